Source: an optimization exercise on an open RTL-to-GDS flow (aim: small area, a short achievable clock period and few clock cycles per item). Production flows keep margins and buffers that such runs may drop. RTL that was checked went through simulation tests only; none was proved equivalent to the original. Order is by start time. A run may have started before the one above it ended, and the first run may already hold edits. Not every run is shown, and edits may drop behaviour that the tests do not exercise. Only the layout flow was run in runs 3 and 5; the RTL was not checked for function there. Power figures rest on the tool's default switching activity, not on a simulated workload.

--- config.mk ---
export PLATFORM = sky130hd
export DESIGN_NAME = battery_voltage_average_soc_lookup
export DESIGN_NICKNAME = battery_voltage_average_soc_lookup
export VERILOG_FILES = /design/flow/design.v
export SDC_FILE = /design/flow/constraint.sdc
export NUM_CORES = 4
export LEC_CHECK = 0
export CAP_MARGIN = 20
export CORE_MARGIN = 2
export CORE_UTILIZATION = 40
export SLEW_MARGIN = 20
--- constraint.sdc ---
create_clock -name core_clock -period 8.0 [get_ports {clk_i}]
set_input_delay 1.6000 -clock core_clock [delete_from_list [all_inputs] [get_ports {clk_i}]]
set_output_delay 1.6000 -clock core_clock [all_outputs]
set_load 0.01 [all_outputs]
--- run.sh ---
#!/bin/bash
# synth_recipe.tcl (not shown) runs the flow's synth.tcl, then flattens the netlist and writes it again
# the make line also repeats each setting of config.mk as NAME=value (left out here)
make -C /OpenROAD-flow-scripts/flow DESIGN_CONFIG=/design/flow/config.mk WORK_HOME=/design/flow/orfs CLKGATE_MAP_FILE= SYNTH_SCRIPT=/design/flow/synth_recipe.tcl finish
--- design.v ---
`default_nettype none
module bvsoc_ram #(
  parameter int unsigned Width = 16,
  parameter int unsigned Depth = 100
) (
  input  wire logic                     clk_i,
  input  wire logic                     we_i,
  input  wire logic [$clog2(Depth)-1:0] waddr_i,
  input  wire logic [Width-1:0]         wdata_i,
  input  wire logic [$clog2(Depth)-1:0] raddr_i,
  output      logic [Width-1:0]         rdata_o
);
  logic [Width-1:0] mem_q [Depth];
  logic [Width-1:0] rdata_q;
  always_ff @(posedge clk_i) begin
    if (we_i) begin
      mem_q[waddr_i] <= wdata_i;
    end
    rdata_q <= mem_q[raddr_i];
  end
  assign rdata_o = rdata_q;
endmodule
`default_nettype wire
`default_nettype none
module bvsoc_queue #(
  parameter int unsigned Width = 48
) (
  input  wire logic             clk_i,
  input  wire logic             rst_ni,
  input  wire logic             push_i,
  input  wire logic [Width-1:0] op_i,
  output      logic             full_o,
  output      logic             empty_o,
  input  wire logic             pop_i,
  output      logic [Width-1:0] op_o
);
  logic [Width-1:0] slot0_q, slot1_q;
  logic             wptr_q, wptr_d;
  logic             rptr_q, rptr_d;
  logic [1:0]       count_q, count_d;
  logic             do_push, do_pop;
  assign full_o  = count_q == 2'd2;
  assign empty_o = count_q == 2'd0;
  assign do_push = push_i & ~full_o;
  assign do_pop  = pop_i & ~empty_o;
  assign op_o    = rptr_q ? slot1_q : slot0_q;
  always_comb begin
    wptr_d  = do_push ? ~wptr_q : wptr_q;
    rptr_d  = do_pop ? ~rptr_q : rptr_q;
    count_d = count_q;
    if (do_push && !do_pop) begin
      count_d = count_q + 1'b1;
    end else if (do_pop && !do_push) begin
      count_d = count_q - 1'b1;
    end
  end
  always_ff @(posedge clk_i or negedge rst_ni) begin
    if (!rst_ni) begin
      wptr_q  <= 1'b0;
      rptr_q  <= 1'b0;
      count_q <= 2'd0;
    end else begin
      wptr_q  <= wptr_d;
      rptr_q  <= rptr_d;
      count_q <= count_d;
    end
  end
  always_ff @(posedge clk_i) begin
    if (do_push && !wptr_q) begin
      slot0_q <= op_i;
    end
    if (do_push && wptr_q) begin
      slot1_q <= op_i;
    end
  end
endmodule
`default_nettype wire
`default_nettype none
module bvsoc_front #(
  parameter int unsigned TableEntries = 100
) (
  input  wire logic        in_valid_i,
  output      logic        in_stall_o,
  input  wire logic        cmd_i,
  input  wire logic [22:0] sample_uv_i,
  input  wire logic [6:0]  entry_index_i,
  input  wire logic [15:0] entry_mv_i,
  input  wire logic        q_full_i,
  output      logic        push_o,
  output      logic [47:0] op_o
);
  logic       in_range;
  logic [1:0] kind;
  assign in_range = {1'b0, entry_index_i} < TableEntries;
  always_comb begin
    if (cmd_i) begin
      kind = in_range ? 2'd1 : 2'd2;
    end else begin
      kind = 2'd0;
    end
  end
  assign op_o       = {kind, sample_uv_i, entry_index_i, entry_mv_i};
  assign in_stall_o = q_full_i;
  assign push_o     = in_valid_i & ~q_full_i;
endmodule
`default_nettype wire
`default_nettype none
module bvsoc_back #(
  parameter int unsigned TableEntries = 100
) (
  input  wire logic        clk_i,
  input  wire logic        rst_ni,
  input  wire logic        op_valid_i,
  input  wire logic [47:0] op_i,
  output      logic        op_pop_o,
  input  wire logic        cfg_valid_i,
  input  wire logic [1:0]  cfg_index_i,
  input  wire logic [3:0]  cfg_data_i,
  output      logic        out_valid_o,
  input  wire logic        out_stall_i,
  output      logic [45:0] res_o
);
  localparam int unsigned SampleW  = 23;
  localparam int unsigned MvW      = 16;
  localparam int unsigned SocW     = 11;
  localparam int unsigned ShiftW   = 4;
  localparam int unsigned LeftW    = 9;
  localparam int unsigned SumW     = 32;
  localparam logic [ShiftW-1:0] MaxShift        = 4'd8;
  localparam logic [ShiftW-1:0] LongShiftReset  = 4'd8;
  localparam logic [ShiftW-1:0] ShortShiftReset = 4'd4;
  localparam int unsigned  RecipShift = 33;
  localparam int unsigned  RecipW     = 24;
  localparam logic [RecipW-1:0] RecipMult = 24'd8589935;
  localparam int unsigned  ProdW      = SampleW + RecipW;
  localparam int unsigned SocScaleLog = 4;
  localparam logic [SocW-1:0] FullSoc = 11'd1600;
  localparam logic [1:0] OP_SAMPLE = 2'd0;
  localparam logic [1:0] OP_WRITE  = 2'd1;
  localparam logic [1:0] REG_LONG_SHIFT  = 2'd0;
  localparam logic [1:0] REG_SHORT_SHIFT = 2'd1;
  localparam int unsigned TIdxW = $clog2(TableEntries);
  localparam logic [TIdxW-1:0] LastIdx  = TableEntries - 1;
  localparam logic [TIdxW-1:0] FirstMid = (TableEntries - 1) / 2;
  localparam logic [7:0] S_IDLE   = 8'b0000_0001;
  localparam logic [7:0] S_DIVL   = 8'b0000_0010;
  localparam logic [7:0] S_DIVS   = 8'b0000_0100;
  localparam logic [7:0] S_DIVE   = 8'b0000_1000;
  localparam logic [7:0] S_PFIRST = 8'b0001_0000;
  localparam logic [7:0] S_PLAST  = 8'b0010_0000;
  localparam logic [7:0] S_SRCH   = 8'b0100_0000;
  localparam logic [7:0] S_DONE   = 8'b1000_0000;
  function automatic logic [ShiftW-1:0] eff_shift(input logic [ShiftW-1:0] s);
    eff_shift = (s > MaxShift) ? MaxShift : s;
  endfunction
  function automatic logic [LeftW-1:0] win_len(input logic [ShiftW-1:0] s);
    win_len = 9'd1 << s;
  endfunction
  logic [1:0]         op_kind;
  logic [SampleW-1:0] op_sample;
  logic [6:0]         op_index;
  logic [MvW-1:0]     op_mv;
  assign op_kind   = op_i[47:46];
  assign op_sample = op_i[45:23];
  assign op_index  = op_i[22:16];
  assign op_mv     = op_i[15:0];
  logic [7:0]         state_q, state_d;
  logic [ShiftW-1:0]  long_shift_q, short_shift_q;
  logic [SumW-1:0]    long_sum_q, short_sum_q;
  logic [LeftW-1:0]   long_left_q, short_left_q;
  logic [MvW-1:0]     long_avg_q, short_avg_q;
  logic               long_done_q, short_done_q;
  logic [SocW-1:0]    soc_q;
  logic               init_q;
  logic               out_valid_q;
  logic [45:0]        res_q;
  logic [SampleW-1:0] long_x_q, short_x_q;
  logic [ProdW-1:0]   prod_q;
  logic [TIdxW-1:0]   lo_q, hi_q;
  logic [SumW-1:0]    long_sum_n, short_sum_n;
  logic [SumW-1:0]    long_scaled, short_scaled;
  logic [LeftW-1:0]   long_left_n, short_left_n;
  logic               long_wrap, short_wrap;
  logic [SampleW-1:0] mul_a;
  logic [ProdW-1:0]   prod_n;
  logic [MvW-1:0]     quot;
  logic [TIdxW:0]     sum_cur, sum_n;
  logic [TIdxW-1:0]   mid_cur, lo_n, hi_n, mid_n;
  logic               more;
  logic               avg_gt, avg_lt;
  logic               out_free;
  logic               ram_we;
  logic [TIdxW-1:0]   ram_raddr;
  logic [MvW-1:0]     ram_rdata;
  logic [ShiftW-1:0]  cfg_shift;
  bvsoc_ram #(
    .Width (MvW),
    .Depth (TableEntries)
  ) u_table (
    .clk_i   (clk_i),
    .we_i    (ram_we),
    .waddr_i (op_index[TIdxW-1:0]),
    .wdata_i (op_mv),
    .raddr_i (ram_raddr),
    .rdata_o (ram_rdata)
  );
  assign long_sum_n   = long_sum_q + {9'd0, op_sample};
  assign short_sum_n  = short_sum_q + {9'd0, op_sample};
  assign long_left_n  = long_left_q - 1'b1;
  assign short_left_n = short_left_q - 1'b1;
  assign long_wrap    = long_left_n == '0;
  assign short_wrap   = short_left_n == '0;
  assign long_scaled  = long_sum_n >> long_shift_q;
  assign short_scaled = short_sum_n >> short_shift_q;
  assign mul_a  = (state_q == S_DIVL) ? long_x_q : short_x_q;
  assign prod_n = {24'd0, mul_a} * {23'd0, RecipMult};
  assign quot   = {{(MvW + RecipShift - ProdW){1'b0}}, prod_q[ProdW-1:RecipShift]};
  assign avg_gt  = short_avg_q > ram_rdata;
  assign avg_lt  = short_avg_q < ram_rdata;
  assign sum_cur = {1'b0, lo_q} + {1'b0, hi_q};
  assign mid_cur = sum_cur[TIdxW:1];
  assign lo_n    = avg_gt ? mid_cur : lo_q;
  assign hi_n    = avg_gt ? hi_q : mid_cur;
  assign sum_n   = {1'b0, lo_n} + {1'b0, hi_n};
  assign mid_n   = sum_n[TIdxW:1];
  assign more    = ({1'b0, lo_n} + 1'b1) < {1'b0, hi_n};
  assign out_free  = ~out_valid_q | ~out_stall_i;
  assign op_pop_o  = (state_q == S_IDLE) & op_valid_i;
  assign ram_we    = op_pop_o & (op_kind == OP_WRITE);
  assign cfg_shift = eff_shift(cfg_data_i);
  always_comb begin
    case (state_q)
      S_DIVE:   ram_raddr = '0;
      S_PFIRST: ram_raddr = LastIdx;
      S_PLAST:  ram_raddr = FirstMid;
      S_SRCH:   ram_raddr = mid_n;
      default:  ram_raddr = '0;
    endcase
  end
  always_comb begin
    state_d = state_q;
    case (state_q)
      S_IDLE: begin
        if (op_valid_i) begin
          if (op_kind == OP_SAMPLE && (long_wrap || short_wrap)) begin
            state_d = S_DIVL;
          end else begin
            state_d = S_DONE;
          end
        end
      end
      S_DIVL:   state_d = S_DIVS;
      S_DIVS:   state_d = S_DIVE;
      S_DIVE:   state_d = short_done_q ? S_PFIRST : S_DONE;
      S_PFIRST: state_d = avg_lt ? S_DONE : S_PLAST;
      S_PLAST:  state_d = avg_gt ? S_DONE : S_SRCH;
      S_SRCH:   state_d = more ? S_SRCH : S_DONE;
      S_DONE:   state_d = out_free ? S_IDLE : S_DONE;
      default:  state_d = S_IDLE;
    endcase
  end
  always_ff @(posedge clk_i or negedge rst_ni) begin
    if (!rst_ni) begin
      state_q       <= S_IDLE;
      long_shift_q  <= LongShiftReset;
      short_shift_q <= ShortShiftReset;
      long_sum_q    <= '0;
      short_sum_q   <= '0;
      long_left_q   <= win_len(LongShiftReset);
      short_left_q  <= win_len(ShortShiftReset);
      long_avg_q    <= '0;
      short_avg_q   <= '0;
      long_done_q   <= 1'b0;
      short_done_q  <= 1'b0;
      soc_q         <= '0;
      init_q        <= 1'b0;
      out_valid_q   <= 1'b0;
      res_q         <= '0;
    end else begin
      state_q <= state_d;
      if (out_valid_q && !out_stall_i && state_q != S_DONE) begin
        out_valid_q <= 1'b0;
      end
      case (state_q)
        S_IDLE: begin
          if (op_valid_i) begin
            long_done_q  <= 1'b0;
            short_done_q <= 1'b0;
            if (op_kind == OP_SAMPLE) begin
              if (long_wrap) begin
                long_sum_q  <= '0;
                long_left_q <= win_len(long_shift_q);
                long_done_q <= 1'b1;
                init_q      <= 1'b1;
              end else begin
                long_sum_q  <= long_sum_n;
                long_left_q <= long_left_n;
              end
              if (short_wrap) begin
                short_sum_q  <= '0;
                short_left_q <= win_len(short_shift_q);
                short_done_q <= 1'b1;
              end else begin
                short_sum_q  <= short_sum_n;
                short_left_q <= short_left_n;
              end
            end
          end
        end
        S_DIVS: begin
          if (long_done_q) begin
            long_avg_q <= quot;
          end
        end
        S_DIVE: begin
          if (short_done_q) begin
            short_avg_q <= quot;
          end
        end
        S_PFIRST: begin
          if (avg_lt) begin
            soc_q <= '0;
          end
        end
        S_PLAST: begin
          if (avg_gt) begin
            soc_q <= FullSoc;
          end
        end
        S_SRCH: begin
          if (!more) begin
            soc_q <= {{(SocW - TIdxW - SocScaleLog){1'b0}}, hi_n, 4'd0};
          end
        end
        S_DONE: begin
          if (out_free) begin
            out_valid_q <= 1'b1;
            res_q       <= {long_avg_q, long_done_q, short_avg_q, short_done_q,
                            soc_q, init_q};
          end
        end
        default: begin
        end
      endcase
      if (cfg_valid_i) begin
        case (cfg_index_i)
          REG_LONG_SHIFT: begin
            long_shift_q <= cfg_shift;
            long_sum_q   <= '0;
            long_left_q  <= win_len(cfg_shift);
          end
          REG_SHORT_SHIFT: begin
            short_shift_q <= cfg_shift;
            short_sum_q   <= '0;
            short_left_q  <= win_len(cfg_shift);
          end
          default: begin
          end
        endcase
      end
    end
  end
  always_ff @(posedge clk_i) begin
    if (state_q == S_IDLE && op_valid_i) begin
      long_x_q  <= long_scaled[SampleW-1:0];
      short_x_q <= short_scaled[SampleW-1:0];
    end
    if (state_q == S_DIVL || state_q == S_DIVS) begin
      prod_q <= prod_n;
    end
    if (state_q == S_PLAST) begin
      lo_q <= '0;
      hi_q <= LastIdx;
    end else if (state_q == S_SRCH) begin
      lo_q <= lo_n;
      hi_q <= hi_n;
    end
  end
  assign out_valid_o = out_valid_q;
  assign res_o       = res_q;
endmodule
`default_nettype wire
`default_nettype none
module battery_voltage_average_soc_lookup #(
  parameter int unsigned TABLE_ENTRIES = 100
) (
  input  wire logic        clk_i,
  input  wire logic        rst_ni,
  input  wire logic        in_valid_i,
  output      logic        in_stall_o,
  input  wire logic        cmd_i,
  input  wire logic [22:0] sample_uv_i,
  input  wire logic [6:0]  entry_index_i,
  input  wire logic [15:0] entry_mv_i,
  output      logic        out_valid_o,
  input  wire logic        out_stall_i,
  output      logic [15:0] long_avg_mv_o,
  output      logic        long_done_o,
  output      logic [15:0] short_avg_mv_o,
  output      logic        short_done_o,
  output      logic [10:0] soc_x16_o,
  output      logic        init_seen_o,
  input  wire logic        cfg_valid_i,
  output      logic        cfg_ready_o,
  input  wire logic [1:0]  cfg_index_i,
  input  wire logic [3:0]  cfg_data_i
);
  logic [47:0] push_op, head_op;
  logic        push, pop;
  logic        q_full, q_empty;
  logic [45:0] res;
  bvsoc_front #(
    .TableEntries (TABLE_ENTRIES)
  ) u_front (
    .in_valid_i    (in_valid_i),
    .in_stall_o    (in_stall_o),
    .cmd_i         (cmd_i),
    .sample_uv_i   (sample_uv_i),
    .entry_index_i (entry_index_i),
    .entry_mv_i    (entry_mv_i),
    .q_full_i      (q_full),
    .push_o        (push),
    .op_o          (push_op)
  );
  bvsoc_queue #(
    .Width (48)
  ) u_queue (
    .clk_i   (clk_i),
    .rst_ni  (rst_ni),
    .push_i  (push),
    .op_i    (push_op),
    .full_o  (q_full),
    .empty_o (q_empty),
    .pop_i   (pop),
    .op_o    (head_op)
  );
  bvsoc_back #(
    .TableEntries (TABLE_ENTRIES)
  ) u_back (
    .clk_i       (clk_i),
    .rst_ni      (rst_ni),
    .op_valid_i  (~q_empty),
    .op_i        (head_op),
    .op_pop_o    (pop),
    .cfg_valid_i (cfg_valid_i),
    .cfg_index_i (cfg_index_i),
    .cfg_data_i  (cfg_data_i),
    .out_valid_o (out_valid_o),
    .out_stall_i (out_stall_i),
    .res_o       (res)
  );
  assign cfg_ready_o = 1'b1;
  assign {long_avg_mv_o, long_done_o, short_avg_mv_o, short_done_o,
          soc_x16_o, init_seen_o} = res;
endmodule
`default_nettype wire
==> metrics.csv, run 1 <==
stage,metric,value,unit
clock_tree,CTS Sinks,1965,
sta,minimum clock period,7.61,ns
floorplanning,core area,235000,um^2
logic_synthesis,Syn Inst Count,7499,
critical_path,Worst Path Max Fanout,18,
logic_synthesis,top_reg_cell synth,edfxtp_1,
placed_design,DP Cell Count,10600,
logic_synthesis,synth unique cells,87,
route,WL per Instance,23.2,um
critical_path,Worst Path Required,8.59,ns
layout,layout cell share with drive strength beyond 1,9.96,%
route,First-pass DRT Iterations,5,
logic_synthesis,share of Yosys cell area claimed by the top area cell type,55.9,%
sta,final setup margin,0.385,ns
sta,Clock Skews,0.0876,ns
sta,worst relative slew slack,9.67,%
global_route,All-Layer GR Usage,20.9,%
logic_synthesis,Area contributors post-synth,"edfxtp_1 56%, mux2i_1 5.2%, nand2_1 5.2%",
sta,Least-Margin Pin Slew,1.35,ns
logic_synthesis,Post-synth EDFFs,1756,
clock_tree,Bufs on Longest Clock Path,3,
clock_tree,clock latency (worst-skew pair),0.87,ns
clock_tree,H-tree depth,4,
clock_tree,CTS Hold Bufs,0,
route,post-route DRC violation count,0,
floorplanning,Die Span X,490,um
sta,final worst-path cycle share,95.2,%
status,outcome,"complete, no violations",
logic_synthesis,sequential area share after synthesis,61.3,%
route,DRT antenna net count,0,
floorplanning,IO Count,107,
sta,FMAX,131,MHz
sta,Max Slew Vio Count,0,
route,Vias,60400,
layout,final non-filler cell total,11000,
global_route,first-pass GRT wire length,379000,um
job,maxcap violations,0,
critical_path,Worst Setup End Kind,register,
placed_design,Post-DP HPWL,166000,um
logic_synthesis,Avg Synthesized Cell Area,12.6,um^2
layout,fill count,20900,
route,Via density,5.51,
global_route,grt total ovfl,0,
sta,RSZ-0062 raised after global routing,true,
sta,Final Hold Viols,0,
floorplanning,height of the die,490,um
logic_synthesis,Synth Cell Area,94400,um^2
clock_tree,CTS Root Cell,clkbuf_16,
logic_synthesis,YS warnings,4,
clock_tree,Clock Pin Slew Worst Setup and Hold Paths,0.06,ns
sta,setup TNS,0,ns
global_route,pin count of the biggest net entering global routing,169,
layout,Layout area overhead,13.2,%
global_route,initial antenna violation count,14,
critical_path,CP Launch Type,register,
hold_path,Hold WC Path Type,reg -> reg,
logic_synthesis,Yosys top cell by area,edfxtp_1,
layout,post-layout util,45.5,%
clock_tree,CTS Buf Count,206,
global_route,vias in the first global route,58200,
critical_path,CP arrival,8.21,ns
logic_synthesis,async set or reset register ratio after synthesis,9.11,%
placed_design,global placement routability congestion,0.883,
placed_design,I/O Buffers,97,
critical_path,critical path class,reg -> reg,
floorplanning,row count,178,
layout,nets,8165,
placed_design,pre-CTS setup slack,0.188,ns
route,initial DRC count,6165,
sta,Setup Viol. Count Final,0,
floorplanning,initial core utilization,40.2,%
floorplanning,die area,240000,um^2
clock_tree,CTS tree,done,
logic_synthesis,Yosys reg bits,1965,
route,final wirelength,255000,um
[layer usage]
metal	up-vias	track usage (%)	share of wire, %
met5	-	0	0.029
met4	12	4.89	1.9
met3	305	3.35	7.0
met2	1947	31.6	44
met1	30300	31.6	47
li1	27800	-	-
[per-stage QoR]
step | instance area [um^2] | hold slack [ns]
floorplan | 94400 | 0.430
finish | 107000 | 0.482
detailed placement | 99900 | 0.464
global route | 107000 | 0.505
CTS | 107000 | 0.479
global placement | 99900 | 0.459
[area by class of cell]
cell class	instances	area [um^2]	area share [%]
clock buffers	249	5390	5.04
flip-flops and latches	1965	57800	54.1
clock inverters	143	1440	1.34
multi-input cells	4738	33600	31.4
diodes	5	12.5	0.0117
well taps	3150	3940	3.69
repair buffers	347	3260	3.05
inverters	370	1390	1.30
[worst max-delay path: stages (launching register included)]
cell and delay, ns:
dfrtp_1 0.41, nor4_4 0.31, nand4b_1 0.14, buf_4 0.20
buf_4 0.24, mux2i_1 0.35, inv_1 0.11, ha_1 0.23
inv_1 0.19, fa_1 0.45, fa_1 0.43, fa_1 0.49
inv_1 0.05, fa_1 0.45, fa_1 0.48, fa_1 0.40
ha_1 0.32, a211oi_1 0.25, o21ai_0 0.15, o2bb2ai_1 0.15
o211ai_1 0.27, nor2b_4 0.21, a21oi_1 0.10, o2111a_1 0.26
o21ai_0 0.18, buf_4 0.15, a31oi_1 0.08, or2_2 0.28
[cells by family (layout without fill, tap and decap cells)]
logic type               Yosys count  after routing  synth area share [%]
multiplexers                     636            636                  7.20
AO/OA/AOI/OAI                   1296           1296                  9.38
flip-flops                      1965           1965                  61.3
XOR/XNOR                          91             91                 0.845
buffers and inverters            803           1109                  3.46
adder cells (fa/ha/maj)          479            479                  7.61
AND/OR/NAND/NOR                 2227           2227                  10.2
other                              2             14               0.00796
[what timing repair did]
item	CTS	global route
endpoints found under the hold margin	0	0
endpoints found under the setup margin	0	10
gates resized for setup	0	15
setup buffers	0	1
[layout by cell type (no fill, tap or decap), types with 97 or more instances in the layout]
| cell | count |
|---|---|
| a21oi_1 | 186 |
| a31oi_1 | 97 |
| clkbuf_16 | 208 |
| buf_4 | 216 |
| edfxtp_1 | 1756 |
| dfrtp_1 | 173 |
| inv_1 | 364 |
| o21ai_0 | 221 |
| fa_1 | 158 |
| mux2i_1 | 491 |
| nor2_1 | 299 |
| nand3_1 | 192 |
| nand2_1 | 1298 |
| mux2_2 | 104 |
| o211ai_1 | 166 |
| ha_1 | 321 |
| a211oi_1 | 268 |
| and2_1 | 164 |
[sequential cells by signal, summed over array words and instances (netlist names), 23 cells and up]
register and count:
u_back.long_x_q 23, u_queue.slot0_q 48, u_back.u_table.mem_q 1600, u_queue.slot1_q 48, u_back.long_sum_q 32, u_back.short_sum_q 32, u_back.res_q 38, u_back.short_x_q 23
[cells in the mapped netlist, types with 11 or more instances]
| cell | count |
|---|---|
| mux2_2 | 120 |
| nand2_1 | 1301 |
| buf_4 | 20 |
| or3_1 | 16 |
| mux4_2 | 22 |
| a211oi_1 | 269 |
| nor2b_1 | 20 |
| nand4_1 | 22 |
| buf_2 | 139 |
| fa_1 | 158 |
| dfrtp_1 | 174 |
| or4_1 | 11 |
| xnor2_1 | 59 |
| mux2i_1 | 494 |
| o21a_1 | 21 |
| a2111oi_0 | 11 |
| a21o_1 | 47 |
| a22oi_1 | 38 |
| o211ai_1 | 166 |
| a31oi_1 | 99 |
| buf_1 | 42 |
| inv_1 | 367 |
| ha_1 | 321 |
| edfxtp_1 | 1756 |
| dfxtp_1 | 30 |
| o21ai_0 | 222 |
| o21bai_1 | 11 |
| clkbuf_1 | 232 |
| nand3_1 | 194 |
| and2_1 | 164 |
| a311oi_1 | 85 |
| nor3_1 | 84 |
| a21oi_1 | 186 |
| nor2_1 | 312 |
| nand2b_1 | 24 |
| xor2_1 | 32 |
| and3_1 | 32 |
| o22ai_1 | 13 |
[final timing paths]
check,from,end,slack (ns),cells past startpoint
setup / recovery,u_back.state_q[2]$_DFFE_PN0P_,u_back.prod_q[46]$_DFFE_PP_,0.39,27
hold / removal,u_back.prod_q[34]$_DFFE_PP_,u_back.short_avg_q[1]$_DFFE_PN0P_,0.48,2
setup reg to reg,u_back.state_q[2]$_DFFE_PN0P_,u_back.prod_q[46]$_DFFE_PP_,0.39,27
hold reg to reg,u_back.prod_q[34]$_DFFE_PP_,u_back.short_avg_q[1]$_DFFE_PN0P_,0.48,2
max in group asynchronous,rst_ni,u_back.res_q[18]$_DFFE_PN0P_,5.90,2
min in group asynchronous,rst_ni,u_back.short_avg_q[2]$_DFFE_PN0P_,0.79,1
Testbench counts, summed over its fixed seeds: cycles 43,344, items 9,216.
Power of run 1 is left out: the tool's default activity adds up to more than one toggle a clock period on the data nets, which glitch-free logic cannot reach.
==> run 2, diff against run 1 <==
==> design.v (replaced) <==
`default_nettype none
module bvsoc_table #(
  parameter int unsigned Depth = 100,
  parameter int unsigned Width = 14
) (
  input  wire logic             clk_i,
  input  wire logic             we_i,
  input  wire logic [6:0]       waddr_i,
  input  wire logic [Width-1:0] wdata_i,
  input  wire logic [Width-1:0] a_i,
  output      logic [Depth-1:0] gt_o,    
  output      logic             lt0_o    
);
  logic [Width-1:0] mem_q [Depth];
  always_ff @(posedge clk_i) begin
    if (we_i) begin
      mem_q[waddr_i] <= wdata_i;
    end
  end
  for (genvar i = 0; i < Depth; i++) begin : g_cmp
    assign gt_o[i] = a_i > mem_q[i];
  end
  assign lt0_o = a_i < mem_q[0];
endmodule
`default_nettype wire
`default_nettype none
module bvsoc_queue #(
  parameter int unsigned Width = 24
) (
  input  wire logic             clk_i,
  input  wire logic             rst_ni,
  input  wire logic             en_i,
  input  wire logic             in_valid_i,
  output      logic             in_stall_o,
  input  wire logic [Width-1:0] in_word_i,
  output      logic             valid_o,
  output      logic [Width-1:0] word_o
);
  logic             skid_v_q, head_v_q;
  logic [Width-1:0] skid_q, head_q;
  assign in_stall_o = skid_v_q;
  always_ff @(posedge clk_i or negedge rst_ni) begin
    if (!rst_ni) begin
      skid_v_q <= 1'b0;
      head_v_q <= 1'b0;
    end else if (en_i) begin
      skid_v_q <= 1'b0;
      head_v_q <= skid_v_q | in_valid_i;
    end else if (in_valid_i) begin
      skid_v_q <= 1'b1;
    end
  end
  always_ff @(posedge clk_i) begin
    if (en_i) begin
      head_q <= skid_v_q ? skid_q : in_word_i;
    end else if (!skid_v_q) begin
      skid_q <= in_word_i;
    end
  end
  assign valid_o = head_v_q;
  assign word_o  = head_q;
endmodule
`default_nettype wire
`default_nettype none
module bvsoc_front #(
  parameter int unsigned TableEntries = 100
) (
  input  wire logic        clk_i,
  input  wire logic        rst_ni,
  input  wire logic        en_i,
  input  wire logic        valid_i,
  input  wire logic [23:0] word_i,
  input  wire logic        cfg_valid_i,
  input  wire logic [1:0]  cfg_index_i,
  input  wire logic [3:0]  cfg_data_i,
  output      logic        valid_o,
  output      logic        write_o,
  output      logic        ldone_o,
  output      logic        sdone_o,
  output      logic [19:0] lx_o,
  output      logic [19:0] sx_o
);
  logic        cmd;
  logic [22:0] sample;
  logic [6:0]  index;
  logic [15:0] mv;
  logic [13:0] mv_clip;
  logic        is_sample, is_write;
  assign cmd       = word_i[23];
  assign sample    = word_i[22:0];
  assign index     = word_i[22:16];
  assign mv        = word_i[15:0];
  assign mv_clip   = (|mv[15:14]) ? 14'h3fff : mv[13:0];
  assign is_sample = valid_i & ~cmd;
  assign is_write  = valid_i & cmd & ({1'b0, index} < TableEntries);
  logic [3:0]  lshift_q, sshift_q;
  logic [8:0]  lleft_q, sleft_q;
  logic        lclr_q, sclr_q;
  logic [30:0] lsum_q, ssum_q;
  logic [30:0] lsum_n, ssum_n;
  logic [30:0] lsum_sh, ssum_sh;
  logic        lwrap, swrap;
  logic [3:0]  cfg_shift;
  assign cfg_shift = (cfg_data_i > 4'd8) ? 4'd8 : cfg_data_i;
  assign lsum_n = (lclr_q ? 31'd0 : lsum_q) + {8'd0, sample};
  assign ssum_n = (sclr_q ? 31'd0 : ssum_q) + {8'd0, sample};
  assign lsum_sh = lsum_n >> (lshift_q + 4'd3);
  assign ssum_sh = ssum_n >> (sshift_q + 4'd3);
  assign lwrap  = lleft_q == 9'd1;
  assign swrap  = sleft_q == 9'd1;
  always_ff @(posedge clk_i or negedge rst_ni) begin
    if (!rst_ni) begin
      lshift_q <= 4'd8;
      sshift_q <= 4'd4;
      lleft_q  <= 9'd256;
      sleft_q  <= 9'd16;
      lclr_q   <= 1'b1;
      sclr_q   <= 1'b1;
      valid_o  <= 1'b0;
      write_o  <= 1'b0;
      ldone_o  <= 1'b0;
      sdone_o  <= 1'b0;
    end else begin
      if (en_i) begin
        valid_o <= valid_i;
        write_o <= is_write;
        ldone_o <= is_sample & lwrap;
        sdone_o <= is_sample & swrap;
        if (is_sample) begin
          lclr_q  <= lwrap;
          sclr_q  <= swrap;
          lleft_q <= lwrap ? (9'd1 << lshift_q) : lleft_q - 9'd1;
          sleft_q <= swrap ? (9'd1 << sshift_q) : sleft_q - 9'd1;
        end
      end
      if (cfg_valid_i && cfg_index_i == 2'd0) begin
        lshift_q <= cfg_shift;
        lleft_q  <= 9'd1 << cfg_shift;
        lclr_q   <= 1'b1;
      end
      if (cfg_valid_i && cfg_index_i == 2'd1) begin
        sshift_q <= cfg_shift;
        sleft_q  <= 9'd1 << cfg_shift;
        sclr_q   <= 1'b1;
      end
    end
  end
  always_ff @(posedge clk_i) begin
    if (en_i) begin
      if (is_sample) begin
        lsum_q <= lsum_n;
        ssum_q <= ssum_n;
      end
      lx_o    <= cmd ? {13'd0, index} : lsum_sh[19:0];
      sx_o    <= cmd ? {6'd0, mv_clip} : ssum_sh[19:0];
    end
  end
endmodule
`default_nettype wire
`default_nettype none
module bvsoc_back #(
  parameter int unsigned TableEntries = 100
) (
  input  wire logic        clk_i,
  input  wire logic        rst_ni,
  input  wire logic        en_i,
  input  wire logic        valid_i,
  input  wire logic        write_i,
  input  wire logic        ldone_i,
  input  wire logic        sdone_i,
  input  wire logic [19:0] lx_i,
  input  wire logic [19:0] sx_i,
  output      logic        out_valid_o,
  output      logic [45:0] res_o
);
  function automatic logic [13:0] div125(input logic [19:0] x);
    logic [39:0] p;
    p = {20'd0, x} * 40'd536871;
    div125 = p[39:26];
  endfunction
  logic        v2_q, w2_q, ld2_q, sd2_q;
  logic [13:0] lq2_q, sq2_q;
  always_ff @(posedge clk_i or negedge rst_ni) begin
    if (!rst_ni) begin
      v2_q  <= 1'b0;
      w2_q  <= 1'b0;
      ld2_q <= 1'b0;
      sd2_q <= 1'b0;
    end else if (en_i) begin
      v2_q  <= valid_i;
      w2_q  <= write_i;
      ld2_q <= ldone_i;
      sd2_q <= sdone_i;
    end
  end
  always_ff @(posedge clk_i) begin
    if (en_i) begin
      lq2_q <= write_i ? lx_i[13:0] : div125(lx_i);
      sq2_q <= write_i ? sx_i[13:0] : div125(sx_i);
    end
  end
  logic [TableEntries-1:0] gt;
  logic                    lt0;
  logic [6:0]              hi;
  logic [6:0]              soc;
  bvsoc_table #(
    .Depth (TableEntries),
    .Width (14)
  ) u_table (
    .clk_i   (clk_i),
    .we_i    (w2_q),
    .waddr_i (lq2_q[6:0]),
    .wdata_i (sq2_q),
    .a_i     (sq2_q),
    .gt_o    (gt),
    .lt0_o   (lt0)
  );
  bvsoc_walk u_walk (
    .c_i  (gt[98:1]),
    .hi_o (hi)
  );
  assign soc = lt0 ? 7'd0 : (gt[99] ? 7'd100 : hi);
  logic        out_v_q, ld_q, sd_q, init_q;
  logic [13:0] lavg_q, savg_q;
  logic [6:0]  soc_q;
  always_ff @(posedge clk_i or negedge rst_ni) begin
    if (!rst_ni) begin
      out_v_q <= 1'b0;
      ld_q    <= 1'b0;
      sd_q    <= 1'b0;
      init_q  <= 1'b0;
      lavg_q  <= '0;
      savg_q  <= '0;
      soc_q   <= '0;
    end else if (en_i) begin
      out_v_q <= v2_q;
      ld_q    <= ld2_q;
      sd_q    <= sd2_q;
      if (ld2_q) begin
        lavg_q <= lq2_q;
        init_q <= 1'b1;
      end
      if (sd2_q) begin
        savg_q <= sq2_q;
        soc_q  <= soc;
      end
    end
  end
  assign out_valid_o = out_v_q;
  assign res_o = {2'b00, lavg_q, ld_q, 2'b00, savg_q, sd_q, soc_q, 4'b0000, init_q};
endmodule
`default_nettype wire
module bvsoc_walk (
  input  wire logic [98:1] c_i,
  output      logic [6:0]  hi_o
);
  logic [6:0] b;
  wire logic [98:1] c = c_i;
  assign b[0] = c[49];
  assign b[1] = (b[0] ? c[74] : c[24]);
  assign b[2] = (b[1] ? (b[0] ? c[86] : c[36]) : (b[0] ? c[61] : c[12]));
  assign b[3] = (b[2] ? (b[1] ? (b[0] ? c[92] : c[42]) : (b[0] ? c[67] : c[18])) : (b[1] ? (b[0] ? c[80] : c[30]) : (b[0] ? c[55] : c[6])));
  assign b[4] = (b[3] ? (b[2] ? (b[1] ? (b[0] ? c[95] : c[45]) : (b[0] ? c[70] : c[21])) : (b[1] ? (b[0] ? c[83] : c[33]) : (b[0] ? c[58] : c[9]))) : (b[2] ? (b[1] ? (b[0] ? c[89] : c[39]) : (b[0] ? c[64] : c[15])) : (b[1] ? (b[0] ? c[77] : c[27]) : (b[0] ? c[52] : c[3]))));
  assign b[5] = (b[4] ? (b[3] ? (b[2] ? (b[1] ? (b[0] ? c[97] : c[47]) : (b[0] ? c[72] : c[22])) : (b[1] ? (b[0] ? c[84] : c[34]) : (b[0] ? c[59] : c[10]))) : (b[2] ? (b[1] ? (b[0] ? c[90] : c[40]) : (b[0] ? c[65] : c[16])) : (b[1] ? (b[0] ? c[78] : c[28]) : (b[0] ? c[53] : c[4])))) : (b[3] ? (b[2] ? (b[1] ? (b[0] ? c[93] : c[43]) : (b[0] ? c[68] : c[19])) : (b[1] ? (b[0] ? c[81] : c[31]) : (b[0] ? c[56] : c[7]))) : (b[2] ? (b[1] ? (b[0] ? c[87] : c[37]) : (b[0] ? c[62] : c[13])) : (b[1] ? (b[0] ? c[75] : c[25]) : (b[0] ? c[50] : c[1])))));
  assign b[6] = (b[5] ? (b[4] ? (b[3] ? (b[2] ? (b[1] ? (b[0] ? c[98] : c[48]) : (b[0] ? c[73] : c[23])) : (b[1] ? (b[0] ? c[85] : c[35]) : (b[0] ? c[60] : c[11]))) : (b[2] ? (b[1] ? (b[0] ? c[91] : c[41]) : (b[0] ? c[66] : c[17])) : (b[1] ? (b[0] ? c[79] : c[29]) : (b[0] ? c[54] : c[5])))) : (b[3] ? (b[2] ? (b[1] ? (b[0] ? c[94] : c[44]) : (b[0] ? c[69] : c[20])) : (b[1] ? (b[0] ? c[82] : c[32]) : (b[0] ? c[57] : c[8]))) : (b[2] ? (b[1] ? (b[0] ? c[88] : c[38]) : (b[0] ? c[63] : c[14])) : (b[1] ? (b[0] ? c[76] : c[26]) : (b[0] ? c[51] : c[2]))))) : (b[4] ? (b[3] ? (b[2] ? (b[1] ? (b[0] ? c[96] : c[46]) : (b[0] ? c[71] : 1'b0)) : 1'b0) : 1'b0) : 1'b0));
  assign hi_o = (b[6] ? (b[5] ? (b[4] ? (b[3] ? (b[2] ? (b[1] ? (b[0] ? 7'd99 : 7'd49) : (b[0] ? 7'd74 : 7'd24)) : (b[1] ? (b[0] ? 7'd86 : 7'd36) : (b[0] ? 7'd61 : 7'd12))) : (b[2] ? (b[1] ? (b[0] ? 7'd92 : 7'd42) : (b[0] ? 7'd67 : 7'd18)) : (b[1] ? (b[0] ? 7'd80 : 7'd30) : (b[0] ? 7'd55 : 7'd6)))) : (b[3] ? (b[2] ? (b[1] ? (b[0] ? 7'd95 : 7'd45) : (b[0] ? 7'd70 : 7'd21)) : (b[1] ? (b[0] ? 7'd83 : 7'd33) : (b[0] ? 7'd58 : 7'd9))) : (b[2] ? (b[1] ? (b[0] ? 7'd89 : 7'd39) : (b[0] ? 7'd64 : 7'd15)) : (b[1] ? (b[0] ? 7'd77 : 7'd27) : (b[0] ? 7'd52 : 7'd3))))) : (b[4] ? (b[3] ? (b[2] ? (b[1] ? (b[0] ? 7'd97 : 7'd47) : (b[0] ? 7'd72 : 7'd22)) : (b[1] ? (b[0] ? 7'd84 : 7'd34) : (b[0] ? 7'd59 : 7'd10))) : (b[2] ? (b[1] ? (b[0] ? 7'd90 : 7'd40) : (b[0] ? 7'd65 : 7'd16)) : (b[1] ? (b[0] ? 7'd78 : 7'd28) : (b[0] ? 7'd53 : 7'd4)))) : (b[3] ? (b[2] ? (b[1] ? (b[0] ? 7'd93 : 7'd43) : (b[0] ? 7'd68 : 7'd19)) : (b[1] ? (b[0] ? 7'd81 : 7'd31) : (b[0] ? 7'd56 : 7'd7))) : (b[2] ? (b[1] ? (b[0] ? 7'd87 : 7'd37) : (b[0] ? 7'd62 : 7'd13)) : (b[1] ? (b[0] ? 7'd75 : 7'd25) : (b[0] ? 7'd50 : 7'd1)))))) : (b[5] ? (b[4] ? (b[3] ? (b[2] ? (b[1] ? (b[0] ? 7'd98 : 7'd48) : (b[0] ? 7'd73 : 7'd23)) : (b[1] ? (b[0] ? 7'd85 : 7'd35) : (b[0] ? 7'd60 : 7'd11))) : (b[2] ? (b[1] ? (b[0] ? 7'd91 : 7'd41) : (b[0] ? 7'd66 : 7'd17)) : (b[1] ? (b[0] ? 7'd79 : 7'd29) : (b[0] ? 7'd54 : 7'd5)))) : (b[3] ? (b[2] ? (b[1] ? (b[0] ? 7'd94 : 7'd44) : (b[0] ? 7'd69 : 7'd20)) : (b[1] ? (b[0] ? 7'd82 : 7'd32) : (b[0] ? 7'd57 : 7'd8))) : (b[2] ? (b[1] ? (b[0] ? 7'd88 : 7'd38) : (b[0] ? 7'd63 : 7'd14)) : (b[1] ? (b[0] ? 7'd76 : 7'd26) : (b[0] ? 7'd51 : 7'd2))))) : (b[4] ? (b[3] ? (b[2] ? (b[1] ? (b[0] ? 7'd96 : 7'd46) : (b[0] ? 7'd71 : 7'd22)) : (b[1] ? (b[0] ? 7'd84 : 7'd34) : (b[0] ? 7'd59 : 7'd10))) : (b[2] ? (b[1] ? (b[0] ? 7'd90 : 7'd40) : (b[0] ? 7'd65 : 7'd16)) : (b[1] ? (b[0] ? 7'd78 : 7'd28) : (b[0] ? 7'd53 : 7'd4)))) : (b[3] ? (b[2] ? (b[1] ? (b[0] ? 7'd93 : 7'd43) : (b[0] ? 7'd68 : 7'd19)) : (b[1] ? (b[0] ? 7'd81 : 7'd31) : (b[0] ? 7'd56 : 7'd7))) : (b[2] ? (b[1] ? (b[0] ? 7'd87 : 7'd37) : (b[0] ? 7'd62 : 7'd13)) : (b[1] ? (b[0] ? 7'd75 : 7'd25) : (b[0] ? 7'd50 : 7'd1)))))));
endmodule
`default_nettype none
module battery_voltage_average_soc_lookup #(
  parameter int unsigned TABLE_ENTRIES = 100
) (
  input  wire logic        clk_i,
  input  wire logic        rst_ni,
  input  wire logic        in_valid_i,
  output      logic        in_stall_o,
  input  wire logic        cmd_i,
  input  wire logic [22:0] sample_uv_i,
  input  wire logic [6:0]  entry_index_i,
  input  wire logic [15:0] entry_mv_i,
  output      logic        out_valid_o,
  input  wire logic        out_stall_i,
  output      logic [15:0] long_avg_mv_o,
  output      logic        long_done_o,
  output      logic [15:0] short_avg_mv_o,
  output      logic        short_done_o,
  output      logic [10:0] soc_x16_o,
  output      logic        init_seen_o,
  input  wire logic        cfg_valid_i,
  output      logic        cfg_ready_o,
  input  wire logic [1:0]  cfg_index_i,
  input  wire logic [3:0]  cfg_data_i
);
  logic        en;
  logic        v0, v1, w1, ld1, sd1;
  logic [23:0] in_word, word0;
  logic [19:0] lx1, sx1;
  logic [45:0] res;
  assign en = ~(out_valid_o & out_stall_i);
  assign in_word = {cmd_i, cmd_i ? {entry_index_i, entry_mv_i} : sample_uv_i};
  bvsoc_queue #(
    .Width (24)
  ) u_queue (
    .clk_i      (clk_i),
    .rst_ni     (rst_ni),
    .en_i       (en),
    .in_valid_i (in_valid_i),
    .in_stall_o (in_stall_o),
    .in_word_i  (in_word),
    .valid_o    (v0),
    .word_o     (word0)
  );
  bvsoc_front #(
    .TableEntries (TABLE_ENTRIES)
  ) u_front (
    .clk_i       (clk_i),
    .rst_ni      (rst_ni),
    .en_i        (en),
    .valid_i     (v0),
    .word_i      (word0),
    .cfg_valid_i (cfg_valid_i),
    .cfg_index_i (cfg_index_i),
    .cfg_data_i  (cfg_data_i),
    .valid_o     (v1),
    .write_o     (w1),
    .ldone_o     (ld1),
    .sdone_o     (sd1),
    .lx_o        (lx1),
    .sx_o        (sx1)
  );
  bvsoc_back #(
    .TableEntries (TABLE_ENTRIES)
  ) u_back (
    .clk_i       (clk_i),
    .rst_ni      (rst_ni),
    .en_i        (en),
    .valid_i     (v1),
    .write_i     (w1),
    .ldone_i     (ld1),
    .sdone_i     (sd1),
    .lx_i        (lx1),
    .sx_i        (sx1),
    .out_valid_o (out_valid_o),
    .res_o       (res)
  );
  assign cfg_ready_o = 1'b1;
  assign {long_avg_mv_o, long_done_o, short_avg_mv_o, short_done_o,
          soc_x16_o, init_seen_o} = res;
endmodule
`default_nettype wire
==> run 2 against run 1 <==
Against the previous run: fmax is 2.1% higher; largest cell class unchanged; critical path depth decreased by 3; highest routed layer is now met4; still clean; critical endpoint is now u_back.sq2_q[12]$_DFFE_PN_; via count up 16%.
==> metrics.csv, run 2 <==
stage,metric,value,unit
logic_synthesis,Area contributors post-synth,"edfxtp_1 45%, ha_1 22%, inv_1 6.4%",
global_route,All-Layer GR Usage,20.2,%
floorplanning,Die Span X,515,um
route,DRT antenna net count,0,
layout,max reg flops,1400,
route,First-pass DRT Iterations,6,
clock_tree,CTS Root Cell,clkbuf_16,
sta,Max Slew Vio Count,0,
clock_tree,CTS tree,done,
critical_path,Worst Path Max Fanout,7,
sta,worst relative slew slack,28.8,%
job,maxcap violations,0,
logic_synthesis,top_reg_cell synth,edfxtp_1,
sta,Hold WS,0.456,ns
clock_tree,Bufs on Longest Clock Path,3,
logic_synthesis,synth unique cells,97,
clock_tree,Clock Pin Slew Worst Setup and Hold Paths,0.06,ns
logic_synthesis,share of Yosys cell area claimed by the top area cell type,45.3,%
sta,Final Hold Viols,0,
sta,FMAX,134,MHz
global_route,pin count of the biggest net entering global routing,101,
logic_synthesis,Post-synth EDFFs,1578,
route,Via density,5.34,
floorplanning,core area,260000,um^2
floorplanning,IO Count,107,
logic_synthesis,YS warnings,4,
floorplanning,die area,265000,um^2
global_route,first-pass GRT wire length,415000,um
placed_design,Post-DP HPWL,181000,um
route,WL per Instance,20.5,um
sta,RSZ-0062 raised after global routing,false,
floorplanning,initial core utilization,40.2,%
sta,setup TNS,0,ns
layout,"commonest non-fill, non-tap cell in the layout",ha_1,
route,Vias,70000,
sta,final worst-path cycle share,93.2,%
layout,nets,11600,
placed_design,placed cell areas,111000,um^2
layout,top flop regs,"u_back.u_table.mem_q (1400), u_front.lsum_q (31), u_front.ssum_q (31)",
logic_synthesis,"count leader, synth",ha_1,
sta,Least-Margin Pin Slew,1.06,ns
global_route,GR peak layer,met2,
global_route,GR Layer Usage met2,34.0,%
critical_path,CP arrival,8.03,ns
sta,minimum clock period,7.46,ns
critical_path,critical path class,reg -> reg,
logic_synthesis,Yosys reg bits,1655,
global_route,vias in the first global route,71300,
logic_synthesis,Synth Cell Area,105000,um^2
logic_synthesis,async set or reset register ratio after synthesis,4.65,%
global_route,met1 usage,27.1,%
layout,most frequent cells in the layout,"1,799 x ha_1, 1,789 x inv_1, 1,578 x edfxtp_1",
clock_tree,H-tree depth,4,
layout,Largest Register,u_back.u_table.mem_q,
route,final wirelength,269000,um
placed_design,pre-CTS setup slack,0.540,ns
clock_tree,CTS Sinks,1655,
floorplanning,row count,187,
layout,multi-input logic area,48200,um^2
clock_tree,clock latency (worst-skew pair),0.87,ns
logic_synthesis,sequential area share after synthesis,47.2,%
critical_path,Worst Setup End Kind,register,
layout,Reg area,49300,um^2
logic_synthesis,Yosys top cell by area,edfxtp_1,
global_route,initial antenna violation count,6,
clock_tree,Post-CTS Setup Inserts,0,
floorplanning,height of the die,515,um
hold_path,Hold WC Path Type,reg -> reg,
sta,final setup margin,0.544,ns
status,outcome,"complete, no violations",
global_route,grt total ovfl,0,
logic_synthesis,Avg Synthesized Cell Area,11.4,um^2
layout,layout cell share with drive strength beyond 1,6.49,%
placed_design,I/O Buffers,97,
global_route,met3 Use GR,2.73,%
layout,Layout area overhead,12.3,%
logic_synthesis,Syn Inst Count,9179,
logic_synthesis,most common library cells after synthesis,"1,799 x ha_1, 1,791 x inv_1, 1,578 x edfxtp_1",
route,post-route DRC violation count,0,
route,initial DRC count,4724,
sta,Clock Skews,0.0601,ns
clock_tree,# resized after CTS,0,
clock_tree,CTS Hold Bufs,0,
layout,post-route cell area,117000,um^2
placed_design,global placement routability congestion,0.873,
critical_path,Worst Path Required,8.57,ns
sta,Setup Viol. Count Final,0,
clock_tree,CTS Buf Count,185,
layout,fill count,23600,
critical_path,CP Launch Type,register,
==> run 2: changes by cell type in the layout (fill, tap and decap cells not counted), moves of 103 or more <==
cell      before   now
a211oi_1     268    89
inv_1        364  1789
mux2i_1      491   106
o211ai_1     166    41
and2_1       164    26
ha_1         321  1799
nor2b_1       18   163
a21oi_1      186   465
dfrtp_1      173    70
edfxtp_1    1756  1578
nand2_1     1298   370
a21o_1        47   386
o21ai_0      221   343
nand4_1       22   240
==> run 2: layout make-up <==
type / instances / share of cell area [%]
clock inverters: 108 / 1.05
inverters: 1796 / 5.75
flip-flops and latches: 1655 / 42.0
clock buffers: 235 / 4.17
well taps: 3402 / 3.63
diodes: 7 / 0.0149
repair buffers: 289 / 2.33
multi-input cells: 5609 / 41.0
==> run 2: logic make-up after synthesis <==
| kind of cell | after synthesis | synth area share (%) |
|---|---|---|
| AO/OA/AOI/OAI | 1719 | 10.7 |
| XOR/XNOR | 81 | 0.679 |
| adder cells (fa/ha/maj) | 1971 | 24.8 |
| buffers and inverters | 1922 | 6.96 |
| flip-flops | 1655 | 47.2 |
| multiplexers | 158 | 1.64 |
| other | 2 | 0.00718 |
| AND/OR/NAND/NOR | 1671 | 7.99 |
==> run 2: worst max-delay path, stage by stage (launching register included) <==
cell and delay [ns]:
edfxtp_1 0.54, ha_1 0.36, ha_1 0.21, inv_1 0.08, fa_1 0.46, fa_1 0.49, inv_1 0.05, fa_1 0.46
fa_1 0.54, inv_1 0.05, fa_1 0.50, inv_1 0.05, ha_1 0.19, or4_1 0.53, a221oi_1 0.23, o21ai_1 0.13
a41oi_1 0.35, nor2b_1 0.13, a311o_1 0.43, a31o_2 0.29, a41o_1 0.28, o41a_1 0.35, a21oi_1 0.23, xnor2_1 0.14
o21ai_1 0.08
==> run 2: final timing paths <==
path	from	cells after the start	slack, ns	to
min	u_back.ld2_q$_DFFE_PN0N_	2	0.46	u_back.ld2_q$_DFFE_PN0N_
max in group asynchronous	rst_ni	2	6.00	u_front.write_o$_DFFE_PN0N_
min in group asynchronous	rst_ni	1	0.71	u_back.sd_q$_DFFE_PN0N_
max reg2reg	u_front.sx_o[3]$_DFFE_PN_	24	0.54	u_back.sq2_q[12]$_DFFE_PN_
min reg2reg	u_back.ld2_q$_DFFE_PN0N_	2	0.46	u_back.ld2_q$_DFFE_PN0N_
max	u_front.sx_o[3]$_DFFE_PN_	24	0.54	u_back.sq2_q[12]$_DFFE_PN_
==> run 2: stage by stage <==
stage | std cells | utilization [%]
3_3_place_gp | 12700 | 42.8
6_report | 13100 | 45.2
3_5_place_dp | 12700 | 42.8
5_1_grt | 13100 | 45.2
4_1_cts | 13100 | 45.1
2_1_floorplan | 9186 | -
==> run 2: metal layers <==
layer | wire [um] | vias up
li1 | - | 33600
met1 | 122000 | 34500
met2 | 127000 | 1493
met3 | 12700 | 380
met4 | 7010 | 0
met5 | 0 | -
Testbench counts for the RTL of run 2, summed over its fixed seeds: cycles 9,312, items 9,216.
Power of run 2 is left out for the same reason.
==> run 3, diff against run 2 <==
--- a/design.v
+++ b/design.v
@@ -1,26 +1,349 @@
 `default_nettype none
-module bvsoc_table #(
-  parameter int unsigned Depth = 100,
-  parameter int unsigned Width = 14
-) (
-  input  wire logic             clk_i,
-  input  wire logic             we_i,
-  input  wire logic [6:0]       waddr_i,
-  input  wire logic [Width-1:0] wdata_i,
-  input  wire logic [Width-1:0] a_i,
-  output      logic [Depth-1:0] gt_o,    
-  output      logic             lt0_o    
+module bvsoc_search (
+  input  wire logic        clk_i,
+  input  wire logic        rst_ni,
+  input  wire logic        en_i,
+  input  wire logic        v_i,
+  input  wire logic        w_i,
+  input  wire logic        ld_i,
+  input  wire logic        sd_i,
+  input  wire logic [13:0] a_i,
+  input  wire logic [13:0] l_i,
+  output      logic        v_o,
+  output      logic        ld_o,
+  output      logic        sd_o,
+  output      logic [13:0] a_o,
+  output      logic [13:0] l_o,
+  output      logic [6:0]  soc_o
 );
-  logic [Width-1:0] mem_q [Depth];
+  function automatic logic greater(input logic [13:0] x, input logic [13:0] y);
+    logic c;
+    c = 1'b0;
+    for (int k = 0; k < 14; k++) begin
+      c = (x[k] & ~y[k]) | ((x[k] | ~y[k]) & c);
+    end
+    greater = c;
+  endfunction
+  logic        v2_q, w2_q, ld2_q, sd2_q, lt0_2_q, gt99_2_q;
+  logic [13:0] a2_q, l2_q;
+  logic [2:0]  b2_q;
+  logic        v3_q, w3_q, ld3_q, sd3_q, lt0_3_q, gt99_3_q;
+  logic [13:0] a3_q, l3_q;
+  logic [4:0]  b3_q;
+  logic [13:0] t0_q;
+  logic [13:0] t99_q;
+  logic [13:0] t49_q;
+  logic [13:0] t24_q;
+  logic [13:0] t74_q;
+  logic [13:0] t12_q;
+  logic [13:0] t36_q;
+  logic [13:0] t61_q;
+  logic [13:0] t86_q;
   always_ff @(posedge clk_i) begin
-    if (we_i) begin
-      mem_q[waddr_i] <= wdata_i;
+    if (w_i) begin
+      case (l_i[6:0])
+        7'd0: t0_q <= a_i;
+        7'd99: t99_q <= a_i;
+        7'd49: t49_q <= a_i;
+        7'd24: t24_q <= a_i;
+        7'd74: t74_q <= a_i;
+        7'd12: t12_q <= a_i;
+        7'd36: t36_q <= a_i;
+        7'd61: t61_q <= a_i;
+        7'd86: t86_q <= a_i;
+        default: ;
+      endcase
     end
   end
-  for (genvar i = 0; i < Depth; i++) begin : g_cmp
-    assign gt_o[i] = a_i > mem_q[i];
+  logic [6:0] b1;
+  logic c0;
+  assign c0 = greater(a_i, t49_q);
+  assign b1[0] = c0;
+  logic c1_0;
+  assign c1_0 = greater(a_i, t24_q);
+  logic c1_1;
+  assign c1_1 = greater(a_i, t74_q);
+  assign b1[1] = (b1[0] ? c1_1 : c1_0);
+  logic c2_00;
+  assign c2_00 = greater(a_i, t12_q);
+  logic c2_01;
+  assign c2_01 = greater(a_i, t36_q);
+  logic c2_10;
+  assign c2_10 = greater(a_i, t61_q);
+  logic c2_11;
+  assign c2_11 = greater(a_i, t86_q);
+  assign b1[2] = (b1[1] ? (b1[0] ? c2_11 : c2_01) : (b1[0] ? c2_10 : c2_00));
+  logic lt0, gt99;
+  assign lt0  = greater(t0_q, a_i);
+  assign gt99 = greater(a_i, t99_q);
+  always_ff @(posedge clk_i or negedge rst_ni) begin
+    if (!rst_ni) begin
+      v2_q  <= 1'b0;
+      w2_q  <= 1'b0;
+      ld2_q <= 1'b0;
+      sd2_q <= 1'b0;
+    end else if (en_i) begin
+      v2_q  <= v_i;
+      w2_q  <= w_i;
+      ld2_q <= ld_i;
+      sd2_q <= sd_i;
+    end
+  end
+  always_ff @(posedge clk_i) begin
+    if (en_i) begin
+      a2_q <= a_i;
+      l2_q <= l_i;
+      b2_q <= b1[2:0];
+      lt0_2_q  <= lt0;
+      gt99_2_q <= gt99;
+    end
   end
-  assign lt0_o = a_i < mem_q[0];
+  logic [13:0] t6_q;
+  logic [13:0] t18_q;
+  logic [13:0] t30_q;
+  logic [13:0] t42_q;
+  logic [13:0] t55_q;
+  logic [13:0] t67_q;
+  logic [13:0] t80_q;
+  logic [13:0] t92_q;
+  logic [13:0] t3_q;
+  logic [13:0] t9_q;
+  logic [13:0] t15_q;
+  logic [13:0] t21_q;
+  logic [13:0] t27_q;
+  logic [13:0] t33_q;
+  logic [13:0] t39_q;
+  logic [13:0] t45_q;
+  logic [13:0] t52_q;
+  logic [13:0] t58_q;
+  logic [13:0] t64_q;
+  logic [13:0] t70_q;
+  logic [13:0] t77_q;
+  logic [13:0] t83_q;
+  logic [13:0] t89_q;
+  logic [13:0] t95_q;
+  always_ff @(posedge clk_i) begin
+    if (w2_q) begin
+      case (l2_q[6:0])
+        7'd6: t6_q <= a2_q;
+        7'd18: t18_q <= a2_q;
+        7'd30: t30_q <= a2_q;
+        7'd42: t42_q <= a2_q;
+        7'd55: t55_q <= a2_q;
+        7'd67: t67_q <= a2_q;
+        7'd80: t80_q <= a2_q;
+        7'd92: t92_q <= a2_q;
+        7'd3: t3_q <= a2_q;
+        7'd9: t9_q <= a2_q;
+        7'd15: t15_q <= a2_q;
+        7'd21: t21_q <= a2_q;
+        7'd27: t27_q <= a2_q;
+        7'd33: t33_q <= a2_q;
+        7'd39: t39_q <= a2_q;
+        7'd45: t45_q <= a2_q;
+        7'd52: t52_q <= a2_q;
+        7'd58: t58_q <= a2_q;
+        7'd64: t64_q <= a2_q;
+        7'd70: t70_q <= a2_q;
+        7'd77: t77_q <= a2_q;
+        7'd83: t83_q <= a2_q;
+        7'd89: t89_q <= a2_q;
+        7'd95: t95_q <= a2_q;
+        default: ;
+      endcase
+    end
+  end
+  logic [6:0] b2;
+  assign b2[2:0] = b2_q;
+  logic c3;
+  assign c3 = greater(a2_q, (b2[2] ? (b2[1] ? (b2[0] ? t92_q : t42_q) : (b2[0] ? t67_q : t18_q)) : (b2[1] ? (b2[0] ? t80_q : t30_q) : (b2[0] ? t55_q : t6_q))));
+  assign b2[3] = c3;
+  logic c4_0;
+  assign c4_0 = greater(a2_q, (b2[2] ? (b2[1] ? (b2[0] ? t89_q : t39_q) : (b2[0] ? t64_q : t15_q)) : (b2[1] ? (b2[0] ? t77_q : t27_q) : (b2[0] ? t52_q : t3_q))));
+  logic c4_1;
+  assign c4_1 = greater(a2_q, (b2[2] ? (b2[1] ? (b2[0] ? t95_q : t45_q) : (b2[0] ? t70_q : t21_q)) : (b2[1] ? (b2[0] ? t83_q : t33_q) : (b2[0] ? t58_q : t9_q))));
+  assign b2[4] = (b2[3] ? c4_1 : c4_0);
+  always_ff @(posedge clk_i or negedge rst_ni) begin
+    if (!rst_ni) begin
+      v3_q  <= 1'b0;
+      w3_q  <= 1'b0;
+      ld3_q <= 1'b0;
+      sd3_q <= 1'b0;
+    end else if (en_i) begin
+      v3_q  <= v2_q;
+      w3_q  <= w2_q;
+      ld3_q <= ld2_q;
+      sd3_q <= sd2_q;
+    end
+  end
+  always_ff @(posedge clk_i) begin
+    if (en_i) begin
+      a3_q <= a2_q;
+      l3_q <= l2_q;
+      b3_q <= b2[4:0];
+      lt0_3_q  <= lt0_2_q;
+      gt99_3_q <= gt99_2_q;
+    end
+  end
+  logic [13:0] t1_q;
+  logic [13:0] t4_q;
+  logic [13:0] t7_q;
+  logic [13:0] t10_q;
+  logic [13:0] t13_q;
+  logic [13:0] t16_q;
+  logic [13:0] t19_q;
+  logic [13:0] t22_q;
+  logic [13:0] t25_q;
+  logic [13:0] t28_q;
+  logic [13:0] t31_q;
+  logic [13:0] t34_q;
+  logic [13:0] t37_q;
+  logic [13:0] t40_q;
+  logic [13:0] t43_q;
+  logic [13:0] t47_q;
+  logic [13:0] t50_q;
+  logic [13:0] t53_q;
+  logic [13:0] t56_q;
+  logic [13:0] t59_q;
+  logic [13:0] t62_q;
+  logic [13:0] t65_q;
+  logic [13:0] t68_q;
+  logic [13:0] t72_q;
+  logic [13:0] t75_q;
+  logic [13:0] t78_q;
+  logic [13:0] t81_q;
+  logic [13:0] t84_q;
+  logic [13:0] t87_q;
+  logic [13:0] t90_q;
+  logic [13:0] t93_q;
+  logic [13:0] t97_q;
+  logic [13:0] t2_q;
+  logic [13:0] t5_q;
+  logic [13:0] t8_q;
+  logic [13:0] t11_q;
+  logic [13:0] t14_q;
+  logic [13:0] t17_q;
+  logic [13:0] t20_q;
+  logic [13:0] t23_q;
+  logic [13:0] t26_q;
+  logic [13:0] t29_q;
+  logic [13:0] t32_q;
+  logic [13:0] t35_q;
+  logic [13:0] t38_q;
+  logic [13:0] t41_q;
+  logic [13:0] t44_q;
+  logic [13:0] t46_q;
+  logic [13:0] t48_q;
+  logic [13:0] t51_q;
+  logic [13:0] t54_q;
+  logic [13:0] t57_q;
+  logic [13:0] t60_q;
+  logic [13:0] t63_q;
+  logic [13:0] t66_q;
+  logic [13:0] t69_q;
+  logic [13:0] t71_q;
+  logic [13:0] t73_q;
+  logic [13:0] t76_q;
+  logic [13:0] t79_q;
+  logic [13:0] t82_q;
+  logic [13:0] t85_q;
+  logic [13:0] t88_q;
+  logic [13:0] t91_q;
+  logic [13:0] t94_q;
+  logic [13:0] t96_q;
+  logic [13:0] t98_q;
+  always_ff @(posedge clk_i) begin
+    if (w3_q) begin
+      case (l3_q[6:0])
+        7'd1: t1_q <= a3_q;
+        7'd4: t4_q <= a3_q;
+        7'd7: t7_q <= a3_q;
+        7'd10: t10_q <= a3_q;
+        7'd13: t13_q <= a3_q;
+        7'd16: t16_q <= a3_q;
+        7'd19: t19_q <= a3_q;
+        7'd22: t22_q <= a3_q;
+        7'd25: t25_q <= a3_q;
+        7'd28: t28_q <= a3_q;
+        7'd31: t31_q <= a3_q;
+        7'd34: t34_q <= a3_q;
+        7'd37: t37_q <= a3_q;
+        7'd40: t40_q <= a3_q;
+        7'd43: t43_q <= a3_q;
+        7'd47: t47_q <= a3_q;
+        7'd50: t50_q <= a3_q;
+        7'd53: t53_q <= a3_q;
+        7'd56: t56_q <= a3_q;
+        7'd59: t59_q <= a3_q;
+        7'd62: t62_q <= a3_q;
+        7'd65: t65_q <= a3_q;
+        7'd68: t68_q <= a3_q;
+        7'd72: t72_q <= a3_q;
+        7'd75: t75_q <= a3_q;
+        7'd78: t78_q <= a3_q;
+        7'd81: t81_q <= a3_q;
+        7'd84: t84_q <= a3_q;
+        7'd87: t87_q <= a3_q;
+        7'd90: t90_q <= a3_q;
+        7'd93: t93_q <= a3_q;
+        7'd97: t97_q <= a3_q;
+        7'd2: t2_q <= a3_q;
+        7'd5: t5_q <= a3_q;
+        7'd8: t8_q <= a3_q;
+        7'd11: t11_q <= a3_q;
+        7'd14: t14_q <= a3_q;
+        7'd17: t17_q <= a3_q;
+        7'd20: t20_q <= a3_q;
+        7'd23: t23_q <= a3_q;
+        7'd26: t26_q <= a3_q;
+        7'd29: t29_q <= a3_q;
+        7'd32: t32_q <= a3_q;
+        7'd35: t35_q <= a3_q;
+        7'd38: t38_q <= a3_q;
+        7'd41: t41_q <= a3_q;
+        7'd44: t44_q <= a3_q;
+        7'd46: t46_q <= a3_q;
+        7'd48: t48_q <= a3_q;
+        7'd51: t51_q <= a3_q;
+        7'd54: t54_q <= a3_q;
+        7'd57: t57_q <= a3_q;
+        7'd60: t60_q <= a3_q;
+        7'd63: t63_q <= a3_q;
+        7'd66: t66_q <= a3_q;
+        7'd69: t69_q <= a3_q;
+        7'd71: t71_q <= a3_q;
+        7'd73: t73_q <= a3_q;
+        7'd76: t76_q <= a3_q;
+        7'd79: t79_q <= a3_q;
+        7'd82: t82_q <= a3_q;
+        7'd85: t85_q <= a3_q;
+        7'd88: t88_q <= a3_q;
+        7'd91: t91_q <= a3_q;
+        7'd94: t94_q <= a3_q;
+        7'd96: t96_q <= a3_q;
+        7'd98: t98_q <= a3_q;
+        default: ;
+      endcase
+    end
+  end
+  logic [6:0] b3;
+  assign b3[4:0] = b3_q;
+  logic c5;
+  assign c5 = greater(a3_q, (b3[4] ? (b3[3] ? (b3[2] ? (b3[1] ? (b3[0] ? t97_q : t47_q) : (b3[0] ? t72_q : t22_q)) : (b3[1] ? (b3[0] ? t84_q : t34_q) : (b3[0] ? t59_q : t10_q))) : (b3[2] ? (b3[1] ? (b3[0] ? t90_q : t40_q) : (b3[0] ? t65_q : t16_q)) : (b3[1] ? (b3[0] ? t78_q : t28_q) : (b3[0] ? t53_q : t4_q)))) : (b3[3] ? (b3[2] ? (b3[1] ? (b3[0] ? t93_q : t43_q) : (b3[0] ? t68_q : t19_q)) : (b3[1] ? (b3[0] ? t81_q : t31_q) : (b3[0] ? t56_q : t7_q))) : (b3[2] ? (b3[1] ? (b3[0] ? t87_q : t37_q) : (b3[0] ? t62_q : t13_q)) : (b3[1] ? (b3[0] ? t75_q : t25_q) : (b3[0] ? t50_q : t1_q))))));
+  assign b3[5] = c5;
+  logic c6_0;
+  assign c6_0 = greater(a3_q, (b3[4] ? (b3[3] ? (b3[2] ? (b3[1] ? (b3[0] ? t96_q : t46_q) : (b3[0] ? t71_q : 14'd0)) : 14'd0) : 14'd0) : 14'd0));
+  logic c6_1;
+  assign c6_1 = greater(a3_q, (b3[4] ? (b3[3] ? (b3[2] ? (b3[1] ? (b3[0] ? t98_q : t48_q) : (b3[0] ? t73_q : t23_q)) : (b3[1] ? (b3[0] ? t85_q : t35_q) : (b3[0] ? t60_q : t11_q))) : (b3[2] ? (b3[1] ? (b3[0] ? t91_q : t41_q) : (b3[0] ? t66_q : t17_q)) : (b3[1] ? (b3[0] ? t79_q : t29_q) : (b3[0] ? t54_q : t5_q)))) : (b3[3] ? (b3[2] ? (b3[1] ? (b3[0] ? t94_q : t44_q) : (b3[0] ? t69_q : t20_q)) : (b3[1] ? (b3[0] ? t82_q : t32_q) : (b3[0] ? t57_q : t8_q))) : (b3[2] ? (b3[1] ? (b3[0] ? t88_q : t38_q) : (b3[0] ? t63_q : t14_q)) : (b3[1] ? (b3[0] ? t76_q : t26_q) : (b3[0] ? t51_q : t2_q))))));
+  assign b3[6] = (b3[5] ? c6_1 : c6_0);
+  logic [6:0] hi;
+  assign hi = (b3[6] ? (b3[5] ? (b3[4] ? (b3[3] ? (b3[2] ? (b3[1] ? (b3[0] ? 7'd99 : 7'd49) : (b3[0] ? 7'd74 : 7'd24)) : (b3[1] ? (b3[0] ? 7'd86 : 7'd36) : (b3[0] ? 7'd61 : 7'd12))) : (b3[2] ? (b3[1] ? (b3[0] ? 7'd92 : 7'd42) : (b3[0] ? 7'd67 : 7'd18)) : (b3[1] ? (b3[0] ? 7'd80 : 7'd30) : (b3[0] ? 7'd55 : 7'd6)))) : (b3[3] ? (b3[2] ? (b3[1] ? (b3[0] ? 7'd95 : 7'd45) : (b3[0] ? 7'd70 : 7'd21)) : (b3[1] ? (b3[0] ? 7'd83 : 7'd33) : (b3[0] ? 7'd58 : 7'd9))) : (b3[2] ? (b3[1] ? (b3[0] ? 7'd89 : 7'd39) : (b3[0] ? 7'd64 : 7'd15)) : (b3[1] ? (b3[0] ? 7'd77 : 7'd27) : (b3[0] ? 7'd52 : 7'd3))))) : (b3[4] ? (b3[3] ? (b3[2] ? (b3[1] ? (b3[0] ? 7'd97 : 7'd47) : (b3[0] ? 7'd72 : 7'd22)) : (b3[1] ? (b3[0] ? 7'd84 : 7'd34) : (b3[0] ? 7'd59 : 7'd10))) : (b3[2] ? (b3[1] ? (b3[0] ? 7'd90 : 7'd40) : (b3[0] ? 7'd65 : 7'd16)) : (b3[1] ? (b3[0] ? 7'd78 : 7'd28) : (b3[0] ? 7'd53 : 7'd4)))) : (b3[3] ? (b3[2] ? (b3[1] ? (b3[0] ? 7'd93 : 7'd43) : (b3[0] ? 7'd68 : 7'd19)) : (b3[1] ? (b3[0] ? 7'd81 : 7'd31) : (b3[0] ? 7'd56 : 7'd7))) : (b3[2] ? (b3[1] ? (b3[0] ? 7'd87 : 7'd37) : (b3[0] ? 7'd62 : 7'd13)) : (b3[1] ? (b3[0] ? 7'd75 : 7'd25) : (b3[0] ? 7'd50 : 7'd1)))))) : (b3[5] ? (b3[4] ? (b3[3] ? (b3[2] ? (b3[1] ? (b3[0] ? 7'd98 : 7'd48) : (b3[0] ? 7'd73 : 7'd23)) : (b3[1] ? (b3[0] ? 7'd85 : 7'd35) : (b3[0] ? 7'd60 : 7'd11))) : (b3[2] ? (b3[1] ? (b3[0] ? 7'd91 : 7'd41) : (b3[0] ? 7'd66 : 7'd17)) : (b3[1] ? (b3[0] ? 7'd79 : 7'd29) : (b3[0] ? 7'd54 : 7'd5)))) : (b3[3] ? (b3[2] ? (b3[1] ? (b3[0] ? 7'd94 : 7'd44) : (b3[0] ? 7'd69 : 7'd20)) : (b3[1] ? (b3[0] ? 7'd82 : 7'd32) : (b3[0] ? 7'd57 : 7'd8))) : (b3[2] ? (b3[1] ? (b3[0] ? 7'd88 : 7'd38) : (b3[0] ? 7'd63 : 7'd14)) : (b3[1] ? (b3[0] ? 7'd76 : 7'd26) : (b3[0] ? 7'd51 : 7'd2))))) : (b3[4] ? (b3[3] ? (b3[2] ? (b3[1] ? (b3[0] ? 7'd96 : 7'd46) : (b3[0] ? 7'd71 : 7'd22)) : (b3[1] ? (b3[0] ? 7'd84 : 7'd34) : (b3[0] ? 7'd59 : 7'd10))) : (b3[2] ? (b3[1] ? (b3[0] ? 7'd90 : 7'd40) : (b3[0] ? 7'd65 : 7'd16)) : (b3[1] ? (b3[0] ? 7'd78 : 7'd28) : (b3[0] ? 7'd53 : 7'd4)))) : (b3[3] ? (b3[2] ? (b3[1] ? (b3[0] ? 7'd93 : 7'd43) : (b3[0] ? 7'd68 : 7'd19)) : (b3[1] ? (b3[0] ? 7'd81 : 7'd31) : (b3[0] ? 7'd56 : 7'd7))) : (b3[2] ? (b3[1] ? (b3[0] ? 7'd87 : 7'd37) : (b3[0] ? 7'd62 : 7'd13)) : (b3[1] ? (b3[0] ? 7'd75 : 7'd25) : (b3[0] ? 7'd50 : 7'd1)))))));
+  assign soc_o = lt0_3_q ? 7'd0 : (gt99_3_q ? 7'd100 : hi);
+  assign v_o  = v3_q;
+  assign ld_o = ld3_q;
+  assign sd_o = sd3_q;
+  assign a_o  = a3_q;
+  assign l_o  = l3_q;
 endmodule
 `default_nettype wire
 `default_nettype none
@@ -174,9 +497,10 @@
   output      logic [45:0] res_o
 );
   function automatic logic [13:0] div125(input logic [19:0] x);
-    logic [39:0] p;
-    p = {20'd0, x} * 40'd536871;
-    div125 = p[39:26];
+    logic [23:0] s;
+    s = {1'b0, x, 3'b000} + {6'd0, x[19:2]} - {8'd0, x[19:4]} + {12'd0, x[19:8]}
+      + {15'd0, x[19:11]} + {17'd0, x[19:13]} - {20'd0, x[19:16]} + 24'd4;
+    div125 = s[23:10];
   endfunction
   logic        v2_q, w2_q, ld2_q, sd2_q;
   logic [13:0] lq2_q, sq2_q;
@@ -199,27 +523,26 @@
       sq2_q <= write_i ? sx_i[13:0] : div125(sx_i);
     end
   end
-  logic [TableEntries-1:0] gt;
-  logic                    lt0;
-  logic [6:0]              hi;
-  logic [6:0]              soc;
-  bvsoc_table #(
-    .Depth (TableEntries),
-    .Width (14)
-  ) u_table (
-    .clk_i   (clk_i),
-    .we_i    (w2_q),
-    .waddr_i (lq2_q[6:0]),
-    .wdata_i (sq2_q),
-    .a_i     (sq2_q),
-    .gt_o    (gt),
-    .lt0_o   (lt0)
-  );
-  bvsoc_walk u_walk (
-    .c_i  (gt[98:1]),
-    .hi_o (hi)
+  logic        v5, ld5, sd5;
+  logic [13:0] l5, a5;
+  logic [6:0]  soc;
+  bvsoc_search u_search (
+    .clk_i  (clk_i),
+    .rst_ni (rst_ni),
+    .en_i   (en_i),
+    .v_i    (v2_q),
+    .w_i    (w2_q),
+    .ld_i   (ld2_q),
+    .sd_i   (sd2_q),
+    .a_i    (sq2_q),
+    .l_i    (lq2_q),
+    .v_o    (v5),
+    .ld_o   (ld5),
+    .sd_o   (sd5),
+    .a_o    (a5),
+    .l_o    (l5),
+    .soc_o  (soc)
   );
-  assign soc = lt0 ? 7'd0 : (gt[99] ? 7'd100 : hi);
   logic        out_v_q, ld_q, sd_q, init_q;
   logic [13:0] lavg_q, savg_q;
   logic [6:0]  soc_q;
@@ -233,15 +556,15 @@
       savg_q  <= '0;
       soc_q   <= '0;
     end else if (en_i) begin
-      out_v_q <= v2_q;
-      ld_q    <= ld2_q;
-      sd_q    <= sd2_q;
-      if (ld2_q) begin
-        lavg_q <= lq2_q;
+      out_v_q <= v5;
+      ld_q    <= ld5;
+      sd_q    <= sd5;
+      if (ld5) begin
+        lavg_q <= l5;
         init_q <= 1'b1;
       end
-      if (sd2_q) begin
-        savg_q <= sq2_q;
+      if (sd5) begin
+        savg_q <= a5;
         soc_q  <= soc;
       end
     end
@@ -250,21 +573,6 @@
   assign res_o = {2'b00, lavg_q, ld_q, 2'b00, savg_q, sd_q, soc_q, 4'b0000, init_q};
 endmodule
 `default_nettype wire
-module bvsoc_walk (
-  input  wire logic [98:1] c_i,
-  output      logic [6:0]  hi_o
-);
-  logic [6:0] b;
-  wire logic [98:1] c = c_i;
-  assign b[0] = c[49];
-  assign b[1] = (b[0] ? c[74] : c[24]);
-  assign b[2] = (b[1] ? (b[0] ? c[86] : c[36]) : (b[0] ? c[61] : c[12]));
-  assign b[3] = (b[2] ? (b[1] ? (b[0] ? c[92] : c[42]) : (b[0] ? c[67] : c[18])) : (b[1] ? (b[0] ? c[80] : c[30]) : (b[0] ? c[55] : c[6])));
-  assign b[4] = (b[3] ? (b[2] ? (b[1] ? (b[0] ? c[95] : c[45]) : (b[0] ? c[70] : c[21])) : (b[1] ? (b[0] ? c[83] : c[33]) : (b[0] ? c[58] : c[9]))) : (b[2] ? (b[1] ? (b[0] ? c[89] : c[39]) : (b[0] ? c[64] : c[15])) : (b[1] ? (b[0] ? c[77] : c[27]) : (b[0] ? c[52] : c[3]))));
-  assign b[5] = (b[4] ? (b[3] ? (b[2] ? (b[1] ? (b[0] ? c[97] : c[47]) : (b[0] ? c[72] : c[22])) : (b[1] ? (b[0] ? c[84] : c[34]) : (b[0] ? c[59] : c[10]))) : (b[2] ? (b[1] ? (b[0] ? c[90] : c[40]) : (b[0] ? c[65] : c[16])) : (b[1] ? (b[0] ? c[78] : c[28]) : (b[0] ? c[53] : c[4])))) : (b[3] ? (b[2] ? (b[1] ? (b[0] ? c[93] : c[43]) : (b[0] ? c[68] : c[19])) : (b[1] ? (b[0] ? c[81] : c[31]) : (b[0] ? c[56] : c[7]))) : (b[2] ? (b[1] ? (b[0] ? c[87] : c[37]) : (b[0] ? c[62] : c[13])) : (b[1] ? (b[0] ? c[75] : c[25]) : (b[0] ? c[50] : c[1])))));
-  assign b[6] = (b[5] ? (b[4] ? (b[3] ? (b[2] ? (b[1] ? (b[0] ? c[98] : c[48]) : (b[0] ? c[73] : c[23])) : (b[1] ? (b[0] ? c[85] : c[35]) : (b[0] ? c[60] : c[11]))) : (b[2] ? (b[1] ? (b[0] ? c[91] : c[41]) : (b[0] ? c[66] : c[17])) : (b[1] ? (b[0] ? c[79] : c[29]) : (b[0] ? c[54] : c[5])))) : (b[3] ? (b[2] ? (b[1] ? (b[0] ? c[94] : c[44]) : (b[0] ? c[69] : c[20])) : (b[1] ? (b[0] ? c[82] : c[32]) : (b[0] ? c[57] : c[8]))) : (b[2] ? (b[1] ? (b[0] ? c[88] : c[38]) : (b[0] ? c[63] : c[14])) : (b[1] ? (b[0] ? c[76] : c[26]) : (b[0] ? c[51] : c[2]))))) : (b[4] ? (b[3] ? (b[2] ? (b[1] ? (b[0] ? c[96] : c[46]) : (b[0] ? c[71] : 1'b0)) : 1'b0) : 1'b0) : 1'b0));
-  assign hi_o = (b[6] ? (b[5] ? (b[4] ? (b[3] ? (b[2] ? (b[1] ? (b[0] ? 7'd99 : 7'd49) : (b[0] ? 7'd74 : 7'd24)) : (b[1] ? (b[0] ? 7'd86 : 7'd36) : (b[0] ? 7'd61 : 7'd12))) : (b[2] ? (b[1] ? (b[0] ? 7'd92 : 7'd42) : (b[0] ? 7'd67 : 7'd18)) : (b[1] ? (b[0] ? 7'd80 : 7'd30) : (b[0] ? 7'd55 : 7'd6)))) : (b[3] ? (b[2] ? (b[1] ? (b[0] ? 7'd95 : 7'd45) : (b[0] ? 7'd70 : 7'd21)) : (b[1] ? (b[0] ? 7'd83 : 7'd33) : (b[0] ? 7'd58 : 7'd9))) : (b[2] ? (b[1] ? (b[0] ? 7'd89 : 7'd39) : (b[0] ? 7'd64 : 7'd15)) : (b[1] ? (b[0] ? 7'd77 : 7'd27) : (b[0] ? 7'd52 : 7'd3))))) : (b[4] ? (b[3] ? (b[2] ? (b[1] ? (b[0] ? 7'd97 : 7'd47) : (b[0] ? 7'd72 : 7'd22)) : (b[1] ? (b[0] ? 7'd84 : 7'd34) : (b[0] ? 7'd59 : 7'd10))) : (b[2] ? (b[1] ? (b[0] ? 7'd90 : 7'd40) : (b[0] ? 7'd65 : 7'd16)) : (b[1] ? (b[0] ? 7'd78 : 7'd28) : (b[0] ? 7'd53 : 7'd4)))) : (b[3] ? (b[2] ? (b[1] ? (b[0] ? 7'd93 : 7'd43) : (b[0] ? 7'd68 : 7'd19)) : (b[1] ? (b[0] ? 7'd81 : 7'd31) : (b[0] ? 7'd56 : 7'd7))) : (b[2] ? (b[1] ? (b[0] ? 7'd87 : 7'd37) : (b[0] ? 7'd62 : 7'd13)) : (b[1] ? (b[0] ? 7'd75 : 7'd25) : (b[0] ? 7'd50 : 7'd1)))))) : (b[5] ? (b[4] ? (b[3] ? (b[2] ? (b[1] ? (b[0] ? 7'd98 : 7'd48) : (b[0] ? 7'd73 : 7'd23)) : (b[1] ? (b[0] ? 7'd85 : 7'd35) : (b[0] ? 7'd60 : 7'd11))) : (b[2] ? (b[1] ? (b[0] ? 7'd91 : 7'd41) : (b[0] ? 7'd66 : 7'd17)) : (b[1] ? (b[0] ? 7'd79 : 7'd29) : (b[0] ? 7'd54 : 7'd5)))) : (b[3] ? (b[2] ? (b[1] ? (b[0] ? 7'd94 : 7'd44) : (b[0] ? 7'd69 : 7'd20)) : (b[1] ? (b[0] ? 7'd82 : 7'd32) : (b[0] ? 7'd57 : 7'd8))) : (b[2] ? (b[1] ? (b[0] ? 7'd88 : 7'd38) : (b[0] ? 7'd63 : 7'd14)) : (b[1] ? (b[0] ? 7'd76 : 7'd26) : (b[0] ? 7'd51 : 7'd2))))) : (b[4] ? (b[3] ? (b[2] ? (b[1] ? (b[0] ? 7'd96 : 7'd46) : (b[0] ? 7'd71 : 7'd22)) : (b[1] ? (b[0] ? 7'd84 : 7'd34) : (b[0] ? 7'd59 : 7'd10))) : (b[2] ? (b[1] ? (b[0] ? 7'd90 : 7'd40) : (b[0] ? 7'd65 : 7'd16)) : (b[1] ? (b[0] ? 7'd78 : 7'd28) : (b[0] ? 7'd53 : 7'd4)))) : (b[3] ? (b[2] ? (b[1] ? (b[0] ? 7'd93 : 7'd43) : (b[0] ? 7'd68 : 7'd19)) : (b[1] ? (b[0] ? 7'd81 : 7'd31) : (b[0] ? 7'd56 : 7'd7))) : (b[2] ? (b[1] ? (b[0] ? 7'd87 : 7'd37) : (b[0] ? 7'd62 : 7'd13)) : (b[1] ? (b[0] ? 7'd75 : 7'd25) : (b[0] ? 7'd50 : 7'd1)))))));
-endmodule
 `default_nettype none
 module battery_voltage_average_soc_lookup #(
   parameter int unsigned TABLE_ENTRIES = 100
--- a/config.mk
+++ b/config.mk
@@ -5,7 +5,9 @@
 export SDC_FILE = /design/flow/constraint.sdc
 export NUM_CORES = 4
 export LEC_CHECK = 0
+export ABC_CLOCK_PERIOD_IN_PS = 3500
 export CAP_MARGIN = 20
 export CORE_MARGIN = 2
 export CORE_UTILIZATION = 40
+export SETUP_SLACK_MARGIN = 4.5
 export SLEW_MARGIN = 20
==> run 3 against run 2 <==
Against the previous run: synthesized area fell by 24%; synthesized cell count is 45% lower; global-route usage decreased by 0.48 points; critical path depth decreased by 2; largest cell class unchanged; fmax is 32% higher; setup slack better by 1.8 ns.
==> metrics.csv, run 3 <==
stage,metric,value,unit
status,outcome,"complete, no violations",
critical_path,Critical Path Sink,u_back.sq2_q[13]$_DFFE_PN_,
global_route,first-pass GRT wire length,302000,um
clock_tree,CTS tree,done,
route,Via density,5.65,
sta,Clock Skews,0.0261,ns
sta,RSZ-0062 raised after global routing,true,
sta,final setup margin,2.34,ns
critical_path,Slowest cell on crit path,fa_1,
floorplanning,die area,202000,um^2
clock_tree,clock latency (worst-skew pair),0.81,ns
route,WL per Instance,24.7,um
logic_synthesis,Avg Synthesized Cell Area,15.9,um^2
sta,FMAX,177,MHz
critical_path,CP Launch Type,register,
placed_design,pre-CTS setup slack,1.88,ns
sta,worst relative slew slack,15.9,%
logic_synthesis,synth unique cells,89,
placed_design,DP Cell Count,7665,
layout,layout cell share with drive strength beyond 1,28.0,%
layout,post-layout util,48.2,%
global_route,grt total ovfl,0,
critical_path,Critical R2R Capture,u_back.sq2_q[13]$_DFFE_PN_,
floorplanning,row count,163,
logic_synthesis,Area contributors post-synth,"edfxtp_1 62%, mux4_2 9.9%, ha_1 3.1%",
global_route,vias in the first global route,46700,
layout,final non-filler cell total,8227,
sta,Least-Margin Pin Slew,1.23,ns
hold_path,Hold WC Path Type,reg -> reg,
clock_tree,CTS Sinks,1731,
logic_synthesis,YS warnings,4,
critical_path,CP Cell Sequence,"inv_2, fa_1, fa_1, fa_1, fa_1, ha_1, a41o_1, a21o_1, a21o_1, a21o_1, a21o_1, a21oi_2, nor2b_1, o21a_1, o21a_2, o31ai_4, a2111oi_4, o311ai_2, a21boi_1, a21oi_1, xnor2_1, mux2i_1",
layout,top flop regs,"u_front.lsum_q (31), u_front.ssum_q (31)",
sta,Final Hold Viols,0,
critical_path,CP arrival,6.19,ns
critical_path,critical path class,reg -> reg,
floorplanning,core area,197000,um^2
clock_tree,H-tree depth,4,
global_route,pin count of the biggest net entering global routing,82,
critical_path,Reg2Reg Launch Point,u_front.sx_o[7]$_DFFE_PN_,
job,maxcap violations,0,
logic_synthesis,Post-synth EDFFs,1646,
logic_synthesis,Syn Inst Count,5004,
layout,most frequent cells in the layout,"1,646 x edfxtp_1, 349 x mux4_2, 304 x nand2_1",
floorplanning,IO Count,107,
logic_synthesis,share of Yosys cell area claimed by the top area cell type,62.2,%
route,First-pass DRT Iterations,5,
sta,minimum clock period,5.66,ns
layout,ant diodes,0,
logic_synthesis,Yosys top cell by area,edfxtp_1,
clock_tree,Clock Pin Slew Worst Setup and Hold Paths,0.06,ns
layout,"commonest non-fill, non-tap cell in the layout",edfxtp_1,
logic_synthesis,"count leader, synth",edfxtp_1,
placed_design,Post-DP HPWL,121000,um
critical_path,Worst Path Max Fanout,2,
sta,Setup Viol. Count Final,0,
critical_path,origin of the worst setup path,u_front.sx_o[7]$_DFFE_PN_,
clock_tree,CTS Root Cell,clkbuf_16,
floorplanning,Die Span X,450,um
critical_path,CP max stage delay,0.51,ns
clock_tree,CTS Buf Count,181,
layout,nets,5793,
logic_synthesis,sequential area share after synthesis,64.9,%
logic_synthesis,Yosys reg bits,1731,
sta,Max Slew Vio Count,0,
global_route,initial antenna violation count,3,
logic_synthesis,most common library cells after synthesis,"1,646 x edfxtp_1, 349 x mux4_2, 319 x nand2_1",
placed_design,I/O Buffers,97,
logic_synthesis,Synth Cell Area,79500,um^2
layout,Layout area overhead,19.7,%
route,final wirelength,204000,um
floorplanning,initial core utilization,40.3,%
route,DRT antenna net count,0,
route,post-route DRC violation count,0,
global_route,All-Layer GR Usage,19.8,%
clock_tree,Bufs on Longest Clock Path,3,
placed_design,global placement routability congestion,0.838,
sta,setup TNS,0,ns
critical_path,"setup slack, reg-to-reg",2.34,ns
sta,final worst-path cycle share,70.8,%
critical_path,Worst Setup End Kind,register,
route,initial DRC count,4799,
logic_synthesis,async set or reset register ratio after synthesis,4.91,%
logic_synthesis,top_reg_cell synth,edfxtp_1,
route,Vias,46500,
critical_path,cell depth of the worst flop-to-flop path,22,
critical_path,Worst Path Required,8.53,ns
floorplanning,height of the die,450,um
[run 3: repair_timing]
item                       4_1_cts  5_1_grt
hold buffers                     0        0
cloned                          22        2
gates resized for setup        292      162
setup endpoints to repair      209      158
setup buffers                  175       40
pin swaps                      183      136
[run 3: routing by layer]
metal / up-vias / global-route usage [%] / routed length, um
met3: 343 / 2.74 / 11600
met4: 2 / 5.93 / 5980
met2: 1557 / 32.9 / 99100
met1: 24100 / 27.0 / 86800
met5: - / 0 / 13
li1: 20500 / - / -
[run 3: how the worst min path moves through the flow]
| stage | start | endpoint | slack, ns | cells past startpoint |
|---|---|---|---|---|
| after floorplan | u_back.u_search.gt99_2_q$_DFFE_PN_ | u_back.u_search.gt99_3_q$_DFFE_PN_ | 0.40 | 0 |
| after global placement | u_back.u_search.l2_q[10]$_DFFE_PN_ | u_back.u_search.l3_q[10]$_DFFE_PN_ | 0.40 | 0 |
| after detailed placement | u_back.lq2_q[10]$_DFFE_PN_ | u_back.u_search.l2_q[10]$_DFFE_PN_ | 0.41 | 0 |
| after CTS | u_back.lq2_q[10]$_DFFE_PN_ | u_back.u_search.l2_q[10]$_DFFE_PN_ | 0.42 | 0 |
| after global routing | u_back.u_search.l2_q[12]$_DFFE_PN_ | u_back.u_search.l3_q[12]$_DFFE_PN_ | 0.42 | 0 |
| final | u_back.lq2_q[10]$_DFFE_PN_ | u_back.u_search.l2_q[10]$_DFFE_PN_ | 0.42 | 0 |
[run 3: area by class of cell]
| cell class | count | area [um^2] |
|---|---|---|
| fill | 16800 | 102000 |
| multi-input combinational | 2810 | 28600 |
| clock buffer | 218 | 4770 |
| tap | 2640 | 3300 |
| sequential | 1731 | 51600 |
| clock inverter | 105 | 998 |
| inverter | 233 | 942 |
| timing repair buffer | 488 | 4900 |
| timing repair inverter | 2 | 13.8 |
[run 3: logic make-up (layout without fill, tap and decap cells)]
logic type,Yosys count,count (layout),synth area share (%)
DFF,1731,1731,64.9
muxes,576,576,12.8
AOI/OAI and AO/OA,747,748,6.29
other,2,9,0.00945
buffers and inverters,472,1046,2.33
and+or+nand+nor,990,991,5.82
adders and majority gates,417,417,7.08
xor gates and xnor gates,69,69,0.760
[run 3: metrics by stage]
stage	hold WS (ns)	area, um^2
after floorplan	0.400	80600
after global placement	0.402	85000
after detailed placement	0.405	85000
after CTS	0.419	94000
after global routing	0.424	95200
final	0.417	95200
[run 3: critical path: cells and delay by family, from the launching register on]
kind,cells,cell delay [ns]
AO/OA/AOI/OAI,13,2.43
XOR/XNOR,1,0.13
adder cells (fa/ha/maj),5,2.15
buffers and inverters,1,0.09
flip-flops,1,0.42
multiplexers,1,0.08
AND/OR/NAND/NOR,1,0.07
Power of run 3 is not shown: the default activity estimate is doubtful for this run.
==> run 4, diff against run 3 <==
--- a/design.v
+++ b/design.v
@@ -17,12 +17,37 @@
   output      logic [6:0]  soc_o
 );
   function automatic logic greater(input logic [13:0] x, input logic [13:0] y);
-    logic c;
-    c = 1'b0;
-    for (int k = 0; k < 14; k++) begin
-      c = (x[k] & ~y[k]) | ((x[k] | ~y[k]) & c);
-    end
-    greater = c;
+    logic [13:0] g, p;
+    logic [12:0] gg, pp;
+    g = x & ~y;
+    p = x | ~y;
+    gg[0] = g[2] | (p[2] & g[1]);
+    pp[0] = p[2] & p[1];
+    gg[1] = gg[0] | (pp[0] & g[0]);
+    pp[1] = pp[0] & p[0];
+    gg[2] = g[4] | (p[4] & g[3]);
+    pp[2] = p[4] & p[3];
+    gg[3] = g[6] | (p[6] & g[5]);
+    pp[3] = p[6] & p[5];
+    gg[4] = gg[3] | (pp[3] & gg[2]);
+    pp[4] = pp[3] & pp[2];
+    gg[5] = gg[4] | (pp[4] & gg[1]);
+    pp[5] = pp[4] & pp[1];
+    gg[6] = g[9] | (p[9] & g[8]);
+    pp[6] = p[9] & p[8];
+    gg[7] = gg[6] | (pp[6] & g[7]);
+    pp[7] = pp[6] & p[7];
+    gg[8] = g[11] | (p[11] & g[10]);
+    pp[8] = p[11] & p[10];
+    gg[9] = g[13] | (p[13] & g[12]);
+    pp[9] = p[13] & p[12];
+    gg[10] = gg[9] | (pp[9] & gg[8]);
+    pp[10] = pp[9] & pp[8];
+    gg[11] = gg[10] | (pp[10] & gg[7]);
+    pp[11] = pp[10] & pp[7];
+    gg[12] = gg[11] | (pp[11] & gg[5]);
+    pp[12] = pp[11] & pp[5];
+    greater = gg[12];
   endfunction
   logic        v2_q, w2_q, ld2_q, sd2_q, lt0_2_q, gt99_2_q;
   logic [13:0] a2_q, l2_q;
@@ -30,6 +55,9 @@
   logic        v3_q, w3_q, ld3_q, sd3_q, lt0_3_q, gt99_3_q;
   logic [13:0] a3_q, l3_q;
   logic [4:0]  b3_q;
+  logic        v4_q, w4_q, ld4_q, sd4_q, lt0_4_q, gt99_4_q;
+  logic [13:0] a4_q, l4_q;
+  logic [6:0]  b4_q;
   logic [13:0] t0_q;
   logic [13:0] t99_q;
   logic [13:0] t49_q;
@@ -155,13 +183,15 @@
   end
   logic [6:0] b2;
   assign b2[2:0] = b2_q;
+  logic [7:0] d2;   
+  assign d2 = 8'd1 << b2_q;
   logic c3;
-  assign c3 = greater(a2_q, (b2[2] ? (b2[1] ? (b2[0] ? t92_q : t42_q) : (b2[0] ? t67_q : t18_q)) : (b2[1] ? (b2[0] ? t80_q : t30_q) : (b2[0] ? t55_q : t6_q))));
+  assign c3 = greater(a2_q, ({14{d2[0]}} & t6_q) | ({14{d2[4]}} & t18_q) | ({14{d2[2]}} & t30_q) | ({14{d2[6]}} & t42_q) | ({14{d2[1]}} & t55_q) | ({14{d2[5]}} & t67_q) | ({14{d2[3]}} & t80_q) | ({14{d2[7]}} & t92_q));
   assign b2[3] = c3;
   logic c4_0;
-  assign c4_0 = greater(a2_q, (b2[2] ? (b2[1] ? (b2[0] ? t89_q : t39_q) : (b2[0] ? t64_q : t15_q)) : (b2[1] ? (b2[0] ? t77_q : t27_q) : (b2[0] ? t52_q : t3_q))));
+  assign c4_0 = greater(a2_q, ({14{d2[0]}} & t3_q) | ({14{d2[4]}} & t15_q) | ({14{d2[2]}} & t27_q) | ({14{d2[6]}} & t39_q) | ({14{d2[1]}} & t52_q) | ({14{d2[5]}} & t64_q) | ({14{d2[3]}} & t77_q) | ({14{d2[7]}} & t89_q));
   logic c4_1;
-  assign c4_1 = greater(a2_q, (b2[2] ? (b2[1] ? (b2[0] ? t95_q : t45_q) : (b2[0] ? t70_q : t21_q)) : (b2[1] ? (b2[0] ? t83_q : t33_q) : (b2[0] ? t58_q : t9_q))));
+  assign c4_1 = greater(a2_q, ({14{d2[0]}} & t9_q) | ({14{d2[4]}} & t21_q) | ({14{d2[2]}} & t33_q) | ({14{d2[6]}} & t45_q) | ({14{d2[1]}} & t58_q) | ({14{d2[5]}} & t70_q) | ({14{d2[3]}} & t83_q) | ({14{d2[7]}} & t95_q));
   assign b2[4] = (b2[3] ? c4_1 : c4_0);
   always_ff @(posedge clk_i or negedge rst_ni) begin
     if (!rst_ni) begin
@@ -328,22 +358,46 @@
   end
   logic [6:0] b3;
   assign b3[4:0] = b3_q;
+  logic [31:0] d3;   
+  assign d3 = 32'd1 << b3_q;
   logic c5;
-  assign c5 = greater(a3_q, (b3[4] ? (b3[3] ? (b3[2] ? (b3[1] ? (b3[0] ? t97_q : t47_q) : (b3[0] ? t72_q : t22_q)) : (b3[1] ? (b3[0] ? t84_q : t34_q) : (b3[0] ? t59_q : t10_q))) : (b3[2] ? (b3[1] ? (b3[0] ? t90_q : t40_q) : (b3[0] ? t65_q : t16_q)) : (b3[1] ? (b3[0] ? t78_q : t28_q) : (b3[0] ? t53_q : t4_q)))) : (b3[3] ? (b3[2] ? (b3[1] ? (b3[0] ? t93_q : t43_q) : (b3[0] ? t68_q : t19_q)) : (b3[1] ? (b3[0] ? t81_q : t31_q) : (b3[0] ? t56_q : t7_q))) : (b3[2] ? (b3[1] ? (b3[0] ? t87_q : t37_q) : (b3[0] ? t62_q : t13_q)) : (b3[1] ? (b3[0] ? t75_q : t25_q) : (b3[0] ? t50_q : t1_q))))));
+  assign c5 = greater(a3_q, ({14{d3[0]}} & t1_q) | ({14{d3[16]}} & t4_q) | ({14{d3[8]}} & t7_q) | ({14{d3[24]}} & t10_q) | ({14{d3[4]}} & t13_q) | ({14{d3[20]}} & t16_q) | ({14{d3[12]}} & t19_q) | ({14{d3[28]}} & t22_q) | ({14{d3[2]}} & t25_q) | ({14{d3[18]}} & t28_q) | ({14{d3[10]}} & t31_q) | ({14{d3[26]}} & t34_q) | ({14{d3[6]}} & t37_q) | ({14{d3[22]}} & t40_q) | ({14{d3[14]}} & t43_q) | ({14{d3[30]}} & t47_q) | ({14{d3[1]}} & t50_q) | ({14{d3[17]}} & t53_q) | ({14{d3[9]}} & t56_q) | ({14{d3[25]}} & t59_q) | ({14{d3[5]}} & t62_q) | ({14{d3[21]}} & t65_q) | ({14{d3[13]}} & t68_q) | ({14{d3[29]}} & t72_q) | ({14{d3[3]}} & t75_q) | ({14{d3[19]}} & t78_q) | ({14{d3[11]}} & t81_q) | ({14{d3[27]}} & t84_q) | ({14{d3[7]}} & t87_q) | ({14{d3[23]}} & t90_q) | ({14{d3[15]}} & t93_q) | ({14{d3[31]}} & t97_q));
   assign b3[5] = c5;
   logic c6_0;
-  assign c6_0 = greater(a3_q, (b3[4] ? (b3[3] ? (b3[2] ? (b3[1] ? (b3[0] ? t96_q : t46_q) : (b3[0] ? t71_q : 14'd0)) : 14'd0) : 14'd0) : 14'd0));
+  assign c6_0 = greater(a3_q, ({14{d3[30]}} & t46_q) | ({14{d3[29]}} & t71_q) | ({14{d3[31]}} & t96_q));
   logic c6_1;
-  assign c6_1 = greater(a3_q, (b3[4] ? (b3[3] ? (b3[2] ? (b3[1] ? (b3[0] ? t98_q : t48_q) : (b3[0] ? t73_q : t23_q)) : (b3[1] ? (b3[0] ? t85_q : t35_q) : (b3[0] ? t60_q : t11_q))) : (b3[2] ? (b3[1] ? (b3[0] ? t91_q : t41_q) : (b3[0] ? t66_q : t17_q)) : (b3[1] ? (b3[0] ? t79_q : t29_q) : (b3[0] ? t54_q : t5_q)))) : (b3[3] ? (b3[2] ? (b3[1] ? (b3[0] ? t94_q : t44_q) : (b3[0] ? t69_q : t20_q)) : (b3[1] ? (b3[0] ? t82_q : t32_q) : (b3[0] ? t57_q : t8_q))) : (b3[2] ? (b3[1] ? (b3[0] ? t88_q : t38_q) : (b3[0] ? t63_q : t14_q)) : (b3[1] ? (b3[0] ? t76_q : t26_q) : (b3[0] ? t51_q : t2_q))))));
+  assign c6_1 = greater(a3_q, ({14{d3[0]}} & t2_q) | ({14{d3[16]}} & t5_q) | ({14{d3[8]}} & t8_q) | ({14{d3[24]}} & t11_q) | ({14{d3[4]}} & t14_q) | ({14{d3[20]}} & t17_q) | ({14{d3[12]}} & t20_q) | ({14{d3[28]}} & t23_q) | ({14{d3[2]}} & t26_q) | ({14{d3[18]}} & t29_q) | ({14{d3[10]}} & t32_q) | ({14{d3[26]}} & t35_q) | ({14{d3[6]}} & t38_q) | ({14{d3[22]}} & t41_q) | ({14{d3[14]}} & t44_q) | ({14{d3[30]}} & t48_q) | ({14{d3[1]}} & t51_q) | ({14{d3[17]}} & t54_q) | ({14{d3[9]}} & t57_q) | ({14{d3[25]}} & t60_q) | ({14{d3[5]}} & t63_q) | ({14{d3[21]}} & t66_q) | ({14{d3[13]}} & t69_q) | ({14{d3[29]}} & t73_q) | ({14{d3[3]}} & t76_q) | ({14{d3[19]}} & t79_q) | ({14{d3[11]}} & t82_q) | ({14{d3[27]}} & t85_q) | ({14{d3[7]}} & t88_q) | ({14{d3[23]}} & t91_q) | ({14{d3[15]}} & t94_q) | ({14{d3[31]}} & t98_q));
   assign b3[6] = (b3[5] ? c6_1 : c6_0);
+  always_ff @(posedge clk_i or negedge rst_ni) begin
+    if (!rst_ni) begin
+      v4_q  <= 1'b0;
+      w4_q  <= 1'b0;
+      ld4_q <= 1'b0;
+      sd4_q <= 1'b0;
+    end else if (en_i) begin
+      v4_q  <= v3_q;
+      w4_q  <= w3_q;
+      ld4_q <= ld3_q;
+      sd4_q <= sd3_q;
+    end
+  end
+  always_ff @(posedge clk_i) begin
+    if (en_i) begin
+      a4_q <= a3_q;
+      l4_q <= l3_q;
+      b4_q <= b3[6:0];
+      lt0_4_q  <= lt0_3_q;
+      gt99_4_q <= gt99_3_q;
+    end
+  end
   logic [6:0] hi;
-  assign hi = (b3[6] ? (b3[5] ? (b3[4] ? (b3[3] ? (b3[2] ? (b3[1] ? (b3[0] ? 7'd99 : 7'd49) : (b3[0] ? 7'd74 : 7'd24)) : (b3[1] ? (b3[0] ? 7'd86 : 7'd36) : (b3[0] ? 7'd61 : 7'd12))) : (b3[2] ? (b3[1] ? (b3[0] ? 7'd92 : 7'd42) : (b3[0] ? 7'd67 : 7'd18)) : (b3[1] ? (b3[0] ? 7'd80 : 7'd30) : (b3[0] ? 7'd55 : 7'd6)))) : (b3[3] ? (b3[2] ? (b3[1] ? (b3[0] ? 7'd95 : 7'd45) : (b3[0] ? 7'd70 : 7'd21)) : (b3[1] ? (b3[0] ? 7'd83 : 7'd33) : (b3[0] ? 7'd58 : 7'd9))) : (b3[2] ? (b3[1] ? (b3[0] ? 7'd89 : 7'd39) : (b3[0] ? 7'd64 : 7'd15)) : (b3[1] ? (b3[0] ? 7'd77 : 7'd27) : (b3[0] ? 7'd52 : 7'd3))))) : (b3[4] ? (b3[3] ? (b3[2] ? (b3[1] ? (b3[0] ? 7'd97 : 7'd47) : (b3[0] ? 7'd72 : 7'd22)) : (b3[1] ? (b3[0] ? 7'd84 : 7'd34) : (b3[0] ? 7'd59 : 7'd10))) : (b3[2] ? (b3[1] ? (b3[0] ? 7'd90 : 7'd40) : (b3[0] ? 7'd65 : 7'd16)) : (b3[1] ? (b3[0] ? 7'd78 : 7'd28) : (b3[0] ? 7'd53 : 7'd4)))) : (b3[3] ? (b3[2] ? (b3[1] ? (b3[0] ? 7'd93 : 7'd43) : (b3[0] ? 7'd68 : 7'd19)) : (b3[1] ? (b3[0] ? 7'd81 : 7'd31) : (b3[0] ? 7'd56 : 7'd7))) : (b3[2] ? (b3[1] ? (b3[0] ? 7'd87 : 7'd37) : (b3[0] ? 7'd62 : 7'd13)) : (b3[1] ? (b3[0] ? 7'd75 : 7'd25) : (b3[0] ? 7'd50 : 7'd1)))))) : (b3[5] ? (b3[4] ? (b3[3] ? (b3[2] ? (b3[1] ? (b3[0] ? 7'd98 : 7'd48) : (b3[0] ? 7'd73 : 7'd23)) : (b3[1] ? (b3[0] ? 7'd85 : 7'd35) : (b3[0] ? 7'd60 : 7'd11))) : (b3[2] ? (b3[1] ? (b3[0] ? 7'd91 : 7'd41) : (b3[0] ? 7'd66 : 7'd17)) : (b3[1] ? (b3[0] ? 7'd79 : 7'd29) : (b3[0] ? 7'd54 : 7'd5)))) : (b3[3] ? (b3[2] ? (b3[1] ? (b3[0] ? 7'd94 : 7'd44) : (b3[0] ? 7'd69 : 7'd20)) : (b3[1] ? (b3[0] ? 7'd82 : 7'd32) : (b3[0] ? 7'd57 : 7'd8))) : (b3[2] ? (b3[1] ? (b3[0] ? 7'd88 : 7'd38) : (b3[0] ? 7'd63 : 7'd14)) : (b3[1] ? (b3[0] ? 7'd76 : 7'd26) : (b3[0] ? 7'd51 : 7'd2))))) : (b3[4] ? (b3[3] ? (b3[2] ? (b3[1] ? (b3[0] ? 7'd96 : 7'd46) : (b3[0] ? 7'd71 : 7'd22)) : (b3[1] ? (b3[0] ? 7'd84 : 7'd34) : (b3[0] ? 7'd59 : 7'd10))) : (b3[2] ? (b3[1] ? (b3[0] ? 7'd90 : 7'd40) : (b3[0] ? 7'd65 : 7'd16)) : (b3[1] ? (b3[0] ? 7'd78 : 7'd28) : (b3[0] ? 7'd53 : 7'd4)))) : (b3[3] ? (b3[2] ? (b3[1] ? (b3[0] ? 7'd93 : 7'd43) : (b3[0] ? 7'd68 : 7'd19)) : (b3[1] ? (b3[0] ? 7'd81 : 7'd31) : (b3[0] ? 7'd56 : 7'd7))) : (b3[2] ? (b3[1] ? (b3[0] ? 7'd87 : 7'd37) : (b3[0] ? 7'd62 : 7'd13)) : (b3[1] ? (b3[0] ? 7'd75 : 7'd25) : (b3[0] ? 7'd50 : 7'd1)))))));
-  assign soc_o = lt0_3_q ? 7'd0 : (gt99_3_q ? 7'd100 : hi);
-  assign v_o  = v3_q;
-  assign ld_o = ld3_q;
-  assign sd_o = sd3_q;
-  assign a_o  = a3_q;
-  assign l_o  = l3_q;
+  assign hi = (b4_q[6] ? (b4_q[5] ? (b4_q[4] ? (b4_q[3] ? (b4_q[2] ? (b4_q[1] ? (b4_q[0] ? 7'd99 : 7'd49) : (b4_q[0] ? 7'd74 : 7'd24)) : (b4_q[1] ? (b4_q[0] ? 7'd86 : 7'd36) : (b4_q[0] ? 7'd61 : 7'd12))) : (b4_q[2] ? (b4_q[1] ? (b4_q[0] ? 7'd92 : 7'd42) : (b4_q[0] ? 7'd67 : 7'd18)) : (b4_q[1] ? (b4_q[0] ? 7'd80 : 7'd30) : (b4_q[0] ? 7'd55 : 7'd6)))) : (b4_q[3] ? (b4_q[2] ? (b4_q[1] ? (b4_q[0] ? 7'd95 : 7'd45) : (b4_q[0] ? 7'd70 : 7'd21)) : (b4_q[1] ? (b4_q[0] ? 7'd83 : 7'd33) : (b4_q[0] ? 7'd58 : 7'd9))) : (b4_q[2] ? (b4_q[1] ? (b4_q[0] ? 7'd89 : 7'd39) : (b4_q[0] ? 7'd64 : 7'd15)) : (b4_q[1] ? (b4_q[0] ? 7'd77 : 7'd27) : (b4_q[0] ? 7'd52 : 7'd3))))) : (b4_q[4] ? (b4_q[3] ? (b4_q[2] ? (b4_q[1] ? (b4_q[0] ? 7'd97 : 7'd47) : (b4_q[0] ? 7'd72 : 7'd22)) : (b4_q[1] ? (b4_q[0] ? 7'd84 : 7'd34) : (b4_q[0] ? 7'd59 : 7'd10))) : (b4_q[2] ? (b4_q[1] ? (b4_q[0] ? 7'd90 : 7'd40) : (b4_q[0] ? 7'd65 : 7'd16)) : (b4_q[1] ? (b4_q[0] ? 7'd78 : 7'd28) : (b4_q[0] ? 7'd53 : 7'd4)))) : (b4_q[3] ? (b4_q[2] ? (b4_q[1] ? (b4_q[0] ? 7'd93 : 7'd43) : (b4_q[0] ? 7'd68 : 7'd19)) : (b4_q[1] ? (b4_q[0] ? 7'd81 : 7'd31) : (b4_q[0] ? 7'd56 : 7'd7))) : (b4_q[2] ? (b4_q[1] ? (b4_q[0] ? 7'd87 : 7'd37) : (b4_q[0] ? 7'd62 : 7'd13)) : (b4_q[1] ? (b4_q[0] ? 7'd75 : 7'd25) : (b4_q[0] ? 7'd50 : 7'd1)))))) : (b4_q[5] ? (b4_q[4] ? (b4_q[3] ? (b4_q[2] ? (b4_q[1] ? (b4_q[0] ? 7'd98 : 7'd48) : (b4_q[0] ? 7'd73 : 7'd23)) : (b4_q[1] ? (b4_q[0] ? 7'd85 : 7'd35) : (b4_q[0] ? 7'd60 : 7'd11))) : (b4_q[2] ? (b4_q[1] ? (b4_q[0] ? 7'd91 : 7'd41) : (b4_q[0] ? 7'd66 : 7'd17)) : (b4_q[1] ? (b4_q[0] ? 7'd79 : 7'd29) : (b4_q[0] ? 7'd54 : 7'd5)))) : (b4_q[3] ? (b4_q[2] ? (b4_q[1] ? (b4_q[0] ? 7'd94 : 7'd44) : (b4_q[0] ? 7'd69 : 7'd20)) : (b4_q[1] ? (b4_q[0] ? 7'd82 : 7'd32) : (b4_q[0] ? 7'd57 : 7'd8))) : (b4_q[2] ? (b4_q[1] ? (b4_q[0] ? 7'd88 : 7'd38) : (b4_q[0] ? 7'd63 : 7'd14)) : (b4_q[1] ? (b4_q[0] ? 7'd76 : 7'd26) : (b4_q[0] ? 7'd51 : 7'd2))))) : (b4_q[4] ? (b4_q[3] ? (b4_q[2] ? (b4_q[1] ? (b4_q[0] ? 7'd96 : 7'd46) : (b4_q[0] ? 7'd71 : 7'd22)) : (b4_q[1] ? (b4_q[0] ? 7'd84 : 7'd34) : (b4_q[0] ? 7'd59 : 7'd10))) : (b4_q[2] ? (b4_q[1] ? (b4_q[0] ? 7'd90 : 7'd40) : (b4_q[0] ? 7'd65 : 7'd16)) : (b4_q[1] ? (b4_q[0] ? 7'd78 : 7'd28) : (b4_q[0] ? 7'd53 : 7'd4)))) : (b4_q[3] ? (b4_q[2] ? (b4_q[1] ? (b4_q[0] ? 7'd93 : 7'd43) : (b4_q[0] ? 7'd68 : 7'd19)) : (b4_q[1] ? (b4_q[0] ? 7'd81 : 7'd31) : (b4_q[0] ? 7'd56 : 7'd7))) : (b4_q[2] ? (b4_q[1] ? (b4_q[0] ? 7'd87 : 7'd37) : (b4_q[0] ? 7'd62 : 7'd13)) : (b4_q[1] ? (b4_q[0] ? 7'd75 : 7'd25) : (b4_q[0] ? 7'd50 : 7'd1)))))));
+  assign soc_o = lt0_4_q ? 7'd0 : (gt99_4_q ? 7'd100 : hi);
+  assign v_o  = v4_q;
+  assign ld_o = ld4_q;
+  assign sd_o = sd4_q;
+  assign a_o  = a4_q;
+  assign l_o  = l4_q;
 endmodule
 `default_nettype wire
 `default_nettype none
@@ -400,49 +454,51 @@
   output      logic        write_o,
   output      logic        ldone_o,
   output      logic        sdone_o,
-  output      logic [19:0] lx_o,
-  output      logic [19:0] sx_o
+  output      logic [6:0]  index_o,
+  output      logic [13:0] value_o,
+  output      logic [30:0] lsum_o,
+  output      logic [30:0] ssum_o
 );
   logic        cmd;
   logic [22:0] sample;
   logic [6:0]  index;
   logic [15:0] mv;
-  logic [13:0] mv_clip;
   logic        is_sample, is_write;
   assign cmd       = word_i[23];
   assign sample    = word_i[22:0];
   assign index     = word_i[22:16];
   assign mv        = word_i[15:0];
-  assign mv_clip   = (|mv[15:14]) ? 14'h3fff : mv[13:0];
   assign is_sample = valid_i & ~cmd;
   assign is_write  = valid_i & cmd & ({1'b0, index} < TableEntries);
-  logic [3:0]  lshift_q, sshift_q;
+  logic [8:0]  lsel_q, ssel_q;
   logic [8:0]  lleft_q, sleft_q;
   logic        lclr_q, sclr_q;
   logic [30:0] lsum_q, ssum_q;
-  logic [30:0] lsum_n, ssum_n;
-  logic [30:0] lsum_sh, ssum_sh;
   logic        lwrap, swrap;
-  logic [3:0]  cfg_shift;
-  assign cfg_shift = (cfg_data_i > 4'd8) ? 4'd8 : cfg_data_i;
-  assign lsum_n = (lclr_q ? 31'd0 : lsum_q) + {8'd0, sample};
-  assign ssum_n = (sclr_q ? 31'd0 : ssum_q) + {8'd0, sample};
-  assign lsum_sh = lsum_n >> (lshift_q + 4'd3);
-  assign ssum_sh = ssum_n >> (sshift_q + 4'd3);
-  assign lwrap  = lleft_q == 9'd1;
-  assign swrap  = sleft_q == 9'd1;
+  logic [8:0]  cfg_sel;
+  assign cfg_sel = (cfg_data_i > 4'd8) ? 9'h100 : (9'd1 << cfg_data_i);
+  function automatic logic [30:0] align(input logic [22:0] s, input logic [8:0] sel);
+    logic [30:0] y;
+    y = '0;
+    for (int k = 0; k < 9; k++) begin
+      y = y | ({31{sel[k]}} & ({8'd0, s} << (8 - k)));
+    end
+    align = y;
+  endfunction
+  assign lwrap = lleft_q == 9'd1;
+  assign swrap = sleft_q == 9'd1;
   always_ff @(posedge clk_i or negedge rst_ni) begin
     if (!rst_ni) begin
-      lshift_q <= 4'd8;
-      sshift_q <= 4'd4;
-      lleft_q  <= 9'd256;
-      sleft_q  <= 9'd16;
-      lclr_q   <= 1'b1;
-      sclr_q   <= 1'b1;
-      valid_o  <= 1'b0;
-      write_o  <= 1'b0;
-      ldone_o  <= 1'b0;
-      sdone_o  <= 1'b0;
+      lsel_q  <= 9'h100;
+      ssel_q  <= 9'h010;
+      lleft_q <= 9'd256;
+      sleft_q <= 9'd16;
+      lclr_q  <= 1'b1;
+      sclr_q  <= 1'b1;
+      valid_o <= 1'b0;
+      write_o <= 1'b0;
+      ldone_o <= 1'b0;
+      sdone_o <= 1'b0;
     end else begin
       if (en_i) begin
         valid_o <= valid_i;
@@ -452,38 +508,38 @@
         if (is_sample) begin
           lclr_q  <= lwrap;
           sclr_q  <= swrap;
-          lleft_q <= lwrap ? (9'd1 << lshift_q) : lleft_q - 9'd1;
-          sleft_q <= swrap ? (9'd1 << sshift_q) : sleft_q - 9'd1;
+          lleft_q <= lwrap ? lsel_q : lleft_q - 9'd1;
+          sleft_q <= swrap ? ssel_q : sleft_q - 9'd1;
         end
       end
       if (cfg_valid_i && cfg_index_i == 2'd0) begin
-        lshift_q <= cfg_shift;
-        lleft_q  <= 9'd1 << cfg_shift;
-        lclr_q   <= 1'b1;
+        lsel_q  <= cfg_sel;
+        lleft_q <= cfg_sel;
+        lclr_q  <= 1'b1;
       end
       if (cfg_valid_i && cfg_index_i == 2'd1) begin
-        sshift_q <= cfg_shift;
-        sleft_q  <= 9'd1 << cfg_shift;
-        sclr_q   <= 1'b1;
+        ssel_q  <= cfg_sel;
+        sleft_q <= cfg_sel;
+        sclr_q  <= 1'b1;
       end
     end
   end
   always_ff @(posedge clk_i) begin
     if (en_i) begin
       if (is_sample) begin
-        lsum_q <= lsum_n;
-        ssum_q <= ssum_n;
+        lsum_q <= (lclr_q ? 31'd0 : lsum_q) + align(sample, lsel_q);
+        ssum_q <= (sclr_q ? 31'd0 : ssum_q) + align(sample, ssel_q);
       end
-      lx_o    <= cmd ? {13'd0, index} : lsum_sh[19:0];
-      sx_o    <= cmd ? {6'd0, mv_clip} : ssum_sh[19:0];
+      index_o <= index;
+      value_o <= (|mv[15:14]) ? 14'h3fff : mv[13:0];
     end
   end
+  assign lsum_o = lsum_q;
+  assign ssum_o = ssum_q;
 endmodule
 `default_nettype wire
 `default_nettype none
-module bvsoc_back #(
-  parameter int unsigned TableEntries = 100
-) (
+module bvsoc_back (
   input  wire logic        clk_i,
   input  wire logic        rst_ni,
   input  wire logic        en_i,
@@ -491,56 +547,85 @@
   input  wire logic        write_i,
   input  wire logic        ldone_i,
   input  wire logic        sdone_i,
-  input  wire logic [19:0] lx_i,
-  input  wire logic [19:0] sx_i,
+  input  wire logic [6:0]  index_i,
+  input  wire logic [13:0] value_i,
+  input  wire logic [30:0] lsum_i,
+  input  wire logic [30:0] ssum_i,
   output      logic        out_valid_o,
   output      logic [45:0] res_o
 );
-  function automatic logic [13:0] div125(input logic [19:0] x);
-    logic [23:0] s;
-    s = {1'b0, x, 3'b000} + {6'd0, x[19:2]} - {8'd0, x[19:4]} + {12'd0, x[19:8]}
-      + {15'd0, x[19:11]} + {17'd0, x[19:13]} - {20'd0, x[19:16]} + 24'd4;
-    div125 = s[23:10];
+  function automatic logic [12:0] div_low(input logic [19:0] x);
+    div_low = {1'b0, x[19:8]} + {4'd0, x[19:11]} + {6'd0, x[19:13]}
+            - {9'd0, x[19:16]} + 13'd4;
+  endfunction
+  function automatic logic [13:0] div_high(input logic [19:0] x, input logic [12:0] w);
+    logic [23:0] t;
+    t = {1'b0, x, 3'b000} + {6'd0, x[19:2]} - {8'd0, x[19:4]} + {11'd0, w};
+    div_high = t[23:10];
   endfunction
-  logic        v2_q, w2_q, ld2_q, sd2_q;
-  logic [13:0] lq2_q, sq2_q;
+  logic        vc_q, wc_q, ldc_q, sdc_q;
+  logic [19:0] lxc_q, sxc_q;
+  logic [12:0] lwc_q, swc_q;
   always_ff @(posedge clk_i or negedge rst_ni) begin
     if (!rst_ni) begin
-      v2_q  <= 1'b0;
-      w2_q  <= 1'b0;
-      ld2_q <= 1'b0;
-      sd2_q <= 1'b0;
+      vc_q  <= 1'b0;
+      wc_q  <= 1'b0;
+      ldc_q <= 1'b0;
+      sdc_q <= 1'b0;
+    end else if (en_i) begin
+      vc_q  <= valid_i;
+      wc_q  <= write_i;
+      ldc_q <= ldone_i;
+      sdc_q <= sdone_i;
+    end
+  end
+  always_ff @(posedge clk_i) begin
+    if (en_i) begin
+      lxc_q <= write_i ? {13'd0, index_i} : lsum_i[30:11];
+      sxc_q <= write_i ? {6'd0, value_i} : ssum_i[30:11];
+      lwc_q <= div_low(lsum_i[30:11]);
+      swc_q <= div_low(ssum_i[30:11]);
+    end
+  end
+  logic        vd_q, wd_q, ldd_q, sdd_q;
+  logic [13:0] lqd_q, sqd_q;
+  always_ff @(posedge clk_i or negedge rst_ni) begin
+    if (!rst_ni) begin
+      vd_q  <= 1'b0;
+      wd_q  <= 1'b0;
+      ldd_q <= 1'b0;
+      sdd_q <= 1'b0;
     end else if (en_i) begin
-      v2_q  <= valid_i;
-      w2_q  <= write_i;
-      ld2_q <= ldone_i;
-      sd2_q <= sdone_i;
+      vd_q  <= vc_q;
+      wd_q  <= wc_q;
+      ldd_q <= ldc_q;
+      sdd_q <= sdc_q;
     end
   end
   always_ff @(posedge clk_i) begin
     if (en_i) begin
-      lq2_q <= write_i ? lx_i[13:0] : div125(lx_i);
-      sq2_q <= write_i ? sx_i[13:0] : div125(sx_i);
+      lqd_q <= wc_q ? lxc_q[13:0] : div_high(lxc_q, lwc_q);
+      sqd_q <= wc_q ? sxc_q[13:0] : div_high(sxc_q, swc_q);
     end
   end
-  logic        v5, ld5, sd5;
-  logic [13:0] l5, a5;
+  logic        vs, lds, sds;
+  logic [13:0] ls, as;
   logic [6:0]  soc;
   bvsoc_search u_search (
     .clk_i  (clk_i),
     .rst_ni (rst_ni),
     .en_i   (en_i),
-    .v_i    (v2_q),
-    .w_i    (w2_q),
-    .ld_i   (ld2_q),
-    .sd_i   (sd2_q),
-    .a_i    (sq2_q),
-    .l_i    (lq2_q),
-    .v_o    (v5),
-    .ld_o   (ld5),
-    .sd_o   (sd5),
-    .a_o    (a5),
-    .l_o    (l5),
+    .v_i    (vd_q),
+    .w_i    (wd_q),
+    .ld_i   (ldd_q),
+    .sd_i   (sdd_q),
+    .a_i    (sqd_q),
+    .l_i    (lqd_q),
+    .v_o    (vs),
+    .ld_o   (lds),
+    .sd_o   (sds),
+    .a_o    (as),
+    .l_o    (ls),
     .soc_o  (soc)
   );
   logic        out_v_q, ld_q, sd_q, init_q;
@@ -556,15 +641,15 @@
       savg_q  <= '0;
       soc_q   <= '0;
     end else if (en_i) begin
-      out_v_q <= v5;
-      ld_q    <= ld5;
-      sd_q    <= sd5;
-      if (ld5) begin
-        lavg_q <= l5;
+      out_v_q <= vs;
+      ld_q    <= lds;
+      sd_q    <= sds;
+      if (lds) begin
+        lavg_q <= ls;
         init_q <= 1'b1;
       end
-      if (sd5) begin
-        savg_q <= a5;
+      if (sds) begin
+        savg_q <= as;
         soc_q  <= soc;
       end
     end
@@ -601,7 +686,9 @@
   logic        en;
   logic        v0, v1, w1, ld1, sd1;
   logic [23:0] in_word, word0;
-  logic [19:0] lx1, sx1;
+  logic [6:0]  index1;
+  logic [13:0] value1;
+  logic [30:0] lsum1, ssum1;
   logic [45:0] res;
   assign en = ~(out_valid_o & out_stall_i);
   assign in_word = {cmd_i, cmd_i ? {entry_index_i, entry_mv_i} : sample_uv_i};
@@ -632,12 +719,12 @@
     .write_o     (w1),
     .ldone_o     (ld1),
     .sdone_o     (sd1),
-    .lx_o        (lx1),
-    .sx_o        (sx1)
+    .index_o     (index1),
+    .value_o     (value1),
+    .lsum_o      (lsum1),
+    .ssum_o      (ssum1)
   );
-  bvsoc_back #(
-    .TableEntries (TABLE_ENTRIES)
-  ) u_back (
+  bvsoc_back u_back (
     .clk_i       (clk_i),
     .rst_ni      (rst_ni),
     .en_i        (en),
@@ -645,8 +732,10 @@
     .write_i     (w1),
     .ldone_i     (ld1),
     .sdone_i     (sd1),
-    .lx_i        (lx1),
-    .sx_i        (sx1),
+    .index_i     (index1),
+    .value_i     (value1),
+    .lsum_i      (lsum1),
+    .ssum_i      (ssum1),
     .out_valid_o (out_valid_o),
     .res_o       (res)
   );
--- a/config.mk
+++ b/config.mk
@@ -5,9 +5,9 @@
 export SDC_FILE = /design/flow/constraint.sdc
 export NUM_CORES = 4
 export LEC_CHECK = 0
-export ABC_CLOCK_PERIOD_IN_PS = 3500
+export ABC_CLOCK_PERIOD_IN_PS = 3000
 export CAP_MARGIN = 20
 export CORE_MARGIN = 2
 export CORE_UTILIZATION = 40
-export SETUP_SLACK_MARGIN = 4.5
+export SETUP_SLACK_MARGIN = 5
 export SLEW_MARGIN = 20
==> run 4 against run 3 <==
Against the previous run: synthesized cell count rose by 14%; die area rose by 1.9%; non-clock buffer count rose by 223; setup slack improved by 1.3 ns; critical path type unchanged; largest cell class unchanged.
==> metrics.csv, run 4 <==
stage,metric,value,unit
route,initial DRC count,7590,
placed_design,pre-CTS setup slack,2.97,ns
layout,fill count,16900,
layout,layout cell share with drive strength beyond 1,24.3,%
floorplanning,row count,165,
sta,final setup margin,3.67,ns
logic_synthesis,share of Yosys cell area claimed by the top area cell type,64.1,%
sta,Least-Margin Pin Slew,1.18,ns
route,M1 wire length,96000,um
layout,Reg area,54600,um^2
job,maxcap violations,0,
sta,Final Hold Viols,0,
clock_tree,H-tree depth,4,
critical_path,CP arrival,4.91,ns
hold_path,Hold WC Path Type,reg -> reg,
sta,Max Slew Vio Count,0,
logic_synthesis,sequential area share after synthesis,67.3,%
logic_synthesis,Syn Inst Count,5717,
layout,top flop regs,"u_front.lsum_q (31), u_front.ssum_q (31)",
layout,most frequent cells in the layout,"1,730 x edfxtp_1, 459 x buf_4, 403 x a22oi_1",
critical_path,Critical R2R Capture,u_back.u_search.b4_q[6]$_DFFE_PN_,
global_route,first-pass GRT wire length,361000,um
logic_synthesis,YS warnings,4,
floorplanning,Die Span X,454,um
clock_tree,CTS Hold Bufs,0,
critical_path,Worst Path Required,8.58,ns
floorplanning,die area,206000,um^2
route,First-pass DRT Iterations,9,
sta,Clock Skews,0.0471,ns
critical_path,CP Launch Type,register,
floorplanning,IO Count,107,
global_route,grt total ovfl,0,
route,met2 WL post-DR,120000,um
logic_synthesis,top_reg_cell synth,edfxtp_1,
placed_design,global placement routability congestion,0.895,
global_route,vias in the first global route,52900,
sta,minimum clock period,4.33,ns
logic_synthesis,Yosys top cell by area,edfxtp_1,
clock_tree,clock latency (worst-skew pair),0.83,ns
hold_path,Hold Path Origin,u_back.lqd_q[8]$_DFFE_PN_,
placed_design,I/O Buffers,97,
sta,setup TNS,0,ns
route,WL per Instance,27.5,um
logic_synthesis,Area contributors post-synth,"edfxtp_1 64%, a22oi_1 3.8%, ha_1 3.3%",
layout,ant diodes,0,
layout,multi-input logic area,26800,um^2
global_route,initial antenna violation count,4,
clock_tree,CTS tree,done,
route,DRT antenna net count,0,
hold_path,Min-Delay Endpoint,u_back.u_search.l2_q[8]$_DFFE_PN_,
global_route,All-Layer GR Usage,23.7,%
critical_path,Slowest cell on crit path,or3b_4,
sta,final worst-path cycle share,54.1,%
route,post-route DRC violation count,0,
sta,FMAX,231,MHz
layout,Layout area overhead,21.6,%
placed_design,Post-DP HPWL,145000,um
logic_synthesis,"count leader, synth",edfxtp_1,
floorplanning,initial core utilization,40.2,%
critical_path,CP Cell Sequence,"buf_6, buf_4, or3b_4, nor2_4, buf_4, a22oi_1, nand4_1, nor4_1, maj3_1, maj3_1, maj3_1, nand2_1, a211oi_2, a211oi_2, nor3_2",
critical_path,"setup slack, reg-to-reg",3.67,ns
route,Max Used Layer,met4,
critical_path,Reg2Reg Launch Point,u_back.u_search.b3_q[2]$_DFFE_PN_,
status,outcome,"complete, no violations",
logic_synthesis,async set or reset register ratio after synthesis,5.57,%
sta,Setup Viol. Count Final,0,
sta,RSZ-0062 raised after global routing,true,
critical_path,critical path class,reg -> reg,
route,Vias,54400,
global_route,pin count of the biggest net entering global routing,75,
critical_path,Worst Path Max Fanout,15,
floorplanning,height of the die,454,um
logic_synthesis,synth unique cells,94,
route,final wirelength,251000,um
route,met3 wire length,24400,um
critical_path,cell mode on critical path,maj3_1,
hold_path,Worst Hold Path Cells,0,
clock_tree,Clock Pin Slew Worst Setup and Hold Paths,0.06,ns
logic_synthesis,most common library cells after synthesis,"1,730 x edfxtp_1, 408 x a22oi_1, 364 x nand2_1",
route,Via density,5.97,
clock_tree,CTS Sinks,1832,
sta,worst relative slew slack,21.1,%
critical_path,cell depth of the worst flop-to-flop path,15,
layout,nets,6644,
logic_synthesis,Avg Synthesized Cell Area,14.2,um^2
critical_path,CP max stage delay,0.45,ns
logic_synthesis,Yosys reg bits,1832,
logic_synthesis,Synth Cell Area,81000,um^2
clock_tree,CTS Buf Count,183,
layout,"commonest non-fill, non-tap cell in the layout",edfxtp_1,
critical_path,Worst Setup End Kind,register,
logic_synthesis,Post-synth EDFFs,1730,
clock_tree,Bufs on Longest Clock Path,3,
floorplanning,core area,202000,um^2
clock_tree,CTS Root Cell,clkbuf_16,
## run 4: cell count changes after synthesis, moves of 44 or more
cell / before / now
a22oi_1: 29 / 408
mux4_2: 349 / 27
mux2i_1: 181 / 63
and3_1: 20 / 121
nand3_1: 70 / 171
a221oi_1: 14 / 112
inv_1: 214 / 302
edfxtp_1: 1646 / 1730
clkbuf_1: 164 / 246
a22o_1: 9 / 71
nand2_1: 319 / 364
a222oi_1: 2 / 46
## run 4: worst max path at each step
stage                                                  from                                end  slack (ns)  depth (start not counted)
after detailed placement  u_back.u_search.b3_q[2]$_DFFE_PN_  u_back.u_search.b4_q[6]$_DFFE_PN_        2.97                         13
after global routing      u_back.u_search.b3_q[1]$_DFFE_PN_  u_back.u_search.b4_q[6]$_DFFE_PN_        3.59                         13
after CTS                 u_back.u_search.b3_q[3]$_DFFE_PN_  u_back.u_search.b4_q[6]$_DFFE_PN_        3.72                         15
final                     u_back.u_search.b3_q[2]$_DFFE_PN_  u_back.u_search.b4_q[6]$_DFFE_PN_        3.67                         15
after floorplan              u_back.lxc_q[11]$_SDFFCE_PP0N_         u_back.lqd_q[13]$_DFFE_PN_        4.11                         15
after global placement    u_back.u_search.b3_q[2]$_DFFE_PN_  u_back.u_search.b4_q[6]$_DFFE_PN_        3.04                         13
## run 4: final cells by class
class,instances,share of cell area [%]
clock buffer,231,4.97
clock inverter,99,0.978
inverter,311,1.23
multi-input combinational,3258,27.3
sequential,1832,55.4
tap,2672,3.39
timing repair buffer,711,6.76
timing repair inverter,1,0.0114
## run 4: per-layer routing
metal / up-vias / track usage (%)
li1: 23400 / -
met1: 27400 / 31.0
met2: 3067 / 39.2
met3: 547 / 4.49
met4: 0 / 8.76
met5: - / 0
## run 4: critical path, delay by kind of cell, from the launching register on
family	cells	cell delay, ns
adders and majority gates	3	1.14
AOI/OAI and AO/OA	3	0.52
and+or+nand+nor	6	1.39
buffers and inverters	3	0.65
DFF	1	0.38
## run 4: cell families after synthesis
kind of cell	Yosys count	share of synthesized area, %
flops	1832	67.3
compound gates	1301	11.7
simple gates	1294	7.88
buf+inv	635	3.04
fa+ha+maj	379	6.26
mux	175	2.71
xor+xnor	99	1.07
other cells	2	0.00927
## run 4: stage by stage
stage / cell area (um^2) / instances / util (%) / hold slack, ns
3_3_place_gp: 86600 / 8360 / 42.9 / 0.401
4_1_cts: 97000 / 9037 / 48.1 / 0.412
6_report: 98500 / 9115 / 48.8 / 0.411
2_1_floorplan: 82100 / 5724 / - / 0.400
5_1_grt: 98500 / 9115 / 48.8 / 0.422
3_5_place_dp: 86600 / 8362 / 43.0 / 0.405
## run 4: repair_timing
item | CTS | global route
gates resized for setup | 568 | 189
setup endpoints to repair | 297 | 118
pin swaps | 199 | 167
setup buffers | 330 | 74
gates cloned | 15 | 3
Testbench counts for the RTL of run 4, summed over its fixed seeds: cycles 9,408, items 9,216.
Power of run 4 is not shown: the default activity estimate is doubtful for this run.
==> run 5, diff against run 4 <==
--- a/design.v
+++ b/design.v
@@ -57,7 +57,10 @@
   logic [4:0]  b3_q;
   logic        v4_q, w4_q, ld4_q, sd4_q, lt0_4_q, gt99_4_q;
   logic [13:0] a4_q, l4_q;
-  logic [6:0]  b4_q;
+  logic [5:0]  b4_q;
+  logic        v5_q, w5_q, ld5_q, sd5_q, lt0_5_q, gt99_5_q;
+  logic [13:0] a5_q, l5_q;
+  logic [6:0]  b5_q;
   logic [13:0] t0_q;
   logic [13:0] t99_q;
   logic [13:0] t49_q;
@@ -247,41 +250,6 @@
   logic [13:0] t90_q;
   logic [13:0] t93_q;
   logic [13:0] t97_q;
-  logic [13:0] t2_q;
-  logic [13:0] t5_q;
-  logic [13:0] t8_q;
-  logic [13:0] t11_q;
-  logic [13:0] t14_q;
-  logic [13:0] t17_q;
-  logic [13:0] t20_q;
-  logic [13:0] t23_q;
-  logic [13:0] t26_q;
-  logic [13:0] t29_q;
-  logic [13:0] t32_q;
-  logic [13:0] t35_q;
-  logic [13:0] t38_q;
-  logic [13:0] t41_q;
-  logic [13:0] t44_q;
-  logic [13:0] t46_q;
-  logic [13:0] t48_q;
-  logic [13:0] t51_q;
-  logic [13:0] t54_q;
-  logic [13:0] t57_q;
-  logic [13:0] t60_q;
-  logic [13:0] t63_q;
-  logic [13:0] t66_q;
-  logic [13:0] t69_q;
-  logic [13:0] t71_q;
-  logic [13:0] t73_q;
-  logic [13:0] t76_q;
-  logic [13:0] t79_q;
-  logic [13:0] t82_q;
-  logic [13:0] t85_q;
-  logic [13:0] t88_q;
-  logic [13:0] t91_q;
-  logic [13:0] t94_q;
-  logic [13:0] t96_q;
-  logic [13:0] t98_q;
   always_ff @(posedge clk_i) begin
     if (w3_q) begin
       case (l3_q[6:0])
@@ -317,41 +285,6 @@
         7'd90: t90_q <= a3_q;
         7'd93: t93_q <= a3_q;
         7'd97: t97_q <= a3_q;
-        7'd2: t2_q <= a3_q;
-        7'd5: t5_q <= a3_q;
-        7'd8: t8_q <= a3_q;
-        7'd11: t11_q <= a3_q;
-        7'd14: t14_q <= a3_q;
-        7'd17: t17_q <= a3_q;
-        7'd20: t20_q <= a3_q;
-        7'd23: t23_q <= a3_q;
-        7'd26: t26_q <= a3_q;
-        7'd29: t29_q <= a3_q;
-        7'd32: t32_q <= a3_q;
-        7'd35: t35_q <= a3_q;
-        7'd38: t38_q <= a3_q;
-        7'd41: t41_q <= a3_q;
-        7'd44: t44_q <= a3_q;
-        7'd46: t46_q <= a3_q;
-        7'd48: t48_q <= a3_q;
-        7'd51: t51_q <= a3_q;
-        7'd54: t54_q <= a3_q;
-        7'd57: t57_q <= a3_q;
-        7'd60: t60_q <= a3_q;
-        7'd63: t63_q <= a3_q;
-        7'd66: t66_q <= a3_q;
-        7'd69: t69_q <= a3_q;
-        7'd71: t71_q <= a3_q;
-        7'd73: t73_q <= a3_q;
-        7'd76: t76_q <= a3_q;
-        7'd79: t79_q <= a3_q;
-        7'd82: t82_q <= a3_q;
-        7'd85: t85_q <= a3_q;
-        7'd88: t88_q <= a3_q;
-        7'd91: t91_q <= a3_q;
-        7'd94: t94_q <= a3_q;
-        7'd96: t96_q <= a3_q;
-        7'd98: t98_q <= a3_q;
         default: ;
       endcase
     end
@@ -363,11 +296,6 @@
   logic c5;
   assign c5 = greater(a3_q, ({14{d3[0]}} & t1_q) | ({14{d3[16]}} & t4_q) | ({14{d3[8]}} & t7_q) | ({14{d3[24]}} & t10_q) | ({14{d3[4]}} & t13_q) | ({14{d3[20]}} & t16_q) | ({14{d3[12]}} & t19_q) | ({14{d3[28]}} & t22_q) | ({14{d3[2]}} & t25_q) | ({14{d3[18]}} & t28_q) | ({14{d3[10]}} & t31_q) | ({14{d3[26]}} & t34_q) | ({14{d3[6]}} & t37_q) | ({14{d3[22]}} & t40_q) | ({14{d3[14]}} & t43_q) | ({14{d3[30]}} & t47_q) | ({14{d3[1]}} & t50_q) | ({14{d3[17]}} & t53_q) | ({14{d3[9]}} & t56_q) | ({14{d3[25]}} & t59_q) | ({14{d3[5]}} & t62_q) | ({14{d3[21]}} & t65_q) | ({14{d3[13]}} & t68_q) | ({14{d3[29]}} & t72_q) | ({14{d3[3]}} & t75_q) | ({14{d3[19]}} & t78_q) | ({14{d3[11]}} & t81_q) | ({14{d3[27]}} & t84_q) | ({14{d3[7]}} & t87_q) | ({14{d3[23]}} & t90_q) | ({14{d3[15]}} & t93_q) | ({14{d3[31]}} & t97_q));
   assign b3[5] = c5;
-  logic c6_0;
-  assign c6_0 = greater(a3_q, ({14{d3[30]}} & t46_q) | ({14{d3[29]}} & t71_q) | ({14{d3[31]}} & t96_q));
-  logic c6_1;
-  assign c6_1 = greater(a3_q, ({14{d3[0]}} & t2_q) | ({14{d3[16]}} & t5_q) | ({14{d3[8]}} & t8_q) | ({14{d3[24]}} & t11_q) | ({14{d3[4]}} & t14_q) | ({14{d3[20]}} & t17_q) | ({14{d3[12]}} & t20_q) | ({14{d3[28]}} & t23_q) | ({14{d3[2]}} & t26_q) | ({14{d3[18]}} & t29_q) | ({14{d3[10]}} & t32_q) | ({14{d3[26]}} & t35_q) | ({14{d3[6]}} & t38_q) | ({14{d3[22]}} & t41_q) | ({14{d3[14]}} & t44_q) | ({14{d3[30]}} & t48_q) | ({14{d3[1]}} & t51_q) | ({14{d3[17]}} & t54_q) | ({14{d3[9]}} & t57_q) | ({14{d3[25]}} & t60_q) | ({14{d3[5]}} & t63_q) | ({14{d3[21]}} & t66_q) | ({14{d3[13]}} & t69_q) | ({14{d3[29]}} & t73_q) | ({14{d3[3]}} & t76_q) | ({14{d3[19]}} & t79_q) | ({14{d3[11]}} & t82_q) | ({14{d3[27]}} & t85_q) | ({14{d3[7]}} & t88_q) | ({14{d3[23]}} & t91_q) | ({14{d3[15]}} & t94_q) | ({14{d3[31]}} & t98_q));
-  assign b3[6] = (b3[5] ? c6_1 : c6_0);
   always_ff @(posedge clk_i or negedge rst_ni) begin
     if (!rst_ni) begin
       v4_q  <= 1'b0;
@@ -385,19 +313,125 @@
     if (en_i) begin
       a4_q <= a3_q;
       l4_q <= l3_q;
-      b4_q <= b3[6:0];
+      b4_q <= b3[5:0];
       lt0_4_q  <= lt0_3_q;
       gt99_4_q <= gt99_3_q;
     end
   end
+  logic [13:0] t2_q;
+  logic [13:0] t5_q;
+  logic [13:0] t8_q;
+  logic [13:0] t11_q;
+  logic [13:0] t14_q;
+  logic [13:0] t17_q;
+  logic [13:0] t20_q;
+  logic [13:0] t23_q;
+  logic [13:0] t26_q;
+  logic [13:0] t29_q;
+  logic [13:0] t32_q;
+  logic [13:0] t35_q;
+  logic [13:0] t38_q;
+  logic [13:0] t41_q;
+  logic [13:0] t44_q;
+  logic [13:0] t46_q;
+  logic [13:0] t48_q;
+  logic [13:0] t51_q;
+  logic [13:0] t54_q;
+  logic [13:0] t57_q;
+  logic [13:0] t60_q;
+  logic [13:0] t63_q;
+  logic [13:0] t66_q;
+  logic [13:0] t69_q;
+  logic [13:0] t71_q;
+  logic [13:0] t73_q;
+  logic [13:0] t76_q;
+  logic [13:0] t79_q;
+  logic [13:0] t82_q;
+  logic [13:0] t85_q;
+  logic [13:0] t88_q;
+  logic [13:0] t91_q;
+  logic [13:0] t94_q;
+  logic [13:0] t96_q;
+  logic [13:0] t98_q;
+  always_ff @(posedge clk_i) begin
+    if (w4_q) begin
+      case (l4_q[6:0])
+        7'd2: t2_q <= a4_q;
+        7'd5: t5_q <= a4_q;
+        7'd8: t8_q <= a4_q;
+        7'd11: t11_q <= a4_q;
+        7'd14: t14_q <= a4_q;
+        7'd17: t17_q <= a4_q;
+        7'd20: t20_q <= a4_q;
+        7'd23: t23_q <= a4_q;
+        7'd26: t26_q <= a4_q;
+        7'd29: t29_q <= a4_q;
+        7'd32: t32_q <= a4_q;
+        7'd35: t35_q <= a4_q;
+        7'd38: t38_q <= a4_q;
+        7'd41: t41_q <= a4_q;
+        7'd44: t44_q <= a4_q;
+        7'd46: t46_q <= a4_q;
+        7'd48: t48_q <= a4_q;
+        7'd51: t51_q <= a4_q;
+        7'd54: t54_q <= a4_q;
+        7'd57: t57_q <= a4_q;
+        7'd60: t60_q <= a4_q;
+        7'd63: t63_q <= a4_q;
+        7'd66: t66_q <= a4_q;
+        7'd69: t69_q <= a4_q;
+        7'd71: t71_q <= a4_q;
+        7'd73: t73_q <= a4_q;
+        7'd76: t76_q <= a4_q;
+        7'd79: t79_q <= a4_q;
+        7'd82: t82_q <= a4_q;
+        7'd85: t85_q <= a4_q;
+        7'd88: t88_q <= a4_q;
+        7'd91: t91_q <= a4_q;
+        7'd94: t94_q <= a4_q;
+        7'd96: t96_q <= a4_q;
+        7'd98: t98_q <= a4_q;
+        default: ;
+      endcase
+    end
+  end
+  logic [6:0] b4;
+  assign b4[5:0] = b4_q;
+  logic [63:0] d4;   
+  assign d4 = 64'd1 << b4_q;
+  logic c6;
+  assign c6 = greater(a4_q, ({14{d4[32]}} & t2_q) | ({14{d4[48]}} & t5_q) | ({14{d4[40]}} & t8_q) | ({14{d4[56]}} & t11_q) | ({14{d4[36]}} & t14_q) | ({14{d4[52]}} & t17_q) | ({14{d4[44]}} & t20_q) | ({14{d4[60]}} & t23_q) | ({14{d4[34]}} & t26_q) | ({14{d4[50]}} & t29_q) | ({14{d4[42]}} & t32_q) | ({14{d4[58]}} & t35_q) | ({14{d4[38]}} & t38_q) | ({14{d4[54]}} & t41_q) | ({14{d4[46]}} & t44_q) | ({14{d4[30]}} & t46_q) | ({14{d4[62]}} & t48_q) | ({14{d4[33]}} & t51_q) | ({14{d4[49]}} & t54_q) | ({14{d4[41]}} & t57_q) | ({14{d4[57]}} & t60_q) | ({14{d4[37]}} & t63_q) | ({14{d4[53]}} & t66_q) | ({14{d4[45]}} & t69_q) | ({14{d4[29]}} & t71_q) | ({14{d4[61]}} & t73_q) | ({14{d4[35]}} & t76_q) | ({14{d4[51]}} & t79_q) | ({14{d4[43]}} & t82_q) | ({14{d4[59]}} & t85_q) | ({14{d4[39]}} & t88_q) | ({14{d4[55]}} & t91_q) | ({14{d4[47]}} & t94_q) | ({14{d4[31]}} & t96_q) | ({14{d4[63]}} & t98_q));
+  assign b4[6] = c6;
+  always_ff @(posedge clk_i or negedge rst_ni) begin
+    if (!rst_ni) begin
+      v5_q  <= 1'b0;
+      w5_q  <= 1'b0;
+      ld5_q <= 1'b0;
+      sd5_q <= 1'b0;
+    end else if (en_i) begin
+      v5_q  <= v4_q;
+      w5_q  <= w4_q;
+      ld5_q <= ld4_q;
+      sd5_q <= sd4_q;
+    end
+  end
+  always_ff @(posedge clk_i) begin
+    if (en_i) begin
+      a5_q <= a4_q;
+      l5_q <= l4_q;
+      b5_q <= b4[6:0];
+      lt0_5_q  <= lt0_4_q;
+      gt99_5_q <= gt99_4_q;
+    end
+  end
   logic [6:0] hi;
-  assign hi = (b4_q[6] ? (b4_q[5] ? (b4_q[4] ? (b4_q[3] ? (b4_q[2] ? (b4_q[1] ? (b4_q[0] ? 7'd99 : 7'd49) : (b4_q[0] ? 7'd74 : 7'd24)) : (b4_q[1] ? (b4_q[0] ? 7'd86 : 7'd36) : (b4_q[0] ? 7'd61 : 7'd12))) : (b4_q[2] ? (b4_q[1] ? (b4_q[0] ? 7'd92 : 7'd42) : (b4_q[0] ? 7'd67 : 7'd18)) : (b4_q[1] ? (b4_q[0] ? 7'd80 : 7'd30) : (b4_q[0] ? 7'd55 : 7'd6)))) : (b4_q[3] ? (b4_q[2] ? (b4_q[1] ? (b4_q[0] ? 7'd95 : 7'd45) : (b4_q[0] ? 7'd70 : 7'd21)) : (b4_q[1] ? (b4_q[0] ? 7'd83 : 7'd33) : (b4_q[0] ? 7'd58 : 7'd9))) : (b4_q[2] ? (b4_q[1] ? (b4_q[0] ? 7'd89 : 7'd39) : (b4_q[0] ? 7'd64 : 7'd15)) : (b4_q[1] ? (b4_q[0] ? 7'd77 : 7'd27) : (b4_q[0] ? 7'd52 : 7'd3))))) : (b4_q[4] ? (b4_q[3] ? (b4_q[2] ? (b4_q[1] ? (b4_q[0] ? 7'd97 : 7'd47) : (b4_q[0] ? 7'd72 : 7'd22)) : (b4_q[1] ? (b4_q[0] ? 7'd84 : 7'd34) : (b4_q[0] ? 7'd59 : 7'd10))) : (b4_q[2] ? (b4_q[1] ? (b4_q[0] ? 7'd90 : 7'd40) : (b4_q[0] ? 7'd65 : 7'd16)) : (b4_q[1] ? (b4_q[0] ? 7'd78 : 7'd28) : (b4_q[0] ? 7'd53 : 7'd4)))) : (b4_q[3] ? (b4_q[2] ? (b4_q[1] ? (b4_q[0] ? 7'd93 : 7'd43) : (b4_q[0] ? 7'd68 : 7'd19)) : (b4_q[1] ? (b4_q[0] ? 7'd81 : 7'd31) : (b4_q[0] ? 7'd56 : 7'd7))) : (b4_q[2] ? (b4_q[1] ? (b4_q[0] ? 7'd87 : 7'd37) : (b4_q[0] ? 7'd62 : 7'd13)) : (b4_q[1] ? (b4_q[0] ? 7'd75 : 7'd25) : (b4_q[0] ? 7'd50 : 7'd1)))))) : (b4_q[5] ? (b4_q[4] ? (b4_q[3] ? (b4_q[2] ? (b4_q[1] ? (b4_q[0] ? 7'd98 : 7'd48) : (b4_q[0] ? 7'd73 : 7'd23)) : (b4_q[1] ? (b4_q[0] ? 7'd85 : 7'd35) : (b4_q[0] ? 7'd60 : 7'd11))) : (b4_q[2] ? (b4_q[1] ? (b4_q[0] ? 7'd91 : 7'd41) : (b4_q[0] ? 7'd66 : 7'd17)) : (b4_q[1] ? (b4_q[0] ? 7'd79 : 7'd29) : (b4_q[0] ? 7'd54 : 7'd5)))) : (b4_q[3] ? (b4_q[2] ? (b4_q[1] ? (b4_q[0] ? 7'd94 : 7'd44) : (b4_q[0] ? 7'd69 : 7'd20)) : (b4_q[1] ? (b4_q[0] ? 7'd82 : 7'd32) : (b4_q[0] ? 7'd57 : 7'd8))) : (b4_q[2] ? (b4_q[1] ? (b4_q[0] ? 7'd88 : 7'd38) : (b4_q[0] ? 7'd63 : 7'd14)) : (b4_q[1] ? (b4_q[0] ? 7'd76 : 7'd26) : (b4_q[0] ? 7'd51 : 7'd2))))) : (b4_q[4] ? (b4_q[3] ? (b4_q[2] ? (b4_q[1] ? (b4_q[0] ? 7'd96 : 7'd46) : (b4_q[0] ? 7'd71 : 7'd22)) : (b4_q[1] ? (b4_q[0] ? 7'd84 : 7'd34) : (b4_q[0] ? 7'd59 : 7'd10))) : (b4_q[2] ? (b4_q[1] ? (b4_q[0] ? 7'd90 : 7'd40) : (b4_q[0] ? 7'd65 : 7'd16)) : (b4_q[1] ? (b4_q[0] ? 7'd78 : 7'd28) : (b4_q[0] ? 7'd53 : 7'd4)))) : (b4_q[3] ? (b4_q[2] ? (b4_q[1] ? (b4_q[0] ? 7'd93 : 7'd43) : (b4_q[0] ? 7'd68 : 7'd19)) : (b4_q[1] ? (b4_q[0] ? 7'd81 : 7'd31) : (b4_q[0] ? 7'd56 : 7'd7))) : (b4_q[2] ? (b4_q[1] ? (b4_q[0] ? 7'd87 : 7'd37) : (b4_q[0] ? 7'd62 : 7'd13)) : (b4_q[1] ? (b4_q[0] ? 7'd75 : 7'd25) : (b4_q[0] ? 7'd50 : 7'd1)))))));
-  assign soc_o = lt0_4_q ? 7'd0 : (gt99_4_q ? 7'd100 : hi);
-  assign v_o  = v4_q;
-  assign ld_o = ld4_q;
-  assign sd_o = sd4_q;
-  assign a_o  = a4_q;
-  assign l_o  = l4_q;
+  assign hi = (b5_q[6] ? (b5_q[5] ? (b5_q[4] ? (b5_q[3] ? (b5_q[2] ? (b5_q[1] ? (b5_q[0] ? 7'd99 : 7'd49) : (b5_q[0] ? 7'd74 : 7'd24)) : (b5_q[1] ? (b5_q[0] ? 7'd86 : 7'd36) : (b5_q[0] ? 7'd61 : 7'd12))) : (b5_q[2] ? (b5_q[1] ? (b5_q[0] ? 7'd92 : 7'd42) : (b5_q[0] ? 7'd67 : 7'd18)) : (b5_q[1] ? (b5_q[0] ? 7'd80 : 7'd30) : (b5_q[0] ? 7'd55 : 7'd6)))) : (b5_q[3] ? (b5_q[2] ? (b5_q[1] ? (b5_q[0] ? 7'd95 : 7'd45) : (b5_q[0] ? 7'd70 : 7'd21)) : (b5_q[1] ? (b5_q[0] ? 7'd83 : 7'd33) : (b5_q[0] ? 7'd58 : 7'd9))) : (b5_q[2] ? (b5_q[1] ? (b5_q[0] ? 7'd89 : 7'd39) : (b5_q[0] ? 7'd64 : 7'd15)) : (b5_q[1] ? (b5_q[0] ? 7'd77 : 7'd27) : (b5_q[0] ? 7'd52 : 7'd3))))) : (b5_q[4] ? (b5_q[3] ? (b5_q[2] ? (b5_q[1] ? (b5_q[0] ? 7'd97 : 7'd47) : (b5_q[0] ? 7'd72 : 7'd22)) : (b5_q[1] ? (b5_q[0] ? 7'd84 : 7'd34) : (b5_q[0] ? 7'd59 : 7'd10))) : (b5_q[2] ? (b5_q[1] ? (b5_q[0] ? 7'd90 : 7'd40) : (b5_q[0] ? 7'd65 : 7'd16)) : (b5_q[1] ? (b5_q[0] ? 7'd78 : 7'd28) : (b5_q[0] ? 7'd53 : 7'd4)))) : (b5_q[3] ? (b5_q[2] ? (b5_q[1] ? (b5_q[0] ? 7'd93 : 7'd43) : (b5_q[0] ? 7'd68 : 7'd19)) : (b5_q[1] ? (b5_q[0] ? 7'd81 : 7'd31) : (b5_q[0] ? 7'd56 : 7'd7))) : (b5_q[2] ? (b5_q[1] ? (b5_q[0] ? 7'd87 : 7'd37) : (b5_q[0] ? 7'd62 : 7'd13)) : (b5_q[1] ? (b5_q[0] ? 7'd75 : 7'd25) : (b5_q[0] ? 7'd50 : 7'd1)))))) : (b5_q[5] ? (b5_q[4] ? (b5_q[3] ? (b5_q[2] ? (b5_q[1] ? (b5_q[0] ? 7'd98 : 7'd48) : (b5_q[0] ? 7'd73 : 7'd23)) : (b5_q[1] ? (b5_q[0] ? 7'd85 : 7'd35) : (b5_q[0] ? 7'd60 : 7'd11))) : (b5_q[2] ? (b5_q[1] ? (b5_q[0] ? 7'd91 : 7'd41) : (b5_q[0] ? 7'd66 : 7'd17)) : (b5_q[1] ? (b5_q[0] ? 7'd79 : 7'd29) : (b5_q[0] ? 7'd54 : 7'd5)))) : (b5_q[3] ? (b5_q[2] ? (b5_q[1] ? (b5_q[0] ? 7'd94 : 7'd44) : (b5_q[0] ? 7'd69 : 7'd20)) : (b5_q[1] ? (b5_q[0] ? 7'd82 : 7'd32) : (b5_q[0] ? 7'd57 : 7'd8))) : (b5_q[2] ? (b5_q[1] ? (b5_q[0] ? 7'd88 : 7'd38) : (b5_q[0] ? 7'd63 : 7'd14)) : (b5_q[1] ? (b5_q[0] ? 7'd76 : 7'd26) : (b5_q[0] ? 7'd51 : 7'd2))))) : (b5_q[4] ? (b5_q[3] ? (b5_q[2] ? (b5_q[1] ? (b5_q[0] ? 7'd96 : 7'd46) : (b5_q[0] ? 7'd71 : 7'd22)) : (b5_q[1] ? (b5_q[0] ? 7'd84 : 7'd34) : (b5_q[0] ? 7'd59 : 7'd10))) : (b5_q[2] ? (b5_q[1] ? (b5_q[0] ? 7'd90 : 7'd40) : (b5_q[0] ? 7'd65 : 7'd16)) : (b5_q[1] ? (b5_q[0] ? 7'd78 : 7'd28) : (b5_q[0] ? 7'd53 : 7'd4)))) : (b5_q[3] ? (b5_q[2] ? (b5_q[1] ? (b5_q[0] ? 7'd93 : 7'd43) : (b5_q[0] ? 7'd68 : 7'd19)) : (b5_q[1] ? (b5_q[0] ? 7'd81 : 7'd31) : (b5_q[0] ? 7'd56 : 7'd7))) : (b5_q[2] ? (b5_q[1] ? (b5_q[0] ? 7'd87 : 7'd37) : (b5_q[0] ? 7'd62 : 7'd13)) : (b5_q[1] ? (b5_q[0] ? 7'd75 : 7'd25) : (b5_q[0] ? 7'd50 : 7'd1)))))));
+  assign soc_o = lt0_5_q ? 7'd0 : (gt99_5_q ? 7'd100 : hi);
+  assign v_o  = v5_q;
+  assign ld_o = ld5_q;
+  assign sd_o = sd5_q;
+  assign a_o  = a5_q;
+  assign l_o  = l5_q;
 endmodule
 `default_nettype wire
 `default_nettype none
@@ -485,6 +519,21 @@
     end
     align = y;
   endfunction
+  function automatic logic [31:0] add32(input logic [31:0] a, input logic [31:0] b);
+    logic [31:0] g, t, p;
+    p = a ^ b;
+    g = a & b;
+    t = p;
+    for (int l = 0; l < 5; l++) begin
+      for (int i = 31; i >= 0; i--) begin
+        if (((i >> l) & 1) == 1) begin
+          g[i] = g[i] | (t[i] & g[((i >> l) << l) - 1]);
+          t[i] = t[i] & t[((i >> l) << l) - 1];
+        end
+      end
+    end
+    add32 = p ^ {g[30:0], 1'b0};
+  endfunction
   assign lwrap = lleft_q == 9'd1;
   assign swrap = sleft_q == 9'd1;
   always_ff @(posedge clk_i or negedge rst_ni) begin
@@ -527,8 +576,8 @@
   always_ff @(posedge clk_i) begin
     if (en_i) begin
       if (is_sample) begin
-        lsum_q <= (lclr_q ? 31'd0 : lsum_q) + align(sample, lsel_q);
-        ssum_q <= (sclr_q ? 31'd0 : ssum_q) + align(sample, ssel_q);
+        lsum_q <= add32({1'b0, lclr_q ? 31'd0 : lsum_q}, {1'b0, align(sample, lsel_q)});
+        ssum_q <= add32({1'b0, sclr_q ? 31'd0 : ssum_q}, {1'b0, align(sample, ssel_q)});
       end
       index_o <= index;
       value_o <= (|mv[15:14]) ? 14'h3fff : mv[13:0];
@@ -554,14 +603,41 @@
   output      logic        out_valid_o,
   output      logic [45:0] res_o
 );
+  function automatic logic [31:0] add32(input logic [31:0] a, input logic [31:0] b);
+    logic [31:0] g, t, p;
+    p = a ^ b;
+    g = a & b;
+    t = p;
+    for (int l = 0; l < 5; l++) begin
+      for (int i = 31; i >= 0; i--) begin
+        if (((i >> l) & 1) == 1) begin
+          g[i] = g[i] | (t[i] & g[((i >> l) << l) - 1]);
+          t[i] = t[i] & t[((i >> l) << l) - 1];
+        end
+      end
+    end
+    add32 = p ^ {g[30:0], 1'b0};
+  endfunction
+  function automatic logic [47:0] csa(input logic [23:0] a, input logic [23:0] b,
+                                      input logic [23:0] c);
+    csa = {a ^ b ^ c, ((a & b) | (a & c) | (b & c)) << 1};
+  endfunction
   function automatic logic [12:0] div_low(input logic [19:0] x);
-    div_low = {1'b0, x[19:8]} + {4'd0, x[19:11]} + {6'd0, x[19:13]}
-            - {9'd0, x[19:16]} + 13'd4;
+    logic [47:0] r1, r2, r3;
+    logic [31:0] s;
+    r1 = csa({12'd0, x[19:8]}, {15'd0, x[19:11]}, {17'd0, x[19:13]});
+    r2 = csa(r1[47:24], r1[23:0], ~{20'd0, x[19:16]});
+    r3 = csa(r2[47:24], r2[23:0], 24'd5);
+    s  = add32({8'd0, r3[47:24]}, {8'd0, r3[23:0]});
+    div_low = s[12:0];
   endfunction
   function automatic logic [13:0] div_high(input logic [19:0] x, input logic [12:0] w);
-    logic [23:0] t;
-    t = {1'b0, x, 3'b000} + {6'd0, x[19:2]} - {8'd0, x[19:4]} + {11'd0, w};
-    div_high = t[23:10];
+    logic [47:0] r1, r2;
+    logic [31:0] s;
+    r1 = csa({1'b0, x, 3'b000}, {6'd0, x[19:2]}, ~{8'd0, x[19:4]});
+    r2 = csa(r1[47:24], r1[23:0], {11'd0, w});
+    s  = add32({8'd0, r2[47:24]}, {8'd0, r2[23:1], 1'b1});
+    div_high = s[23:10];
   endfunction
   logic        vc_q, wc_q, ldc_q, sdc_q;
   logic [19:0] lxc_q, sxc_q;
--- a/config.mk
+++ b/config.mk
@@ -5,9 +5,10 @@
 export SDC_FILE = /design/flow/constraint.sdc
 export NUM_CORES = 4
 export LEC_CHECK = 0
-export ABC_CLOCK_PERIOD_IN_PS = 3000
+export ABC_AREA = 1
 export CAP_MARGIN = 20
 export CORE_MARGIN = 2
 export CORE_UTILIZATION = 40
+export PLACE_DENSITY = 0.45
 export SETUP_SLACK_MARGIN = 5
 export SLEW_MARGIN = 20
==> run 5 against run 4 <==
Against the previous run: core utilization up 0.77 points; routed wire length up 15%; fmax up 22%; final cell count up 27%; clock-buffer cell count grew 39; critical path depth down 1; hold slack improved by 0.00065 ns; synthesized area rose by 5.2%; clock skew fell by 0.012 ns.
==> metrics.csv, run 5 <==
stage,metric,value,unit
placed_design,Post-DP HPWL,175000,um
floorplanning,IO Count,107,
clock_tree,Bufs on Longest Clock Path,3,
sta,final worst-path cycle share,44.4,%
floorplanning,die area,217000,um^2
sta,Clock Skews,0.0353,ns
sta,worst relative slew slack,24.9,%
layout,Reg area,55800,um^2
layout,"commonest non-fill, non-tap cell in the layout",nand2_1,
global_route,grt total ovfl,0,
job,maxcap violations,0,
logic_synthesis,"count leader, synth",nand2_1,
global_route,GR peak layer,met2,
clock_tree,CTS Sinks,1872,
logic_synthesis,synth unique cells,63,
route,initial DRC count,5882,
layout,layout cell share with drive strength beyond 1,19.6,%
global_route,initial antenna violation count,12,
layout,multi-input logic area,28400,um^2
sta,RSZ-0062 raised after global routing,true,
critical_path,cell depth of the worst flop-to-flop path,14,
floorplanning,height of the die,466,um
global_route,GR Layer Usage met2,43.5,%
logic_synthesis,Area contributors post-synth,"edfxtp_1 62%, nand2_1 10%, inv_1 3.4%",
sta,Max Slew Vio Count,0,
status,outcome,"complete, no violations",
layout,nets,8974,
floorplanning,Die Span X,466,um
clock_tree,CTS Root Cell,clkbuf_16,
global_route,first-pass GRT wire length,414000,um
critical_path,CP Launch Type,register,
sta,minimum clock period,3.55,ns
route,Vias,61700,
layout,top flop regs,"u_front.lsum_q (31), u_front.ssum_q (31)",
clock_tree,H-tree depth,4,
route,Via density,5.31,
clock_tree,clock latency (worst-skew pair),0.87,ns
layout,final non-filler cell total,11600,
critical_path,Worst Path Max Fanout,5,
placed_design,I/O Buffers,97,
placed_design,DP Cell Count,10700,
floorplanning,initial core utilization,40.2,%
layout,fill count,19200,
global_route,pin count of the biggest net entering global routing,68,
logic_synthesis,Syn Inst Count,7874,
logic_synthesis,Post-synth EDFFs,1766,
layout,Layout area overhead,23.3,%
sta,Least-Margin Pin Slew,1.12,ns
clock_tree,CTS Buf Count,207,
logic_synthesis,Yosys top cell by area,edfxtp_1,
route,post-route DRC violation count,0,
critical_path,Worst Setup End Kind,register,
logic_synthesis,most common library cells after synthesis,"2,268 x nand2_1, 1,766 x edfxtp_1, 769 x inv_1",
logic_synthesis,top_reg_cell synth,edfxtp_1,
floorplanning,row count,169,
floorplanning,core area,212000,um^2
route,DRT antenna net count,0,
layout,post-layout util,49.6,%
critical_path,critical path class,reg -> reg,
sta,Final Hold Viols,0,
logic_synthesis,sequential area share after synthesis,65.4,%
clock_tree,CTS tree,done,
sta,FMAX,282,MHz
placed_design,global placement routability congestion,0.896,
layout,most frequent cells in the layout,"2,172 x nand2_1, 1,766 x edfxtp_1, 679 x inv_1",
critical_path,CP arrival,4.13,ns
logic_synthesis,share of Yosys cell area claimed by the top area cell type,62.2,%
clock_tree,Clock Pin Slew Worst Setup and Hold Paths,0.06,ns
logic_synthesis,Synth Cell Area,85200,um^2
global_route,vias in the first global route,59900,
sta,Hold WS,0.411,ns
route,WL per Instance,24.9,um
logic_synthesis,async set or reset register ratio after synthesis,5.66,%
critical_path,origin of the worst setup path,u_back.sxc_q[2]$_DFFE_PN_,
global_route,All-Layer GR Usage,26.1,%
sta,setup TNS,0,ns
route,First-pass DRT Iterations,8,
hold_path,Worst Hold Path Cells,0,
sta,Setup Viol. Count Final,0,
hold_path,Hold WC Path Type,reg -> reg,
global_route,met1 usage,35.3,%
critical_path,Reg2Reg Launch Point,u_back.sxc_q[2]$_DFFE_PN_,
global_route,met3 Use GR,3.23,%
logic_synthesis,Yosys reg bits,1872,
logic_synthesis,Avg Synthesized Cell Area,10.8,um^2
hold_path,Hold Path Origin,u_back.lqd_q[9]$_DFFE_PN_,
route,final wirelength,289000,um
critical_path,Worst Path Required,8.58,ns
logic_synthesis,YS warnings,4,
## run 5: cell types whose count changed after synthesis, moves of 100 or more
cell,delta
inv_1,+467
nand4_1,+153
nand2_1,+1904
clkbuf_1,-100
nand3_1,+162
nor2_1,+499
a21oi_1,+114
a22oi_1,-390
and3_1,-115
## run 5: final timing paths
| kind | to | slack, ns |
|---|---|---|
| worst max-delay path | u_back.sqd_q[6]$_DFFE_PN_ | 4.45 |
| worst min-delay path | u_back.u_search.l2_q[9]$_DFFE_PN_ | 0.41 |
| worst max register to register | u_back.sqd_q[6]$_DFFE_PN_ | 4.45 |
| worst min register to register | u_back.u_search.l2_q[9]$_DFFE_PN_ | 0.41 |
| max in group asynchronous | u_front.lsel_q[5]$_DFFE_PN0P_ | 5.71 |
| min in group asynchronous | u_back.savg_q[1]$_DFFE_PN0P_ | 0.73 |
## run 5: metrics by stage
stage	area (um^2)	setup WS, ns
final	105000	4.45
after global routing	105000	4.31
after CTS	103000	4.43
after detailed placement	90800	3.45
after global placement	90800	3.51
after floorplan	85700	4.46
## run 5: critical path, stage by stage (launching register included)
cell	delay (ns)
edfxtp_1	0.32
buf_4	0.14
inv_1	0.09
fa_1	0.55
inv_1	0.06
fa_1	0.47
ha_1	0.33
nand3_1	0.09
and2_4	0.15
o21ai_4	0.23
nand3_2	0.13
nand2_4	0.11
inv_2	0.04
fa_2	0.51
o21ai_1	0.06
## run 5: layout make-up
class	count	share of cell area, %
multi-input combinational	4933	27.0
sequential	1872	53.0
clock buffer	270	5.38
timing repair inverter	11	0.0809
clock inverter	115	0.983
timing repair buffer	789	6.96
antenna	2	0.00476
tap	2821	3.36
inverter	804	3.18
## run 5: logic make-up after synthesis
group | Yosys count | share of synthesized area, %
buffers and inverters | 1079 | 4.96
other | 2 | 0.00881
AO/OA/AOI/OAI | 845 | 5.93
multiplexers | 14 | 0.185
flip-flops | 1872 | 65.4
adder cells (fa/ha/maj) | 298 | 5.15
XOR/XNOR | 56 | 0.576
AND/OR/NAND/NOR | 3708 | 17.8
## run 5: what timing repair did
| action | 4_1_cts | 5_1_grt |
|---|---|---|
| gates cloned | 17 | 7 |
| setup buffers | 371 | 102 |
| pin swaps | 168 | 136 |
| hold buffers | 0 | 0 |
| endpoints found under the setup margin | 271 | 137 |
| gates resized for setup | 678 | 341 |
## run 5: per-layer routing
layer	wire length [um]	share of wire, %	up-vias
li1	-	-	28600
met1	123000	43	30500
met2	138000	48	2164
met3	17000	5.9	515
met4	10400	3.6	2
met5	11	0.0038	-
Power of run 5 is not shown: the default activity estimate is doubtful for this run.
==> run 6, diff against run 5 <==
==> design.v: back to that of run 4 <==
==> run 6 against run 5 <==
Against the previous run: still clean; core utilization rose by 0.80 points; die area fell by 0.87%; clock-buffer cell count fell by 3; synthesized cell count fell by 0.48%; critical endpoint is now u_back.swc_q[11]$_DFFE_PN_.
==> metrics.csv, run 6 <==
stage,metric,value,unit
global_route,pin count of the biggest net entering global routing,80,
floorplanning,die area,215000,um^2
critical_path,"setup slack, reg-to-reg",4.59,ns
logic_synthesis,Area contributors post-synth,"edfxtp_1 61%, nand2_1 10%, nor2_1 3.4%",
critical_path,WP buf/inv,1,
clock_tree,CTS Hold Bufs,0,
logic_synthesis,YS warnings,4,
logic_synthesis,adder-cell share of the synthesized area,4.91,%
clock_tree,Bufs on Longest Clock Path,3,
placed_design,placed cell areas,89600,um^2
critical_path,Reg2Reg Launch Point,u_front.ssum_q[28]$_DFFE_PP_,
sta,worst relative slew slack,17.0,%
global_route,grt total ovfl,0,
layout,Layout area overhead,25.2,%
critical_path,Worst Setup End Kind,register,
clock_tree,CTS tree,done,
sta,final worst-path cycle share,42.6,%
placed_design,global placement routability congestion,0.883,
floorplanning,Die Span X,464,um
critical_path,critical path class,reg -> reg,
global_route,vias in the first global route,60900,
route,DRT antenna net count,0,
clock_tree,CTS Root Cell,clkbuf_16,
sta,RSZ-0062 raised after global routing,true,
floorplanning,height of the die,464,um
route,post-route DRC violation count,0,
logic_synthesis,Syn Inst Count,7836,
logic_synthesis,synth unique cells,65,
critical_path,kind of cell adding the most delay to the critical path,adder cells,
logic_synthesis,Avg Synthesized Cell Area,10.8,um^2
logic_synthesis,simple-gate share of the synthesized area,17.8,%
logic_synthesis,share of Yosys cell area claimed by the top area cell type,61.5,%
sta,setup TNS,0,ns
critical_path,CP max stage delay,0.53,ns
clock_tree,CTS Buf Count,202,
layout,layout cell share with drive strength beyond 1,21.0,%
logic_synthesis,Yosys reg bits,1832,
critical_path,cell depth of the worst flop-to-flop path,13,
logic_synthesis,top_reg_cell synth,edfxtp_1,
route,initial DRC count,6746,
logic_synthesis,xor-xnor portion of the synthesized cell area,1.01,%
sta,Final Hold Viols,0,
critical_path,Worst Path Required,8.58,ns
layout,most frequent cells in the layout,"2,148 x nand2_1, 1,730 x edfxtp_1, 665 x nor2_1",
logic_synthesis,most common library cells after synthesis,"2,255 x nand2_1, 1,730 x edfxtp_1, 767 x nor2_1",
logic_synthesis,async set or reset register ratio after synthesis,5.57,%
layout,post-route cell area,106000,um^2
critical_path,cell mode on critical path,fa_2,
logic_synthesis,post-synthesis mux area share,0.198,%
clock_tree,CTS Sinks,1832,
global_route,All-Layer GR Usage,28.4,%
logic_synthesis,sequential area share after synthesis,64.5,%
layout,top flop regs,"u_front.lsum_q (31), u_front.ssum_q (31)",
global_route,initial antenna violation count,9,
floorplanning,core area,210000,um^2
sta,Least-Margin Pin Slew,1.24,ns
critical_path,Critical Path Sink,u_back.swc_q[11]$_DFFE_PN_,
logic_synthesis,"count leader, synth",nand2_1,
placed_design,Post-DP HPWL,188000,um
layout,nets,8958,
sta,Clock Skews,0.0488,ns
route,WL per Instance,27.5,um
critical_path,Slowest cell on crit path,fa_1,
sta,FMAX,294,MHz
route,Via density,5.48,
layout,"commonest non-fill, non-tap cell in the layout",nand2_1,
critical_path,CP Launch Type,register,
floorplanning,row count,168,
status,outcome,"complete, no violations",
logic_synthesis,Synth Cell Area,84500,um^2
sta,minimum clock period,3.41,ns
floorplanning,initial core utilization,40.3,%
clock_tree,clock latency (worst-skew pair),0.86,ns
job,maxcap violations,0,
clock_tree,Clock Pin Slew Worst Setup and Hold Paths,0.06,ns
route,First-pass DRT Iterations,6,
placed_design,I/O Buffers,97,
floorplanning,IO Count,107,
hold_path,Hold WC Path Type,reg -> reg,
critical_path,CP Cell Sequence,"fa_1, inv_2, fa_2, fa_2, fa_2, a31oi_4, o21ai_2, a21oi_2, o21bai_2, a21oi_1, nor2_1, nor2_1, xor2_1",
critical_path,stages on the worst setup path,13,
sta,Setup Viol. Count Final,0,
critical_path,origin of the worst setup path,u_front.ssum_q[28]$_DFFE_PP_,
critical_path,Critical R2R Capture,u_back.swc_q[11]$_DFFE_PN_,
logic_synthesis,Yosys top cell by area,edfxtp_1,
logic_synthesis,Post-synth EDFFs,1730,
route,Vias,63500,
clock_tree,H-tree depth,4,
route,final wirelength,319000,um
critical_path,Worst Path Max Fanout,3,
logic_synthesis,Compound-Gate Fraction of Synth Area,7.07,%
critical_path,CP arrival,3.99,ns
logic_synthesis,largest family of logic cells by synthesized area,simple AND/OR/NAND/NOR gates,
sta,Max Slew Vio Count,0,
global_route,first-pass GRT wire length,442000,um
run 6: cell types whose count changed in the layout (fill, tap and decap cells not counted), sizes merged, moves of 24 or more:
cell and change:
xor2 +28, nor3 -24, a21oi +73, nand3 -85, buf +40, edfxtp -36, nand4 +35, inv -169
o21ai +32
run 6: worst min path at each step:
stage / startpoint / to / slack [ns] / cells past startpoint
3_5_place_dp: u_back.lqd_q[11]$_DFFE_PN_ / u_back.u_search.l2_q[11]$_DFFE_PN_ / 0.41 / 0
2_1_floorplan: u_back.u_search.gt99_2_q$_DFFE_PN_ / u_back.u_search.gt99_3_q$_DFFE_PN_ / 0.40 / 0
3_3_place_gp: u_back.u_search.l3_q[7]$_DFFE_PN_ / u_back.u_search.l4_q[7]$_DFFE_PN_ / 0.40 / 0
6_report: u_back.lqd_q[11]$_DFFE_PN_ / u_back.u_search.l2_q[11]$_DFFE_PN_ / 0.42 / 0
4_1_cts: u_back.lqd_q[7]$_DFFE_PN_ / u_back.u_search.l2_q[7]$_DFFE_PN_ / 0.41 / 0
5_1_grt: u_back.lqd_q[7]$_DFFE_PN_ / u_back.u_search.l2_q[7]$_DFFE_PN_ / 0.42 / 0
run 6: final cells by class:
cell class | count | area [um^2]
multi-input combinational | 5069 | 29500
clock inverter | 109 | 1040
tap | 2805 | 3510
inverter | 644 | 2820
sequential | 1832 | 54600
clock buffer | 267 | 5540
fill | 18900 | 104000
timing repair buffer | 849 | 8650
timing repair inverter | 14 | 120
antenna | 3 | 7.51
run 6: kinds of logic (layout without fill, tap and decap cells):
family,after synthesis,after routing
other,2,12
xor gates and xnor gates,97,97
AOI/OAI and AO/OA,1005,1005
muxes,15,15
and+or+nand+nor,3652,3655
adders and majority gates,288,288
DFF,1832,1832
buffers and inverters,945,1883
run 6: timing repair:
item,4_1_cts,5_1_grt
setup endpoints to repair,375,123
cloned,31,18
setup buffers,375,142
pin swaps,172,225
gates resized for setup,843,410
run 6: layer usage:
metal	track usage, %	vias to the layer above	part of all wire [%]
met4	10.1	0	4.5
met5	0	-	0
met1	36.6	31500	40
met2	48.9	2546	49
met3	3.72	644	6.6
li1	-	28800	-
run 6: per-stage QoR:
stage	instances	hold WS, ns	utilization, %	setup WS (ns)
2_1_floorplan	7843	0.400	-	4.50
3_3_place_gp	10600	0.402	42.7	3.34
3_5_place_dp	10600	0.406	42.7	3.27
4_1_cts	11400	0.412	48.8	4.47
5_1_grt	11600	0.423	50.4	4.45
6_report	11600	0.416	50.4	4.59
Testbench counts for the RTL of run 6, summed over its fixed seeds: cycles 9,408, items 9,216.
Power of run 6 is not shown: the default activity estimate is doubtful for this run.
==> run 7, diff against run 6 <==
--- a/design.v
+++ b/design.v
@@ -55,9 +55,6 @@
   logic        v3_q, w3_q, ld3_q, sd3_q, lt0_3_q, gt99_3_q;
   logic [13:0] a3_q, l3_q;
   logic [4:0]  b3_q;
-  logic        v4_q, w4_q, ld4_q, sd4_q, lt0_4_q, gt99_4_q;
-  logic [13:0] a4_q, l4_q;
-  logic [6:0]  b4_q;
   logic [13:0] t0_q;
   logic [13:0] t99_q;
   logic [13:0] t49_q;
@@ -368,36 +365,17 @@
   logic c6_1;
   assign c6_1 = greater(a3_q, ({14{d3[0]}} & t2_q) | ({14{d3[16]}} & t5_q) | ({14{d3[8]}} & t8_q) | ({14{d3[24]}} & t11_q) | ({14{d3[4]}} & t14_q) | ({14{d3[20]}} & t17_q) | ({14{d3[12]}} & t20_q) | ({14{d3[28]}} & t23_q) | ({14{d3[2]}} & t26_q) | ({14{d3[18]}} & t29_q) | ({14{d3[10]}} & t32_q) | ({14{d3[26]}} & t35_q) | ({14{d3[6]}} & t38_q) | ({14{d3[22]}} & t41_q) | ({14{d3[14]}} & t44_q) | ({14{d3[30]}} & t48_q) | ({14{d3[1]}} & t51_q) | ({14{d3[17]}} & t54_q) | ({14{d3[9]}} & t57_q) | ({14{d3[25]}} & t60_q) | ({14{d3[5]}} & t63_q) | ({14{d3[21]}} & t66_q) | ({14{d3[13]}} & t69_q) | ({14{d3[29]}} & t73_q) | ({14{d3[3]}} & t76_q) | ({14{d3[19]}} & t79_q) | ({14{d3[11]}} & t82_q) | ({14{d3[27]}} & t85_q) | ({14{d3[7]}} & t88_q) | ({14{d3[23]}} & t91_q) | ({14{d3[15]}} & t94_q) | ({14{d3[31]}} & t98_q));
   assign b3[6] = (b3[5] ? c6_1 : c6_0);
-  always_ff @(posedge clk_i or negedge rst_ni) begin
-    if (!rst_ni) begin
-      v4_q  <= 1'b0;
-      w4_q  <= 1'b0;
-      ld4_q <= 1'b0;
-      sd4_q <= 1'b0;
-    end else if (en_i) begin
-      v4_q  <= v3_q;
-      w4_q  <= w3_q;
-      ld4_q <= ld3_q;
-      sd4_q <= sd3_q;
-    end
-  end
-  always_ff @(posedge clk_i) begin
-    if (en_i) begin
-      a4_q <= a3_q;
-      l4_q <= l3_q;
-      b4_q <= b3[6:0];
-      lt0_4_q  <= lt0_3_q;
-      gt99_4_q <= gt99_3_q;
-    end
-  end
-  logic [6:0] hi;
-  assign hi = (b4_q[6] ? (b4_q[5] ? (b4_q[4] ? (b4_q[3] ? (b4_q[2] ? (b4_q[1] ? (b4_q[0] ? 7'd99 : 7'd49) : (b4_q[0] ? 7'd74 : 7'd24)) : (b4_q[1] ? (b4_q[0] ? 7'd86 : 7'd36) : (b4_q[0] ? 7'd61 : 7'd12))) : (b4_q[2] ? (b4_q[1] ? (b4_q[0] ? 7'd92 : 7'd42) : (b4_q[0] ? 7'd67 : 7'd18)) : (b4_q[1] ? (b4_q[0] ? 7'd80 : 7'd30) : (b4_q[0] ? 7'd55 : 7'd6)))) : (b4_q[3] ? (b4_q[2] ? (b4_q[1] ? (b4_q[0] ? 7'd95 : 7'd45) : (b4_q[0] ? 7'd70 : 7'd21)) : (b4_q[1] ? (b4_q[0] ? 7'd83 : 7'd33) : (b4_q[0] ? 7'd58 : 7'd9))) : (b4_q[2] ? (b4_q[1] ? (b4_q[0] ? 7'd89 : 7'd39) : (b4_q[0] ? 7'd64 : 7'd15)) : (b4_q[1] ? (b4_q[0] ? 7'd77 : 7'd27) : (b4_q[0] ? 7'd52 : 7'd3))))) : (b4_q[4] ? (b4_q[3] ? (b4_q[2] ? (b4_q[1] ? (b4_q[0] ? 7'd97 : 7'd47) : (b4_q[0] ? 7'd72 : 7'd22)) : (b4_q[1] ? (b4_q[0] ? 7'd84 : 7'd34) : (b4_q[0] ? 7'd59 : 7'd10))) : (b4_q[2] ? (b4_q[1] ? (b4_q[0] ? 7'd90 : 7'd40) : (b4_q[0] ? 7'd65 : 7'd16)) : (b4_q[1] ? (b4_q[0] ? 7'd78 : 7'd28) : (b4_q[0] ? 7'd53 : 7'd4)))) : (b4_q[3] ? (b4_q[2] ? (b4_q[1] ? (b4_q[0] ? 7'd93 : 7'd43) : (b4_q[0] ? 7'd68 : 7'd19)) : (b4_q[1] ? (b4_q[0] ? 7'd81 : 7'd31) : (b4_q[0] ? 7'd56 : 7'd7))) : (b4_q[2] ? (b4_q[1] ? (b4_q[0] ? 7'd87 : 7'd37) : (b4_q[0] ? 7'd62 : 7'd13)) : (b4_q[1] ? (b4_q[0] ? 7'd75 : 7'd25) : (b4_q[0] ? 7'd50 : 7'd1)))))) : (b4_q[5] ? (b4_q[4] ? (b4_q[3] ? (b4_q[2] ? (b4_q[1] ? (b4_q[0] ? 7'd98 : 7'd48) : (b4_q[0] ? 7'd73 : 7'd23)) : (b4_q[1] ? (b4_q[0] ? 7'd85 : 7'd35) : (b4_q[0] ? 7'd60 : 7'd11))) : (b4_q[2] ? (b4_q[1] ? (b4_q[0] ? 7'd91 : 7'd41) : (b4_q[0] ? 7'd66 : 7'd17)) : (b4_q[1] ? (b4_q[0] ? 7'd79 : 7'd29) : (b4_q[0] ? 7'd54 : 7'd5)))) : (b4_q[3] ? (b4_q[2] ? (b4_q[1] ? (b4_q[0] ? 7'd94 : 7'd44) : (b4_q[0] ? 7'd69 : 7'd20)) : (b4_q[1] ? (b4_q[0] ? 7'd82 : 7'd32) : (b4_q[0] ? 7'd57 : 7'd8))) : (b4_q[2] ? (b4_q[1] ? (b4_q[0] ? 7'd88 : 7'd38) : (b4_q[0] ? 7'd63 : 7'd14)) : (b4_q[1] ? (b4_q[0] ? 7'd76 : 7'd26) : (b4_q[0] ? 7'd51 : 7'd2))))) : (b4_q[4] ? (b4_q[3] ? (b4_q[2] ? (b4_q[1] ? (b4_q[0] ? 7'd96 : 7'd46) : (b4_q[0] ? 7'd71 : 7'd22)) : (b4_q[1] ? (b4_q[0] ? 7'd84 : 7'd34) : (b4_q[0] ? 7'd59 : 7'd10))) : (b4_q[2] ? (b4_q[1] ? (b4_q[0] ? 7'd90 : 7'd40) : (b4_q[0] ? 7'd65 : 7'd16)) : (b4_q[1] ? (b4_q[0] ? 7'd78 : 7'd28) : (b4_q[0] ? 7'd53 : 7'd4)))) : (b4_q[3] ? (b4_q[2] ? (b4_q[1] ? (b4_q[0] ? 7'd93 : 7'd43) : (b4_q[0] ? 7'd68 : 7'd19)) : (b4_q[1] ? (b4_q[0] ? 7'd81 : 7'd31) : (b4_q[0] ? 7'd56 : 7'd7))) : (b4_q[2] ? (b4_q[1] ? (b4_q[0] ? 7'd87 : 7'd37) : (b4_q[0] ? 7'd62 : 7'd13)) : (b4_q[1] ? (b4_q[0] ? 7'd75 : 7'd25) : (b4_q[0] ? 7'd50 : 7'd1)))))));
-  assign soc_o = lt0_4_q ? 7'd0 : (gt99_4_q ? 7'd100 : hi);
-  assign v_o  = v4_q;
-  assign ld_o = ld4_q;
-  assign sd_o = sd4_q;
-  assign a_o  = a4_q;
-  assign l_o  = l4_q;
+  logic [6:0] soc_c0, soc_c1, soc_c2, soc_c3;
+  assign soc_c0 = lt0_3_q ? 7'd0 : (gt99_3_q ? 7'd100 : (b3[4] ? (b3[3] ? (b3[2] ? (b3[1] ? (b3[0] ? 7'd96 : 7'd46) : (b3[0] ? 7'd71 : 7'd22)) : (b3[1] ? (b3[0] ? 7'd84 : 7'd34) : (b3[0] ? 7'd59 : 7'd10))) : (b3[2] ? (b3[1] ? (b3[0] ? 7'd90 : 7'd40) : (b3[0] ? 7'd65 : 7'd16)) : (b3[1] ? (b3[0] ? 7'd78 : 7'd28) : (b3[0] ? 7'd53 : 7'd4)))) : (b3[3] ? (b3[2] ? (b3[1] ? (b3[0] ? 7'd93 : 7'd43) : (b3[0] ? 7'd68 : 7'd19)) : (b3[1] ? (b3[0] ? 7'd81 : 7'd31) : (b3[0] ? 7'd56 : 7'd7))) : (b3[2] ? (b3[1] ? (b3[0] ? 7'd87 : 7'd37) : (b3[0] ? 7'd62 : 7'd13)) : (b3[1] ? (b3[0] ? 7'd75 : 7'd25) : (b3[0] ? 7'd50 : 7'd1))))));
+  assign soc_c1 = lt0_3_q ? 7'd0 : (gt99_3_q ? 7'd100 : (b3[4] ? (b3[3] ? (b3[2] ? (b3[1] ? (b3[0] ? 7'd98 : 7'd48) : (b3[0] ? 7'd73 : 7'd23)) : (b3[1] ? (b3[0] ? 7'd85 : 7'd35) : (b3[0] ? 7'd60 : 7'd11))) : (b3[2] ? (b3[1] ? (b3[0] ? 7'd91 : 7'd41) : (b3[0] ? 7'd66 : 7'd17)) : (b3[1] ? (b3[0] ? 7'd79 : 7'd29) : (b3[0] ? 7'd54 : 7'd5)))) : (b3[3] ? (b3[2] ? (b3[1] ? (b3[0] ? 7'd94 : 7'd44) : (b3[0] ? 7'd69 : 7'd20)) : (b3[1] ? (b3[0] ? 7'd82 : 7'd32) : (b3[0] ? 7'd57 : 7'd8))) : (b3[2] ? (b3[1] ? (b3[0] ? 7'd88 : 7'd38) : (b3[0] ? 7'd63 : 7'd14)) : (b3[1] ? (b3[0] ? 7'd76 : 7'd26) : (b3[0] ? 7'd51 : 7'd2))))));
+  assign soc_c2 = lt0_3_q ? 7'd0 : (gt99_3_q ? 7'd100 : (b3[4] ? (b3[3] ? (b3[2] ? (b3[1] ? (b3[0] ? 7'd97 : 7'd47) : (b3[0] ? 7'd72 : 7'd22)) : (b3[1] ? (b3[0] ? 7'd84 : 7'd34) : (b3[0] ? 7'd59 : 7'd10))) : (b3[2] ? (b3[1] ? (b3[0] ? 7'd90 : 7'd40) : (b3[0] ? 7'd65 : 7'd16)) : (b3[1] ? (b3[0] ? 7'd78 : 7'd28) : (b3[0] ? 7'd53 : 7'd4)))) : (b3[3] ? (b3[2] ? (b3[1] ? (b3[0] ? 7'd93 : 7'd43) : (b3[0] ? 7'd68 : 7'd19)) : (b3[1] ? (b3[0] ? 7'd81 : 7'd31) : (b3[0] ? 7'd56 : 7'd7))) : (b3[2] ? (b3[1] ? (b3[0] ? 7'd87 : 7'd37) : (b3[0] ? 7'd62 : 7'd13)) : (b3[1] ? (b3[0] ? 7'd75 : 7'd25) : (b3[0] ? 7'd50 : 7'd1))))));
+  assign soc_c3 = lt0_3_q ? 7'd0 : (gt99_3_q ? 7'd100 : (b3[4] ? (b3[3] ? (b3[2] ? (b3[1] ? (b3[0] ? 7'd99 : 7'd49) : (b3[0] ? 7'd74 : 7'd24)) : (b3[1] ? (b3[0] ? 7'd86 : 7'd36) : (b3[0] ? 7'd61 : 7'd12))) : (b3[2] ? (b3[1] ? (b3[0] ? 7'd92 : 7'd42) : (b3[0] ? 7'd67 : 7'd18)) : (b3[1] ? (b3[0] ? 7'd80 : 7'd30) : (b3[0] ? 7'd55 : 7'd6)))) : (b3[3] ? (b3[2] ? (b3[1] ? (b3[0] ? 7'd95 : 7'd45) : (b3[0] ? 7'd70 : 7'd21)) : (b3[1] ? (b3[0] ? 7'd83 : 7'd33) : (b3[0] ? 7'd58 : 7'd9))) : (b3[2] ? (b3[1] ? (b3[0] ? 7'd89 : 7'd39) : (b3[0] ? 7'd64 : 7'd15)) : (b3[1] ? (b3[0] ? 7'd77 : 7'd27) : (b3[0] ? 7'd52 : 7'd3))))));
+  assign soc_o = b3[6] ? (b3[5] ? soc_c3 : soc_c2) : (b3[5] ? soc_c1 : soc_c0);
+  assign v_o  = v3_q;
+  assign ld_o = ld3_q;
+  assign sd_o = sd3_q;
+  assign a_o  = a3_q;
+  assign l_o  = l3_q;
 endmodule
 `default_nettype wire
 `default_nettype none
@@ -407,14 +385,33 @@
   input  wire logic             clk_i,
   input  wire logic             rst_ni,
   input  wire logic             en_i,
+  input  wire logic [8:0]       lsel_i,
+  input  wire logic [8:0]       ssel_i,
   input  wire logic             in_valid_i,
   output      logic             in_stall_o,
   input  wire logic [Width-1:0] in_word_i,
   output      logic             valid_o,
-  output      logic [Width-1:0] word_o
+  output      logic [62:0]      word_o
 );
+  function automatic logic [30:0] align(input logic [22:0] s, input logic [8:0] sel);
+    logic [30:0] y;
+    y = '0;
+    for (int k = 0; k < 9; k++) begin
+      y = y | ({31{sel[k]}} & ({8'd0, s} << (8 - k)));
+    end
+    align = y;
+  endfunction
+  function automatic logic [62:0] expand(input logic [23:0] w, input logic [8:0] ls,
+                                         input logic [8:0] ss);
+    if (w[23]) begin
+      expand = {1'b1, 8'd0, w[22:0], 31'd0};
+    end else begin
+      expand = {1'b0, align(w[22:0], ls), align(w[22:0], ss)};
+    end
+  endfunction
   logic             skid_v_q, head_v_q;
-  logic [Width-1:0] skid_q, head_q;
+  logic [Width-1:0] skid_q;
+  logic [62:0]      head_q;
   assign in_stall_o = skid_v_q;
   always_ff @(posedge clk_i or negedge rst_ni) begin
     if (!rst_ni) begin
@@ -429,7 +426,7 @@
   end
   always_ff @(posedge clk_i) begin
     if (en_i) begin
-      head_q <= skid_v_q ? skid_q : in_word_i;
+      head_q <= expand(skid_v_q ? skid_q : in_word_i, lsel_i, ssel_i);
     end else if (!skid_v_q) begin
       skid_q <= in_word_i;
     end
@@ -446,7 +443,9 @@
   input  wire logic        rst_ni,
   input  wire logic        en_i,
   input  wire logic        valid_i,
-  input  wire logic [23:0] word_i,
+  input  wire logic [62:0] word_i,
+  output      logic [8:0]  lsel_o,
+  output      logic [8:0]  ssel_o,
   input  wire logic        cfg_valid_i,
   input  wire logic [1:0]  cfg_index_i,
   input  wire logic [3:0]  cfg_data_i,
@@ -460,14 +459,15 @@
   output      logic [30:0] ssum_o
 );
   logic        cmd;
-  logic [22:0] sample;
+  logic [30:0] lsample, ssample;
   logic [6:0]  index;
   logic [15:0] mv;
   logic        is_sample, is_write;
-  assign cmd       = word_i[23];
-  assign sample    = word_i[22:0];
-  assign index     = word_i[22:16];
-  assign mv        = word_i[15:0];
+  assign cmd       = word_i[62];
+  assign lsample   = word_i[61:31];
+  assign ssample   = word_i[30:0];
+  assign index     = word_i[53:47];
+  assign mv        = word_i[46:31];
   assign is_sample = valid_i & ~cmd;
   assign is_write  = valid_i & cmd & ({1'b0, index} < TableEntries);
   logic [8:0]  lsel_q, ssel_q;
@@ -477,14 +477,6 @@
   logic        lwrap, swrap;
   logic [8:0]  cfg_sel;
   assign cfg_sel = (cfg_data_i > 4'd8) ? 9'h100 : (9'd1 << cfg_data_i);
-  function automatic logic [30:0] align(input logic [22:0] s, input logic [8:0] sel);
-    logic [30:0] y;
-    y = '0;
-    for (int k = 0; k < 9; k++) begin
-      y = y | ({31{sel[k]}} & ({8'd0, s} << (8 - k)));
-    end
-    align = y;
-  endfunction
   assign lwrap = lleft_q == 9'd1;
   assign swrap = sleft_q == 9'd1;
   always_ff @(posedge clk_i or negedge rst_ni) begin
@@ -527,13 +519,15 @@
   always_ff @(posedge clk_i) begin
     if (en_i) begin
       if (is_sample) begin
-        lsum_q <= (lclr_q ? 31'd0 : lsum_q) + align(sample, lsel_q);
-        ssum_q <= (sclr_q ? 31'd0 : ssum_q) + align(sample, ssel_q);
+        lsum_q <= (lclr_q ? 31'd0 : lsum_q) + lsample;
+        ssum_q <= (sclr_q ? 31'd0 : ssum_q) + ssample;
       end
       index_o <= index;
       value_o <= (|mv[15:14]) ? 14'h3fff : mv[13:0];
     end
   end
+  assign lsel_o = lsel_q;
+  assign ssel_o = ssel_q;
   assign lsum_o = lsum_q;
   assign ssum_o = ssum_q;
 endmodule
@@ -554,18 +548,22 @@
   output      logic        out_valid_o,
   output      logic [45:0] res_o
 );
-  function automatic logic [12:0] div_low(input logic [19:0] x);
-    div_low = {1'b0, x[19:8]} + {4'd0, x[19:11]} + {6'd0, x[19:13]}
-            - {9'd0, x[19:16]} + 13'd4;
+  function automatic logic [17:0] div_p(input logic [19:0] x);
+    div_p = {2'd0, x[19:2]} - {4'd0, x[19:4]} + {10'd0, x[19:8]};
+  endfunction
+  function automatic logic [9:0] div_q(input logic [19:0] x);
+    div_q = {1'b0, x[19:11]} + {3'd0, x[19:13]} - {6'd0, x[19:16]} + 10'd4;
   endfunction
-  function automatic logic [13:0] div_high(input logic [19:0] x, input logic [12:0] w);
+  function automatic logic [13:0] div_high(input logic [19:0] x, input logic [17:0] p,
+                                           input logic [9:0] q);
     logic [23:0] t;
-    t = {1'b0, x, 3'b000} + {6'd0, x[19:2]} - {8'd0, x[19:4]} + {11'd0, w};
+    t = {1'b0, x, 3'b000} + {6'd0, p} + {14'd0, q};
     div_high = t[23:10];
   endfunction
   logic        vc_q, wc_q, ldc_q, sdc_q;
   logic [19:0] lxc_q, sxc_q;
-  logic [12:0] lwc_q, swc_q;
+  logic [17:0] lpc_q, spc_q;
+  logic [9:0]  lqc_q, sqc_q;
   always_ff @(posedge clk_i or negedge rst_ni) begin
     if (!rst_ni) begin
       vc_q  <= 1'b0;
@@ -583,8 +581,10 @@
     if (en_i) begin
       lxc_q <= write_i ? {13'd0, index_i} : lsum_i[30:11];
       sxc_q <= write_i ? {6'd0, value_i} : ssum_i[30:11];
-      lwc_q <= div_low(lsum_i[30:11]);
-      swc_q <= div_low(ssum_i[30:11]);
+      lpc_q <= div_p(lsum_i[30:11]);
+      spc_q <= div_p(ssum_i[30:11]);
+      lqc_q <= div_q(lsum_i[30:11]);
+      sqc_q <= div_q(ssum_i[30:11]);
     end
   end
   logic        vd_q, wd_q, ldd_q, sdd_q;
@@ -604,8 +604,8 @@
   end
   always_ff @(posedge clk_i) begin
     if (en_i) begin
-      lqd_q <= wc_q ? lxc_q[13:0] : div_high(lxc_q, lwc_q);
-      sqd_q <= wc_q ? sxc_q[13:0] : div_high(sxc_q, swc_q);
+      lqd_q <= wc_q ? lxc_q[13:0] : div_high(lxc_q, lpc_q, lqc_q);
+      sqd_q <= wc_q ? sxc_q[13:0] : div_high(sxc_q, spc_q, sqc_q);
     end
   end
   logic        vs, lds, sds;
@@ -685,7 +685,9 @@
 );
   logic        en;
   logic        v0, v1, w1, ld1, sd1;
-  logic [23:0] in_word, word0;
+  logic [23:0] in_word;
+  logic [62:0] word0;
+  logic [8:0]  lsel, ssel;
   logic [6:0]  index1;
   logic [13:0] value1;
   logic [30:0] lsum1, ssum1;
@@ -698,6 +700,8 @@
     .clk_i      (clk_i),
     .rst_ni     (rst_ni),
     .en_i       (en),
+    .lsel_i     (lsel),
+    .ssel_i     (ssel),
     .in_valid_i (in_valid_i),
     .in_stall_o (in_stall_o),
     .in_word_i  (in_word),
@@ -712,6 +716,8 @@
     .en_i        (en),
     .valid_i     (v0),
     .word_i      (word0),
+    .lsel_o      (lsel),
+    .ssel_o      (ssel),
     .cfg_valid_i (cfg_valid_i),
     .cfg_index_i (cfg_index_i),
     .cfg_data_i  (cfg_data_i),
--- a/config.mk
+++ b/config.mk
@@ -9,6 +9,8 @@
 export CAP_MARGIN = 20
 export CORE_MARGIN = 2
 export CORE_UTILIZATION = 40
+export CTS_CLUSTER_DIAMETER = 110
+export CTS_CLUSTER_SIZE = 22
 export PLACE_DENSITY = 0.45
 export SETUP_SLACK_MARGIN = 5
 export SLEW_MARGIN = 20
==> run 7 against run 6 <==
Against the previous run: clock skew is 0.0032 ns higher; sequential share of layout area is 3.3 points higher; synthesized cell count is 1.9% lower; routed wire length is 1.9% lower; core utilization is 2.3 points lower; setup slack worse by 0.014 ns; design area is 4.5% lower; fmax is 0.40% lower; register-to-register slack hardly changed; synthesized area is 0.11% higher; final cell count is 3.8% lower; non-clock buffer count is 80 lower; critical endpoint is now u_back.soc_q[2]$_DFFE_PN0P_.
==> metrics.csv, run 7 <==
stage,metric,value,unit
logic_synthesis,most common library cells after synthesis,"1,965 x nand2_1, 1,762 x edfxtp_1, 727 x nor2_1",
critical_path,critical path class,reg -> reg,
clock_tree,Clock Pin Slew Worst Setup and Hold Paths,0.11,ns
critical_path,CP Cell Sequence,"ha_4, ha_4, nand3_4, inv_8, buf_16, nand2_1, nand2_1, nor2_1, nand2_1, nor2_1, nand3_1, nand2_1, nand2_1, o21ai_0, nor2_1, nand2_2, a21oi_4, nand2_2, nand2_4, nand2_1, nand2_1, nand2_1, nand2_1",
job,maxcap violations,0,
floorplanning,initial core utilization,40.3,%
global_route,All-Layer GR Usage,28.2,%
clock_tree,clock latency (worst-skew pair),0.81,ns
critical_path,Worst Setup End Kind,register,
layout,nets,8602,
layout,fill count,19300,
route,First-pass DRT Iterations,6,
global_route,first-pass GRT wire length,438000,um
logic_synthesis,sequential area share after synthesis,65.5,%
sta,setup TNS,0,ns
clock_tree,H-tree depth,3,
layout,layout cell share with drive strength beyond 1,18.2,%
global_route,vias in the first global route,59100,
placed_design,placed cell areas,89700,um^2
critical_path,cell mode on critical path,nand2_1,
logic_synthesis,"count leader, synth",nand2_1,
clock_tree,CTS Root Cell,clkbuf_16,
layout,final non-filler cell total,11100,
logic_synthesis,share of Yosys cell area claimed by the top area cell type,62.6,%
route,post-route DRC violation count,0,
route,DRT antenna net count,0,
layout,Largest Register,u_queue.head_q,
logic_synthesis,async set or reset register ratio after synthesis,5.32,%
critical_path,Reg2Reg Launch Point,u_back.u_search.b3_q[1]$_DFFE_PN_,
global_route,pin count of the biggest net entering global routing,69,
global_route,initial antenna violation count,7,
logic_synthesis,Area contributors post-synth,"edfxtp_1 63%, nand2_1 8.7%, nor2_1 3.2%",
sta,minimum clock period,3.42,ns
critical_path,cell depth of the worst flop-to-flop path,23,
layout,Reg area,55400,um^2
sta,final worst-path cycle share,42.7,%
route,Vias,61700,
critical_path,Critical R2R Capture,u_back.soc_q[2]$_DFFE_PN0P_,
floorplanning,core area,210000,um^2
layout,post-route cell area,101000,um^2
clock_tree,CTS Buf Count,95,
critical_path,"setup slack, reg-to-reg",4.58,ns
logic_synthesis,Synth Cell Area,84600,um^2
logic_synthesis,Avg Synthesized Cell Area,11.0,um^2
placed_design,Post-DP HPWL,190000,um
clock_tree,CTS tree,done,
floorplanning,height of the die,464,um
logic_synthesis,top_reg_cell synth,edfxtp_1,
sta,FMAX,292,MHz
sta,Clock Skews,0.0521,ns
hold_path,Hold WC Path Type,reg -> reg,
logic_synthesis,Post-synth EDFFs,1762,
critical_path,CP max stage delay,0.50,ns
placed_design,DP Cell Count,10500,
sta,RSZ-0062 raised after global routing,true,
sta,Max Slew Vio Count,0,
floorplanning,die area,215000,um^2
floorplanning,Die Span X,464,um
logic_synthesis,Yosys reg bits,1861,
layout,max reg flops,63,
floorplanning,IO Count,107,
layout,top flop regs,"u_queue.head_q (63), u_front.lsum_q (31), u_front.ssum_q (31)",
sta,Least-Margin Pin Slew,1.16,ns
global_route,grt total ovfl,0,
route,initial DRC count,5880,
hold_path,Hold Path Origin,u_back.u_search.l2_q[11]$_DFFE_PN_,
layout,multi-input logic area,28800,um^2
hold_path,Worst Hold Path Cells,0,
sta,Setup Viol. Count Final,0,
critical_path,Worst Path Required,8.73,ns
critical_path,Slowest cell on crit path,edfxtp_1,
route,WL per Instance,28.1,um
floorplanning,row count,168,
critical_path,CP Launch Type,register,
route,Via density,5.54,
critical_path,Worst Path Max Fanout,8,
clock_tree,Bufs on Longest Clock Path,3,
logic_synthesis,YS warnings,4,
layout,Layout area overhead,19.5,%
route,final wirelength,313000,um
sta,worst relative slew slack,22.4,%
logic_synthesis,Syn Inst Count,7690,
placed_design,I/O Buffers,97,
status,outcome,"complete, no violations",
layout,"commonest non-fill, non-tap cell in the layout",nand2_1,
critical_path,CP arrival,4.14,ns
hold_path,Min-Delay Endpoint,u_back.u_search.l3_q[11]$_DFFE_PN_,
layout,most frequent cells in the layout,"1,869 x nand2_1, 1,762 x edfxtp_1, 627 x nor2_1",
placed_design,global placement routability congestion,0.923,
clock_tree,CTS Sinks,1861,
sta,Final Hold Viols,0,
logic_synthesis,Yosys top cell by area,edfxtp_1,
sta,Hold WS,0.426,ns
logic_synthesis,synth unique cells,67,
[run 7: cell types whose count changed in the layout (fill, tap and decap cells not counted), moves of 51 or more]
cell / previous run / this run
nand4_1: 252 / 172
nand2_1: 2148 / 1869
nand3_1: 184 / 368
o22ai_1: 126 / 179
buf_4: 545 / 492
clkbuf_16: 220 / 103
inv_1: 523 / 575
o21ai_0: 201 / 252
a21oi_1: 278 / 209
[run 7: how the worst max path moves through the flow]
stage	from	endpoint	slack, ns	cells past startpoint
3_5_place_dp	cmd_i	u_queue.head_q[50]$_DFFE_PN_	2.96	11
4_1_cts	u_back.u_search.b3_q[0]$_DFFE_PN_	u_back.soc_q[3]$_DFFE_PN0P_	4.66	27
3_3_place_gp	u_back.u_search.b3_q[0]$_DFFE_PN_	u_back.soc_q[4]$_DFFE_PN0P_	2.96	23
5_1_grt	u_back.u_search.b3_q[1]$_DFFE_PN_	u_back.soc_q[4]$_DFFE_PN0P_	4.48	24
2_1_floorplan	out_stall_i	u_front.sleft_q[0]$_DFFE_PN0P_	4.68	7
6_report	u_back.u_search.b3_q[1]$_DFFE_PN_	u_back.soc_q[2]$_DFFE_PN0P_	4.58	23
[run 7: logic make-up after synthesis]
logic type | count (synthesis) | share of synthesized area (%)
xor gates and xnor gates | 119 | 1.23
other | 2 | 0.00888
AOI/OAI and AO/OA | 1051 | 7.49
and+or+nand+nor | 3423 | 16.8
buffers and inverters | 960 | 4.54
adders and majority gates | 266 | 4.35
muxes | 8 | 0.107
DFF | 1861 | 65.5
[run 7: cell type report]
cell class	count	area share, %
multi-input combinational	4879	28.5
tap	2805	3.47
clock buffer	144	2.56
clock inverter	11	0.124
sequential	1861	54.9
timing repair inverter	6	0.0421
antenna	3	0.00743
timing repair buffer	769	7.70
inverter	669	2.74
[run 7: repair_timing]
| action | CTS | global route |
|---|---|---|
| setup endpoints to repair | 448 | 123 |
| cloned | 26 | 9 |
| hold buffers | 0 | 0 |
| gates resized for setup | 795 | 378 |
| endpoints found under the hold margin | 0 | 0 |
| setup buffers | 295 | 137 |
| pin swaps | 178 | 252 |
[run 7: routing by layer]
layer / global-route usage, % / up-vias / routed length (um)
li1: - / 28000 / -
met1: 38.1 / 31100 / 132000
met2: 46.7 / 2193 / 149000
met3: 3.31 / 439 / 18800
met4: 10.5 / 2 / 13200
met5: 0 / - / 13
[run 7: through the flow]
stage          setup WS (ns)  utilization (%)
6_report                4.58             48.2
5_1_grt                 4.48             48.2
4_1_cts                 4.66             46.8
3_5_place_dp            2.96             42.8
3_3_place_gp            2.96             42.8
2_1_floorplan           4.68                -
[run 7: critical path, delay by kind of cell (launching register included)]
kind / cells / cell delay, ns
AOI/OAI and AO/OA: 2 / 0.32
DFF: 1 / 0.50
adders and majority gates: 2 / 0.51
buffers and inverters: 2 / 0.36
and+or+nand+nor: 17 / 1.59
Testbench counts for the RTL of run 7, summed over its fixed seeds: cycles 9,384, items 9,216.
Power of run 7 is not shown: the default activity estimate is doubtful for this run.
==> run 8, diff against run 7 <==
--- a/config.mk
+++ b/config.mk
@@ -9,8 +9,6 @@
 export CAP_MARGIN = 20
 export CORE_MARGIN = 2
 export CORE_UTILIZATION = 40
-export CTS_CLUSTER_DIAMETER = 110
-export CTS_CLUSTER_SIZE = 22
 export PLACE_DENSITY = 0.45
 export SETUP_SLACK_MARGIN = 5
 export SLEW_MARGIN = 20
==> run 8 against run 7 <==
Against the previous run: sequential cell count unchanged; first-iteration DRC count increased by 9.0%; register-to-register slack better by 0.02 ns; final cell count is 1.7% higher; hold slack worse by 0.0093 ns; highest routed layer unchanged; die area is the same; clock skew fell by 0.022 ns; synthesized area unchanged; global-route usage is 0.23 points higher; still clean.
==> metrics.csv, run 8 <==
stage,metric,value,unit
layout,Largest Register,u_queue.head_q,
critical_path,CP arrival,4.15,ns
layout,multi-input logic area,28600,um^2
layout,fill count,19100,
sta,Least-Margin Pin Slew,1.16,ns
critical_path,Worst Path Required,8.76,ns
global_route,vias in the first global route,60300,
layout,Reg area,55400,um^2
floorplanning,die area,215000,um^2
global_route,grt total ovfl,0,
placed_design,I/O Buffers,97,
critical_path,Reg2Reg Launch Point,u_back.u_search.b3_q[0]$_DFFE_PN_,
logic_synthesis,Area contributors post-synth,"edfxtp_1 63%, nand2_1 8.7%, nor2_1 3.2%",
logic_synthesis,Avg Synthesized Cell Area,11.0,um^2
route,post-route DRC violation count,0,
layout,max reg flops,63,
route,initial DRC count,6410,
clock_tree,Clock Pin Slew Worst Setup and Hold Paths,0.07,ns
sta,Clock Skews,0.0303,ns
critical_path,critical path class,reg -> reg,
layout,layout cell share with drive strength beyond 1,19.2,%
sta,setup TNS,0,ns
critical_path,origin of the worst setup path,u_back.u_search.b3_q[0]$_DFFE_PN_,
logic_synthesis,share of Yosys cell area claimed by the top area cell type,62.6,%
layout,nets,8677,
placed_design,global placement routability congestion,0.923,
logic_synthesis,sequential area share after synthesis,65.5,%
floorplanning,height of the die,464,um
sta,final worst-path cycle share,42.5,%
layout,Layout area overhead,23.2,%
global_route,first-pass GRT wire length,441000,um
route,DRT antenna net count,0,
critical_path,Worst Setup End Kind,register,
clock_tree,H-tree depth,4,
logic_synthesis,top_reg_cell synth,edfxtp_1,
clock_tree,CTS Root Cell,clkbuf_16,
critical_path,Worst Path Max Fanout,7,
floorplanning,row count,168,
route,WL per Instance,27.7,um
logic_synthesis,Yosys reg bits,1861,
sta,Setup Viol. Count Final,0,
sta,RSZ-0062 raised after global routing,true,
clock_tree,CTS Sinks,1861,
floorplanning,IO Count,107,
status,outcome,"complete, no violations",
job,maxcap violations,0,
critical_path,CP Launch Type,register,
logic_synthesis,most common library cells after synthesis,"1,965 x nand2_1, 1,762 x edfxtp_1, 727 x nor2_1",
hold_path,Hold Path Origin,u_back.lqd_q[12]$_DFFE_PN_,
layout,top flop regs,"u_queue.head_q (63), u_front.lsum_q (31), u_front.ssum_q (31)",
logic_synthesis,"count leader, synth",nand2_1,
global_route,pin count of the biggest net entering global routing,69,
logic_synthesis,Synth Cell Area,84600,um^2
global_route,All-Layer GR Usage,28.4,%
sta,Max Slew Vio Count,0,
layout,"commonest non-fill, non-tap cell in the layout",nand2_1,
floorplanning,initial core utilization,40.3,%
sta,minimum clock period,3.40,ns
clock_tree,CTS tree,done,
logic_synthesis,Syn Inst Count,7690,
sta,worst relative slew slack,22.2,%
route,Via density,5.52,
clock_tree,CTS Buf Count,204,
sta,FMAX,294,MHz
floorplanning,Die Span X,464,um
placed_design,Post-DP HPWL,190000,um
route,Vias,62600,
clock_tree,Bufs on Longest Clock Path,3,
layout,most frequent cells in the layout,"1,854 x nand2_1, 1,762 x edfxtp_1, 626 x nor2_1",
floorplanning,core area,210000,um^2
logic_synthesis,Yosys top cell by area,edfxtp_1,
logic_synthesis,Post-synth EDFFs,1762,
logic_synthesis,synth unique cells,67,
route,First-pass DRT Iterations,8,
sta,Final Hold Viols,0,
route,final wirelength,314000,um
logic_synthesis,YS warnings,4,
logic_synthesis,async set or reset register ratio after synthesis,5.32,%
global_route,initial antenna violation count,14,
clock_tree,clock latency (worst-skew pair),0.87,ns
hold_path,Hold WC Path Type,reg -> reg,
## run 8: kinds of logic after synthesis
logic type                 synth area share (%)
muxes                                     0.107
buffers and inverters                      4.54
other                                   0.00888
and+or+nand+nor                            16.8
AOI/OAI and AO/OA                          7.49
adders and majority gates                  4.35
DFF                                        65.5
xor gates and xnor gates                   1.23
## run 8: layout make-up
type / count / share of cell area (%)
Antenna cell: 2 / 0.00481
Clock buffer: 265 / 5.26
Clock inverter: 119 / 0.960
Inverter: 669 / 2.65
Multi-Input combinational cell: 4881 / 27.4
Sequential cell: 1861 / 53.2
Tap cell: 2805 / 3.37
Timing Repair Buffer: 733 / 7.08
Timing Repair inverter: 6 / 0.0433
## run 8: per-layer routing
metal  GRT usage, %  up-vias  share of wire, %
met5              0        -             0.016
met4           11.7        8               4.5
met3           4.09      548               6.4
met2           46.5     2302                47
met1           38.0    31400                42
li1               -    28300                 -
## run 8: path summary, 6_finish.rpt
kind                                                      end  slack [ns]  cells past startpoint
setup / recovery                  u_back.soc_q[1]$_DFFE_PN0P_        4.60                     26
hold / removal             u_back.u_search.l2_q[12]$_DFFE_PN_        0.42                      0
setup reg to reg                  u_back.soc_q[1]$_DFFE_PN0P_        4.60                     26
hold reg to reg            u_back.u_search.l2_q[12]$_DFFE_PN_        0.42                      0
max in group asynchronous        u_back.lavg_q[5]$_DFFE_PN0P_        5.92                      2
min in group asynchronous             u_back.vd_q$_DFFE_PN0N_        0.75                      1
## run 8: what timing repair did
item	in CTS	in global routing
pin swaps	202	212
cloned	30	8
gates resized for setup	816	299
endpoints found under the setup margin	450	144
setup buffers	283	112
hold buffers	0	0
## run 8: per-stage QoR
stage / utilization (%) / hold slack [ns] / instances / instance area (um^2) / setup WS, ns
final: 49.6 / 0.417 / 11300 / 104000 / 4.60
after global routing: 49.6 / 0.427 / 11300 / 104000 / 4.49
after CTS: 48.5 / 0.418 / 11200 / 102000 / 4.72
after detailed placement: 42.8 / 0.405 / 10500 / 89700 / 2.96
after global placement: 42.8 / 0.402 / 10500 / 89700 / 2.96
after floorplan: - / 0.400 / 7697 / 84800 / 4.68
## run 8: worst max-delay path, cell delays in order, from the launching register on
cell and delay (ns):
edfxtp_1 0.43, buf_6 0.15, ha_4 0.18, ha_4 0.24
nand3_4 0.18, clkinv_8 0.14, buf_16 0.19, nand2_4 0.09
nand2_4 0.05, nor2_4 0.11, nand2_1 0.06, nor2_1 0.10
nand3_1 0.13, nand2_2 0.12, nand2_2 0.07, nor2_2 0.15
nor2_2 0.06, nor2_4 0.11, nor2_4 0.05, buf_12 0.14
buf_12 0.14, nand3_4 0.08, nand2_4 0.07, nand2_1 0.07
nand2_1 0.05, nand2_1 0.06, nand2_1 0.05
Power of run 8 is not shown: the default activity estimate is doubtful for this run.
==> run 9, diff against run 8 <==
--- a/config.mk
+++ b/config.mk
@@ -9,6 +9,8 @@
 export CAP_MARGIN = 20
 export CORE_MARGIN = 2
 export CORE_UTILIZATION = 40
+export CTS_CLUSTER_DIAMETER = 110
+export CTS_CLUSTER_SIZE = 22
 export PLACE_DENSITY = 0.45
-export SETUP_SLACK_MARGIN = 5
+export SETUP_SLACK_MARGIN = 4.6
 export SLEW_MARGIN = 20
==> run 9 against run 8 <==
Against the previous run: critical path depth decreased by 2; register-to-register slack got worse by 0.07 ns; fmax shrank 2.1%; routed wire length shrank 2.4%; hold slack about the same; setup slack worse by 0.073 ns; final cell count down 3.0%.
==> metrics.csv, run 9 <==
stage,metric,value,unit
pwr,Pwr Total,0.0420,W
global_route,GR peak layer,met2,
floorplanning,row count,168,
pwr,Peak VDD IR,242,uV
logic_synthesis,sequential area share after synthesis,65.5,%
sta,RSZ-0062 raised after global routing,true,
logic_synthesis,adder-cell share of the synthesized area,4.35,%
layout,Layout area overhead,15.7,%
logic_synthesis,Avg Synthesized Cell Area,11.0,um^2
logic_synthesis,Syn Inst Count,7690,
sta,worst relative slew slack,21.1,%
sta,setup TNS,0,ns
critical_path,Worst Setup End Kind,register,
critical_path,critical path class,reg -> reg,
logic_synthesis,simple-gate share of the synthesized area,16.8,%
route,Via density,5.51,
logic_synthesis,Compound-Gate Fraction of Synth Area,7.49,%
floorplanning,core area,210000,um^2
clock_tree,H-tree depth,3,
sta,final worst-path cycle share,43.4,%
logic_synthesis,post-synthesis mux area share,0.107,%
route,post-route DRC violation count,0,
global_route,grt total ovfl,0,
global_route,met3 Use GR,3.26,%
hold_path,Hold WC Path Type,reg -> reg,
logic_synthesis,"count leader, synth",nand2_1,
logic_synthesis,Yosys reg bits,1861,
global_route,pin count of the biggest net entering global routing,73,
clock_tree,Clock Pin Slew Worst Setup and Hold Paths,0.10,ns
global_route,initial antenna violation count,9,
critical_path,CP Launch Type,register,
layout,nets,8448,
route,Vias,60600,
sta,minimum clock period,3.47,ns
layout,top flop regs,"u_queue.head_q (63), u_front.lsum_q (31), u_front.ssum_q (31)",
clock_tree,CTS Sinks,1861,
sta,Final Hold Viols,0,
route,First-pass DRT Iterations,6,
pwr,Pwr Density,429,nW/um^2
sta,Least-Margin Pin Slew,1.18,ns
logic_synthesis,share of Yosys cell area claimed by the top area cell type,62.6,%
critical_path,Worst Path Max Fanout,10,
layout,max reg flops,63,
sta,Clock Skews,0.0492,ns
route,final wirelength,307000,um
logic_synthesis,largest family of logic cells by synthesized area,simple AND/OR/NAND/NOR gates,
logic_synthesis,Area contributors post-synth,"edfxtp_1 63%, nand2_1 8.7%, nor2_1 3.2%",
layout,post-route cell area,97900,um^2
logic_synthesis,Post-synth EDFFs,1762,
global_route,first-pass GRT wire length,426000,um
logic_synthesis,async set or reset register ratio after synthesis,5.32,%
global_route,GR Layer Usage met2,44.8,%
logic_synthesis,Yosys top cell by area,edfxtp_1,
sta,Setup Viol. Count Final,0,
placed_design,global placement routability congestion,0.898,
layout,layout cell share with drive strength beyond 1,12.6,%
placed_design,Post-DP HPWL,191000,um
sta,Hold WS,0.417,ns
global_route,vias in the first global route,57700,
floorplanning,initial core utilization,40.3,%
floorplanning,height of the die,464,um
status,outcome,"complete, no violations",
layout,Largest Register,u_queue.head_q,
sta,FMAX,288,MHz
clock_tree,CTS tree,done,
logic_synthesis,top_reg_cell synth,edfxtp_1,
critical_path,Worst Path Required,8.72,ns
clock_tree,CTS Root Cell,clkbuf_16,
layout,most frequent cells in the layout,"1,905 x nand2_1, 1,762 x edfxtp_1, 635 x nor2_1",
global_route,met1 usage,37.0,%
route,initial DRC count,6325,
clock_tree,CTS Buf Count,96,
logic_synthesis,xor-xnor portion of the synthesized cell area,1.23,%
logic_synthesis,synth unique cells,67,
global_route,All-Layer GR Usage,27.5,%
pwr,Lkg Pwr,37.7,nW
placed_design,placed cell areas,89700,um^2
logic_synthesis,Synth Cell Area,84600,um^2
floorplanning,die area,215000,um^2
logic_synthesis,YS warnings,4,
floorplanning,Die Span X,464,um
placed_design,I/O Buffers,97,
floorplanning,IO Count,107,
sta,Max Slew Vio Count,0,
clock_tree,Bufs on Longest Clock Path,3,
clock_tree,clock latency (worst-skew pair),0.80,ns
logic_synthesis,most common library cells after synthesis,"1,965 x nand2_1, 1,762 x edfxtp_1, 727 x nor2_1",
layout,"commonest non-fill, non-tap cell in the layout",nand2_1,
route,WL per Instance,27.9,um
critical_path,CP arrival,4.19,ns
route,DRT antenna net count,0,
job,maxcap violations,0,
-- run 9: cell counts after synthesis --
No cell type changed its count.
-- run 9: critical path, stage by stage (launching register included) --
cell and delay, ns:
edfxtp_1 0.37, buf_4 0.16, inv_4 0.05, buf_4 0.19, nor2_4 0.65, nand3_1 0.28
nand2_1 0.15, nor2_1 0.05, nand2_1 0.10, nor2_1 0.06, nand3_1 0.08, nand2_1 0.08
nand2_1 0.11, nor2_2 0.04, nor2_2 0.16, nor2_4 0.06, nor2_4 0.10, buf_12 0.14
buf_6 0.11, nand3_2 0.09, nand2_4 0.11, nand2_1 0.06, nand2_1 0.07, nand2_1 0.05
nand2_1 0.08
-- run 9: logic make-up (layout without fill, tap and decap cells) --
| family | after synthesis | after routing |
|---|---|---|
| DFF | 1861 | 1861 |
| and+or+nand+nor | 3423 | 3429 |
| buffers and inverters | 960 | 1443 |
| muxes | 8 | 8 |
| xor gates and xnor gates | 119 | 119 |
| other | 2 | 16 |
| adders and majority gates | 266 | 266 |
| AOI/OAI and AO/OA | 1051 | 1051 |
-- run 9: what timing repair did --
item | in CTS | in global routing
pin swaps | 42 | 112
setup endpoints to repair | 315 | 121
resized for setup | 326 | 293
hold buffers | 0 | 0
cloned | 19 | 19
setup buffers | 144 | 123
-- run 9: layout make-up --
class / instances / area, um^2
Antenna cell: 7 / 17.5
Clock buffer: 147 / 2680
Clock inverter: 10 / 134
Fill cell: 19500 / 112000
Inverter: 669 / 2720
Multi-Input combinational cell: 4882 / 26900
Sequential cell: 1861 / 55400
Tap cell: 2805 / 3510
Timing Repair Buffer: 609 / 6400
Timing Repair inverter: 8 / 77.6
-- run 9: path summary, 6_finish.rpt --
| kind | slack [ns] | cells after the start | startpoint | endpoint |
|---|---|---|---|---|
| setup / recovery | 4.53 | 24 | u_back.u_search.b3_q[2]$_DFFE_PN_ | u_back.soc_q[1]$_DFFE_PN0P_ |
| hold reg to reg | 0.42 | 0 | u_back.u_search.gt99_2_q$_DFFE_PN_ | u_back.u_search.gt99_3_q$_DFFE_PN_ |
| min in group asynchronous | 0.86 | 1 | rst_ni | u_front.lsel_q[0]$_DFFE_PN0P_ |
| setup reg to reg | 4.53 | 24 | u_back.u_search.b3_q[2]$_DFFE_PN_ | u_back.soc_q[1]$_DFFE_PN0P_ |
| hold / removal | 0.42 | 0 | u_back.u_search.gt99_2_q$_DFFE_PN_ | u_back.u_search.gt99_3_q$_DFFE_PN_ |
| max in group asynchronous | 5.73 | 2 | rst_ni | u_back.out_v_q$_DFFE_PN0N_ |
-- run 9: metrics by stage --
stage	instances	setup slack, ns	util [%]
6_report	11000	4.53	46.7
3_5_place_dp	10500	2.76	42.7
4_1_cts	10800	4.57	45.4
2_1_floorplan	7697	4.62	-
5_1_grt	11000	4.45	46.7
3_3_place_gp	10500	2.81	42.7
-- run 9: routing by layer --
layer | share of wire (%) | vias to the layer above
met3 | 6.2 | 450
li1 | - | 27700
met4 | 4.7 | 0
met2 | 47 | 2214
met1 | 42 | 30300
met5 | 0 | -
-- run 9: where the power goes --
group | total [W] | switching, W | leakage, nW | internal [W]
Sequential | 0.0149 | 0.00112 | 17.5 | 0.0138
Clock | 0.00562 | 0.00326 | 1.35 | 0.00235
Combinational | 0.0214 | 0.0142 | 18.9 | 0.00727
Total | 0.0420 | 0.0185 | 37.7 | 0.0234
==> run 10, diff against run 9 <==
--- a/config.mk
+++ b/config.mk
@@ -12,5 +12,6 @@
 export CTS_CLUSTER_DIAMETER = 110
 export CTS_CLUSTER_SIZE = 22
 export PLACE_DENSITY = 0.45
-export SETUP_SLACK_MARGIN = 4.6
+export SETUP_SLACK_MARGIN = 5
 export SLEW_MARGIN = 20
+export TNS_END_PERCENT = 10
==> run 10 against run 9 <==
Against the previous run: critical path depth shrank 4; core utilization grew 0.73 points; final cell count is 0.52% higher; sequential share of layout area decreased by 0.87 points; total power increased by 4.9%; synthesized cell count stayed put; hold slack improved by 0.0068 ns; global-route usage increased by 1.0 points; synthesized area is the same; non-clock buffer count grew 57; die area unchanged; design area is 1.6% higher; critical endpoint is now u_back.soc_q[0]$_DFFE_PN0P_; highest routed layer unchanged.
==> metrics.csv, run 10 <==
stage,metric,value,unit
critical_path,Worst Setup End Kind,register,
sta,Clock Skews,0.0500,ns
sta,Least-Margin Pin Slew,1.11,ns
floorplanning,row count,168,
clock_tree,CTS tree,done,
layout,top flop regs,"u_queue.head_q (63), u_front.lsum_q (31), u_front.ssum_q (31)",
hold_path,Min-Delay Endpoint,u_back.u_search.l3_q[13]$_DFFE_PN_,
route,First-pass DRT Iterations,6,
pwr,Lkg Pwr,38.2,nW
logic_synthesis,Syn Inst Count,7690,
status,outcome,"complete, no violations",
pwr,Pwr Density,443,nW/um^2
hold_path,Worst Hold Path Cells,0,
global_route,grt total ovfl,0,
sta,RSZ-0062 raised after global routing,true,
logic_synthesis,top_reg_cell synth,edfxtp_1,
hold_path,Hold Path Origin,u_back.u_search.l2_q[13]$_DFFE_PN_,
layout,nets,8502,
logic_synthesis,async set or reset register ratio after synthesis,5.32,%
layout,post-layout util,47.4,%
pwr,Peak VDD IR,260,uV
layout,fill count,19600,
critical_path,"setup slack, reg-to-reg",4.58,ns
critical_path,cell depth of the worst flop-to-flop path,20,
sta,FMAX,292,MHz
sta,Final Hold Viols,0,
clock_tree,H-tree depth,3,
clock_tree,CTS Sinks,1861,
global_route,initial antenna violation count,14,
logic_synthesis,simple-gate share of the synthesized area,16.8,%
placed_design,global placement routability congestion,0.897,
global_route,first-pass GRT wire length,440000,um
clock_tree,Clock Pin Slew Worst Setup and Hold Paths,0.10,ns
route,initial DRC count,6337,
logic_synthesis,Synth Cell Area,84600,um^2
global_route,All-Layer GR Usage,28.5,%
sta,Max Slew Vio Count,0,
pwr,Pwr Total,0.0440,W
placed_design,DP Cell Count,10500,
hold_path,Hold WC Path Type,reg -> reg,
logic_synthesis,Area contributors post-synth,"edfxtp_1 63%, nand2_1 8.7%, nor2_1 3.2%",
placed_design,I/O Buffers,97,
clock_tree,clock latency (worst-skew pair),0.80,ns
route,post-route DRC violation count,0,
global_route,pin count of the biggest net entering global routing,79,
floorplanning,die area,215000,um^2
critical_path,CP arrival,4.10,ns
logic_synthesis,share of Yosys cell area claimed by the top area cell type,62.6,%
route,DRT antenna net count,0,
floorplanning,initial core utilization,40.3,%
layout,final non-filler cell total,11100,
layout,"commonest non-fill, non-tap cell in the layout",nand2_1,
route,WL per Instance,28.4,um
sta,minimum clock period,3.42,ns
layout,max reg flops,63,
layout,most frequent cells in the layout,"1,868 x nand2_1, 1,762 x edfxtp_1, 629 x nor2_1",
logic_synthesis,synth unique cells,67,
logic_synthesis,xor-xnor portion of the synthesized cell area,1.23,%
job,maxcap violations,0,
logic_synthesis,sequential area share after synthesis,65.5,%
floorplanning,Die Span X,464,um
logic_synthesis,Yosys reg bits,1861,
logic_synthesis,Yosys top cell by area,edfxtp_1,
critical_path,critical path class,reg -> reg,
clock_tree,CTS Buf Count,96,
critical_path,Reg2Reg Launch Point,u_back.u_search.b3_q[1]$_DFFE_PN_,
placed_design,Post-DP HPWL,193000,um
sta,setup TNS,0,ns
route,final wirelength,314000,um
sta,Setup Viol. Count Final,0,
logic_synthesis,largest family of logic cells by synthesized area,simple AND/OR/NAND/NOR gates,
logic_synthesis,Post-synth EDFFs,1762,
sta,worst relative slew slack,25.9,%
layout,Largest Register,u_queue.head_q,
critical_path,origin of the worst setup path,u_back.u_search.b3_q[1]$_DFFE_PN_,
floorplanning,core area,210000,um^2
global_route,vias in the first global route,58600,
logic_synthesis,adder-cell share of the synthesized area,4.35,%
floorplanning,IO Count,107,
logic_synthesis,"count leader, synth",nand2_1,
layout,Layout area overhead,17.5,%
clock_tree,Bufs on Longest Clock Path,3,
critical_path,Worst Path Required,8.68,ns
critical_path,Critical R2R Capture,u_back.soc_q[0]$_DFFE_PN0P_,
critical_path,CP Launch Type,register,
logic_synthesis,YS warnings,4,
sta,final worst-path cycle share,42.8,%
logic_synthesis,Avg Synthesized Cell Area,11.0,um^2
critical_path,Worst Path Max Fanout,6,
clock_tree,CTS Root Cell,clkbuf_16,
floorplanning,height of the die,464,um
route,Via density,5.51,
logic_synthesis,Compound-Gate Fraction of Synth Area,7.49,%
logic_synthesis,most common library cells after synthesis,"1,965 x nand2_1, 1,762 x edfxtp_1, 727 x nor2_1",
route,Vias,61000,
logic_synthesis,post-synthesis mux area share,0.107,%
layout,multi-input logic area,27800,um^2
layout,layout cell share with drive strength beyond 1,15.0,%
layout,Reg area,55400,um^2
-- run 10: cell types whose count changed in the layout (fill, tap and decap cells not counted), moves of 13 or more --
| cell | delta |
|---|---|
| nand2_2 | +33 |
| nand3_2 | +13 |
| ha_1 | -25 |
| a21oi_2 | +19 |
| inv_1 | -13 |
| buf_4 | +51 |
| nand3_1 | -14 |
| a21oi_1 | -21 |
| ha_4 | +25 |
| clkbuf_16 | -13 |
| nand2_1 | -37 |
-- run 10: worst max-delay path by stage --
stage / cells past startpoint / endpoint / slack (ns)
floorplan: 7 / u_front.sleft_q[0]$_DFFE_PN0P_ / 4.68
global placement: 7 / u_queue.head_q[33]$_DFFE_PN_ / 2.92
detailed placement: 7 / u_queue.head_q[33]$_DFFE_PN_ / 2.86
CTS: 1 / soc_x16_o[9] / 4.63
global route: 26 / u_back.soc_q[2]$_DFFE_PN0P_ / 4.45
finish: 20 / u_back.soc_q[0]$_DFFE_PN0P_ / 4.58
-- run 10: metrics by stage --
step | area [um^2] | setup WS (ns) | hold slack [ns]
floorplan | 84700 | 4.68 | 0.400
global placement | 89700 | 2.92 | 0.404
detailed placement | 89800 | 2.86 | 0.405
CTS | 97600 | 4.63 | 0.426
global route | 99400 | 4.45 | 0.436
finish | 99400 | 4.58 | 0.424
-- run 10: cells by family after synthesis --
| logic type | after synthesis |
|---|---|
| AOI/OAI and AO/OA | 1051 |
| xor gates and xnor gates | 119 |
| adders and majority gates | 266 |
| buffers and inverters | 960 |
| DFF | 1861 |
| muxes | 8 |
| other | 2 |
| and+or+nand+nor | 3423 |
-- run 10: layout make-up --
cell class	count	share of cell area, %
well taps	2805	3.53
clock inverters	14	0.188
diodes	4	0.0101
clock buffers	149	2.65
multi-input cells	4881	28.0
repair inverters	6	0.0403
flip-flops and latches	1861	55.7
repair buffers	666	7.03
inverters	669	2.80
-- run 10: report_power, final --
group	switching, W	internal (W)	leakage, nW	total, W
clock network	0.00328	0.00236	1.36	0.00564
registers	0.00113	0.0138	17.5	0.0149
logic	0.0149	0.00850	19.3	0.0234
total	0.0193	0.0247	38.2	0.0440
-- run 10: worst max-delay path, cell delays in order, from the launching register on --
cell       delay, ns
edfxtp_1        0.51
ha_4            0.25
ha_4            0.20
nand3_4         0.19
clkinv_8        0.15
buf_12          0.14
clkbuf_16       0.20
buf_4           0.19
nand2_1         0.06
nand3_1         0.09
nand2_1         0.07
nand2_1         0.09
o21ai_0         0.09
a21oi_1         0.17
nand2_1         0.15
a21oi_2         0.27
nand3_2         0.13
nand2_4         0.13
nand2_1         0.09
nand3_2         0.08
nand2_1         0.04
-- run 10: what timing repair did --
item                                    in CTS  in global routing
resized for setup                          556                273
pin swaps                                  115                139
hold buffers                                 0                  0
setup buffers                              232                 80
endpoints found under the setup margin     478                410
cloned                                      32                  4
-- run 10: per-layer routing --
metal	routed length, um	global-route usage (%)	vias to the layer above
li1	-	-	27800
met1	130000	38.4	30600
met2	150000	47.1	2179
met3	21100	3.56	417
met4	13100	10.8	0
met5	0	0	-
==> run 11, diff against run 10 <==
--- a/design.v
+++ b/design.v
@@ -55,6 +55,7 @@
   logic        v3_q, w3_q, ld3_q, sd3_q, lt0_3_q, gt99_3_q;
   logic [13:0] a3_q, l3_q;
   logic [4:0]  b3_q;
+  logic [31:0] d3_q;
   logic [13:0] t0_q;
   logic [13:0] t99_q;
   logic [13:0] t49_q;
@@ -208,6 +209,9 @@
       a3_q <= a2_q;
       l3_q <= l2_q;
       b3_q <= b2[4:0];
+      for (int i = 0; i < 32; i++) begin
+        d3_q[i] <= (b2[2:0] == 3'(i % 8)) & (b2[4:3] == 2'(i / 8));
+      end
       lt0_3_q  <= lt0_2_q;
       gt99_3_q <= gt99_2_q;
     end
@@ -356,7 +360,7 @@
   logic [6:0] b3;
   assign b3[4:0] = b3_q;
   logic [31:0] d3;   
-  assign d3 = 32'd1 << b3_q;
+  assign d3 = d3_q;
   logic c5;
   assign c5 = greater(a3_q, ({14{d3[0]}} & t1_q) | ({14{d3[16]}} & t4_q) | ({14{d3[8]}} & t7_q) | ({14{d3[24]}} & t10_q) | ({14{d3[4]}} & t13_q) | ({14{d3[20]}} & t16_q) | ({14{d3[12]}} & t19_q) | ({14{d3[28]}} & t22_q) | ({14{d3[2]}} & t25_q) | ({14{d3[18]}} & t28_q) | ({14{d3[10]}} & t31_q) | ({14{d3[26]}} & t34_q) | ({14{d3[6]}} & t37_q) | ({14{d3[22]}} & t40_q) | ({14{d3[14]}} & t43_q) | ({14{d3[30]}} & t47_q) | ({14{d3[1]}} & t50_q) | ({14{d3[17]}} & t53_q) | ({14{d3[9]}} & t56_q) | ({14{d3[25]}} & t59_q) | ({14{d3[5]}} & t62_q) | ({14{d3[21]}} & t65_q) | ({14{d3[13]}} & t68_q) | ({14{d3[29]}} & t72_q) | ({14{d3[3]}} & t75_q) | ({14{d3[19]}} & t78_q) | ({14{d3[11]}} & t81_q) | ({14{d3[27]}} & t84_q) | ({14{d3[7]}} & t87_q) | ({14{d3[23]}} & t90_q) | ({14{d3[15]}} & t93_q) | ({14{d3[31]}} & t97_q));
   assign b3[5] = c5;
--- a/config.mk
+++ b/config.mk
@@ -14,4 +14,3 @@
 export PLACE_DENSITY = 0.45
 export SETUP_SLACK_MARGIN = 5
 export SLEW_MARGIN = 20
-export TNS_END_PERCENT = 10
==> run 11 against run 10 <==
Against the previous run: still clean on timing, DRC and antenna; synthesized cell count rose by 0.17%; fmax rose by 12%; setup slack improved by 0.37 ns; largest cell class unchanged; highest routed layer unchanged.
==> metrics.csv, run 11 <==
stage,metric,value,unit
placed_design,I/O Buffers,97,
placed_design,global placement routability congestion,0.863,
logic_synthesis,Post-synth EDFFs,1794,
critical_path,Worst Path Required,8.45,ns
sta,worst relative slew slack,19.2,%
logic_synthesis,top_reg_cell synth,edfxtp_1,
critical_path,Worst Setup End Kind,register,
sta,final worst-path cycle share,38.2,%
route,Via density,5.43,
critical_path,CP Cell Sequence,"nor2_1, nand2_1, nor2_2, buf_4",
clock_tree,CTS Hold Bufs,0,
sta,Clock Skews,0.0378,ns
logic_synthesis,Yosys top cell by area,edfxtp_1,
logic_synthesis,adder-cell share of the synthesized area,4.28,%
logic_synthesis,largest family of logic cells by synthesized area,simple AND/OR/NAND/NOR gates,
logic_synthesis,async set or reset register ratio after synthesis,5.23,%
hold_path,Hold WC Path Type,reg -> reg,
placed_design,DP Cell Count,10600,
placed_design,placed cell areas,90300,um^2
layout,final non-filler cell total,11100,
route,WL per Instance,27.2,um
route,post-route DRC violation count,0,
layout,top flop regs,"u_queue.head_q (63), u_back.u_search.d3_q (32)",
global_route,vias in the first global route,56600,
logic_synthesis,Avg Synthesized Cell Area,11.1,um^2
logic_synthesis,Compound-Gate Fraction of Synth Area,7.58,%
route,initial DRC count,6564,
critical_path,CP max stage delay,0.69,ns
clock_tree,Bufs on Longest Clock Path,3,
route,Vias,60100,
clock_tree,CTS Root Cell,clkbuf_16,
global_route,first-pass GRT wire length,418000,um
sta,minimum clock period,3.06,ns
layout,max reg flops,63,
logic_synthesis,YS warnings,4,
floorplanning,die area,217000,um^2
job,maxcap violations,0,
floorplanning,row count,169,
logic_synthesis,post-synthesis mux area share,0.106,%
logic_synthesis,Syn Inst Count,7703,
layout,nets,8489,
global_route,grt total ovfl,0,
layout,layout cell share with drive strength beyond 1,14.8,%
route,First-pass DRT Iterations,8,
logic_synthesis,simple-gate share of the synthesized area,16.4,%
floorplanning,core area,212000,um^2
layout,most frequent cells in the layout,"2,304 x nand2_1, 1,794 x edfxtp_1, 582 x nor2_1",
layout,post-route cell area,98700,um^2
logic_synthesis,most common library cells after synthesis,"2,380 x nand2_1, 1,794 x edfxtp_1, 658 x nor2_1",
global_route,initial antenna violation count,10,
layout,post-layout util,46.5,%
critical_path,CP arrival,3.50,ns
clock_tree,Clock Pin Slew Worst Setup and Hold Paths,0.09,ns
clock_tree,CTS Buf Count,97,
clock_tree,clock latency (worst-skew pair),0.79,ns
logic_synthesis,Yosys reg bits,1893,
sta,RSZ-0062 raised after global routing,true,
critical_path,Slowest cell on crit path,nor2_2,
sta,setup TNS,0,ns
layout,Layout area overhead,15.7,%
critical_path,CP Launch Type,register,
layout,Largest Register,u_queue.head_q,
logic_synthesis,"count leader, synth",nand2_1,
floorplanning,height of the die,466,um
sta,FMAX,327,MHz
floorplanning,IO Count,107,
floorplanning,initial core utilization,40.2,%
placed_design,Post-DP HPWL,183000,um
critical_path,critical path class,reg -> reg,
sta,Final Hold Viols,0,
route,final wirelength,301000,um
logic_synthesis,Synth Cell Area,85300,um^2
sta,Least-Margin Pin Slew,1.21,ns
clock_tree,H-tree depth,3,
critical_path,Worst Path Max Fanout,11,
logic_synthesis,xor-xnor portion of the synthesized cell area,1.20,%
status,outcome,"complete, no violations",
layout,"commonest non-fill, non-tap cell in the layout",nand2_1,
route,DRT antenna net count,0,
logic_synthesis,share of Yosys cell area claimed by the top area cell type,63.2,%
logic_synthesis,Area contributors post-synth,"edfxtp_1 63%, nand2_1 10%, ha_1 3.1%",
global_route,All-Layer GR Usage,26.8,%
clock_tree,CTS tree,done,
global_route,pin count of the biggest net entering global routing,74,
clock_tree,CTS Sinks,1893,
logic_synthesis,sequential area share after synthesis,66.1,%
sta,Max Slew Vio Count,0,
logic_synthesis,synth unique cells,73,
floorplanning,Die Span X,466,um
sta,Setup Viol. Count Final,0,
[run 11: cell families (layout without fill, tap and decap cells)]
family          Yosys count  after routing
flops                  1893           1893
mux                       8              8
fa+ha+maj               263            263
other cells               2             14
simple gates           3486           3489
xor+xnor                117            117
compound gates         1059           1059
buf+inv                 875           1403
[run 11: routing by layer]
layer | GRT usage [%] | wire length [um] | vias up
li1 | - | - | 27600
met1 | 38.5 | 134000 | 30400
met2 | 44.0 | 143000 | 1900
met3 | 2.20 | 16300 | 319
met4 | 6.87 | 8020 | 0
met5 | 0 | 0 | -
[run 11: final timing paths]
path                       slack [ns]                                  to  cells after the start                         startpoint
min in group asynchronous        0.88       u_front.lsel_q[1]$_DFFE_PN0P_                      1                             rst_ni
max                              4.94  u_back.u_search.t41_q[2]$_DFFE_PP_                      4  u_back.u_search.l3_q[6]$_DFFE_PN_
max reg2reg                      4.94  u_back.u_search.t41_q[2]$_DFFE_PP_                      4  u_back.u_search.l3_q[6]$_DFFE_PN_
min                              0.43  u_back.u_search.l2_q[13]$_DFFE_PN_                      0         u_back.lqd_q[13]$_DFFE_PN_
min reg2reg                      0.43  u_back.u_search.l2_q[13]$_DFFE_PN_                      0         u_back.lqd_q[13]$_DFFE_PN_
max in group asynchronous        5.85            u_back.sdd_q$_DFFE_PN0N_                      2                             rst_ni
[run 11: worst max-delay path: cells and delay by family (launching register included)]
kind          cells  cell delay, ns
simple gates      3            1.67
buf+inv           1            0.42
flops             1            0.61
[run 11: what timing repair did]
action / in CTS / in global routing
setup buffers: 171 / 124
cloned: 7 / 14
hold endpoints to repair: 0 / 0
resized for setup: 509 / 387
pin swaps: 59 / 172
setup endpoints to repair: 550 / 152
[run 11: cell type report]
class                      instances  area (um^2)
antenna                            5         12.5
timing repair buffer             624         5730
inverter                         603         2460
clock inverter                    13          176
timing repair inverter             5         65.1
fill                           19600       113000
multi-input combinational       4945        27600
sequential                      1893        56400
tap                             2821         3530
clock buffer                     158         2710
[run 11: metrics by stage]
stage / setup slack (ns) / hold slack (ns)
finish: 4.94 / 0.428
global placement: 3.18 / 0.403
global route: 4.83 / 0.435
floorplan: 4.64 / 0.400
detailed placement: 3.18 / 0.407
CTS: 4.87 / 0.430
Testbench counts for the RTL of run 11, summed over its fixed seeds: cycles 9,384, items 9,216.
Power of run 11 is not shown: the default activity estimate is doubtful for this run.
==> run 12, diff against run 11 <==
--- a/config.mk
+++ b/config.mk
@@ -12,5 +12,6 @@
 export CTS_CLUSTER_DIAMETER = 110
 export CTS_CLUSTER_SIZE = 22
 export PLACE_DENSITY = 0.45
-export SETUP_SLACK_MARGIN = 5
+export SETUP_SLACK_MARGIN = 4.8
 export SLEW_MARGIN = 20
+export TNS_END_PERCENT = 10
==> run 12 against run 11 <==
Against the previous run: clock skew rose by 0.014 ns; non-clock buffer count fell by 209; critical endpoint is now soc_x16_o[10]; sequential cell count did not move; still clean; global-route usage fell by 0.54 points; fmax fell by 10%; via count fell by 2.1%; hold slack got worse by 0.0058 ns; routed wire length fell by 3.5%; first-iteration DRC count fell by 9.8%; die area did not move; register-to-register slack got worse by 0.22 ns; design area fell by 3.7%.
==> metrics.csv, run 12 <==
stage,metric,value,unit
status,outcome,"complete, no violations",
layout,Layout area overhead,11.4,%
sta,RSZ-0062 raised after global routing,true,
hold_path,Hold Path Origin,u_back.lqd_q[8]$_DFFE_PN_,
sta,minimum clock period,3.41,ns
route,Via density,5.43,
global_route,pin count of the biggest net entering global routing,73,
critical_path,Worst Path Required,6.40,ns
logic_synthesis,Syn Inst Count,7703,
floorplanning,core area,212000,um^2
layout,most frequent cells in the layout,"2,363 x nand2_1, 1,794 x edfxtp_1, 620 x nor2_1",
floorplanning,row count,169,
logic_synthesis,sequential area share after synthesis,66.1,%
logic_synthesis,Post-synth EDFFs,1794,
sta,setup TNS,0,ns
route,First-pass DRT Iterations,8,
sta,worst relative slew slack,27.2,%
placed_design,I/O Buffers,97,
critical_path,origin of the worst setup path,u_back.soc_q[6]$_DFFE_PN0P_,
logic_synthesis,synth unique cells,73,
route,WL per Instance,26.8,um
floorplanning,IO Count,107,
sta,final worst-path cycle share,42.6,%
critical_path,WP buf/inv,1,
sta,Final Hold Viols,0,
sta,Max Slew Vio Count,0,
floorplanning,Die Span X,466,um
route,final wirelength,291000,um
global_route,vias in the first global route,56100,
placed_design,Post-DP HPWL,183000,um
logic_synthesis,Area contributors post-synth,"edfxtp_1 63%, nand2_1 10%, ha_1 3.1%",
clock_tree,CTS Root Cell,clkbuf_16,
floorplanning,initial core utilization,40.2,%
critical_path,CP arrival,1.81,ns
logic_synthesis,most common library cells after synthesis,"2,380 x nand2_1, 1,794 x edfxtp_1, 658 x nor2_1",
logic_synthesis,Yosys top cell by area,edfxtp_1,
global_route,All-Layer GR Usage,26.3,%
clock_tree,Clock Pin Slew Worst Setup and Hold Paths,0.10,ns
critical_path,Worst Path Max Fanout,2,
clock_tree,CTS Sinks,1893,
clock_tree,CTS Hold Bufs,0,
critical_path,CP max stage delay,0.67,ns
layout,max reg flops,63,
sta,FMAX,293,MHz
critical_path,critical path class,reg -> out,
clock_tree,CTS tree,done,
logic_synthesis,Avg Synthesized Cell Area,11.1,um^2
critical_path,Reg2Reg Launch Point,u_front.lsum_q[23]$_DFFE_PP_,
global_route,grt total ovfl,0,
layout,Largest Register,u_queue.head_q,
floorplanning,height of the die,466,um
critical_path,kind of cell adding the most delay to the critical path,buffers and inverters,
hold_path,Hold WC Path Type,reg -> reg,
floorplanning,die area,217000,um^2
route,initial DRC count,5919,
logic_synthesis,async set or reset register ratio after synthesis,5.23,%
clock_tree,CTS Buf Count,96,
logic_synthesis,"count leader, synth",nand2_1,
sta,Clock Skews,0.0521,ns
route,DRT antenna net count,0,
logic_synthesis,top_reg_cell synth,edfxtp_1,
job,maxcap violations,0,
clock_tree,H-tree depth,3,
layout,"commonest non-fill, non-tap cell in the layout",nand2_1,
logic_synthesis,Synth Cell Area,85300,um^2
placed_design,global placement routability congestion,0.890,
critical_path,CP Cell Sequence,clkdlybuf4s50_1,
logic_synthesis,Yosys reg bits,1893,
critical_path,Worst Setup End Kind,output pin,
critical_path,Slowest cell on crit path,clkdlybuf4s50_1,
route,post-route DRC violation count,0,
layout,layout cell share with drive strength beyond 1,8.68,%
clock_tree,clock latency (worst-skew pair),0.80,ns
global_route,first-pass GRT wire length,412000,um
sta,Least-Margin Pin Slew,1.09,ns
critical_path,CP Launch Type,register,
sta,Setup Viol. Count Final,0,
route,Vias,58900,
layout,top flop regs,"u_queue.head_q (63), u_back.u_search.d3_q (32)",
clock_tree,Bufs on Longest Clock Path,3,
logic_synthesis,share of Yosys cell area claimed by the top area cell type,63.2,%
layout,nets,8277,
global_route,initial antenna violation count,6,
logic_synthesis,YS warnings,4,
==> run 12: kinds of logic (layout without fill, tap and decap cells) <==
group | after synthesis | in the layout | synth area share (%)
simple gates | 3486 | 3488 | 16.4
flops | 1893 | 1893 | 66.1
compound gates | 1059 | 1059 | 7.58
buf+inv | 875 | 1180 | 4.35
fa+ha+maj | 263 | 263 | 4.28
xor+xnor | 117 | 117 | 1.20
mux | 8 | 8 | 0.106
other cells | 2 | 11 | 0.00880
==> run 12: what timing repair did <==
item,in CTS,in global routing
gates cloned,9,2
setup buffers,31,52
endpoints found under the setup margin,540,194
pin swaps,10,35
resized for setup,142,171
hold endpoints to repair,0,0
==> run 12: worst register-to-register path, delay by kind of cell, from the launching register on <==
family	cells	cell delay (ns)
AO/OA/AOI/OAI	3	0.38
XOR/XNOR	1	0.08
adder cells (fa/ha/maj)	4	1.52
buffers and inverters	2	0.23
flip-flops	1	0.44
AND/OR/NAND/NOR	4	0.39
==> run 12: final cells by class <==
type / instances / area [um^2]
Fill cell: 19900 / 117000
Multi-Input combinational cell: 4944 / 26100
Clock inverter: 8 / 109
Antenna cell: 2 / 5.00
Tap cell: 2821 / 3530
Clock buffer: 150 / 2670
Timing Repair Buffer: 415 / 3830
Sequential cell: 1893 / 56400
Timing Repair inverter: 4 / 28.8
Inverter: 603 / 2380
==> run 12: worst paths after layout <==
path / end / slack, ns / depth (start not counted)
max: soc_x16_o[10] / 4.59 / 1
min in group asynchronous: u_queue.skid_v_q$_DFFE_PN0P_ / 0.91 / 1
min: u_back.u_search.l2_q[8]$_DFFE_PN_ / 0.42 / 0
max reg2reg: u_back.lqc_q[9]$_DFFE_PN_ / 4.72 / 14
max in group asynchronous: u_back.soc_q[0]$_DFFE_PN0P_ / 5.85 / 2
min reg2reg: u_back.u_search.l2_q[8]$_DFFE_PN_ / 0.42 / 0
==> run 12: through the flow <==
stage                     cell area, um^2  cells  setup slack (ns)  hold slack (ns)  utilization (%)
after detailed placement            90300  10600              2.60            0.405             42.6
after global placement              90300  10600              2.62            0.402             42.6
after CTS                           93900  10800              4.54            0.424             44.3
after floorplan                     85400   7710              4.49            0.400                -
final                               95000  10800              4.59            0.422             44.8
after global routing                95000  10800              4.53            0.433             44.8
==> run 12: per-layer routing <==
metal / wire (um) / GRT usage (%)
met5: 0 / 0
met4: 7880 / 6.30
met3: 18000 / 2.85
met2: 137000 / 43.0
met1: 128000 / 37.6
Power of run 12 is not shown: the default activity estimate is doubtful for this run.
==> run 13, diff against run 12 <==
--- a/config.mk
+++ b/config.mk
@@ -12,6 +12,6 @@
 export CTS_CLUSTER_DIAMETER = 110
 export CTS_CLUSTER_SIZE = 22
 export PLACE_DENSITY = 0.45
-export SETUP_SLACK_MARGIN = 4.8
+export SETUP_SLACK_MARGIN = 4.6
 export SLEW_MARGIN = 20
 export TNS_END_PERCENT = 10
==> run 13 against run 12 <==
Against the previous run: still clean on timing, DRC and antenna; clock skew rose by 0.0037 ns; final cell count is 0.45% lower; via count decreased by 0.50%; design area fell by 1.1%; critical path depth is 16 higher; clock-buffer cell count is the same; global-route usage decreased by 0.26 points.
==> metrics.csv, run 13 <==
stage,metric,value,unit
status,outcome,"complete, no violations",
global_route,vias in the first global route,55900,
placed_design,Post-DP HPWL,183000,um
clock_tree,H-tree depth,3,
clock_tree,Bufs on Longest Clock Path,3,
logic_synthesis,Synth Cell Area,85300,um^2
route,final wirelength,288000,um
critical_path,WP buf/inv,3,
logic_synthesis,Yosys reg bits,1893,
pwr,Pwr Density,425,nW/um^2
sta,Least-Margin Pin Slew,1.08,ns
logic_synthesis,"count leader, synth",nand2_1,
logic_synthesis,async set or reset register ratio after synthesis,5.23,%
route,initial DRC count,6216,
layout,most frequent cells in the layout,"2,375 x nand2_1, 1,794 x edfxtp_1, 636 x nor2_1",
layout,nets,8228,
logic_synthesis,synth unique cells,73,
critical_path,CP max stage delay,0.58,ns
layout,max reg flops,63,
pwr,Pwr Total,0.0400,W
logic_synthesis,Syn Inst Count,7703,
logic_synthesis,share of Yosys cell area claimed by the top area cell type,63.2,%
layout,multi-input logic area,25800,um^2
layout,final non-filler cell total,10800,
critical_path,CP Launch Type,register,
sta,Max Slew Vio Count,0,
sta,Final Hold Viols,0,
clock_tree,CTS Buf Count,96,
global_route,grt total ovfl,0,
layout,"commonest non-fill, non-tap cell in the layout",nand2_1,
pwr,Peak VDD IR,488,uV
sta,setup TNS,0,ns
global_route,pin count of the biggest net entering global routing,144,
logic_synthesis,Area contributors post-synth,"edfxtp_1 63%, nand2_1 10%, ha_1 3.1%",
floorplanning,row count,169,
logic_synthesis,top_reg_cell synth,edfxtp_1,
placed_design,placed cell areas,90300,um^2
placed_design,global placement routability congestion,0.890,
floorplanning,die area,217000,um^2
layout,layout cell share with drive strength beyond 1,7.29,%
route,post-route DRC violation count,0,
job,maxcap violations,0,
sta,final worst-path cycle share,43.1,%
critical_path,CP arrival,4.06,ns
logic_synthesis,Post-synth EDFFs,1794,
hold_path,Hold WC Path Type,reg -> reg,
pwr,Lkg Pwr,36.0,nW
floorplanning,height of the die,466,um
global_route,All-Layer GR Usage,26.0,%
sta,Hold WS,0.424,ns
critical_path,Worst Path Required,8.61,ns
floorplanning,core area,212000,um^2
logic_synthesis,YS warnings,4,
route,WL per Instance,26.7,um
logic_synthesis,Avg Synthesized Cell Area,11.1,um^2
sta,RSZ-0062 raised after global routing,true,
route,First-pass DRT Iterations,8,
floorplanning,Die Span X,466,um
sta,minimum clock period,3.45,ns
sta,Setup Viol. Count Final,0,
route,DRT antenna net count,0,
layout,top flop regs,"u_queue.head_q (63), u_back.u_search.d3_q (32)",
logic_synthesis,sequential area share after synthesis,66.1,%
route,Via density,5.43,
placed_design,I/O Buffers,97,
global_route,initial antenna violation count,6,
critical_path,CP Cell Sequence,"inv_2, nand3_4, inv_4, buf_8, a22o_1, nor2_1, nand4_1, nand2_1, nand2_1, nor2_2, nand2_1, nand3_1, nand2_1, nand2_1, a21oi_1, nand2_4, nor2_1",
critical_path,kind of cell adding the most delay to the critical path,simple AND/OR/NAND/NOR gates,
critical_path,cell mode on critical path,nand2_1,
sta,Clock Skews,0.0558,ns
critical_path,Worst Setup End Kind,register,
placed_design,DP Cell Count,10600,
route,Vias,58600,
clock_tree,CTS Sinks,1893,
critical_path,critical path class,reg -> reg,
floorplanning,IO Count,107,
floorplanning,initial core utilization,40.2,%
layout,Reg area,56400,um^2
sta,worst relative slew slack,27.9,%
sta,FMAX,290,MHz
critical_path,Slowest cell on crit path,edfxtp_1,
logic_synthesis,most common library cells after synthesis,"2,380 x nand2_1, 1,794 x edfxtp_1, 658 x nor2_1",
clock_tree,clock latency (worst-skew pair),0.81,ns
clock_tree,Clock Pin Slew Worst Setup and Hold Paths,0.10,ns
global_route,first-pass GRT wire length,408000,um
logic_synthesis,Yosys top cell by area,edfxtp_1,
layout,fill count,20000,
clock_tree,CTS tree,done,
layout,Largest Register,u_queue.head_q,
layout,post-route cell area,94000,um^2
critical_path,Worst Path Max Fanout,31,
clock_tree,CTS Root Cell,clkbuf_16,
layout,Layout area overhead,10.2,%
run 13: cell counts after synthesis:
Identical to the previous run, type by type.
run 13: final cells by class:
class                   instances  area share [%]
repair buffers                366            3.41
flip-flops and latches       1893            60.0
inverters                     603            2.47
repair inverters                4          0.0306
well taps                    2821            3.75
multi-input cells            4944            27.4
clock inverters                 8           0.116
clock buffers                 150            2.84
diodes                          2         0.00532
run 13: power by group:
part | switching (W) | internal (W) | total (W)
sequential | 0.00111 | 0.0141 | 0.0152
combinational | 0.0134 | 0.00586 | 0.0192
clock | 0.00327 | 0.00232 | 0.00559
run 13: timing repair:
item,4_1_cts,5_1_grt
cloned,3,4
pin swaps,2,12
endpoints found under the setup margin,454,392
hold buffers,0,0
resized for setup,87,85
setup buffers,11,27
run 13: final timing paths:
path                            slack [ns]                              start                                end  cells after the start
worst max-delay path                  4.55  u_back.u_search.b2_q[2]$_DFFE_PN_  u_back.u_search.d3_q[7]$_DFFE_PN_                     17
worst min-delay path                  0.42          u_back.lqd_q[8]$_DFFE_PN_  u_back.u_search.l2_q[8]$_DFFE_PN_                      0
worst max register to register        4.55  u_back.u_search.b2_q[2]$_DFFE_PN_  u_back.u_search.d3_q[7]$_DFFE_PN_                     17
worst min register to register        0.42          u_back.lqd_q[8]$_DFFE_PN_  u_back.u_search.l2_q[8]$_DFFE_PN_                      0
max in group asynchronous             5.87                             rst_ni        u_back.soc_q[0]$_DFFE_PN0P_                      2
min in group asynchronous             0.91                             rst_ni  u_back.u_search.ld3_q$_DFFE_PN0N_                      1
run 13: routing by layer:
| layer | track usage [%] | vias to the layer above | part of all wire (%) |
|---|---|---|---|
| met1 | 37.3 | 29400 | 45 |
| met5 | 0 | - | 0 |
| li1 | - | 27000 | - |
| met2 | 42.5 | 1900 | 47 |
| met3 | 2.87 | 276 | 5.7 |
| met4 | 6.14 | 0 | 2.5 |
run 13: cells by family (layout without fill, tap and decap cells):
family / Yosys count / count (layout) / share of synthesized area (%)
AOI/OAI and AO/OA: 1059 / 1059 / 7.58
xor gates and xnor gates: 117 / 117 / 1.20
adders and majority gates: 263 / 263 / 4.28
buffers and inverters: 875 / 1131 / 4.35
DFF: 1893 / 1893 / 66.1
muxes: 8 / 8 / 0.106
other: 2 / 11 / 0.00880
and+or+nand+nor: 3486 / 3488 / 16.4
run 13: per-stage QoR:
step	setup slack [ns]	utilization, %
after floorplan	4.49	-
final	4.55	44.3
after global routing	4.39	44.3
after global placement	2.62	42.6
after detailed placement	2.60	42.6
after CTS	4.44	44.1
==> run 14, diff against run 13 <==
--- a/config.mk
+++ b/config.mk
@@ -12,6 +12,6 @@
 export CTS_CLUSTER_DIAMETER = 110
 export CTS_CLUSTER_SIZE = 22
 export PLACE_DENSITY = 0.45
-export SETUP_SLACK_MARGIN = 4.6
+export SETUP_SLACK_MARGIN = 5
 export SLEW_MARGIN = 20
 export TNS_END_PERCENT = 10
==> run 14 against run 13 <==
Against the previous run: critical endpoint is now short_done_o; fmax increased by 9.2%; global-route usage is 0.68 points higher; still clean; largest cell class unchanged; clock skew decreased by 0.011 ns; die area unchanged.
==> metrics.csv, run 14 <==
stage,metric,value,unit
logic_synthesis,top_reg_cell synth,edfxtp_1,
logic_synthesis,sequential area share after synthesis,66.1,%
floorplanning,initial core utilization,40.2,%
global_route,first-pass GRT wire length,415000,um
clock_tree,CTS Sinks,1893,
critical_path,CP Cell Sequence,buf_6,
placed_design,DP Cell Count,10600,
route,First-pass DRT Iterations,5,
sta,FMAX,317,MHz
logic_synthesis,simple-gate share of the synthesized area,16.4,%
placed_design,global placement routability congestion,0.880,
global_route,vias in the first global route,55600,
logic_synthesis,Post-synth EDFFs,1794,
logic_synthesis,YS warnings,4,
placed_design,placed cell areas,90200,um^2
route,DRT antenna net count,0,
logic_synthesis,Area contributors post-synth,"edfxtp_1 63%, nand2_1 10%, ha_1 3.1%",
floorplanning,die area,217000,um^2
logic_synthesis,Avg Synthesized Cell Area,11.1,um^2
sta,Least-Margin Pin Slew,1.28,ns
critical_path,kind of cell adding the most delay to the critical path,flip-flops,
logic_synthesis,share of Yosys cell area claimed by the top area cell type,63.2,%
clock_tree,CTS Root Cell,clkbuf_16,
logic_synthesis,async set or reset register ratio after synthesis,5.23,%
hold_path,Hold WC Path Type,reg -> reg,
critical_path,Slowest cell on crit path,dfrtp_4,
global_route,All-Layer GR Usage,26.7,%
logic_synthesis,Yosys reg bits,1893,
clock_tree,Bufs on Longest Clock Path,3,
floorplanning,row count,169,
clock_tree,Clock Pin Slew Worst Setup and Hold Paths,0.09,ns
floorplanning,height of the die,466,um
layout,layout cell share with drive strength beyond 1,12.1,%
global_route,initial antenna violation count,14,
logic_synthesis,post-synthesis mux area share,0.106,%
logic_synthesis,"count leader, synth",nand2_1,
logic_synthesis,Yosys top cell by area,edfxtp_1,
critical_path,WP buf/inv,1,
global_route,grt total ovfl,0,
logic_synthesis,most common library cells after synthesis,"2,380 x nand2_1, 1,794 x edfxtp_1, 658 x nor2_1",
logic_synthesis,Syn Inst Count,7703,
logic_synthesis,largest family of logic cells by synthesized area,simple AND/OR/NAND/NOR gates,
critical_path,Worst Setup End Kind,output pin,
critical_path,CP max stage delay,0.59,ns
route,Via density,5.49,
job,maxcap violations,0,
layout,top flop regs,"u_queue.head_q (63), u_back.u_search.d3_q (32)",
layout,nets,8387,
global_route,pin count of the biggest net entering global routing,131,
placed_design,pre-CTS setup slack,2.78,ns
layout,Layout area overhead,13.7,%
sta,Clock Skews,0.0445,ns
sta,final worst-path cycle share,39.4,%
critical_path,critical path class,reg -> out,
floorplanning,Die Span X,466,um
critical_path,Worst Path Max Fanout,2,
sta,Setup Viol. Count Final,0,
route,initial DRC count,6930,
logic_synthesis,xor-xnor portion of the synthesized cell area,1.20,%
floorplanning,IO Count,107,
layout,"commonest non-fill, non-tap cell in the layout",nand2_1,
sta,minimum clock period,3.15,ns
logic_synthesis,Synth Cell Area,85300,um^2
critical_path,Worst Path Required,6.40,ns
sta,RSZ-0062 raised after global routing,true,
sta,final setup margin,4.85,ns
sta,Max Slew Vio Count,0,
logic_synthesis,synth unique cells,73,
layout,Largest Register,u_queue.head_q,
layout,most frequent cells in the layout,"2,308 x nand2_1, 1,794 x edfxtp_1, 590 x nor2_1",
status,outcome,"complete, no violations",
route,final wirelength,299000,um
clock_tree,clock latency (worst-skew pair),0.81,ns
clock_tree,CTS tree,done,
layout,max reg flops,63,
sta,worst relative slew slack,14.4,%
sta,setup TNS,0,ns
route,Vias,60100,
route,post-route DRC violation count,0,
critical_path,CP arrival,1.55,ns
layout,post-route cell area,97000,um^2
logic_synthesis,Compound-Gate Fraction of Synth Area,7.58,%
logic_synthesis,adder-cell share of the synthesized area,4.28,%
layout,final non-filler cell total,11000,
critical_path,CP Launch Type,register,
placed_design,I/O Buffers,97,
floorplanning,core area,212000,um^2
sta,Final Hold Viols,0,
route,WL per Instance,27.3,um
placed_design,Post-DP HPWL,184000,um
clock_tree,CTS Buf Count,97,
clock_tree,H-tree depth,3,
[run 14: logic make-up (layout without fill, tap and decap cells)]
| logic type | Yosys count | after routing |
|---|---|---|
| and+or+nand+nor | 3486 | 3487 |
| DFF | 1893 | 1893 |
| AOI/OAI and AO/OA | 1059 | 1059 |
| buffers and inverters | 875 | 1290 |
| adders and majority gates | 263 | 263 |
| xor gates and xnor gates | 117 | 117 |
| muxes | 8 | 8 |
| other | 2 | 15 |
[run 14: per-stage QoR]
step / hold WS [ns] / util [%]
after floorplan: 0.400 / -
after global placement: 0.403 / 42.5
after detailed placement: 0.405 / 42.5
after CTS: 0.429 / 44.3
after global routing: 0.438 / 45.7
final: 0.430 / 45.7
[run 14: what timing repair did]
action | 4_1_cts | 5_1_grt
hold buffers | 0 | 0
resized for setup | 212 | 413
pin swaps | 6 | 134
setup buffers | 36 | 167
endpoints found under the setup margin | 326 | 273
hold endpoints to repair | 0 | 0
cloned | 6 | 8
[run 14: final timing paths]
check	depth (start not counted)	endpoint	from	slack (ns)
min in group asynchronous	1	u_back.ld_q$_DFFE_PN0N_	rst_ni	0.85
min	0	u_back.u_search.l2_q[10]$_DFFE_PN_	u_back.lqd_q[10]$_DFFE_PN_	0.43
max	1	short_done_o	u_back.sd_q$_DFFE_PN0N_	4.85
max in group asynchronous	2	u_front.write_o$_DFFE_PN0N_	rst_ni	5.90
min reg2reg	0	u_back.u_search.l2_q[10]$_DFFE_PN_	u_back.lqd_q[10]$_DFFE_PN_	0.43
max reg2reg	10	u_back.lqd_q[13]$_DFFE_PN_	u_back.lxc_q[9]$_SDFFCE_PP0N_	4.93
[run 14: area by class of cell]
class / instances / area (um^2)
diodes: 6 / 15.0
clock buffers: 144 / 2610
clock inverters: 14 / 210
fillers: 19700 / 115000
inverters: 603 / 2380
multi-input cells: 4943 / 26900
flip-flops and latches: 1893 / 56400
well taps: 2821 / 3530
repair buffers: 525 / 4970
repair inverters: 4 / 31.3
[run 14: per-layer routing]
layer	vias up	global-route usage [%]	routed length [um]
met4	0	5.41	7090
li1	27400	-	-
met1	30200	40.8	138000
met3	310	3.50	22500
met2	2218	40.7	132000
met5	-	0	0
Power of run 14 is not shown: the default activity estimate is doubtful for this run.
==> run 15, diff against run 14 <==
--- a/config.mk
+++ b/config.mk
@@ -14,4 +14,4 @@
 export PLACE_DENSITY = 0.45
 export SETUP_SLACK_MARGIN = 5
 export SLEW_MARGIN = 20
-export TNS_END_PERCENT = 10
+export TNS_END_PERCENT = 30
==> run 15 against run 14 <==
Against the previous run: still clean; synthesized cell count stayed put; hold slack hardly changed; fmax is 0.54% lower; core utilization is 0.50 points higher; routed wire length is 0.92% higher; sequential share of layout area is 0.63 points lower; register-to-register slack worse by 0.03 ns; die area stayed put; critical endpoint unchanged; largest cell class unchanged.
==> metrics.csv, run 15 <==
stage,metric,value,unit
status,outcome,"complete, no violations",
logic_synthesis,sequential area share after synthesis,66.1,%
floorplanning,initial core utilization,40.2,%
floorplanning,core area,212000,um^2
critical_path,CP max stage delay,0.60,ns
sta,FMAX,315,MHz
layout,most frequent cells in the layout,"2,315 x nand2_1, 1,794 x edfxtp_1, 567 x nor2_1",
global_route,grt total ovfl,0,
placed_design,I/O Buffers,97,
placed_design,DP Cell Count,10600,
logic_synthesis,YS warnings,4,
placed_design,global placement routability congestion,0.880,
floorplanning,IO Count,107,
critical_path,Slowest cell on crit path,dfrtp_4,
placed_design,pre-CTS setup slack,2.78,ns
logic_synthesis,share of Yosys cell area claimed by the top area cell type,63.2,%
floorplanning,row count,169,
clock_tree,H-tree depth,3,
logic_synthesis,Avg Synthesized Cell Area,11.1,um^2
layout,max reg flops,63,
logic_synthesis,Synth Cell Area,85300,um^2
route,WL per Instance,27.4,um
sta,final setup margin,4.83,ns
placed_design,Post-DP HPWL,184000,um
clock_tree,CTS tree,done,
logic_synthesis,Yosys top cell by area,edfxtp_1,
critical_path,kind of cell adding the most delay to the critical path,flip-flops,
floorplanning,Die Span X,466,um
sta,Setup Viol. Count Final,0,
logic_synthesis,Area contributors post-synth,"edfxtp_1 63%, nand2_1 10%, ha_1 3.1%",
critical_path,critical path class,reg -> out,
route,Via density,5.48,
critical_path,CP arrival,1.57,ns
clock_tree,CTS Hold Bufs,0,
sta,Clock Skews,0.0401,ns
logic_synthesis,Syn Inst Count,7703,
hold_path,Hold WC Path Type,reg -> reg,
sta,worst relative slew slack,16.9,%
critical_path,CP Launch Type,register,
layout,layout cell share with drive strength beyond 1,13.8,%
layout,nets,8452,
global_route,vias in the first global route,55900,
sta,Hold WS,0.430,ns
sta,RSZ-0062 raised after global routing,true,
layout,Layout area overhead,15.0,%
layout,final non-filler cell total,11000,
layout,top flop regs,"u_queue.head_q (63), u_back.u_search.d3_q (32)",
global_route,first-pass GRT wire length,417000,um
layout,Largest Register,u_queue.head_q,
logic_synthesis,Yosys reg bits,1893,
logic_synthesis,Post-synth EDFFs,1794,
route,First-pass DRT Iterations,6,
layout,fill count,19600,
clock_tree,CTS Sinks,1893,
sta,Max Slew Vio Count,0,
route,initial DRC count,6830,
clock_tree,Clock Pin Slew Worst Setup and Hold Paths,0.10,ns
critical_path,Worst Path Max Fanout,2,
logic_synthesis,synth unique cells,73,
route,post-route DRC violation count,0,
sta,minimum clock period,3.17,ns
route,final wirelength,302000,um
route,DRT antenna net count,0,
clock_tree,CTS Root Cell,clkbuf_16,
job,maxcap violations,0,
global_route,pin count of the biggest net entering global routing,131,
global_route,initial antenna violation count,10,
global_route,All-Layer GR Usage,26.9,%
critical_path,Worst Path Required,6.40,ns
logic_synthesis,async set or reset register ratio after synthesis,5.23,%
logic_synthesis,"count leader, synth",nand2_1,
sta,Final Hold Viols,0,
critical_path,WP buf/inv,1,
critical_path,Worst Setup End Kind,output pin,
logic_synthesis,top_reg_cell synth,edfxtp_1,
layout,"commonest non-fill, non-tap cell in the layout",nand2_1,
sta,final worst-path cycle share,39.6,%
floorplanning,die area,217000,um^2
critical_path,CP Cell Sequence,buf_6,
clock_tree,Bufs on Longest Clock Path,3,
clock_tree,clock latency (worst-skew pair),0.81,ns
logic_synthesis,most common library cells after synthesis,"2,380 x nand2_1, 1,794 x edfxtp_1, 658 x nor2_1",
route,Vias,60400,
sta,Least-Margin Pin Slew,1.25,ns
clock_tree,CTS Buf Count,97,
floorplanning,height of the die,466,um
sta,setup TNS,0,ns
[run 15: per-stage QoR]
stage | area [um^2] | util [%]
floorplan | 85400 | -
global placement | 90200 | 42.5
detailed placement | 90200 | 42.5
CTS | 94600 | 44.6
global route | 98100 | 46.2
finish | 98100 | 46.2
[run 15: logic make-up (layout without fill, tap and decap cells)]
group / count (synthesis) / in the layout / synth area share (%)
compound gates: 1059 / 1059 / 7.58
buf+inv: 875 / 1355 / 4.35
mux: 8 / 8 / 0.106
simple gates: 3486 / 3487 / 16.4
flops: 1893 / 1893 / 66.1
xor+xnor: 117 / 117 / 1.20
fa+ha+maj: 263 / 263 / 4.28
other cells: 2 / 17 / 0.00880
[run 15: what timing repair did]
item                                    4_1_cts  5_1_grt
setup buffers                                71      194
gates resized for setup                     308      478
endpoints found under the setup margin      326      255
gates cloned                                 10        7
pin swaps                                    29      173
[run 15: final cells by class]
| type | instances | area [um^2] | share of cell area (%) |
|---|---|---|---|
| sequential | 1893 | 56400 | 57.5 |
| multi-input combinational | 4943 | 27300 | 27.8 |
| timing repair buffer | 590 | 5570 | 5.68 |
| tap | 2821 | 3530 | 3.60 |
| clock buffer | 144 | 2610 | 2.67 |
| inverter | 603 | 2430 | 2.48 |
| clock inverter | 14 | 210 | 0.214 |
| timing repair inverter | 4 | 36.3 | 0.0370 |
| antenna | 8 | 20.0 | 0.0204 |
[run 15: final timing paths]
check,to,cells past startpoint,startpoint,slack (ns)
setup / recovery,short_done_o,1,u_back.sd_q$_DFFE_PN0N_,4.83
hold / removal,u_back.u_search.l2_q[10]$_DFFE_PN_,0,u_back.lqd_q[10]$_DFFE_PN_,0.43
setup reg to reg,u_back.lqd_q[13]$_DFFE_PN_,10,u_back.lxc_q[12]$_SDFFCE_PP0N_,4.90
hold reg to reg,u_back.u_search.l2_q[10]$_DFFE_PN_,0,u_back.lqd_q[10]$_DFFE_PN_,0.43
max in group asynchronous,u_front.write_o$_DFFE_PN0N_,2,rst_ni,5.92
min in group asynchronous,u_back.ld_q$_DFFE_PN0N_,1,rst_ni,0.84
[run 15: routing by layer]
metal  track usage, %  up-vias  share of wire [%]
met3             3.48      280                7.6
met2             41.0     2120                 44
met1             41.0    30500                 46
met5                0        -                  0
met4             5.40        0                2.2
li1                 -    27500                  -
Power of run 15 is not shown: the default activity estimate is doubtful for this run.

separate check: timing with driven ports:
In the flow no input, the clock included, has a driving cell. The finished layouts below were timed again as built, in two steps. Step 1 (the two cells are an assumption about what drives the block):
set clk [get_ports {clk_i}]
set_driving_cell -lib_cell sky130_fd_sc_hd__clkbuf_16 $clk
set_driving_cell -lib_cell sky130_fd_sc_hd__buf_2 [delete_from_list [all_inputs] $clk]
Step 2 moves the port delays by t, midway between the first and last clock arrival at a register: inputs arrive t later, outputs are due t later. That takes back most of the time a late clock gives input paths. Three values: no drivers, after step 1, after step 2; two values: the first two.
run | shift t [ns] | setup slack, ns | clock arrival spread, ns | worst register clock-pin slew, ns | pins driven straight from the clock port
run 1 | 0.929 | 0.385 / 0.385 / 0.385 | 0.093 / 0.093 | 0.07 / 0.07 | 1
run 2 | 0.938 | 0.544 / 0.544 / 0.544 | 0.060 / 0.060 | 0.07 / 0.07 | 1
run 3 | 0.879 | 2.336 / 2.336 / 2.336 | 0.028 / 0.029 | 0.07 / 0.07 | 1
run 4 | 0.883 | 3.675 / 3.675 / 3.675 | 0.057 / 0.057 | 0.07 / 0.07 | 1
run 5 | 0.936 | 4.450 / 4.450 / 4.289 | 0.040 / 0.040 | 0.07 / 0.07 | 1
run 6 | 0.925 | 4.595 / 4.595 / 4.224 | 0.061 / 0.060 | 0.07 / 0.07 | 1
run 7 | 0.865 | 4.581 / 4.581 / 4.212 | 0.055 / 0.055 | 0.12 / 0.12 | 1
run 8 | 0.935 | 4.603 / 4.603 / 4.159 | 0.036 / 0.036 | 0.07 / 0.07 | 1
run 9 | 0.857 | 4.531 / 4.531 / 3.945 | 0.055 / 0.056 | 0.11 / 0.11 | 1
run 10 | 0.859 | 4.575 / 4.575 / 3.980 | 0.053 / 0.053 | 0.12 / 0.12 | 1
run 11 | 0.865 | 4.945 / 4.900 / 4.261 | 0.038 / 0.038 | 0.10 / 0.10 | 1
run 12 | 0.867 | 4.592 / 4.498 / 3.994 | 0.057 / 0.057 | 0.11 / 0.11 | 1
run 13 | 0.868 | 4.553 / 4.502 / 4.073 | 0.061 / 0.062 | 0.11 / 0.11 | 1
run 14 | 0.869 | 4.845 / 4.762 / 4.209 | 0.045 / 0.044 | 0.11 / 0.11 | 1
run 15 | 0.869 | 4.828 / 4.745 / 4.168 | 0.045 / 0.044 | 0.11 / 0.11 | 1
After both steps every run listed still meets setup and hold. For run 11, which loses most, drivers alone change the setup slack by -0.045 ns; drivers and shift together by -0.684 ns.
